This design comes from an exercise in tuning for small area, a short achievable clock period and few clock cycles on the open sky130 flow, not from production work.
In this exercise RTL edits were held to simulation tests only and were not proved equivalent to the original.
Order is by start time. A run may have started before the one above it ended, and the first run may already hold edits.
Some runs may be left out. An edit can pass the tests and still lose a function that they never use.
No activity file was given, so power comes from the tool's default toggle rates.

==> design.v <==
module board_scan_counter (
  input  logic [675:0] in_bits,
  output logic [43:0] cut
);
  logic t677;
  logic t678;
  logic t679;
  logic t680;
  logic t681;
  logic t682;
  logic t683;
  logic t684;
  logic t685;
  logic t686;
  logic t687;
  logic t688;
  logic t689;
  logic t690;
  logic t691;
  logic t692;
  logic t693;
  logic t694;
  logic t695;
  logic t696;
  logic t697;
  logic t698;
  logic t699;
  logic t700;
  logic t701;
  logic t702;
  logic t703;
  logic t704;
  logic t705;
  logic t706;
  logic t707;
  logic t708;
  logic t709;
  logic t710;
  logic t711;
  logic t712;
  logic t713;
  logic t714;
  logic t715;
  logic t716;
  logic t717;
  logic t718;
  logic t719;
  logic t720;
  logic t721;
  logic t722;
  logic t723;
  logic t724;
  logic t725;
  logic t726;
  logic t727;
  logic t728;
  logic t729;
  logic t730;
  logic t731;
  logic t732;
  logic t733;
  logic t734;
  logic t735;
  logic t736;
  logic t737;
  logic t738;
  logic t739;
  logic t740;
  logic t741;
  logic t742;
  logic t743;
  logic t744;
  logic t745;
  logic t746;
  logic t747;
  logic t748;
  logic t749;
  logic t750;
  logic t751;
  logic t752;
  logic t753;
  logic t754;
  logic t755;
  logic t756;
  logic t757;
  logic t758;
  logic t759;
  logic t760;
  logic t761;
  logic t762;
  logic t763;
  logic t764;
  logic t765;
  logic t766;
  logic t767;
  logic t768;
  logic t769;
  logic t770;
  logic t771;
  logic t772;
  logic t773;
  logic t774;
  logic t775;
  logic t776;
  logic t777;
  logic t778;
  logic t779;
  logic t780;
  logic t781;
  logic t782;
  logic t783;
  logic t784;
  logic t785;
  logic t786;
  logic t787;
  logic t788;
  logic t789;
  logic t790;
  logic t791;
  logic t792;
  logic t793;
  logic t794;
  logic t795;
  logic t796;
  logic t797;
  logic t798;
  logic t799;
  logic t800;
  logic t801;
  logic t802;
  logic t803;
  logic t804;
  logic t805;
  logic t806;
  logic t807;
  logic t808;
  logic t809;
  logic t810;
  logic t811;
  logic t812;
  logic t813;
  logic t814;
  logic t815;
  logic t816;
  logic t817;
  logic t818;
  logic t819;
  logic t820;
  logic t821;
  logic t822;
  logic t823;
  logic t824;
  logic t825;
  logic t826;
  logic t827;
  logic t828;
  logic t829;
  logic t830;
  logic t831;
  logic t832;
  logic t833;
  logic t834;
  logic t835;
  logic t836;
  logic t837;
  logic t838;
  logic t839;
  logic t840;
  logic t841;
  logic t842;
  logic t843;
  logic t844;
  logic t845;
  logic t846;
  logic t847;
  logic t848;
  logic t849;
  logic t850;
  logic t851;
  logic t852;
  logic t853;
  logic t854;
  logic t855;
  logic t856;
  logic t857;
  logic t858;
  logic t859;
  logic t860;
  logic t861;
  logic t862;
  logic t863;
  logic t864;
  logic t865;
  logic t866;
  logic t867;
  logic t868;
  logic t869;
  logic t870;
  logic t871;
  logic t872;
  logic t873;
  logic t874;
  logic t875;
  logic t876;
  logic t877;
  logic t878;
  logic t879;
  logic t880;
  logic t881;
  logic t882;
  logic t883;
  logic t884;
  logic t885;
  logic t886;
  logic t887;
  logic t888;
  logic t889;
  logic t890;
  logic t891;
  logic t892;
  logic t893;
  logic t894;
  logic t895;
  logic t896;
  logic t897;
  logic t898;
  logic t899;
  logic t900;
  logic t901;
  logic t902;
  logic t903;
  logic t904;
  logic t905;
  logic t906;
  logic t907;
  logic t908;
  logic t909;
  logic t910;
  logic t911;
  logic t912;
  logic t913;
  logic t914;
  logic t915;
  logic t916;
  logic t917;
  logic t918;
  logic t919;
  logic t920;
  logic t921;
  logic t922;
  logic t923;
  logic t924;
  logic t925;
  logic t926;
  logic t927;
  logic t928;
  logic t929;
  logic t930;
  logic t931;
  logic t932;
  logic t933;
  logic t934;
  logic t935;
  logic t936;
  logic t937;
  logic t938;
  logic t939;
  logic t940;
  logic t941;
  logic t942;
  logic t943;
  logic t944;
  logic t945;
  logic t946;
  logic t947;
  logic t948;
  logic t949;
  logic t950;
  logic t951;
  logic t952;
  logic t953;
  logic t954;
  logic t955;
  logic t956;
  logic t957;
  logic t958;
  logic t959;
  logic t960;
  logic t961;
  logic t962;
  logic t963;
  logic t964;
  logic t965;
  logic t966;
  logic t967;
  logic t968;
  logic t969;
  logic t970;
  logic t971;
  logic t972;
  logic t973;
  logic t974;
  logic t975;
  logic t976;
  logic t977;
  logic t978;
  logic t979;
  logic t980;
  logic t981;
  logic t982;
  logic t983;
  logic t984;
  logic t985;
  logic t986;
  logic t987;
  logic t988;
  logic t989;
  logic t990;
  logic t991;
  logic t992;
  logic t993;
  logic t994;
  logic t995;
  logic t996;
  logic t997;
  logic t998;
  logic t999;
  logic t1000;
  logic t1001;
  logic t1002;
  logic t1003;
  logic t1004;
  logic t1005;
  logic t1006;
  logic t1007;
  logic t1008;
  logic t1009;
  logic t1010;
  logic t1011;
  logic t1012;
  logic t1013;
  logic t1014;
  logic t1015;
  logic t1016;
  logic t1017;
  logic t1018;
  logic t1019;
  logic t1020;
  logic t1021;
  logic t1022;
  logic t1023;
  logic t1024;
  logic t1025;
  logic t1026;
  logic t1027;
  logic t1028;
  logic t1029;
  logic t1030;
  logic t1031;
  logic t1032;
  logic t1033;
  logic t1034;
  logic t1035;
  logic t1036;
  logic t1037;
  logic t1038;
  logic t1039;
  logic t1040;
  logic t1041;
  logic t1042;
  logic t1043;
  logic t1044;
  logic t1045;
  logic t1046;
  logic t1047;
  logic t1048;
  logic t1049;
  logic t1050;
  logic t1051;
  logic t1052;
  logic t1053;
  logic t1054;
  logic t1055;
  logic t1056;
  logic t1057;
  logic t1058;
  logic t1059;
  logic t1060;
  logic t1061;
  logic t1062;
  logic t1063;
  logic t1064;
  logic t1065;
  logic t1066;
  logic t1067;
  logic t1068;
  logic t1069;
  logic t1070;
  logic t1071;
  logic t1072;
  logic t1073;
  logic t1074;
  logic t1075;
  logic t1076;
  logic t1077;
  logic t1078;
  logic t1079;
  logic t1080;
  logic t1081;
  logic t1082;
  logic t1083;
  logic t1084;
  logic t1085;
  logic t1086;
  logic t1087;
  logic t1088;
  logic t1089;
  logic t1090;
  logic t1091;
  logic t1092;
  logic t1093;
  logic t1094;
  logic t1095;
  logic t1096;
  logic t1097;
  logic t1098;
  logic t1099;
  logic t1100;
  logic t1101;
  logic t1102;
  logic t1103;
  logic t1104;
  logic t1105;
  logic t1106;
  logic t1107;
  logic t1108;
  logic t1109;
  logic t1110;
  logic t1111;
  logic t1112;
  logic t1113;
  logic t1114;
  logic t1115;
  logic t1116;
  logic t1117;
  logic t1118;
  logic t1119;
  logic t1120;
  logic t1121;
  logic t1122;
  logic t1123;
  logic t1124;
  logic t1125;
  logic t1126;
  logic t1127;
  logic t1128;
  logic t1129;
  logic t1130;
  logic t1131;
  logic t1132;
  logic t1133;
  logic t1134;
  logic t1135;
  logic t1136;
  logic t1137;
  logic t1138;
  logic t1139;
  logic t1140;
  logic t1141;
  logic t1142;
  logic t1143;
  logic t1144;
  logic t1145;
  logic t1146;
  logic t1147;
  logic t1148;
  logic t1149;
  logic t1150;
  logic t1151;
  logic t1152;
  logic t1153;
  logic t1154;
  logic t1155;
  logic t1156;
  logic t1157;
  logic t1158;
  logic t1159;
  logic t1160;
  logic t1161;
  logic t1162;
  logic t1163;
  logic t1164;
  logic t1165;
  logic t1166;
  logic t1167;
  logic t1168;
  logic t1169;
  logic t1170;
  logic t1171;
  logic t1172;
  logic t1173;
  logic t1174;
  logic t1175;
  logic t1176;
  logic t1177;
  logic t1178;
  logic t1179;
  logic t1180;
  logic t1181;
  logic t1182;
  logic t1183;
  logic t1184;
  logic t1185;
  logic t1186;
  logic t1187;
  logic t1188;
  logic t1189;
  logic t1190;
  logic t1191;
  logic t1192;
  logic t1193;
  logic t1194;
  logic t1195;
  logic t1196;
  logic t1197;
  logic t1198;
  logic t1199;
  logic t1200;
  logic t1201;
  logic t1202;
  logic t1203;
  logic t1204;
  logic t1205;
  logic t1206;
  logic t1207;
  logic t1208;
  logic t1209;
  logic t1210;
  logic t1211;
  logic t1212;
  logic t1213;
  logic t1214;
  logic t1215;
  logic t1216;
  logic t1217;
  logic t1218;
  logic t1219;
  logic t1220;
  logic t1221;
  logic t1222;
  logic t1223;
  logic t1224;
  logic t1225;
  logic t1226;
  logic t1227;
  logic t1228;
  logic t1229;
  logic t1230;
  logic t1231;
  logic t1232;
  logic t1233;
  logic t1234;
  logic t1235;
  logic t1236;
  logic t1237;
  logic t1238;
  logic t1239;
  logic t1240;
  logic t1241;
  logic t1242;
  logic t1243;
  logic t1244;
  logic t1245;
  logic t1246;
  logic t1247;
  logic t1248;
  logic t1249;
  logic t1250;
  logic t1251;
  logic t1252;
  logic t1253;
  logic t1254;
  logic t1255;
  logic t1256;
  logic t1257;
  logic t1258;
  logic t1259;
  logic t1260;
  logic t1261;
  logic t1262;
  logic t1263;
  logic t1264;
  logic t1265;
  logic t1266;
  logic t1267;
  logic t1268;
  logic t1269;
  logic t1270;
  logic t1271;
  logic t1272;
  logic t1273;
  logic t1274;
  logic t1275;
  logic t1276;
  logic t1277;
  logic t1278;
  logic t1279;
  logic t1280;
  logic t1281;
  logic t1282;
  logic t1283;
  logic t1284;
  logic t1285;
  logic t1286;
  logic t1287;
  logic t1288;
  logic t1289;
  logic t1290;
  logic t1291;
  logic t1292;
  logic t1293;
  logic t1294;
  logic t1295;
  logic t1296;
  logic t1297;
  logic t1298;
  logic t1299;
  logic t1300;
  logic t1301;
  logic t1302;
  logic t1303;
  logic t1304;
  logic t1305;
  logic t1306;
  logic t1307;
  logic t1308;
  logic t1309;
  logic t1310;
  logic t1311;
  logic t1312;
  logic t1313;
  logic t1314;
  logic t1315;
  logic t1316;
  logic t1317;
  logic t1318;
  logic t1319;
  logic t1320;
  logic t1321;
  logic t1322;
  logic t1323;
  logic t1324;
  logic t1325;
  logic t1326;
  logic t1327;
  logic t1328;
  logic t1329;
  logic t1330;
  logic t1331;
  logic t1332;
  logic t1333;
  logic t1334;
  logic t1335;
  logic t1336;
  logic t1337;
  logic t1338;
  logic t1339;
  logic t1340;
  logic t1341;
  logic t1342;
  logic t1343;
  logic t1344;
  logic t1345;
  logic t1346;
  logic t1347;
  logic t1348;
  logic t1349;
  logic t1350;
  logic t1351;
  logic t1352;
  logic t1353;
  logic t1354;
  logic t1355;
  logic t1356;
  logic t1357;
  logic t1358;
  logic t1359;
  logic t1360;
  logic t1361;
  logic t1362;
  logic t1363;
  logic t1364;
  logic t1365;
  logic t1366;
  logic t1367;
  logic t1368;
  logic t1369;
  logic t1370;
  logic t1371;
  logic t1372;
  logic t1373;
  logic t1374;
  logic t1375;
  logic t1376;
  logic t1377;
  logic t1378;
  logic t1379;
  logic t1380;
  logic t1381;
  logic t1382;
  logic t1383;
  logic t1384;
  logic t1385;
  logic t1386;
  logic t1387;
  logic t1388;
  logic t1389;
  logic t1390;
  logic t1391;
  logic t1392;
  logic t1393;
  logic t1394;
  logic t1395;
  logic t1396;
  logic t1397;
  logic t1398;
  logic t1399;
  logic t1400;
  logic t1401;
  logic t1402;
  logic t1403;
  logic t1404;
  logic t1405;
  logic t1406;
  logic t1407;
  logic t1408;
  logic t1409;
  logic t1410;
  logic t1411;
  logic t1412;
  logic t1413;
  logic t1414;
  logic t1415;
  logic t1416;
  logic t1417;
  logic t1418;
  logic t1419;
  logic t1420;
  logic t1421;
  logic t1422;
  logic t1423;
  logic t1424;
  logic t1425;
  logic t1426;
  logic t1427;
  logic t1428;
  logic t1429;
  logic t1430;
  logic t1431;
  logic t1432;
  logic t1433;
  logic t1434;
  logic t1435;
  logic t1436;
  logic t1437;
  logic t1438;
  logic t1439;
  logic t1440;
  logic t1441;
  logic t1442;
  logic t1443;
  logic t1444;
  logic t1445;
  logic t1446;
  logic t1447;
  logic t1448;
  logic t1449;
  logic t1450;
  logic t1451;
  logic t1452;
  logic t1453;
  logic t1454;
  logic t1455;
  logic t1456;
  logic t1457;
  logic t1458;
  logic t1459;
  logic t1460;
  logic t1461;
  logic t1462;
  logic t1463;
  logic t1464;
  logic t1465;
  logic t1466;
  logic t1467;
  logic t1468;
  logic t1469;
  logic t1470;
  logic t1471;
  logic t1472;
  logic t1473;
  logic t1474;
  logic t1475;
  logic t1476;
  logic t1477;
  logic t1478;
  logic t1479;
  logic t1480;
  logic t1481;
  logic t1482;
  logic t1483;
  logic t1484;
  logic t1485;
  logic t1486;
  logic t1487;
  logic t1488;
  logic t1489;
  logic t1490;
  logic t1491;
  logic t1492;
  logic t1493;
  logic t1494;
  logic t1495;
  logic t1496;
  logic t1497;
  logic t1498;
  logic t1499;
  logic t1500;
  logic t1501;
  logic t1502;
  logic t1503;
  logic t1504;
  logic t1505;
  logic t1506;
  logic t1507;
  logic t1508;
  logic t1509;
  logic t1510;
  logic t1511;
  logic t1512;
  logic t1513;
  logic t1514;
  logic t1515;
  logic t1516;
  logic t1517;
  logic t1518;
  logic t1519;
  logic t1520;
  logic t1521;
  logic t1522;
  logic t1523;
  logic t1524;
  logic t1525;
  logic t1526;
  logic t1527;
  logic t1528;
  logic t1529;
  logic t1530;
  logic t1531;
  logic t1532;
  logic t1533;
  logic t1534;
  logic t1535;
  logic t1536;
  logic t1537;
  logic t1538;
  logic t1539;
  logic t1540;
  logic t1541;
  logic t1542;
  logic t1543;
  logic t1544;
  logic t1545;
  logic t1546;
  logic t1547;
  logic t1548;
  logic t1549;
  logic t1550;
  logic t1551;
  logic t1552;
  logic t1553;
  logic t1554;
  logic t1555;
  logic t1556;
  logic t1557;
  logic t1558;
  logic t1559;
  logic t1560;
  logic t1561;
  logic t1562;
  logic t1563;
  logic t1564;
  logic t1565;
  logic t1566;
  logic t1567;
  logic t1568;
  logic t1569;
  logic t1570;
  logic t1571;
  logic t1572;
  logic t1573;
  logic t1574;
  logic t1575;
  logic t1576;
  logic t1577;
  logic t1578;
  logic t1579;
  logic t1580;
  logic t1581;
  logic t1582;
  logic t1583;
  logic t1584;
  logic t1585;
  logic t1586;
  logic t1587;
  logic t1588;
  logic t1589;
  logic t1590;
  logic t1591;
  logic t1592;
  logic t1593;
  logic t1594;
  logic t1595;
  logic t1596;
  logic t1597;
  logic t1598;
  logic t1599;
  logic t1600;
  logic t1601;
  logic t1602;
  logic t1603;
  logic t1604;
  logic t1605;
  logic t1606;
  logic t1607;
  logic t1608;
  logic t1609;
  logic t1610;
  logic t1611;
  logic t1612;
  logic t1613;
  logic t1614;
  logic t1615;
  logic t1616;
  logic t1617;
  logic t1618;
  logic t1619;
  logic t1620;
  logic t1621;
  logic t1622;
  logic t1623;
  logic t1624;
  logic t1625;
  logic t1626;
  logic t1627;
  logic t1628;
  logic t1629;
  logic t1630;
  logic t1631;
  logic t1632;
  logic t1633;
  logic t1634;
  logic t1635;
  logic t1636;
  logic t1637;
  logic t1638;
  logic t1639;
  logic t1640;
  logic t1641;
  logic t1642;
  logic t1643;
  logic t1644;
  logic t1645;
  logic t1646;
  logic t1647;
  logic t1648;
  logic t1649;
  logic t1650;
  logic t1651;
  logic t1652;
  logic t1653;
  logic t1654;
  logic t1655;
  logic t1656;
  logic t1657;
  logic t1658;
  logic t1659;
  logic t1660;
  logic t1661;
  logic t1662;
  logic t1663;
  logic t1664;
  logic t1665;
  logic t1666;
  logic t1667;
  logic t1668;
  logic t1669;
  logic t1670;
  logic t1671;
  logic t1672;
  logic t1673;
  logic t1674;
  logic t1675;
  logic t1676;
  logic t1677;
  logic t1678;
  logic t1679;
  logic t1680;
  logic t1681;
  logic t1682;
  logic t1683;
  logic t1684;
  logic t1687;
  logic t1688;
  logic t1689;
  logic t1690;
  logic t1691;
  logic t1692;
  logic t1693;
  logic t1694;
  logic t1695;
  logic t1696;
  logic t1697;
  logic t1698;
  logic t1699;
  logic t1700;
  logic t1701;
  logic t1702;
  logic t1703;
  logic t1704;
  logic t1705;
  logic t1706;
  logic t1707;
  logic t1708;
  logic t1709;
  logic t1710;
  logic t1711;
  logic t1712;
  logic t1713;
  logic t1714;
  logic t1715;
  logic t1716;
  logic t1717;
  logic t1718;
  logic t1719;
  logic t1720;
  logic t1721;
  logic t1722;
  logic t1723;
  logic t1724;
  logic t1725;
  logic t1726;
  logic t1727;
  logic t1728;
  logic t1729;
  logic t1730;
  logic t1731;
  logic t1732;
  logic t1733;
  logic t1734;
  logic t1735;
  logic t1736;
  logic t1737;
  logic t1738;
  logic t1739;
  logic t1740;
  logic t1741;
  logic t1742;
  logic t1743;
  logic t1744;
  logic t1745;
  logic t1746;
  logic t1747;
  logic t1748;
  logic t1749;
  logic t1750;
  logic t1751;
  logic t1752;
  logic t1753;
  logic t1754;
  logic t1755;
  logic t1756;
  logic t1757;
  logic t1758;
  logic t1759;
  logic t1760;
  logic t1761;
  logic t1762;
  logic t1763;
  logic t1764;
  logic t1765;
  logic t1766;
  logic t1767;
  logic t1768;
  logic t1769;
  logic t1770;
  logic t1771;
  logic t1772;
  logic t1773;
  logic t1774;
  logic t1775;
  logic t1776;
  logic t1777;
  logic t1778;
  logic t1779;
  logic t1780;
  logic t1781;
  logic t1782;
  logic t1783;
  logic t1784;
  logic t1785;
  logic t1786;
  logic t1787;
  logic t1788;
  logic t1789;
  logic t1790;
  logic t1791;
  logic t1792;
  logic t1793;
  logic t1794;
  logic t1795;
  logic t1796;
  logic t1797;
  logic t1798;
  logic t1799;
  logic t1800;
  logic t1801;
  logic t1802;
  logic t1803;
  logic t1804;
  logic t1805;
  logic t1806;
  logic t1807;
  logic t1808;
  logic t1809;
  logic t1810;
  logic t1811;
  logic t1812;
  logic t1813;
  logic t1814;
  logic t1815;
  logic t1816;
  logic t1817;
  logic t1818;
  logic t1819;
  logic t1820;
  logic t1821;
  logic t1822;
  logic t1823;
  logic t1824;
  logic t1825;
  logic t1826;
  logic t1827;
  logic t1828;
  logic t1829;
  logic t1830;
  logic t1831;
  logic t1832;
  logic t1833;
  logic t1834;
  logic t1835;
  logic t1836;
  logic t1837;
  logic t1838;
  logic t1839;
  logic t1840;
  logic t1841;
  logic t1842;
  logic t1843;
  logic t1844;
  logic t1845;
  logic t1846;
  logic t1853;
  logic t1854;
  logic t1855;
  logic t1856;
  logic t1857;
  logic t1858;
  logic t1859;
  logic t1860;
  logic t1861;
  logic t1862;
  logic t1863;
  logic t1864;
  logic t1865;
  logic t1866;
  logic t1867;
  logic t1868;
  logic t1869;
  logic t1870;
  logic t1871;
  logic t1872;
  logic t1873;
  logic t1874;
  logic t1875;
  logic t1876;
  logic t1877;
  logic t1878;
  logic t1879;
  logic t1880;
  logic t1881;
  logic t1882;
  logic t1883;
  logic t1884;
  logic t1885;
  logic t1886;
  logic t1887;
  logic t1888;
  logic t1889;
  logic t1890;
  logic t1891;
  logic t1892;
  logic t1893;
  logic t1894;
  logic t1895;
  logic t1896;
  logic t1897;
  logic t1898;
  logic t1899;
  logic t1900;
  logic t1901;
  logic t1902;
  logic t1903;
  logic t1904;
  logic t1905;
  logic t1906;
  logic t1907;
  logic t1908;
  logic t1909;
  logic t1910;
  logic t1911;
  logic t1912;
  logic t1913;
  logic t1914;
  logic t1915;
  logic t1916;
  logic t1917;
  logic t1918;
  logic t1919;
  logic t1920;
  logic t1935;
  logic t1936;
  logic t1937;
  logic t1938;
  logic t1939;
  logic t1940;
  logic t1941;
  logic t1942;
  logic t1943;
  logic t1944;
  logic t1945;
  logic t1946;
  logic t1947;
  logic t1948;
  logic t1949;
  logic t1950;
  logic t1951;
  logic t1952;
  logic t1953;
  logic t1954;
  logic t1955;
  logic t1956;
  logic t1957;
  logic t1958;
  logic t1975;
  logic t1976;
  logic t1977;
  logic t1978;
  assign t677 = in_bits[0] ^ in_bits[1] ^ in_bits[2];
  assign t678 = (in_bits[0] & in_bits[1]) | (in_bits[0] & in_bits[2]) | (in_bits[1] & in_bits[2]);
  assign t679 = in_bits[3] ^ in_bits[4] ^ in_bits[5];
  assign t680 = (in_bits[3] & in_bits[4]) | (in_bits[3] & in_bits[5]) | (in_bits[4] & in_bits[5]);
  assign t681 = in_bits[6] ^ in_bits[7] ^ in_bits[8];
  assign t682 = (in_bits[6] & in_bits[7]) | (in_bits[6] & in_bits[8]) | (in_bits[7] & in_bits[8]);
  assign t683 = in_bits[9] ^ in_bits[10] ^ in_bits[11];
  assign t684 = (in_bits[9] & in_bits[10]) | (in_bits[9] & in_bits[11]) | (in_bits[10] & in_bits[11]);
  assign t685 = in_bits[12] ^ in_bits[13] ^ in_bits[14];
  assign t686 = (in_bits[12] & in_bits[13]) | (in_bits[12] & in_bits[14]) | (in_bits[13] & in_bits[14]);
  assign t687 = in_bits[15] ^ in_bits[16] ^ in_bits[17];
  assign t688 = (in_bits[15] & in_bits[16]) | (in_bits[15] & in_bits[17]) | (in_bits[16] & in_bits[17]);
  assign t689 = in_bits[18] ^ in_bits[19] ^ in_bits[20];
  assign t690 = (in_bits[18] & in_bits[19]) | (in_bits[18] & in_bits[20]) | (in_bits[19] & in_bits[20]);
  assign t691 = in_bits[21] ^ in_bits[22] ^ in_bits[23];
  assign t692 = (in_bits[21] & in_bits[22]) | (in_bits[21] & in_bits[23]) | (in_bits[22] & in_bits[23]);
  assign t693 = in_bits[24] ^ in_bits[25] ^ in_bits[26];
  assign t694 = (in_bits[24] & in_bits[25]) | (in_bits[24] & in_bits[26]) | (in_bits[25] & in_bits[26]);
  assign t695 = in_bits[27] ^ in_bits[28] ^ in_bits[29];
  assign t696 = (in_bits[27] & in_bits[28]) | (in_bits[27] & in_bits[29]) | (in_bits[28] & in_bits[29]);
  assign t697 = in_bits[30] ^ in_bits[31] ^ in_bits[32];
  assign t698 = (in_bits[30] & in_bits[31]) | (in_bits[30] & in_bits[32]) | (in_bits[31] & in_bits[32]);
  assign t699 = in_bits[33] ^ in_bits[34] ^ in_bits[35];
  assign t700 = (in_bits[33] & in_bits[34]) | (in_bits[33] & in_bits[35]) | (in_bits[34] & in_bits[35]);
  assign t701 = in_bits[36] ^ in_bits[37] ^ in_bits[38];
  assign t702 = (in_bits[36] & in_bits[37]) | (in_bits[36] & in_bits[38]) | (in_bits[37] & in_bits[38]);
  assign t703 = in_bits[39] ^ in_bits[40] ^ in_bits[41];
  assign t704 = (in_bits[39] & in_bits[40]) | (in_bits[39] & in_bits[41]) | (in_bits[40] & in_bits[41]);
  assign t705 = in_bits[42] ^ in_bits[43] ^ in_bits[44];
  assign t706 = (in_bits[42] & in_bits[43]) | (in_bits[42] & in_bits[44]) | (in_bits[43] & in_bits[44]);
  assign t707 = in_bits[45] ^ in_bits[46] ^ in_bits[47];
  assign t708 = (in_bits[45] & in_bits[46]) | (in_bits[45] & in_bits[47]) | (in_bits[46] & in_bits[47]);
  assign t709 = in_bits[48] ^ in_bits[49] ^ in_bits[50];
  assign t710 = (in_bits[48] & in_bits[49]) | (in_bits[48] & in_bits[50]) | (in_bits[49] & in_bits[50]);
  assign t711 = in_bits[51] ^ in_bits[52] ^ in_bits[53];
  assign t712 = (in_bits[51] & in_bits[52]) | (in_bits[51] & in_bits[53]) | (in_bits[52] & in_bits[53]);
  assign t713 = in_bits[54] ^ in_bits[55] ^ in_bits[56];
  assign t714 = (in_bits[54] & in_bits[55]) | (in_bits[54] & in_bits[56]) | (in_bits[55] & in_bits[56]);
  assign t715 = in_bits[57] ^ in_bits[58] ^ in_bits[59];
  assign t716 = (in_bits[57] & in_bits[58]) | (in_bits[57] & in_bits[59]) | (in_bits[58] & in_bits[59]);
  assign t717 = in_bits[60] ^ in_bits[61] ^ in_bits[62];
  assign t718 = (in_bits[60] & in_bits[61]) | (in_bits[60] & in_bits[62]) | (in_bits[61] & in_bits[62]);
  assign t719 = in_bits[63] ^ in_bits[64] ^ in_bits[65];
  assign t720 = (in_bits[63] & in_bits[64]) | (in_bits[63] & in_bits[65]) | (in_bits[64] & in_bits[65]);
  assign t721 = in_bits[66] ^ in_bits[67] ^ in_bits[68];
  assign t722 = (in_bits[66] & in_bits[67]) | (in_bits[66] & in_bits[68]) | (in_bits[67] & in_bits[68]);
  assign t723 = in_bits[69] ^ in_bits[70] ^ in_bits[71];
  assign t724 = (in_bits[69] & in_bits[70]) | (in_bits[69] & in_bits[71]) | (in_bits[70] & in_bits[71]);
  assign t725 = in_bits[72] ^ in_bits[73] ^ in_bits[74];
  assign t726 = (in_bits[72] & in_bits[73]) | (in_bits[72] & in_bits[74]) | (in_bits[73] & in_bits[74]);
  assign t727 = in_bits[75] ^ in_bits[76] ^ in_bits[77];
  assign t728 = (in_bits[75] & in_bits[76]) | (in_bits[75] & in_bits[77]) | (in_bits[76] & in_bits[77]);
  assign t729 = in_bits[78] ^ in_bits[79] ^ in_bits[80];
  assign t730 = (in_bits[78] & in_bits[79]) | (in_bits[78] & in_bits[80]) | (in_bits[79] & in_bits[80]);
  assign t731 = in_bits[81] ^ in_bits[82] ^ in_bits[83];
  assign t732 = (in_bits[81] & in_bits[82]) | (in_bits[81] & in_bits[83]) | (in_bits[82] & in_bits[83]);
  assign t733 = in_bits[84] ^ in_bits[85] ^ in_bits[86];
  assign t734 = (in_bits[84] & in_bits[85]) | (in_bits[84] & in_bits[86]) | (in_bits[85] & in_bits[86]);
  assign t735 = in_bits[87] ^ in_bits[88] ^ in_bits[89];
  assign t736 = (in_bits[87] & in_bits[88]) | (in_bits[87] & in_bits[89]) | (in_bits[88] & in_bits[89]);
  assign t737 = in_bits[90] ^ in_bits[91] ^ in_bits[92];
  assign t738 = (in_bits[90] & in_bits[91]) | (in_bits[90] & in_bits[92]) | (in_bits[91] & in_bits[92]);
  assign t739 = in_bits[93] ^ in_bits[94] ^ in_bits[95];
  assign t740 = (in_bits[93] & in_bits[94]) | (in_bits[93] & in_bits[95]) | (in_bits[94] & in_bits[95]);
  assign t741 = in_bits[96] ^ in_bits[97] ^ in_bits[98];
  assign t742 = (in_bits[96] & in_bits[97]) | (in_bits[96] & in_bits[98]) | (in_bits[97] & in_bits[98]);
  assign t743 = in_bits[99] ^ in_bits[100] ^ in_bits[101];
  assign t744 = (in_bits[99] & in_bits[100]) | (in_bits[99] & in_bits[101]) | (in_bits[100] & in_bits[101]);
  assign t745 = in_bits[102] ^ in_bits[103] ^ in_bits[104];
  assign t746 = (in_bits[102] & in_bits[103]) | (in_bits[102] & in_bits[104]) | (in_bits[103] & in_bits[104]);
  assign t747 = in_bits[105] ^ in_bits[106] ^ in_bits[107];
  assign t748 = (in_bits[105] & in_bits[106]) | (in_bits[105] & in_bits[107]) | (in_bits[106] & in_bits[107]);
  assign t749 = in_bits[108] ^ in_bits[109] ^ in_bits[110];
  assign t750 = (in_bits[108] & in_bits[109]) | (in_bits[108] & in_bits[110]) | (in_bits[109] & in_bits[110]);
  assign t751 = in_bits[111] ^ in_bits[112] ^ in_bits[113];
  assign t752 = (in_bits[111] & in_bits[112]) | (in_bits[111] & in_bits[113]) | (in_bits[112] & in_bits[113]);
  assign t753 = in_bits[114] ^ in_bits[115] ^ in_bits[116];
  assign t754 = (in_bits[114] & in_bits[115]) | (in_bits[114] & in_bits[116]) | (in_bits[115] & in_bits[116]);
  assign t755 = in_bits[117] ^ in_bits[118] ^ in_bits[119];
  assign t756 = (in_bits[117] & in_bits[118]) | (in_bits[117] & in_bits[119]) | (in_bits[118] & in_bits[119]);
  assign t757 = in_bits[120] ^ in_bits[121] ^ in_bits[122];
  assign t758 = (in_bits[120] & in_bits[121]) | (in_bits[120] & in_bits[122]) | (in_bits[121] & in_bits[122]);
  assign t759 = in_bits[123] ^ in_bits[124] ^ in_bits[125];
  assign t760 = (in_bits[123] & in_bits[124]) | (in_bits[123] & in_bits[125]) | (in_bits[124] & in_bits[125]);
  assign t761 = in_bits[126] ^ in_bits[127] ^ in_bits[128];
  assign t762 = (in_bits[126] & in_bits[127]) | (in_bits[126] & in_bits[128]) | (in_bits[127] & in_bits[128]);
  assign t763 = in_bits[129] ^ in_bits[130] ^ in_bits[131];
  assign t764 = (in_bits[129] & in_bits[130]) | (in_bits[129] & in_bits[131]) | (in_bits[130] & in_bits[131]);
  assign t765 = in_bits[132] ^ in_bits[133] ^ in_bits[134];
  assign t766 = (in_bits[132] & in_bits[133]) | (in_bits[132] & in_bits[134]) | (in_bits[133] & in_bits[134]);
  assign t767 = in_bits[135] ^ in_bits[136] ^ in_bits[137];
  assign t768 = (in_bits[135] & in_bits[136]) | (in_bits[135] & in_bits[137]) | (in_bits[136] & in_bits[137]);
  assign t769 = in_bits[138] ^ in_bits[139] ^ in_bits[140];
  assign t770 = (in_bits[138] & in_bits[139]) | (in_bits[138] & in_bits[140]) | (in_bits[139] & in_bits[140]);
  assign t771 = in_bits[141] ^ in_bits[142] ^ in_bits[143];
  assign t772 = (in_bits[141] & in_bits[142]) | (in_bits[141] & in_bits[143]) | (in_bits[142] & in_bits[143]);
  assign t773 = in_bits[144] ^ in_bits[145] ^ in_bits[146];
  assign t774 = (in_bits[144] & in_bits[145]) | (in_bits[144] & in_bits[146]) | (in_bits[145] & in_bits[146]);
  assign t775 = in_bits[147] ^ in_bits[148] ^ in_bits[149];
  assign t776 = (in_bits[147] & in_bits[148]) | (in_bits[147] & in_bits[149]) | (in_bits[148] & in_bits[149]);
  assign t777 = in_bits[150] ^ in_bits[151] ^ in_bits[152];
  assign t778 = (in_bits[150] & in_bits[151]) | (in_bits[150] & in_bits[152]) | (in_bits[151] & in_bits[152]);
  assign t779 = in_bits[153] ^ in_bits[154] ^ in_bits[155];
  assign t780 = (in_bits[153] & in_bits[154]) | (in_bits[153] & in_bits[155]) | (in_bits[154] & in_bits[155]);
  assign t781 = in_bits[156] ^ in_bits[157] ^ in_bits[158];
  assign t782 = (in_bits[156] & in_bits[157]) | (in_bits[156] & in_bits[158]) | (in_bits[157] & in_bits[158]);
  assign t783 = in_bits[159] ^ in_bits[160] ^ in_bits[161];
  assign t784 = (in_bits[159] & in_bits[160]) | (in_bits[159] & in_bits[161]) | (in_bits[160] & in_bits[161]);
  assign t785 = in_bits[162] ^ in_bits[163] ^ in_bits[164];
  assign t786 = (in_bits[162] & in_bits[163]) | (in_bits[162] & in_bits[164]) | (in_bits[163] & in_bits[164]);
  assign t787 = in_bits[165] ^ in_bits[166] ^ in_bits[167];
  assign t788 = (in_bits[165] & in_bits[166]) | (in_bits[165] & in_bits[167]) | (in_bits[166] & in_bits[167]);
  assign t789 = in_bits[168] ^ in_bits[169] ^ in_bits[170];
  assign t790 = (in_bits[168] & in_bits[169]) | (in_bits[168] & in_bits[170]) | (in_bits[169] & in_bits[170]);
  assign t791 = in_bits[171] ^ in_bits[172] ^ in_bits[173];
  assign t792 = (in_bits[171] & in_bits[172]) | (in_bits[171] & in_bits[173]) | (in_bits[172] & in_bits[173]);
  assign t793 = in_bits[174] ^ in_bits[175] ^ in_bits[176];
  assign t794 = (in_bits[174] & in_bits[175]) | (in_bits[174] & in_bits[176]) | (in_bits[175] & in_bits[176]);
  assign t795 = in_bits[177] ^ in_bits[178] ^ in_bits[179];
  assign t796 = (in_bits[177] & in_bits[178]) | (in_bits[177] & in_bits[179]) | (in_bits[178] & in_bits[179]);
  assign t797 = in_bits[180] ^ in_bits[181] ^ in_bits[182];
  assign t798 = (in_bits[180] & in_bits[181]) | (in_bits[180] & in_bits[182]) | (in_bits[181] & in_bits[182]);
  assign t799 = in_bits[183] ^ in_bits[184] ^ in_bits[185];
  assign t800 = (in_bits[183] & in_bits[184]) | (in_bits[183] & in_bits[185]) | (in_bits[184] & in_bits[185]);
  assign t801 = in_bits[186] ^ in_bits[187] ^ in_bits[188];
  assign t802 = (in_bits[186] & in_bits[187]) | (in_bits[186] & in_bits[188]) | (in_bits[187] & in_bits[188]);
  assign t803 = in_bits[189] ^ in_bits[190] ^ in_bits[191];
  assign t804 = (in_bits[189] & in_bits[190]) | (in_bits[189] & in_bits[191]) | (in_bits[190] & in_bits[191]);
  assign t805 = in_bits[192] ^ in_bits[193] ^ in_bits[194];
  assign t806 = (in_bits[192] & in_bits[193]) | (in_bits[192] & in_bits[194]) | (in_bits[193] & in_bits[194]);
  assign t807 = in_bits[195] ^ in_bits[196] ^ in_bits[197];
  assign t808 = (in_bits[195] & in_bits[196]) | (in_bits[195] & in_bits[197]) | (in_bits[196] & in_bits[197]);
  assign t809 = in_bits[198] ^ in_bits[199] ^ in_bits[200];
  assign t810 = (in_bits[198] & in_bits[199]) | (in_bits[198] & in_bits[200]) | (in_bits[199] & in_bits[200]);
  assign t811 = in_bits[201] ^ in_bits[202] ^ in_bits[203];
  assign t812 = (in_bits[201] & in_bits[202]) | (in_bits[201] & in_bits[203]) | (in_bits[202] & in_bits[203]);
  assign t813 = in_bits[204] ^ in_bits[205] ^ in_bits[206];
  assign t814 = (in_bits[204] & in_bits[205]) | (in_bits[204] & in_bits[206]) | (in_bits[205] & in_bits[206]);
  assign t815 = in_bits[207] ^ in_bits[208] ^ in_bits[209];
  assign t816 = (in_bits[207] & in_bits[208]) | (in_bits[207] & in_bits[209]) | (in_bits[208] & in_bits[209]);
  assign t817 = in_bits[210] ^ in_bits[211] ^ in_bits[212];
  assign t818 = (in_bits[210] & in_bits[211]) | (in_bits[210] & in_bits[212]) | (in_bits[211] & in_bits[212]);
  assign t819 = in_bits[213] ^ in_bits[214] ^ in_bits[215];
  assign t820 = (in_bits[213] & in_bits[214]) | (in_bits[213] & in_bits[215]) | (in_bits[214] & in_bits[215]);
  assign t821 = in_bits[216] ^ in_bits[217] ^ in_bits[218];
  assign t822 = (in_bits[216] & in_bits[217]) | (in_bits[216] & in_bits[218]) | (in_bits[217] & in_bits[218]);
  assign t823 = in_bits[219] ^ in_bits[220] ^ in_bits[221];
  assign t824 = (in_bits[219] & in_bits[220]) | (in_bits[219] & in_bits[221]) | (in_bits[220] & in_bits[221]);
  assign t825 = in_bits[222] ^ in_bits[223] ^ in_bits[224];
  assign t826 = (in_bits[222] & in_bits[223]) | (in_bits[222] & in_bits[224]) | (in_bits[223] & in_bits[224]);
  assign t827 = in_bits[225] ^ in_bits[226] ^ in_bits[227];
  assign t828 = (in_bits[225] & in_bits[226]) | (in_bits[225] & in_bits[227]) | (in_bits[226] & in_bits[227]);
  assign t829 = in_bits[228] ^ in_bits[229] ^ in_bits[230];
  assign t830 = (in_bits[228] & in_bits[229]) | (in_bits[228] & in_bits[230]) | (in_bits[229] & in_bits[230]);
  assign t831 = in_bits[231] ^ in_bits[232] ^ in_bits[233];
  assign t832 = (in_bits[231] & in_bits[232]) | (in_bits[231] & in_bits[233]) | (in_bits[232] & in_bits[233]);
  assign t833 = in_bits[234] ^ in_bits[235] ^ in_bits[236];
  assign t834 = (in_bits[234] & in_bits[235]) | (in_bits[234] & in_bits[236]) | (in_bits[235] & in_bits[236]);
  assign t835 = in_bits[237] ^ in_bits[238] ^ in_bits[239];
  assign t836 = (in_bits[237] & in_bits[238]) | (in_bits[237] & in_bits[239]) | (in_bits[238] & in_bits[239]);
  assign t837 = in_bits[240] ^ in_bits[241] ^ in_bits[242];
  assign t838 = (in_bits[240] & in_bits[241]) | (in_bits[240] & in_bits[242]) | (in_bits[241] & in_bits[242]);
  assign t839 = in_bits[243] ^ in_bits[244] ^ in_bits[245];
  assign t840 = (in_bits[243] & in_bits[244]) | (in_bits[243] & in_bits[245]) | (in_bits[244] & in_bits[245]);
  assign t841 = in_bits[246] ^ in_bits[247] ^ in_bits[248];
  assign t842 = (in_bits[246] & in_bits[247]) | (in_bits[246] & in_bits[248]) | (in_bits[247] & in_bits[248]);
  assign t843 = in_bits[249] ^ in_bits[250] ^ in_bits[251];
  assign t844 = (in_bits[249] & in_bits[250]) | (in_bits[249] & in_bits[251]) | (in_bits[250] & in_bits[251]);
  assign t845 = in_bits[252] ^ in_bits[253] ^ in_bits[254];
  assign t846 = (in_bits[252] & in_bits[253]) | (in_bits[252] & in_bits[254]) | (in_bits[253] & in_bits[254]);
  assign t847 = in_bits[255] ^ in_bits[256] ^ in_bits[257];
  assign t848 = (in_bits[255] & in_bits[256]) | (in_bits[255] & in_bits[257]) | (in_bits[256] & in_bits[257]);
  assign t849 = in_bits[258] ^ in_bits[259] ^ in_bits[260];
  assign t850 = (in_bits[258] & in_bits[259]) | (in_bits[258] & in_bits[260]) | (in_bits[259] & in_bits[260]);
  assign t851 = in_bits[261] ^ in_bits[262] ^ in_bits[263];
  assign t852 = (in_bits[261] & in_bits[262]) | (in_bits[261] & in_bits[263]) | (in_bits[262] & in_bits[263]);
  assign t853 = in_bits[264] ^ in_bits[265] ^ in_bits[266];
  assign t854 = (in_bits[264] & in_bits[265]) | (in_bits[264] & in_bits[266]) | (in_bits[265] & in_bits[266]);
  assign t855 = in_bits[267] ^ in_bits[268] ^ in_bits[269];
  assign t856 = (in_bits[267] & in_bits[268]) | (in_bits[267] & in_bits[269]) | (in_bits[268] & in_bits[269]);
  assign t857 = in_bits[270] ^ in_bits[271] ^ in_bits[272];
  assign t858 = (in_bits[270] & in_bits[271]) | (in_bits[270] & in_bits[272]) | (in_bits[271] & in_bits[272]);
  assign t859 = in_bits[273] ^ in_bits[274] ^ in_bits[275];
  assign t860 = (in_bits[273] & in_bits[274]) | (in_bits[273] & in_bits[275]) | (in_bits[274] & in_bits[275]);
  assign t861 = in_bits[276] ^ in_bits[277] ^ in_bits[278];
  assign t862 = (in_bits[276] & in_bits[277]) | (in_bits[276] & in_bits[278]) | (in_bits[277] & in_bits[278]);
  assign t863 = in_bits[279] ^ in_bits[280] ^ in_bits[281];
  assign t864 = (in_bits[279] & in_bits[280]) | (in_bits[279] & in_bits[281]) | (in_bits[280] & in_bits[281]);
  assign t865 = in_bits[282] ^ in_bits[283] ^ in_bits[284];
  assign t866 = (in_bits[282] & in_bits[283]) | (in_bits[282] & in_bits[284]) | (in_bits[283] & in_bits[284]);
  assign t867 = in_bits[285] ^ in_bits[286] ^ in_bits[287];
  assign t868 = (in_bits[285] & in_bits[286]) | (in_bits[285] & in_bits[287]) | (in_bits[286] & in_bits[287]);
  assign t869 = in_bits[288] ^ in_bits[289] ^ in_bits[290];
  assign t870 = (in_bits[288] & in_bits[289]) | (in_bits[288] & in_bits[290]) | (in_bits[289] & in_bits[290]);
  assign t871 = in_bits[291] ^ in_bits[292] ^ in_bits[293];
  assign t872 = (in_bits[291] & in_bits[292]) | (in_bits[291] & in_bits[293]) | (in_bits[292] & in_bits[293]);
  assign t873 = in_bits[294] ^ in_bits[295] ^ in_bits[296];
  assign t874 = (in_bits[294] & in_bits[295]) | (in_bits[294] & in_bits[296]) | (in_bits[295] & in_bits[296]);
  assign t875 = in_bits[297] ^ in_bits[298] ^ in_bits[299];
  assign t876 = (in_bits[297] & in_bits[298]) | (in_bits[297] & in_bits[299]) | (in_bits[298] & in_bits[299]);
  assign t877 = in_bits[300] ^ in_bits[301] ^ in_bits[302];
  assign t878 = (in_bits[300] & in_bits[301]) | (in_bits[300] & in_bits[302]) | (in_bits[301] & in_bits[302]);
  assign t879 = in_bits[303] ^ in_bits[304] ^ in_bits[305];
  assign t880 = (in_bits[303] & in_bits[304]) | (in_bits[303] & in_bits[305]) | (in_bits[304] & in_bits[305]);
  assign t881 = in_bits[306] ^ in_bits[307] ^ in_bits[308];
  assign t882 = (in_bits[306] & in_bits[307]) | (in_bits[306] & in_bits[308]) | (in_bits[307] & in_bits[308]);
  assign t883 = in_bits[309] ^ in_bits[310] ^ in_bits[311];
  assign t884 = (in_bits[309] & in_bits[310]) | (in_bits[309] & in_bits[311]) | (in_bits[310] & in_bits[311]);
  assign t885 = in_bits[312] ^ in_bits[313] ^ in_bits[314];
  assign t886 = (in_bits[312] & in_bits[313]) | (in_bits[312] & in_bits[314]) | (in_bits[313] & in_bits[314]);
  assign t887 = in_bits[315] ^ in_bits[316] ^ in_bits[317];
  assign t888 = (in_bits[315] & in_bits[316]) | (in_bits[315] & in_bits[317]) | (in_bits[316] & in_bits[317]);
  assign t889 = in_bits[318] ^ in_bits[319] ^ in_bits[320];
  assign t890 = (in_bits[318] & in_bits[319]) | (in_bits[318] & in_bits[320]) | (in_bits[319] & in_bits[320]);
  assign t891 = in_bits[321] ^ in_bits[322] ^ in_bits[323];
  assign t892 = (in_bits[321] & in_bits[322]) | (in_bits[321] & in_bits[323]) | (in_bits[322] & in_bits[323]);
  assign t893 = in_bits[324] ^ in_bits[325] ^ in_bits[326];
  assign t894 = (in_bits[324] & in_bits[325]) | (in_bits[324] & in_bits[326]) | (in_bits[325] & in_bits[326]);
  assign t895 = in_bits[327] ^ in_bits[328] ^ in_bits[329];
  assign t896 = (in_bits[327] & in_bits[328]) | (in_bits[327] & in_bits[329]) | (in_bits[328] & in_bits[329]);
  assign t897 = in_bits[330] ^ in_bits[331] ^ in_bits[332];
  assign t898 = (in_bits[330] & in_bits[331]) | (in_bits[330] & in_bits[332]) | (in_bits[331] & in_bits[332]);
  assign t899 = in_bits[333] ^ in_bits[334] ^ in_bits[335];
  assign t900 = (in_bits[333] & in_bits[334]) | (in_bits[333] & in_bits[335]) | (in_bits[334] & in_bits[335]);
  assign t901 = in_bits[336] ^ in_bits[337] ^ in_bits[338];
  assign t902 = (in_bits[336] & in_bits[337]) | (in_bits[336] & in_bits[338]) | (in_bits[337] & in_bits[338]);
  assign t903 = in_bits[339] ^ in_bits[340] ^ in_bits[341];
  assign t904 = (in_bits[339] & in_bits[340]) | (in_bits[339] & in_bits[341]) | (in_bits[340] & in_bits[341]);
  assign t905 = in_bits[342] ^ in_bits[343] ^ in_bits[344];
  assign t906 = (in_bits[342] & in_bits[343]) | (in_bits[342] & in_bits[344]) | (in_bits[343] & in_bits[344]);
  assign t907 = in_bits[345] ^ in_bits[346] ^ in_bits[347];
  assign t908 = (in_bits[345] & in_bits[346]) | (in_bits[345] & in_bits[347]) | (in_bits[346] & in_bits[347]);
  assign t909 = in_bits[348] ^ in_bits[349] ^ in_bits[350];
  assign t910 = (in_bits[348] & in_bits[349]) | (in_bits[348] & in_bits[350]) | (in_bits[349] & in_bits[350]);
  assign t911 = in_bits[351] ^ in_bits[352] ^ in_bits[353];
  assign t912 = (in_bits[351] & in_bits[352]) | (in_bits[351] & in_bits[353]) | (in_bits[352] & in_bits[353]);
  assign t913 = in_bits[354] ^ in_bits[355] ^ in_bits[356];
  assign t914 = (in_bits[354] & in_bits[355]) | (in_bits[354] & in_bits[356]) | (in_bits[355] & in_bits[356]);
  assign t915 = in_bits[357] ^ in_bits[358] ^ in_bits[359];
  assign t916 = (in_bits[357] & in_bits[358]) | (in_bits[357] & in_bits[359]) | (in_bits[358] & in_bits[359]);
  assign t917 = in_bits[360] ^ in_bits[361] ^ in_bits[362];
  assign t918 = (in_bits[360] & in_bits[361]) | (in_bits[360] & in_bits[362]) | (in_bits[361] & in_bits[362]);
  assign t919 = in_bits[363] ^ in_bits[364] ^ in_bits[365];
  assign t920 = (in_bits[363] & in_bits[364]) | (in_bits[363] & in_bits[365]) | (in_bits[364] & in_bits[365]);
  assign t921 = in_bits[366] ^ in_bits[367] ^ in_bits[368];
  assign t922 = (in_bits[366] & in_bits[367]) | (in_bits[366] & in_bits[368]) | (in_bits[367] & in_bits[368]);
  assign t923 = in_bits[369] ^ in_bits[370] ^ in_bits[371];
  assign t924 = (in_bits[369] & in_bits[370]) | (in_bits[369] & in_bits[371]) | (in_bits[370] & in_bits[371]);
  assign t925 = in_bits[372] ^ in_bits[373] ^ in_bits[374];
  assign t926 = (in_bits[372] & in_bits[373]) | (in_bits[372] & in_bits[374]) | (in_bits[373] & in_bits[374]);
  assign t927 = in_bits[375] ^ in_bits[376] ^ in_bits[377];
  assign t928 = (in_bits[375] & in_bits[376]) | (in_bits[375] & in_bits[377]) | (in_bits[376] & in_bits[377]);
  assign t929 = in_bits[378] ^ in_bits[379] ^ in_bits[380];
  assign t930 = (in_bits[378] & in_bits[379]) | (in_bits[378] & in_bits[380]) | (in_bits[379] & in_bits[380]);
  assign t931 = in_bits[381] ^ in_bits[382] ^ in_bits[383];
  assign t932 = (in_bits[381] & in_bits[382]) | (in_bits[381] & in_bits[383]) | (in_bits[382] & in_bits[383]);
  assign t933 = in_bits[384] ^ in_bits[385] ^ in_bits[386];
  assign t934 = (in_bits[384] & in_bits[385]) | (in_bits[384] & in_bits[386]) | (in_bits[385] & in_bits[386]);
  assign t935 = in_bits[387] ^ in_bits[388] ^ in_bits[389];
  assign t936 = (in_bits[387] & in_bits[388]) | (in_bits[387] & in_bits[389]) | (in_bits[388] & in_bits[389]);
  assign t937 = in_bits[390] ^ in_bits[391] ^ in_bits[392];
  assign t938 = (in_bits[390] & in_bits[391]) | (in_bits[390] & in_bits[392]) | (in_bits[391] & in_bits[392]);
  assign t939 = in_bits[393] ^ in_bits[394] ^ in_bits[395];
  assign t940 = (in_bits[393] & in_bits[394]) | (in_bits[393] & in_bits[395]) | (in_bits[394] & in_bits[395]);
  assign t941 = in_bits[396] ^ in_bits[397] ^ in_bits[398];
  assign t942 = (in_bits[396] & in_bits[397]) | (in_bits[396] & in_bits[398]) | (in_bits[397] & in_bits[398]);
  assign t943 = in_bits[399] ^ in_bits[400] ^ in_bits[401];
  assign t944 = (in_bits[399] & in_bits[400]) | (in_bits[399] & in_bits[401]) | (in_bits[400] & in_bits[401]);
  assign t945 = in_bits[402] ^ in_bits[403] ^ in_bits[404];
  assign t946 = (in_bits[402] & in_bits[403]) | (in_bits[402] & in_bits[404]) | (in_bits[403] & in_bits[404]);
  assign t947 = in_bits[405] ^ in_bits[406] ^ in_bits[407];
  assign t948 = (in_bits[405] & in_bits[406]) | (in_bits[405] & in_bits[407]) | (in_bits[406] & in_bits[407]);
  assign t949 = in_bits[408] ^ in_bits[409] ^ in_bits[410];
  assign t950 = (in_bits[408] & in_bits[409]) | (in_bits[408] & in_bits[410]) | (in_bits[409] & in_bits[410]);
  assign t951 = in_bits[411] ^ in_bits[412] ^ in_bits[413];
  assign t952 = (in_bits[411] & in_bits[412]) | (in_bits[411] & in_bits[413]) | (in_bits[412] & in_bits[413]);
  assign t953 = in_bits[414] ^ in_bits[415] ^ in_bits[416];
  assign t954 = (in_bits[414] & in_bits[415]) | (in_bits[414] & in_bits[416]) | (in_bits[415] & in_bits[416]);
  assign t955 = in_bits[417] ^ in_bits[418] ^ in_bits[419];
  assign t956 = (in_bits[417] & in_bits[418]) | (in_bits[417] & in_bits[419]) | (in_bits[418] & in_bits[419]);
  assign t957 = in_bits[420] ^ in_bits[421] ^ in_bits[422];
  assign t958 = (in_bits[420] & in_bits[421]) | (in_bits[420] & in_bits[422]) | (in_bits[421] & in_bits[422]);
  assign t959 = in_bits[423] ^ in_bits[424] ^ in_bits[425];
  assign t960 = (in_bits[423] & in_bits[424]) | (in_bits[423] & in_bits[425]) | (in_bits[424] & in_bits[425]);
  assign t961 = in_bits[426] ^ in_bits[427] ^ in_bits[428];
  assign t962 = (in_bits[426] & in_bits[427]) | (in_bits[426] & in_bits[428]) | (in_bits[427] & in_bits[428]);
  assign t963 = in_bits[429] ^ in_bits[430] ^ in_bits[431];
  assign t964 = (in_bits[429] & in_bits[430]) | (in_bits[429] & in_bits[431]) | (in_bits[430] & in_bits[431]);
  assign t965 = in_bits[432] ^ in_bits[433] ^ in_bits[434];
  assign t966 = (in_bits[432] & in_bits[433]) | (in_bits[432] & in_bits[434]) | (in_bits[433] & in_bits[434]);
  assign t967 = in_bits[435] ^ in_bits[436] ^ in_bits[437];
  assign t968 = (in_bits[435] & in_bits[436]) | (in_bits[435] & in_bits[437]) | (in_bits[436] & in_bits[437]);
  assign t969 = in_bits[438] ^ in_bits[439] ^ in_bits[440];
  assign t970 = (in_bits[438] & in_bits[439]) | (in_bits[438] & in_bits[440]) | (in_bits[439] & in_bits[440]);
  assign t971 = in_bits[441] ^ in_bits[442] ^ in_bits[443];
  assign t972 = (in_bits[441] & in_bits[442]) | (in_bits[441] & in_bits[443]) | (in_bits[442] & in_bits[443]);
  assign t973 = in_bits[444] ^ in_bits[445] ^ in_bits[446];
  assign t974 = (in_bits[444] & in_bits[445]) | (in_bits[444] & in_bits[446]) | (in_bits[445] & in_bits[446]);
  assign t975 = in_bits[447] ^ in_bits[448] ^ in_bits[449];
  assign t976 = (in_bits[447] & in_bits[448]) | (in_bits[447] & in_bits[449]) | (in_bits[448] & in_bits[449]);
  assign t977 = in_bits[450] ^ in_bits[451] ^ in_bits[452];
  assign t978 = (in_bits[450] & in_bits[451]) | (in_bits[450] & in_bits[452]) | (in_bits[451] & in_bits[452]);
  assign t979 = in_bits[453] ^ in_bits[454] ^ in_bits[455];
  assign t980 = (in_bits[453] & in_bits[454]) | (in_bits[453] & in_bits[455]) | (in_bits[454] & in_bits[455]);
  assign t981 = in_bits[456] ^ in_bits[457] ^ in_bits[458];
  assign t982 = (in_bits[456] & in_bits[457]) | (in_bits[456] & in_bits[458]) | (in_bits[457] & in_bits[458]);
  assign t983 = in_bits[459] ^ in_bits[460] ^ in_bits[461];
  assign t984 = (in_bits[459] & in_bits[460]) | (in_bits[459] & in_bits[461]) | (in_bits[460] & in_bits[461]);
  assign t985 = in_bits[462] ^ in_bits[463] ^ in_bits[464];
  assign t986 = (in_bits[462] & in_bits[463]) | (in_bits[462] & in_bits[464]) | (in_bits[463] & in_bits[464]);
  assign t987 = in_bits[465] ^ in_bits[466] ^ in_bits[467];
  assign t988 = (in_bits[465] & in_bits[466]) | (in_bits[465] & in_bits[467]) | (in_bits[466] & in_bits[467]);
  assign t989 = in_bits[468] ^ in_bits[469] ^ in_bits[470];
  assign t990 = (in_bits[468] & in_bits[469]) | (in_bits[468] & in_bits[470]) | (in_bits[469] & in_bits[470]);
  assign t991 = in_bits[471] ^ in_bits[472] ^ in_bits[473];
  assign t992 = (in_bits[471] & in_bits[472]) | (in_bits[471] & in_bits[473]) | (in_bits[472] & in_bits[473]);
  assign t993 = in_bits[474] ^ in_bits[475] ^ in_bits[476];
  assign t994 = (in_bits[474] & in_bits[475]) | (in_bits[474] & in_bits[476]) | (in_bits[475] & in_bits[476]);
  assign t995 = in_bits[477] ^ in_bits[478] ^ in_bits[479];
  assign t996 = (in_bits[477] & in_bits[478]) | (in_bits[477] & in_bits[479]) | (in_bits[478] & in_bits[479]);
  assign t997 = in_bits[480] ^ in_bits[481] ^ in_bits[482];
  assign t998 = (in_bits[480] & in_bits[481]) | (in_bits[480] & in_bits[482]) | (in_bits[481] & in_bits[482]);
  assign t999 = in_bits[483] ^ in_bits[484] ^ in_bits[485];
  assign t1000 = (in_bits[483] & in_bits[484]) | (in_bits[483] & in_bits[485]) | (in_bits[484] & in_bits[485]);
  assign t1001 = in_bits[486] ^ in_bits[487] ^ in_bits[488];
  assign t1002 = (in_bits[486] & in_bits[487]) | (in_bits[486] & in_bits[488]) | (in_bits[487] & in_bits[488]);
  assign t1003 = in_bits[489] ^ in_bits[490] ^ in_bits[491];
  assign t1004 = (in_bits[489] & in_bits[490]) | (in_bits[489] & in_bits[491]) | (in_bits[490] & in_bits[491]);
  assign t1005 = in_bits[492] ^ in_bits[493] ^ in_bits[494];
  assign t1006 = (in_bits[492] & in_bits[493]) | (in_bits[492] & in_bits[494]) | (in_bits[493] & in_bits[494]);
  assign t1007 = in_bits[495] ^ in_bits[496] ^ in_bits[497];
  assign t1008 = (in_bits[495] & in_bits[496]) | (in_bits[495] & in_bits[497]) | (in_bits[496] & in_bits[497]);
  assign t1009 = in_bits[498] ^ in_bits[499] ^ in_bits[500];
  assign t1010 = (in_bits[498] & in_bits[499]) | (in_bits[498] & in_bits[500]) | (in_bits[499] & in_bits[500]);
  assign t1011 = in_bits[501] ^ in_bits[502] ^ in_bits[503];
  assign t1012 = (in_bits[501] & in_bits[502]) | (in_bits[501] & in_bits[503]) | (in_bits[502] & in_bits[503]);
  assign t1013 = in_bits[504] ^ in_bits[505] ^ in_bits[506];
  assign t1014 = (in_bits[504] & in_bits[505]) | (in_bits[504] & in_bits[506]) | (in_bits[505] & in_bits[506]);
  assign t1015 = in_bits[507] ^ in_bits[508] ^ in_bits[509];
  assign t1016 = (in_bits[507] & in_bits[508]) | (in_bits[507] & in_bits[509]) | (in_bits[508] & in_bits[509]);
  assign t1017 = in_bits[510] ^ in_bits[511] ^ in_bits[512];
  assign t1018 = (in_bits[510] & in_bits[511]) | (in_bits[510] & in_bits[512]) | (in_bits[511] & in_bits[512]);
  assign t1019 = in_bits[513] ^ in_bits[514] ^ in_bits[515];
  assign t1020 = (in_bits[513] & in_bits[514]) | (in_bits[513] & in_bits[515]) | (in_bits[514] & in_bits[515]);
  assign t1021 = in_bits[516] ^ in_bits[517] ^ in_bits[518];
  assign t1022 = (in_bits[516] & in_bits[517]) | (in_bits[516] & in_bits[518]) | (in_bits[517] & in_bits[518]);
  assign t1023 = in_bits[519] ^ in_bits[520] ^ in_bits[521];
  assign t1024 = (in_bits[519] & in_bits[520]) | (in_bits[519] & in_bits[521]) | (in_bits[520] & in_bits[521]);
  assign t1025 = in_bits[522] ^ in_bits[523] ^ in_bits[524];
  assign t1026 = (in_bits[522] & in_bits[523]) | (in_bits[522] & in_bits[524]) | (in_bits[523] & in_bits[524]);
  assign t1027 = in_bits[525] ^ in_bits[526] ^ in_bits[527];
  assign t1028 = (in_bits[525] & in_bits[526]) | (in_bits[525] & in_bits[527]) | (in_bits[526] & in_bits[527]);
  assign t1029 = in_bits[528] ^ in_bits[529] ^ in_bits[530];
  assign t1030 = (in_bits[528] & in_bits[529]) | (in_bits[528] & in_bits[530]) | (in_bits[529] & in_bits[530]);
  assign t1031 = in_bits[531] ^ in_bits[532] ^ in_bits[533];
  assign t1032 = (in_bits[531] & in_bits[532]) | (in_bits[531] & in_bits[533]) | (in_bits[532] & in_bits[533]);
  assign t1033 = in_bits[534] ^ in_bits[535] ^ in_bits[536];
  assign t1034 = (in_bits[534] & in_bits[535]) | (in_bits[534] & in_bits[536]) | (in_bits[535] & in_bits[536]);
  assign t1035 = in_bits[537] ^ in_bits[538] ^ in_bits[539];
  assign t1036 = (in_bits[537] & in_bits[538]) | (in_bits[537] & in_bits[539]) | (in_bits[538] & in_bits[539]);
  assign t1037 = in_bits[540] ^ in_bits[541] ^ in_bits[542];
  assign t1038 = (in_bits[540] & in_bits[541]) | (in_bits[540] & in_bits[542]) | (in_bits[541] & in_bits[542]);
  assign t1039 = in_bits[543] ^ in_bits[544] ^ in_bits[545];
  assign t1040 = (in_bits[543] & in_bits[544]) | (in_bits[543] & in_bits[545]) | (in_bits[544] & in_bits[545]);
  assign t1041 = in_bits[546] ^ in_bits[547] ^ in_bits[548];
  assign t1042 = (in_bits[546] & in_bits[547]) | (in_bits[546] & in_bits[548]) | (in_bits[547] & in_bits[548]);
  assign t1043 = in_bits[549] ^ in_bits[550] ^ in_bits[551];
  assign t1044 = (in_bits[549] & in_bits[550]) | (in_bits[549] & in_bits[551]) | (in_bits[550] & in_bits[551]);
  assign t1045 = in_bits[552] ^ in_bits[553] ^ in_bits[554];
  assign t1046 = (in_bits[552] & in_bits[553]) | (in_bits[552] & in_bits[554]) | (in_bits[553] & in_bits[554]);
  assign t1047 = in_bits[555] ^ in_bits[556] ^ in_bits[557];
  assign t1048 = (in_bits[555] & in_bits[556]) | (in_bits[555] & in_bits[557]) | (in_bits[556] & in_bits[557]);
  assign t1049 = in_bits[558] ^ in_bits[559] ^ in_bits[560];
  assign t1050 = (in_bits[558] & in_bits[559]) | (in_bits[558] & in_bits[560]) | (in_bits[559] & in_bits[560]);
  assign t1051 = in_bits[561] ^ in_bits[562] ^ in_bits[563];
  assign t1052 = (in_bits[561] & in_bits[562]) | (in_bits[561] & in_bits[563]) | (in_bits[562] & in_bits[563]);
  assign t1053 = in_bits[564] ^ in_bits[565] ^ in_bits[566];
  assign t1054 = (in_bits[564] & in_bits[565]) | (in_bits[564] & in_bits[566]) | (in_bits[565] & in_bits[566]);
  assign t1055 = in_bits[567] ^ in_bits[568] ^ in_bits[569];
  assign t1056 = (in_bits[567] & in_bits[568]) | (in_bits[567] & in_bits[569]) | (in_bits[568] & in_bits[569]);
  assign t1057 = in_bits[570] ^ in_bits[571] ^ in_bits[572];
  assign t1058 = (in_bits[570] & in_bits[571]) | (in_bits[570] & in_bits[572]) | (in_bits[571] & in_bits[572]);
  assign t1059 = in_bits[573] ^ in_bits[574] ^ in_bits[575];
  assign t1060 = (in_bits[573] & in_bits[574]) | (in_bits[573] & in_bits[575]) | (in_bits[574] & in_bits[575]);
  assign t1061 = in_bits[576] ^ in_bits[577] ^ in_bits[578];
  assign t1062 = (in_bits[576] & in_bits[577]) | (in_bits[576] & in_bits[578]) | (in_bits[577] & in_bits[578]);
  assign t1063 = in_bits[579] ^ in_bits[580] ^ in_bits[581];
  assign t1064 = (in_bits[579] & in_bits[580]) | (in_bits[579] & in_bits[581]) | (in_bits[580] & in_bits[581]);
  assign t1065 = in_bits[582] ^ in_bits[583] ^ in_bits[584];
  assign t1066 = (in_bits[582] & in_bits[583]) | (in_bits[582] & in_bits[584]) | (in_bits[583] & in_bits[584]);
  assign t1067 = in_bits[585] ^ in_bits[586] ^ in_bits[587];
  assign t1068 = (in_bits[585] & in_bits[586]) | (in_bits[585] & in_bits[587]) | (in_bits[586] & in_bits[587]);
  assign t1069 = in_bits[588] ^ in_bits[589] ^ in_bits[590];
  assign t1070 = (in_bits[588] & in_bits[589]) | (in_bits[588] & in_bits[590]) | (in_bits[589] & in_bits[590]);
  assign t1071 = in_bits[591] ^ in_bits[592] ^ in_bits[593];
  assign t1072 = (in_bits[591] & in_bits[592]) | (in_bits[591] & in_bits[593]) | (in_bits[592] & in_bits[593]);
  assign t1073 = in_bits[594] ^ in_bits[595] ^ in_bits[596];
  assign t1074 = (in_bits[594] & in_bits[595]) | (in_bits[594] & in_bits[596]) | (in_bits[595] & in_bits[596]);
  assign t1075 = in_bits[597] ^ in_bits[598] ^ in_bits[599];
  assign t1076 = (in_bits[597] & in_bits[598]) | (in_bits[597] & in_bits[599]) | (in_bits[598] & in_bits[599]);
  assign t1077 = in_bits[600] ^ in_bits[601] ^ in_bits[602];
  assign t1078 = (in_bits[600] & in_bits[601]) | (in_bits[600] & in_bits[602]) | (in_bits[601] & in_bits[602]);
  assign t1079 = in_bits[603] ^ in_bits[604] ^ in_bits[605];
  assign t1080 = (in_bits[603] & in_bits[604]) | (in_bits[603] & in_bits[605]) | (in_bits[604] & in_bits[605]);
  assign t1081 = in_bits[606] ^ in_bits[607] ^ in_bits[608];
  assign t1082 = (in_bits[606] & in_bits[607]) | (in_bits[606] & in_bits[608]) | (in_bits[607] & in_bits[608]);
  assign t1083 = in_bits[609] ^ in_bits[610] ^ in_bits[611];
  assign t1084 = (in_bits[609] & in_bits[610]) | (in_bits[609] & in_bits[611]) | (in_bits[610] & in_bits[611]);
  assign t1085 = in_bits[612] ^ in_bits[613] ^ in_bits[614];
  assign t1086 = (in_bits[612] & in_bits[613]) | (in_bits[612] & in_bits[614]) | (in_bits[613] & in_bits[614]);
  assign t1087 = in_bits[615] ^ in_bits[616] ^ in_bits[617];
  assign t1088 = (in_bits[615] & in_bits[616]) | (in_bits[615] & in_bits[617]) | (in_bits[616] & in_bits[617]);
  assign t1089 = in_bits[618] ^ in_bits[619] ^ in_bits[620];
  assign t1090 = (in_bits[618] & in_bits[619]) | (in_bits[618] & in_bits[620]) | (in_bits[619] & in_bits[620]);
  assign t1091 = in_bits[621] ^ in_bits[622] ^ in_bits[623];
  assign t1092 = (in_bits[621] & in_bits[622]) | (in_bits[621] & in_bits[623]) | (in_bits[622] & in_bits[623]);
  assign t1093 = in_bits[624] ^ in_bits[625] ^ in_bits[626];
  assign t1094 = (in_bits[624] & in_bits[625]) | (in_bits[624] & in_bits[626]) | (in_bits[625] & in_bits[626]);
  assign t1095 = in_bits[627] ^ in_bits[628] ^ in_bits[629];
  assign t1096 = (in_bits[627] & in_bits[628]) | (in_bits[627] & in_bits[629]) | (in_bits[628] & in_bits[629]);
  assign t1097 = in_bits[630] ^ in_bits[631] ^ in_bits[632];
  assign t1098 = (in_bits[630] & in_bits[631]) | (in_bits[630] & in_bits[632]) | (in_bits[631] & in_bits[632]);
  assign t1099 = in_bits[633] ^ in_bits[634] ^ in_bits[635];
  assign t1100 = (in_bits[633] & in_bits[634]) | (in_bits[633] & in_bits[635]) | (in_bits[634] & in_bits[635]);
  assign t1101 = in_bits[636] ^ in_bits[637] ^ in_bits[638];
  assign t1102 = (in_bits[636] & in_bits[637]) | (in_bits[636] & in_bits[638]) | (in_bits[637] & in_bits[638]);
  assign t1103 = in_bits[639] ^ in_bits[640] ^ in_bits[641];
  assign t1104 = (in_bits[639] & in_bits[640]) | (in_bits[639] & in_bits[641]) | (in_bits[640] & in_bits[641]);
  assign t1105 = in_bits[642] ^ in_bits[643] ^ in_bits[644];
  assign t1106 = (in_bits[642] & in_bits[643]) | (in_bits[642] & in_bits[644]) | (in_bits[643] & in_bits[644]);
  assign t1107 = in_bits[645] ^ in_bits[646] ^ in_bits[647];
  assign t1108 = (in_bits[645] & in_bits[646]) | (in_bits[645] & in_bits[647]) | (in_bits[646] & in_bits[647]);
  assign t1109 = in_bits[648] ^ in_bits[649] ^ in_bits[650];
  assign t1110 = (in_bits[648] & in_bits[649]) | (in_bits[648] & in_bits[650]) | (in_bits[649] & in_bits[650]);
  assign t1111 = in_bits[651] ^ in_bits[652] ^ in_bits[653];
  assign t1112 = (in_bits[651] & in_bits[652]) | (in_bits[651] & in_bits[653]) | (in_bits[652] & in_bits[653]);
  assign t1113 = in_bits[654] ^ in_bits[655] ^ in_bits[656];
  assign t1114 = (in_bits[654] & in_bits[655]) | (in_bits[654] & in_bits[656]) | (in_bits[655] & in_bits[656]);
  assign t1115 = in_bits[657] ^ in_bits[658] ^ in_bits[659];
  assign t1116 = (in_bits[657] & in_bits[658]) | (in_bits[657] & in_bits[659]) | (in_bits[658] & in_bits[659]);
  assign t1117 = in_bits[660] ^ in_bits[661] ^ in_bits[662];
  assign t1118 = (in_bits[660] & in_bits[661]) | (in_bits[660] & in_bits[662]) | (in_bits[661] & in_bits[662]);
  assign t1119 = in_bits[663] ^ in_bits[664] ^ in_bits[665];
  assign t1120 = (in_bits[663] & in_bits[664]) | (in_bits[663] & in_bits[665]) | (in_bits[664] & in_bits[665]);
  assign t1121 = in_bits[666] ^ in_bits[667] ^ in_bits[668];
  assign t1122 = (in_bits[666] & in_bits[667]) | (in_bits[666] & in_bits[668]) | (in_bits[667] & in_bits[668]);
  assign t1123 = in_bits[669] ^ in_bits[670] ^ in_bits[671];
  assign t1124 = (in_bits[669] & in_bits[670]) | (in_bits[669] & in_bits[671]) | (in_bits[670] & in_bits[671]);
  assign t1125 = in_bits[672] ^ in_bits[673] ^ in_bits[674];
  assign t1126 = (in_bits[672] & in_bits[673]) | (in_bits[672] & in_bits[674]) | (in_bits[673] & in_bits[674]);
  assign t1127 = in_bits[675] ^ t677 ^ t679;
  assign t1128 = (in_bits[675] & t677) | (in_bits[675] & t679) | (t677 & t679);
  assign t1129 = t681 ^ t683 ^ t685;
  assign t1130 = (t681 & t683) | (t681 & t685) | (t683 & t685);
  assign t1131 = t687 ^ t689 ^ t691;
  assign t1132 = (t687 & t689) | (t687 & t691) | (t689 & t691);
  assign t1133 = t693 ^ t695 ^ t697;
  assign t1134 = (t693 & t695) | (t693 & t697) | (t695 & t697);
  assign t1135 = t699 ^ t701 ^ t703;
  assign t1136 = (t699 & t701) | (t699 & t703) | (t701 & t703);
  assign t1137 = t705 ^ t707 ^ t709;
  assign t1138 = (t705 & t707) | (t705 & t709) | (t707 & t709);
  assign t1139 = t711 ^ t713 ^ t715;
  assign t1140 = (t711 & t713) | (t711 & t715) | (t713 & t715);
  assign t1141 = t717 ^ t719 ^ t721;
  assign t1142 = (t717 & t719) | (t717 & t721) | (t719 & t721);
  assign t1143 = t723 ^ t725 ^ t727;
  assign t1144 = (t723 & t725) | (t723 & t727) | (t725 & t727);
  assign t1145 = t729 ^ t731 ^ t733;
  assign t1146 = (t729 & t731) | (t729 & t733) | (t731 & t733);
  assign t1147 = t735 ^ t737 ^ t739;
  assign t1148 = (t735 & t737) | (t735 & t739) | (t737 & t739);
  assign t1149 = t741 ^ t743 ^ t745;
  assign t1150 = (t741 & t743) | (t741 & t745) | (t743 & t745);
  assign t1151 = t747 ^ t749 ^ t751;
  assign t1152 = (t747 & t749) | (t747 & t751) | (t749 & t751);
  assign t1153 = t753 ^ t755 ^ t757;
  assign t1154 = (t753 & t755) | (t753 & t757) | (t755 & t757);
  assign t1155 = t759 ^ t761 ^ t763;
  assign t1156 = (t759 & t761) | (t759 & t763) | (t761 & t763);
  assign t1157 = t765 ^ t767 ^ t769;
  assign t1158 = (t765 & t767) | (t765 & t769) | (t767 & t769);
  assign t1159 = t771 ^ t773 ^ t775;
  assign t1160 = (t771 & t773) | (t771 & t775) | (t773 & t775);
  assign t1161 = t777 ^ t779 ^ t781;
  assign t1162 = (t777 & t779) | (t777 & t781) | (t779 & t781);
  assign t1163 = t783 ^ t785 ^ t787;
  assign t1164 = (t783 & t785) | (t783 & t787) | (t785 & t787);
  assign t1165 = t789 ^ t791 ^ t793;
  assign t1166 = (t789 & t791) | (t789 & t793) | (t791 & t793);
  assign t1167 = t795 ^ t797 ^ t799;
  assign t1168 = (t795 & t797) | (t795 & t799) | (t797 & t799);
  assign t1169 = t801 ^ t803 ^ t805;
  assign t1170 = (t801 & t803) | (t801 & t805) | (t803 & t805);
  assign t1171 = t807 ^ t809 ^ t811;
  assign t1172 = (t807 & t809) | (t807 & t811) | (t809 & t811);
  assign t1173 = t813 ^ t815 ^ t817;
  assign t1174 = (t813 & t815) | (t813 & t817) | (t815 & t817);
  assign t1175 = t819 ^ t821 ^ t823;
  assign t1176 = (t819 & t821) | (t819 & t823) | (t821 & t823);
  assign t1177 = t825 ^ t827 ^ t829;
  assign t1178 = (t825 & t827) | (t825 & t829) | (t827 & t829);
  assign t1179 = t831 ^ t833 ^ t835;
  assign t1180 = (t831 & t833) | (t831 & t835) | (t833 & t835);
  assign t1181 = t837 ^ t839 ^ t841;
  assign t1182 = (t837 & t839) | (t837 & t841) | (t839 & t841);
  assign t1183 = t843 ^ t845 ^ t847;
  assign t1184 = (t843 & t845) | (t843 & t847) | (t845 & t847);
  assign t1185 = t849 ^ t851 ^ t853;
  assign t1186 = (t849 & t851) | (t849 & t853) | (t851 & t853);
  assign t1187 = t855 ^ t857 ^ t859;
  assign t1188 = (t855 & t857) | (t855 & t859) | (t857 & t859);
  assign t1189 = t861 ^ t863 ^ t865;
  assign t1190 = (t861 & t863) | (t861 & t865) | (t863 & t865);
  assign t1191 = t867 ^ t869 ^ t871;
  assign t1192 = (t867 & t869) | (t867 & t871) | (t869 & t871);
  assign t1193 = t873 ^ t875 ^ t877;
  assign t1194 = (t873 & t875) | (t873 & t877) | (t875 & t877);
  assign t1195 = t879 ^ t881 ^ t883;
  assign t1196 = (t879 & t881) | (t879 & t883) | (t881 & t883);
  assign t1197 = t885 ^ t887 ^ t889;
  assign t1198 = (t885 & t887) | (t885 & t889) | (t887 & t889);
  assign t1199 = t891 ^ t893 ^ t895;
  assign t1200 = (t891 & t893) | (t891 & t895) | (t893 & t895);
  assign t1201 = t897 ^ t899 ^ t901;
  assign t1202 = (t897 & t899) | (t897 & t901) | (t899 & t901);
  assign t1203 = t903 ^ t905 ^ t907;
  assign t1204 = (t903 & t905) | (t903 & t907) | (t905 & t907);
  assign t1205 = t909 ^ t911 ^ t913;
  assign t1206 = (t909 & t911) | (t909 & t913) | (t911 & t913);
  assign t1207 = t915 ^ t917 ^ t919;
  assign t1208 = (t915 & t917) | (t915 & t919) | (t917 & t919);
  assign t1209 = t921 ^ t923 ^ t925;
  assign t1210 = (t921 & t923) | (t921 & t925) | (t923 & t925);
  assign t1211 = t927 ^ t929 ^ t931;
  assign t1212 = (t927 & t929) | (t927 & t931) | (t929 & t931);
  assign t1213 = t933 ^ t935 ^ t937;
  assign t1214 = (t933 & t935) | (t933 & t937) | (t935 & t937);
  assign t1215 = t939 ^ t941 ^ t943;
  assign t1216 = (t939 & t941) | (t939 & t943) | (t941 & t943);
  assign t1217 = t945 ^ t947 ^ t949;
  assign t1218 = (t945 & t947) | (t945 & t949) | (t947 & t949);
  assign t1219 = t951 ^ t953 ^ t955;
  assign t1220 = (t951 & t953) | (t951 & t955) | (t953 & t955);
  assign t1221 = t957 ^ t959 ^ t961;
  assign t1222 = (t957 & t959) | (t957 & t961) | (t959 & t961);
  assign t1223 = t963 ^ t965 ^ t967;
  assign t1224 = (t963 & t965) | (t963 & t967) | (t965 & t967);
  assign t1225 = t969 ^ t971 ^ t973;
  assign t1226 = (t969 & t971) | (t969 & t973) | (t971 & t973);
  assign t1227 = t975 ^ t977 ^ t979;
  assign t1228 = (t975 & t977) | (t975 & t979) | (t977 & t979);
  assign t1229 = t981 ^ t983 ^ t985;
  assign t1230 = (t981 & t983) | (t981 & t985) | (t983 & t985);
  assign t1231 = t987 ^ t989 ^ t991;
  assign t1232 = (t987 & t989) | (t987 & t991) | (t989 & t991);
  assign t1233 = t993 ^ t995 ^ t997;
  assign t1234 = (t993 & t995) | (t993 & t997) | (t995 & t997);
  assign t1235 = t999 ^ t1001 ^ t1003;
  assign t1236 = (t999 & t1001) | (t999 & t1003) | (t1001 & t1003);
  assign t1237 = t1005 ^ t1007 ^ t1009;
  assign t1238 = (t1005 & t1007) | (t1005 & t1009) | (t1007 & t1009);
  assign t1239 = t1011 ^ t1013 ^ t1015;
  assign t1240 = (t1011 & t1013) | (t1011 & t1015) | (t1013 & t1015);
  assign t1241 = t1017 ^ t1019 ^ t1021;
  assign t1242 = (t1017 & t1019) | (t1017 & t1021) | (t1019 & t1021);
  assign t1243 = t1023 ^ t1025 ^ t1027;
  assign t1244 = (t1023 & t1025) | (t1023 & t1027) | (t1025 & t1027);
  assign t1245 = t1029 ^ t1031 ^ t1033;
  assign t1246 = (t1029 & t1031) | (t1029 & t1033) | (t1031 & t1033);
  assign t1247 = t1035 ^ t1037 ^ t1039;
  assign t1248 = (t1035 & t1037) | (t1035 & t1039) | (t1037 & t1039);
  assign t1249 = t1041 ^ t1043 ^ t1045;
  assign t1250 = (t1041 & t1043) | (t1041 & t1045) | (t1043 & t1045);
  assign t1251 = t1047 ^ t1049 ^ t1051;
  assign t1252 = (t1047 & t1049) | (t1047 & t1051) | (t1049 & t1051);
  assign t1253 = t1053 ^ t1055 ^ t1057;
  assign t1254 = (t1053 & t1055) | (t1053 & t1057) | (t1055 & t1057);
  assign t1255 = t1059 ^ t1061 ^ t1063;
  assign t1256 = (t1059 & t1061) | (t1059 & t1063) | (t1061 & t1063);
  assign t1257 = t1065 ^ t1067 ^ t1069;
  assign t1258 = (t1065 & t1067) | (t1065 & t1069) | (t1067 & t1069);
  assign t1259 = t1071 ^ t1073 ^ t1075;
  assign t1260 = (t1071 & t1073) | (t1071 & t1075) | (t1073 & t1075);
  assign t1261 = t1077 ^ t1079 ^ t1081;
  assign t1262 = (t1077 & t1079) | (t1077 & t1081) | (t1079 & t1081);
  assign t1263 = t1083 ^ t1085 ^ t1087;
  assign t1264 = (t1083 & t1085) | (t1083 & t1087) | (t1085 & t1087);
  assign t1265 = t1089 ^ t1091 ^ t1093;
  assign t1266 = (t1089 & t1091) | (t1089 & t1093) | (t1091 & t1093);
  assign t1267 = t1095 ^ t1097 ^ t1099;
  assign t1268 = (t1095 & t1097) | (t1095 & t1099) | (t1097 & t1099);
  assign t1269 = t1101 ^ t1103 ^ t1105;
  assign t1270 = (t1101 & t1103) | (t1101 & t1105) | (t1103 & t1105);
  assign t1271 = t1107 ^ t1109 ^ t1111;
  assign t1272 = (t1107 & t1109) | (t1107 & t1111) | (t1109 & t1111);
  assign t1273 = t1113 ^ t1115 ^ t1117;
  assign t1274 = (t1113 & t1115) | (t1113 & t1117) | (t1115 & t1117);
  assign t1275 = t1119 ^ t1121 ^ t1123;
  assign t1276 = (t1119 & t1121) | (t1119 & t1123) | (t1121 & t1123);
  assign t1277 = t1125 ^ t1127 ^ t1129;
  assign t1278 = (t1125 & t1127) | (t1125 & t1129) | (t1127 & t1129);
  assign t1279 = t1131 ^ t1133 ^ t1135;
  assign t1280 = (t1131 & t1133) | (t1131 & t1135) | (t1133 & t1135);
  assign t1281 = t1137 ^ t1139 ^ t1141;
  assign t1282 = (t1137 & t1139) | (t1137 & t1141) | (t1139 & t1141);
  assign t1283 = t1143 ^ t1145 ^ t1147;
  assign t1284 = (t1143 & t1145) | (t1143 & t1147) | (t1145 & t1147);
  assign t1285 = t1149 ^ t1151 ^ t1153;
  assign t1286 = (t1149 & t1151) | (t1149 & t1153) | (t1151 & t1153);
  assign t1287 = t1155 ^ t1157 ^ t1159;
  assign t1288 = (t1155 & t1157) | (t1155 & t1159) | (t1157 & t1159);
  assign t1289 = t1161 ^ t1163 ^ t1165;
  assign t1290 = (t1161 & t1163) | (t1161 & t1165) | (t1163 & t1165);
  assign t1291 = t1167 ^ t1169 ^ t1171;
  assign t1292 = (t1167 & t1169) | (t1167 & t1171) | (t1169 & t1171);
  assign t1293 = t1173 ^ t1175 ^ t1177;
  assign t1294 = (t1173 & t1175) | (t1173 & t1177) | (t1175 & t1177);
  assign t1295 = t1179 ^ t1181 ^ t1183;
  assign t1296 = (t1179 & t1181) | (t1179 & t1183) | (t1181 & t1183);
  assign t1297 = t1185 ^ t1187 ^ t1189;
  assign t1298 = (t1185 & t1187) | (t1185 & t1189) | (t1187 & t1189);
  assign t1299 = t1191 ^ t1193 ^ t1195;
  assign t1300 = (t1191 & t1193) | (t1191 & t1195) | (t1193 & t1195);
  assign t1301 = t1197 ^ t1199 ^ t1201;
  assign t1302 = (t1197 & t1199) | (t1197 & t1201) | (t1199 & t1201);
  assign t1303 = t1203 ^ t1205 ^ t1207;
  assign t1304 = (t1203 & t1205) | (t1203 & t1207) | (t1205 & t1207);
  assign t1305 = t1209 ^ t1211 ^ t1213;
  assign t1306 = (t1209 & t1211) | (t1209 & t1213) | (t1211 & t1213);
  assign t1307 = t1215 ^ t1217 ^ t1219;
  assign t1308 = (t1215 & t1217) | (t1215 & t1219) | (t1217 & t1219);
  assign t1309 = t1221 ^ t1223 ^ t1225;
  assign t1310 = (t1221 & t1223) | (t1221 & t1225) | (t1223 & t1225);
  assign t1311 = t1227 ^ t1229 ^ t1231;
  assign t1312 = (t1227 & t1229) | (t1227 & t1231) | (t1229 & t1231);
  assign t1313 = t1233 ^ t1235 ^ t1237;
  assign t1314 = (t1233 & t1235) | (t1233 & t1237) | (t1235 & t1237);
  assign t1315 = t1239 ^ t1241 ^ t1243;
  assign t1316 = (t1239 & t1241) | (t1239 & t1243) | (t1241 & t1243);
  assign t1317 = t1245 ^ t1247 ^ t1249;
  assign t1318 = (t1245 & t1247) | (t1245 & t1249) | (t1247 & t1249);
  assign t1319 = t1251 ^ t1253 ^ t1255;
  assign t1320 = (t1251 & t1253) | (t1251 & t1255) | (t1253 & t1255);
  assign t1321 = t1257 ^ t1259 ^ t1261;
  assign t1322 = (t1257 & t1259) | (t1257 & t1261) | (t1259 & t1261);
  assign t1323 = t1263 ^ t1265 ^ t1267;
  assign t1324 = (t1263 & t1265) | (t1263 & t1267) | (t1265 & t1267);
  assign t1325 = t1269 ^ t1271 ^ t1273;
  assign t1326 = (t1269 & t1271) | (t1269 & t1273) | (t1271 & t1273);
  assign t1327 = t1275 ^ t1277 ^ t1279;
  assign t1328 = (t1275 & t1277) | (t1275 & t1279) | (t1277 & t1279);
  assign t1329 = t1281 ^ t1283 ^ t1285;
  assign t1330 = (t1281 & t1283) | (t1281 & t1285) | (t1283 & t1285);
  assign t1331 = t1287 ^ t1289 ^ t1291;
  assign t1332 = (t1287 & t1289) | (t1287 & t1291) | (t1289 & t1291);
  assign t1333 = t1293 ^ t1295 ^ t1297;
  assign t1334 = (t1293 & t1295) | (t1293 & t1297) | (t1295 & t1297);
  assign t1335 = t1299 ^ t1301 ^ t1303;
  assign t1336 = (t1299 & t1301) | (t1299 & t1303) | (t1301 & t1303);
  assign t1337 = t1305 ^ t1307 ^ t1309;
  assign t1338 = (t1305 & t1307) | (t1305 & t1309) | (t1307 & t1309);
  assign t1339 = t1311 ^ t1313 ^ t1315;
  assign t1340 = (t1311 & t1313) | (t1311 & t1315) | (t1313 & t1315);
  assign t1341 = t1317 ^ t1319 ^ t1321;
  assign t1342 = (t1317 & t1319) | (t1317 & t1321) | (t1319 & t1321);
  assign t1343 = t1323 ^ t1325 ^ t1327;
  assign t1344 = (t1323 & t1325) | (t1323 & t1327) | (t1325 & t1327);
  assign t1345 = t1329 ^ t1331 ^ t1333;
  assign t1346 = (t1329 & t1331) | (t1329 & t1333) | (t1331 & t1333);
  assign t1347 = t1335 ^ t1337 ^ t1339;
  assign t1348 = (t1335 & t1337) | (t1335 & t1339) | (t1337 & t1339);
  assign t1349 = t1341 ^ t1343 ^ t1345;
  assign t1350 = (t1341 & t1343) | (t1341 & t1345) | (t1343 & t1345);
  assign t1351 = t678 ^ t680 ^ t682;
  assign t1352 = (t678 & t680) | (t678 & t682) | (t680 & t682);
  assign t1353 = t684 ^ t686 ^ t688;
  assign t1354 = (t684 & t686) | (t684 & t688) | (t686 & t688);
  assign t1355 = t690 ^ t692 ^ t694;
  assign t1356 = (t690 & t692) | (t690 & t694) | (t692 & t694);
  assign t1357 = t696 ^ t698 ^ t700;
  assign t1358 = (t696 & t698) | (t696 & t700) | (t698 & t700);
  assign t1359 = t702 ^ t704 ^ t706;
  assign t1360 = (t702 & t704) | (t702 & t706) | (t704 & t706);
  assign t1361 = t708 ^ t710 ^ t712;
  assign t1362 = (t708 & t710) | (t708 & t712) | (t710 & t712);
  assign t1363 = t714 ^ t716 ^ t718;
  assign t1364 = (t714 & t716) | (t714 & t718) | (t716 & t718);
  assign t1365 = t720 ^ t722 ^ t724;
  assign t1366 = (t720 & t722) | (t720 & t724) | (t722 & t724);
  assign t1367 = t726 ^ t728 ^ t730;
  assign t1368 = (t726 & t728) | (t726 & t730) | (t728 & t730);
  assign t1369 = t732 ^ t734 ^ t736;
  assign t1370 = (t732 & t734) | (t732 & t736) | (t734 & t736);
  assign t1371 = t738 ^ t740 ^ t742;
  assign t1372 = (t738 & t740) | (t738 & t742) | (t740 & t742);
  assign t1373 = t744 ^ t746 ^ t748;
  assign t1374 = (t744 & t746) | (t744 & t748) | (t746 & t748);
  assign t1375 = t750 ^ t752 ^ t754;
  assign t1376 = (t750 & t752) | (t750 & t754) | (t752 & t754);
  assign t1377 = t756 ^ t758 ^ t760;
  assign t1378 = (t756 & t758) | (t756 & t760) | (t758 & t760);
  assign t1379 = t762 ^ t764 ^ t766;
  assign t1380 = (t762 & t764) | (t762 & t766) | (t764 & t766);
  assign t1381 = t768 ^ t770 ^ t772;
  assign t1382 = (t768 & t770) | (t768 & t772) | (t770 & t772);
  assign t1383 = t774 ^ t776 ^ t778;
  assign t1384 = (t774 & t776) | (t774 & t778) | (t776 & t778);
  assign t1385 = t780 ^ t782 ^ t784;
  assign t1386 = (t780 & t782) | (t780 & t784) | (t782 & t784);
  assign t1387 = t786 ^ t788 ^ t790;
  assign t1388 = (t786 & t788) | (t786 & t790) | (t788 & t790);
  assign t1389 = t792 ^ t794 ^ t796;
  assign t1390 = (t792 & t794) | (t792 & t796) | (t794 & t796);
  assign t1391 = t798 ^ t800 ^ t802;
  assign t1392 = (t798 & t800) | (t798 & t802) | (t800 & t802);
  assign t1393 = t804 ^ t806 ^ t808;
  assign t1394 = (t804 & t806) | (t804 & t808) | (t806 & t808);
  assign t1395 = t810 ^ t812 ^ t814;
  assign t1396 = (t810 & t812) | (t810 & t814) | (t812 & t814);
  assign t1397 = t816 ^ t818 ^ t820;
  assign t1398 = (t816 & t818) | (t816 & t820) | (t818 & t820);
  assign t1399 = t822 ^ t824 ^ t826;
  assign t1400 = (t822 & t824) | (t822 & t826) | (t824 & t826);
  assign t1401 = t828 ^ t830 ^ t832;
  assign t1402 = (t828 & t830) | (t828 & t832) | (t830 & t832);
  assign t1403 = t834 ^ t836 ^ t838;
  assign t1404 = (t834 & t836) | (t834 & t838) | (t836 & t838);
  assign t1405 = t840 ^ t842 ^ t844;
  assign t1406 = (t840 & t842) | (t840 & t844) | (t842 & t844);
  assign t1407 = t846 ^ t848 ^ t850;
  assign t1408 = (t846 & t848) | (t846 & t850) | (t848 & t850);
  assign t1409 = t852 ^ t854 ^ t856;
  assign t1410 = (t852 & t854) | (t852 & t856) | (t854 & t856);
  assign t1411 = t858 ^ t860 ^ t862;
  assign t1412 = (t858 & t860) | (t858 & t862) | (t860 & t862);
  assign t1413 = t864 ^ t866 ^ t868;
  assign t1414 = (t864 & t866) | (t864 & t868) | (t866 & t868);
  assign t1415 = t870 ^ t872 ^ t874;
  assign t1416 = (t870 & t872) | (t870 & t874) | (t872 & t874);
  assign t1417 = t876 ^ t878 ^ t880;
  assign t1418 = (t876 & t878) | (t876 & t880) | (t878 & t880);
  assign t1419 = t882 ^ t884 ^ t886;
  assign t1420 = (t882 & t884) | (t882 & t886) | (t884 & t886);
  assign t1421 = t888 ^ t890 ^ t892;
  assign t1422 = (t888 & t890) | (t888 & t892) | (t890 & t892);
  assign t1423 = t894 ^ t896 ^ t898;
  assign t1424 = (t894 & t896) | (t894 & t898) | (t896 & t898);
  assign t1425 = t900 ^ t902 ^ t904;
  assign t1426 = (t900 & t902) | (t900 & t904) | (t902 & t904);
  assign t1427 = t906 ^ t908 ^ t910;
  assign t1428 = (t906 & t908) | (t906 & t910) | (t908 & t910);
  assign t1429 = t912 ^ t914 ^ t916;
  assign t1430 = (t912 & t914) | (t912 & t916) | (t914 & t916);
  assign t1431 = t918 ^ t920 ^ t922;
  assign t1432 = (t918 & t920) | (t918 & t922) | (t920 & t922);
  assign t1433 = t924 ^ t926 ^ t928;
  assign t1434 = (t924 & t926) | (t924 & t928) | (t926 & t928);
  assign t1435 = t930 ^ t932 ^ t934;
  assign t1436 = (t930 & t932) | (t930 & t934) | (t932 & t934);
  assign t1437 = t936 ^ t938 ^ t940;
  assign t1438 = (t936 & t938) | (t936 & t940) | (t938 & t940);
  assign t1439 = t942 ^ t944 ^ t946;
  assign t1440 = (t942 & t944) | (t942 & t946) | (t944 & t946);
  assign t1441 = t948 ^ t950 ^ t952;
  assign t1442 = (t948 & t950) | (t948 & t952) | (t950 & t952);
  assign t1443 = t954 ^ t956 ^ t958;
  assign t1444 = (t954 & t956) | (t954 & t958) | (t956 & t958);
  assign t1445 = t960 ^ t962 ^ t964;
  assign t1446 = (t960 & t962) | (t960 & t964) | (t962 & t964);
  assign t1447 = t966 ^ t968 ^ t970;
  assign t1448 = (t966 & t968) | (t966 & t970) | (t968 & t970);
  assign t1449 = t972 ^ t974 ^ t976;
  assign t1450 = (t972 & t974) | (t972 & t976) | (t974 & t976);
  assign t1451 = t978 ^ t980 ^ t982;
  assign t1452 = (t978 & t980) | (t978 & t982) | (t980 & t982);
  assign t1453 = t984 ^ t986 ^ t988;
  assign t1454 = (t984 & t986) | (t984 & t988) | (t986 & t988);
  assign t1455 = t990 ^ t992 ^ t994;
  assign t1456 = (t990 & t992) | (t990 & t994) | (t992 & t994);
  assign t1457 = t996 ^ t998 ^ t1000;
  assign t1458 = (t996 & t998) | (t996 & t1000) | (t998 & t1000);
  assign t1459 = t1002 ^ t1004 ^ t1006;
  assign t1460 = (t1002 & t1004) | (t1002 & t1006) | (t1004 & t1006);
  assign t1461 = t1008 ^ t1010 ^ t1012;
  assign t1462 = (t1008 & t1010) | (t1008 & t1012) | (t1010 & t1012);
  assign t1463 = t1014 ^ t1016 ^ t1018;
  assign t1464 = (t1014 & t1016) | (t1014 & t1018) | (t1016 & t1018);
  assign t1465 = t1020 ^ t1022 ^ t1024;
  assign t1466 = (t1020 & t1022) | (t1020 & t1024) | (t1022 & t1024);
  assign t1467 = t1026 ^ t1028 ^ t1030;
  assign t1468 = (t1026 & t1028) | (t1026 & t1030) | (t1028 & t1030);
  assign t1469 = t1032 ^ t1034 ^ t1036;
  assign t1470 = (t1032 & t1034) | (t1032 & t1036) | (t1034 & t1036);
  assign t1471 = t1038 ^ t1040 ^ t1042;
  assign t1472 = (t1038 & t1040) | (t1038 & t1042) | (t1040 & t1042);
  assign t1473 = t1044 ^ t1046 ^ t1048;
  assign t1474 = (t1044 & t1046) | (t1044 & t1048) | (t1046 & t1048);
  assign t1475 = t1050 ^ t1052 ^ t1054;
  assign t1476 = (t1050 & t1052) | (t1050 & t1054) | (t1052 & t1054);
  assign t1477 = t1056 ^ t1058 ^ t1060;
  assign t1478 = (t1056 & t1058) | (t1056 & t1060) | (t1058 & t1060);
  assign t1479 = t1062 ^ t1064 ^ t1066;
  assign t1480 = (t1062 & t1064) | (t1062 & t1066) | (t1064 & t1066);
  assign t1481 = t1068 ^ t1070 ^ t1072;
  assign t1482 = (t1068 & t1070) | (t1068 & t1072) | (t1070 & t1072);
  assign t1483 = t1074 ^ t1076 ^ t1078;
  assign t1484 = (t1074 & t1076) | (t1074 & t1078) | (t1076 & t1078);
  assign t1485 = t1080 ^ t1082 ^ t1084;
  assign t1486 = (t1080 & t1082) | (t1080 & t1084) | (t1082 & t1084);
  assign t1487 = t1086 ^ t1088 ^ t1090;
  assign t1488 = (t1086 & t1088) | (t1086 & t1090) | (t1088 & t1090);
  assign t1489 = t1092 ^ t1094 ^ t1096;
  assign t1490 = (t1092 & t1094) | (t1092 & t1096) | (t1094 & t1096);
  assign t1491 = t1098 ^ t1100 ^ t1102;
  assign t1492 = (t1098 & t1100) | (t1098 & t1102) | (t1100 & t1102);
  assign t1493 = t1104 ^ t1106 ^ t1108;
  assign t1494 = (t1104 & t1106) | (t1104 & t1108) | (t1106 & t1108);
  assign t1495 = t1110 ^ t1112 ^ t1114;
  assign t1496 = (t1110 & t1112) | (t1110 & t1114) | (t1112 & t1114);
  assign t1497 = t1116 ^ t1118 ^ t1120;
  assign t1498 = (t1116 & t1118) | (t1116 & t1120) | (t1118 & t1120);
  assign t1499 = t1122 ^ t1124 ^ t1126;
  assign t1500 = (t1122 & t1124) | (t1122 & t1126) | (t1124 & t1126);
  assign t1501 = t1128 ^ t1130 ^ t1132;
  assign t1502 = (t1128 & t1130) | (t1128 & t1132) | (t1130 & t1132);
  assign t1503 = t1134 ^ t1136 ^ t1138;
  assign t1504 = (t1134 & t1136) | (t1134 & t1138) | (t1136 & t1138);
  assign t1505 = t1140 ^ t1142 ^ t1144;
  assign t1506 = (t1140 & t1142) | (t1140 & t1144) | (t1142 & t1144);
  assign t1507 = t1146 ^ t1148 ^ t1150;
  assign t1508 = (t1146 & t1148) | (t1146 & t1150) | (t1148 & t1150);
  assign t1509 = t1152 ^ t1154 ^ t1156;
  assign t1510 = (t1152 & t1154) | (t1152 & t1156) | (t1154 & t1156);
  assign t1511 = t1158 ^ t1160 ^ t1162;
  assign t1512 = (t1158 & t1160) | (t1158 & t1162) | (t1160 & t1162);
  assign t1513 = t1164 ^ t1166 ^ t1168;
  assign t1514 = (t1164 & t1166) | (t1164 & t1168) | (t1166 & t1168);
  assign t1515 = t1170 ^ t1172 ^ t1174;
  assign t1516 = (t1170 & t1172) | (t1170 & t1174) | (t1172 & t1174);
  assign t1517 = t1176 ^ t1178 ^ t1180;
  assign t1518 = (t1176 & t1178) | (t1176 & t1180) | (t1178 & t1180);
  assign t1519 = t1182 ^ t1184 ^ t1186;
  assign t1520 = (t1182 & t1184) | (t1182 & t1186) | (t1184 & t1186);
  assign t1521 = t1188 ^ t1190 ^ t1192;
  assign t1522 = (t1188 & t1190) | (t1188 & t1192) | (t1190 & t1192);
  assign t1523 = t1194 ^ t1196 ^ t1198;
  assign t1524 = (t1194 & t1196) | (t1194 & t1198) | (t1196 & t1198);
  assign t1525 = t1200 ^ t1202 ^ t1204;
  assign t1526 = (t1200 & t1202) | (t1200 & t1204) | (t1202 & t1204);
  assign t1527 = t1206 ^ t1208 ^ t1210;
  assign t1528 = (t1206 & t1208) | (t1206 & t1210) | (t1208 & t1210);
  assign t1529 = t1212 ^ t1214 ^ t1216;
  assign t1530 = (t1212 & t1214) | (t1212 & t1216) | (t1214 & t1216);
  assign t1531 = t1218 ^ t1220 ^ t1222;
  assign t1532 = (t1218 & t1220) | (t1218 & t1222) | (t1220 & t1222);
  assign t1533 = t1224 ^ t1226 ^ t1228;
  assign t1534 = (t1224 & t1226) | (t1224 & t1228) | (t1226 & t1228);
  assign t1535 = t1230 ^ t1232 ^ t1234;
  assign t1536 = (t1230 & t1232) | (t1230 & t1234) | (t1232 & t1234);
  assign t1537 = t1236 ^ t1238 ^ t1240;
  assign t1538 = (t1236 & t1238) | (t1236 & t1240) | (t1238 & t1240);
  assign t1539 = t1242 ^ t1244 ^ t1246;
  assign t1540 = (t1242 & t1244) | (t1242 & t1246) | (t1244 & t1246);
  assign t1541 = t1248 ^ t1250 ^ t1252;
  assign t1542 = (t1248 & t1250) | (t1248 & t1252) | (t1250 & t1252);
  assign t1543 = t1254 ^ t1256 ^ t1258;
  assign t1544 = (t1254 & t1256) | (t1254 & t1258) | (t1256 & t1258);
  assign t1545 = t1260 ^ t1262 ^ t1264;
  assign t1546 = (t1260 & t1262) | (t1260 & t1264) | (t1262 & t1264);
  assign t1547 = t1266 ^ t1268 ^ t1270;
  assign t1548 = (t1266 & t1268) | (t1266 & t1270) | (t1268 & t1270);
  assign t1549 = t1272 ^ t1274 ^ t1276;
  assign t1550 = (t1272 & t1274) | (t1272 & t1276) | (t1274 & t1276);
  assign t1551 = t1351 ^ t1353 ^ t1355;
  assign t1552 = (t1351 & t1353) | (t1351 & t1355) | (t1353 & t1355);
  assign t1553 = t1357 ^ t1359 ^ t1361;
  assign t1554 = (t1357 & t1359) | (t1357 & t1361) | (t1359 & t1361);
  assign t1555 = t1363 ^ t1365 ^ t1367;
  assign t1556 = (t1363 & t1365) | (t1363 & t1367) | (t1365 & t1367);
  assign t1557 = t1369 ^ t1371 ^ t1373;
  assign t1558 = (t1369 & t1371) | (t1369 & t1373) | (t1371 & t1373);
  assign t1559 = t1375 ^ t1377 ^ t1379;
  assign t1560 = (t1375 & t1377) | (t1375 & t1379) | (t1377 & t1379);
  assign t1561 = t1381 ^ t1383 ^ t1385;
  assign t1562 = (t1381 & t1383) | (t1381 & t1385) | (t1383 & t1385);
  assign t1563 = t1387 ^ t1389 ^ t1391;
  assign t1564 = (t1387 & t1389) | (t1387 & t1391) | (t1389 & t1391);
  assign t1565 = t1393 ^ t1395 ^ t1397;
  assign t1566 = (t1393 & t1395) | (t1393 & t1397) | (t1395 & t1397);
  assign t1567 = t1399 ^ t1401 ^ t1403;
  assign t1568 = (t1399 & t1401) | (t1399 & t1403) | (t1401 & t1403);
  assign t1569 = t1405 ^ t1407 ^ t1409;
  assign t1570 = (t1405 & t1407) | (t1405 & t1409) | (t1407 & t1409);
  assign t1571 = t1411 ^ t1413 ^ t1415;
  assign t1572 = (t1411 & t1413) | (t1411 & t1415) | (t1413 & t1415);
  assign t1573 = t1417 ^ t1419 ^ t1421;
  assign t1574 = (t1417 & t1419) | (t1417 & t1421) | (t1419 & t1421);
  assign t1575 = t1423 ^ t1425 ^ t1427;
  assign t1576 = (t1423 & t1425) | (t1423 & t1427) | (t1425 & t1427);
  assign t1577 = t1429 ^ t1431 ^ t1433;
  assign t1578 = (t1429 & t1431) | (t1429 & t1433) | (t1431 & t1433);
  assign t1579 = t1435 ^ t1437 ^ t1439;
  assign t1580 = (t1435 & t1437) | (t1435 & t1439) | (t1437 & t1439);
  assign t1581 = t1441 ^ t1443 ^ t1445;
  assign t1582 = (t1441 & t1443) | (t1441 & t1445) | (t1443 & t1445);
  assign t1583 = t1447 ^ t1449 ^ t1451;
  assign t1584 = (t1447 & t1449) | (t1447 & t1451) | (t1449 & t1451);
  assign t1585 = t1453 ^ t1455 ^ t1457;
  assign t1586 = (t1453 & t1455) | (t1453 & t1457) | (t1455 & t1457);
  assign t1587 = t1459 ^ t1461 ^ t1463;
  assign t1588 = (t1459 & t1461) | (t1459 & t1463) | (t1461 & t1463);
  assign t1589 = t1465 ^ t1467 ^ t1469;
  assign t1590 = (t1465 & t1467) | (t1465 & t1469) | (t1467 & t1469);
  assign t1591 = t1471 ^ t1473 ^ t1475;
  assign t1592 = (t1471 & t1473) | (t1471 & t1475) | (t1473 & t1475);
  assign t1593 = t1477 ^ t1479 ^ t1481;
  assign t1594 = (t1477 & t1479) | (t1477 & t1481) | (t1479 & t1481);
  assign t1595 = t1483 ^ t1485 ^ t1487;
  assign t1596 = (t1483 & t1485) | (t1483 & t1487) | (t1485 & t1487);
  assign t1597 = t1489 ^ t1491 ^ t1493;
  assign t1598 = (t1489 & t1491) | (t1489 & t1493) | (t1491 & t1493);
  assign t1599 = t1495 ^ t1497 ^ t1499;
  assign t1600 = (t1495 & t1497) | (t1495 & t1499) | (t1497 & t1499);
  assign t1601 = t1278 ^ t1280 ^ t1282;
  assign t1602 = (t1278 & t1280) | (t1278 & t1282) | (t1280 & t1282);
  assign t1603 = t1284 ^ t1286 ^ t1288;
  assign t1604 = (t1284 & t1286) | (t1284 & t1288) | (t1286 & t1288);
  assign t1605 = t1290 ^ t1292 ^ t1294;
  assign t1606 = (t1290 & t1292) | (t1290 & t1294) | (t1292 & t1294);
  assign t1607 = t1296 ^ t1298 ^ t1300;
  assign t1608 = (t1296 & t1298) | (t1296 & t1300) | (t1298 & t1300);
  assign t1609 = t1302 ^ t1304 ^ t1306;
  assign t1610 = (t1302 & t1304) | (t1302 & t1306) | (t1304 & t1306);
  assign t1611 = t1308 ^ t1310 ^ t1312;
  assign t1612 = (t1308 & t1310) | (t1308 & t1312) | (t1310 & t1312);
  assign t1613 = t1314 ^ t1316 ^ t1318;
  assign t1614 = (t1314 & t1316) | (t1314 & t1318) | (t1316 & t1318);
  assign t1615 = t1320 ^ t1322 ^ t1324;
  assign t1616 = (t1320 & t1322) | (t1320 & t1324) | (t1322 & t1324);
  assign t1617 = t1326 ^ t1501 ^ t1503;
  assign t1618 = (t1326 & t1501) | (t1326 & t1503) | (t1501 & t1503);
  assign t1619 = t1505 ^ t1507 ^ t1509;
  assign t1620 = (t1505 & t1507) | (t1505 & t1509) | (t1507 & t1509);
  assign t1621 = t1511 ^ t1513 ^ t1515;
  assign t1622 = (t1511 & t1513) | (t1511 & t1515) | (t1513 & t1515);
  assign t1623 = t1517 ^ t1519 ^ t1521;
  assign t1624 = (t1517 & t1519) | (t1517 & t1521) | (t1519 & t1521);
  assign t1625 = t1523 ^ t1525 ^ t1527;
  assign t1626 = (t1523 & t1525) | (t1523 & t1527) | (t1525 & t1527);
  assign t1627 = t1529 ^ t1531 ^ t1533;
  assign t1628 = (t1529 & t1531) | (t1529 & t1533) | (t1531 & t1533);
  assign t1629 = t1535 ^ t1537 ^ t1539;
  assign t1630 = (t1535 & t1537) | (t1535 & t1539) | (t1537 & t1539);
  assign t1631 = t1541 ^ t1543 ^ t1545;
  assign t1632 = (t1541 & t1543) | (t1541 & t1545) | (t1543 & t1545);
  assign t1633 = t1547 ^ t1549 ^ t1551;
  assign t1634 = (t1547 & t1549) | (t1547 & t1551) | (t1549 & t1551);
  assign t1635 = t1553 ^ t1555 ^ t1557;
  assign t1636 = (t1553 & t1555) | (t1553 & t1557) | (t1555 & t1557);
  assign t1637 = t1559 ^ t1561 ^ t1563;
  assign t1638 = (t1559 & t1561) | (t1559 & t1563) | (t1561 & t1563);
  assign t1639 = t1565 ^ t1567 ^ t1569;
  assign t1640 = (t1565 & t1567) | (t1565 & t1569) | (t1567 & t1569);
  assign t1641 = t1571 ^ t1573 ^ t1575;
  assign t1642 = (t1571 & t1573) | (t1571 & t1575) | (t1573 & t1575);
  assign t1643 = t1577 ^ t1579 ^ t1581;
  assign t1644 = (t1577 & t1579) | (t1577 & t1581) | (t1579 & t1581);
  assign t1645 = t1583 ^ t1585 ^ t1587;
  assign t1646 = (t1583 & t1585) | (t1583 & t1587) | (t1585 & t1587);
  assign t1647 = t1589 ^ t1591 ^ t1593;
  assign t1648 = (t1589 & t1591) | (t1589 & t1593) | (t1591 & t1593);
  assign t1649 = t1595 ^ t1597 ^ t1599;
  assign t1650 = (t1595 & t1597) | (t1595 & t1599) | (t1597 & t1599);
  assign t1651 = t1328 ^ t1330 ^ t1332;
  assign t1652 = (t1328 & t1330) | (t1328 & t1332) | (t1330 & t1332);
  assign t1653 = t1334 ^ t1336 ^ t1338;
  assign t1654 = (t1334 & t1336) | (t1334 & t1338) | (t1336 & t1338);
  assign t1655 = t1340 ^ t1342 ^ t1601;
  assign t1656 = (t1340 & t1342) | (t1340 & t1601) | (t1342 & t1601);
  assign t1657 = t1603 ^ t1605 ^ t1607;
  assign t1658 = (t1603 & t1605) | (t1603 & t1607) | (t1605 & t1607);
  assign t1659 = t1609 ^ t1611 ^ t1613;
  assign t1660 = (t1609 & t1611) | (t1609 & t1613) | (t1611 & t1613);
  assign t1661 = t1615 ^ t1617 ^ t1619;
  assign t1662 = (t1615 & t1617) | (t1615 & t1619) | (t1617 & t1619);
  assign t1663 = t1621 ^ t1623 ^ t1625;
  assign t1664 = (t1621 & t1623) | (t1621 & t1625) | (t1623 & t1625);
  assign t1665 = t1627 ^ t1629 ^ t1631;
  assign t1666 = (t1627 & t1629) | (t1627 & t1631) | (t1629 & t1631);
  assign t1667 = t1633 ^ t1635 ^ t1637;
  assign t1668 = (t1633 & t1635) | (t1633 & t1637) | (t1635 & t1637);
  assign t1669 = t1639 ^ t1641 ^ t1643;
  assign t1670 = (t1639 & t1641) | (t1639 & t1643) | (t1641 & t1643);
  assign t1671 = t1645 ^ t1647 ^ t1649;
  assign t1672 = (t1645 & t1647) | (t1645 & t1649) | (t1647 & t1649);
  assign t1673 = t1344 ^ t1346 ^ t1348;
  assign t1674 = (t1344 & t1346) | (t1344 & t1348) | (t1346 & t1348);
  assign t1675 = t1651 ^ t1653 ^ t1655;
  assign t1676 = (t1651 & t1653) | (t1651 & t1655) | (t1653 & t1655);
  assign t1677 = t1657 ^ t1659 ^ t1661;
  assign t1678 = (t1657 & t1659) | (t1657 & t1661) | (t1659 & t1661);
  assign t1679 = t1663 ^ t1665 ^ t1667;
  assign t1680 = (t1663 & t1665) | (t1663 & t1667) | (t1665 & t1667);
  assign t1681 = t1669 ^ t1671 ^ t1350;
  assign t1682 = (t1669 & t1671) | (t1669 & t1350) | (t1671 & t1350);
  assign t1683 = t1673 ^ t1675 ^ t1677;
  assign t1684 = (t1673 & t1675) | (t1673 & t1677) | (t1675 & t1677);
  assign t1687 = t1352 ^ t1354 ^ t1356;
  assign t1688 = (t1352 & t1354) | (t1352 & t1356) | (t1354 & t1356);
  assign t1689 = t1358 ^ t1360 ^ t1362;
  assign t1690 = (t1358 & t1360) | (t1358 & t1362) | (t1360 & t1362);
  assign t1691 = t1364 ^ t1366 ^ t1368;
  assign t1692 = (t1364 & t1366) | (t1364 & t1368) | (t1366 & t1368);
  assign t1693 = t1370 ^ t1372 ^ t1374;
  assign t1694 = (t1370 & t1372) | (t1370 & t1374) | (t1372 & t1374);
  assign t1695 = t1376 ^ t1378 ^ t1380;
  assign t1696 = (t1376 & t1378) | (t1376 & t1380) | (t1378 & t1380);
  assign t1697 = t1382 ^ t1384 ^ t1386;
  assign t1698 = (t1382 & t1384) | (t1382 & t1386) | (t1384 & t1386);
  assign t1699 = t1388 ^ t1390 ^ t1392;
  assign t1700 = (t1388 & t1390) | (t1388 & t1392) | (t1390 & t1392);
  assign t1701 = t1394 ^ t1396 ^ t1398;
  assign t1702 = (t1394 & t1396) | (t1394 & t1398) | (t1396 & t1398);
  assign t1703 = t1400 ^ t1402 ^ t1404;
  assign t1704 = (t1400 & t1402) | (t1400 & t1404) | (t1402 & t1404);
  assign t1705 = t1406 ^ t1408 ^ t1410;
  assign t1706 = (t1406 & t1408) | (t1406 & t1410) | (t1408 & t1410);
  assign t1707 = t1412 ^ t1414 ^ t1416;
  assign t1708 = (t1412 & t1414) | (t1412 & t1416) | (t1414 & t1416);
  assign t1709 = t1418 ^ t1420 ^ t1422;
  assign t1710 = (t1418 & t1420) | (t1418 & t1422) | (t1420 & t1422);
  assign t1711 = t1424 ^ t1426 ^ t1428;
  assign t1712 = (t1424 & t1426) | (t1424 & t1428) | (t1426 & t1428);
  assign t1713 = t1430 ^ t1432 ^ t1434;
  assign t1714 = (t1430 & t1432) | (t1430 & t1434) | (t1432 & t1434);
  assign t1715 = t1436 ^ t1438 ^ t1440;
  assign t1716 = (t1436 & t1438) | (t1436 & t1440) | (t1438 & t1440);
  assign t1717 = t1442 ^ t1444 ^ t1446;
  assign t1718 = (t1442 & t1444) | (t1442 & t1446) | (t1444 & t1446);
  assign t1719 = t1448 ^ t1450 ^ t1452;
  assign t1720 = (t1448 & t1450) | (t1448 & t1452) | (t1450 & t1452);
  assign t1721 = t1454 ^ t1456 ^ t1458;
  assign t1722 = (t1454 & t1456) | (t1454 & t1458) | (t1456 & t1458);
  assign t1723 = t1460 ^ t1462 ^ t1464;
  assign t1724 = (t1460 & t1462) | (t1460 & t1464) | (t1462 & t1464);
  assign t1725 = t1466 ^ t1468 ^ t1470;
  assign t1726 = (t1466 & t1468) | (t1466 & t1470) | (t1468 & t1470);
  assign t1727 = t1472 ^ t1474 ^ t1476;
  assign t1728 = (t1472 & t1474) | (t1472 & t1476) | (t1474 & t1476);
  assign t1729 = t1478 ^ t1480 ^ t1482;
  assign t1730 = (t1478 & t1480) | (t1478 & t1482) | (t1480 & t1482);
  assign t1731 = t1484 ^ t1486 ^ t1488;
  assign t1732 = (t1484 & t1486) | (t1484 & t1488) | (t1486 & t1488);
  assign t1733 = t1490 ^ t1492 ^ t1494;
  assign t1734 = (t1490 & t1492) | (t1490 & t1494) | (t1492 & t1494);
  assign t1735 = t1496 ^ t1498 ^ t1500;
  assign t1736 = (t1496 & t1498) | (t1496 & t1500) | (t1498 & t1500);
  assign t1737 = t1502 ^ t1504 ^ t1506;
  assign t1738 = (t1502 & t1504) | (t1502 & t1506) | (t1504 & t1506);
  assign t1739 = t1508 ^ t1510 ^ t1512;
  assign t1740 = (t1508 & t1510) | (t1508 & t1512) | (t1510 & t1512);
  assign t1741 = t1514 ^ t1516 ^ t1518;
  assign t1742 = (t1514 & t1516) | (t1514 & t1518) | (t1516 & t1518);
  assign t1743 = t1520 ^ t1522 ^ t1524;
  assign t1744 = (t1520 & t1522) | (t1520 & t1524) | (t1522 & t1524);
  assign t1745 = t1526 ^ t1528 ^ t1530;
  assign t1746 = (t1526 & t1528) | (t1526 & t1530) | (t1528 & t1530);
  assign t1747 = t1532 ^ t1534 ^ t1536;
  assign t1748 = (t1532 & t1534) | (t1532 & t1536) | (t1534 & t1536);
  assign t1749 = t1538 ^ t1540 ^ t1542;
  assign t1750 = (t1538 & t1540) | (t1538 & t1542) | (t1540 & t1542);
  assign t1751 = t1544 ^ t1546 ^ t1548;
  assign t1752 = (t1544 & t1546) | (t1544 & t1548) | (t1546 & t1548);
  assign t1753 = t1550 ^ t1552 ^ t1554;
  assign t1754 = (t1550 & t1552) | (t1550 & t1554) | (t1552 & t1554);
  assign t1755 = t1556 ^ t1558 ^ t1560;
  assign t1756 = (t1556 & t1558) | (t1556 & t1560) | (t1558 & t1560);
  assign t1757 = t1562 ^ t1564 ^ t1566;
  assign t1758 = (t1562 & t1564) | (t1562 & t1566) | (t1564 & t1566);
  assign t1759 = t1568 ^ t1570 ^ t1572;
  assign t1760 = (t1568 & t1570) | (t1568 & t1572) | (t1570 & t1572);
  assign t1761 = t1574 ^ t1576 ^ t1578;
  assign t1762 = (t1574 & t1576) | (t1574 & t1578) | (t1576 & t1578);
  assign t1763 = t1580 ^ t1582 ^ t1584;
  assign t1764 = (t1580 & t1582) | (t1580 & t1584) | (t1582 & t1584);
  assign t1765 = t1586 ^ t1588 ^ t1590;
  assign t1766 = (t1586 & t1588) | (t1586 & t1590) | (t1588 & t1590);
  assign t1767 = t1592 ^ t1594 ^ t1596;
  assign t1768 = (t1592 & t1594) | (t1592 & t1596) | (t1594 & t1596);
  assign t1769 = t1598 ^ t1600 ^ t1687;
  assign t1770 = (t1598 & t1600) | (t1598 & t1687) | (t1600 & t1687);
  assign t1771 = t1689 ^ t1691 ^ t1693;
  assign t1772 = (t1689 & t1691) | (t1689 & t1693) | (t1691 & t1693);
  assign t1773 = t1695 ^ t1697 ^ t1699;
  assign t1774 = (t1695 & t1697) | (t1695 & t1699) | (t1697 & t1699);
  assign t1775 = t1701 ^ t1703 ^ t1705;
  assign t1776 = (t1701 & t1703) | (t1701 & t1705) | (t1703 & t1705);
  assign t1777 = t1707 ^ t1709 ^ t1711;
  assign t1778 = (t1707 & t1709) | (t1707 & t1711) | (t1709 & t1711);
  assign t1779 = t1713 ^ t1715 ^ t1717;
  assign t1780 = (t1713 & t1715) | (t1713 & t1717) | (t1715 & t1717);
  assign t1781 = t1719 ^ t1721 ^ t1723;
  assign t1782 = (t1719 & t1721) | (t1719 & t1723) | (t1721 & t1723);
  assign t1783 = t1725 ^ t1727 ^ t1729;
  assign t1784 = (t1725 & t1727) | (t1725 & t1729) | (t1727 & t1729);
  assign t1785 = t1731 ^ t1733 ^ t1735;
  assign t1786 = (t1731 & t1733) | (t1731 & t1735) | (t1733 & t1735);
  assign t1787 = t1602 ^ t1604 ^ t1606;
  assign t1788 = (t1602 & t1604) | (t1602 & t1606) | (t1604 & t1606);
  assign t1789 = t1608 ^ t1610 ^ t1612;
  assign t1790 = (t1608 & t1610) | (t1608 & t1612) | (t1610 & t1612);
  assign t1791 = t1614 ^ t1616 ^ t1618;
  assign t1792 = (t1614 & t1616) | (t1614 & t1618) | (t1616 & t1618);
  assign t1793 = t1620 ^ t1622 ^ t1624;
  assign t1794 = (t1620 & t1622) | (t1620 & t1624) | (t1622 & t1624);
  assign t1795 = t1626 ^ t1628 ^ t1630;
  assign t1796 = (t1626 & t1628) | (t1626 & t1630) | (t1628 & t1630);
  assign t1797 = t1632 ^ t1634 ^ t1636;
  assign t1798 = (t1632 & t1634) | (t1632 & t1636) | (t1634 & t1636);
  assign t1799 = t1638 ^ t1640 ^ t1642;
  assign t1800 = (t1638 & t1640) | (t1638 & t1642) | (t1640 & t1642);
  assign t1801 = t1644 ^ t1646 ^ t1648;
  assign t1802 = (t1644 & t1646) | (t1644 & t1648) | (t1646 & t1648);
  assign t1803 = t1650 ^ t1737 ^ t1739;
  assign t1804 = (t1650 & t1737) | (t1650 & t1739) | (t1737 & t1739);
  assign t1805 = t1741 ^ t1743 ^ t1745;
  assign t1806 = (t1741 & t1743) | (t1741 & t1745) | (t1743 & t1745);
  assign t1807 = t1747 ^ t1749 ^ t1751;
  assign t1808 = (t1747 & t1749) | (t1747 & t1751) | (t1749 & t1751);
  assign t1809 = t1753 ^ t1755 ^ t1757;
  assign t1810 = (t1753 & t1755) | (t1753 & t1757) | (t1755 & t1757);
  assign t1811 = t1759 ^ t1761 ^ t1763;
  assign t1812 = (t1759 & t1761) | (t1759 & t1763) | (t1761 & t1763);
  assign t1813 = t1765 ^ t1767 ^ t1769;
  assign t1814 = (t1765 & t1767) | (t1765 & t1769) | (t1767 & t1769);
  assign t1815 = t1771 ^ t1773 ^ t1775;
  assign t1816 = (t1771 & t1773) | (t1771 & t1775) | (t1773 & t1775);
  assign t1817 = t1777 ^ t1779 ^ t1781;
  assign t1818 = (t1777 & t1779) | (t1777 & t1781) | (t1779 & t1781);
  assign t1819 = t1783 ^ t1785 ^ t1652;
  assign t1820 = (t1783 & t1785) | (t1783 & t1652) | (t1785 & t1652);
  assign t1821 = t1654 ^ t1656 ^ t1658;
  assign t1822 = (t1654 & t1656) | (t1654 & t1658) | (t1656 & t1658);
  assign t1823 = t1660 ^ t1662 ^ t1664;
  assign t1824 = (t1660 & t1662) | (t1660 & t1664) | (t1662 & t1664);
  assign t1825 = t1666 ^ t1668 ^ t1670;
  assign t1826 = (t1666 & t1668) | (t1666 & t1670) | (t1668 & t1670);
  assign t1827 = t1672 ^ t1787 ^ t1789;
  assign t1828 = (t1672 & t1787) | (t1672 & t1789) | (t1787 & t1789);
  assign t1829 = t1791 ^ t1793 ^ t1795;
  assign t1830 = (t1791 & t1793) | (t1791 & t1795) | (t1793 & t1795);
  assign t1831 = t1797 ^ t1799 ^ t1801;
  assign t1832 = (t1797 & t1799) | (t1797 & t1801) | (t1799 & t1801);
  assign t1833 = t1803 ^ t1805 ^ t1807;
  assign t1834 = (t1803 & t1805) | (t1803 & t1807) | (t1805 & t1807);
  assign t1835 = t1809 ^ t1811 ^ t1813;
  assign t1836 = (t1809 & t1811) | (t1809 & t1813) | (t1811 & t1813);
  assign t1837 = t1815 ^ t1817 ^ t1819;
  assign t1838 = (t1815 & t1817) | (t1815 & t1819) | (t1817 & t1819);
  assign t1839 = t1674 ^ t1676 ^ t1678;
  assign t1840 = (t1674 & t1676) | (t1674 & t1678) | (t1676 & t1678);
  assign t1841 = t1680 ^ t1821 ^ t1823;
  assign t1842 = (t1680 & t1821) | (t1680 & t1823) | (t1821 & t1823);
  assign t1843 = t1825 ^ t1827 ^ t1829;
  assign t1844 = (t1825 & t1827) | (t1825 & t1829) | (t1827 & t1829);
  assign t1845 = t1831 ^ t1833 ^ t1835;
  assign t1846 = (t1831 & t1833) | (t1831 & t1835) | (t1833 & t1835);
  assign t1853 = t1688 ^ t1690 ^ t1692;
  assign t1854 = (t1688 & t1690) | (t1688 & t1692) | (t1690 & t1692);
  assign t1855 = t1694 ^ t1696 ^ t1698;
  assign t1856 = (t1694 & t1696) | (t1694 & t1698) | (t1696 & t1698);
  assign t1857 = t1700 ^ t1702 ^ t1704;
  assign t1858 = (t1700 & t1702) | (t1700 & t1704) | (t1702 & t1704);
  assign t1859 = t1706 ^ t1708 ^ t1710;
  assign t1860 = (t1706 & t1708) | (t1706 & t1710) | (t1708 & t1710);
  assign t1861 = t1712 ^ t1714 ^ t1716;
  assign t1862 = (t1712 & t1714) | (t1712 & t1716) | (t1714 & t1716);
  assign t1863 = t1718 ^ t1720 ^ t1722;
  assign t1864 = (t1718 & t1720) | (t1718 & t1722) | (t1720 & t1722);
  assign t1865 = t1724 ^ t1726 ^ t1728;
  assign t1866 = (t1724 & t1726) | (t1724 & t1728) | (t1726 & t1728);
  assign t1867 = t1730 ^ t1732 ^ t1734;
  assign t1868 = (t1730 & t1732) | (t1730 & t1734) | (t1732 & t1734);
  assign t1869 = t1736 ^ t1738 ^ t1740;
  assign t1870 = (t1736 & t1738) | (t1736 & t1740) | (t1738 & t1740);
  assign t1871 = t1742 ^ t1744 ^ t1746;
  assign t1872 = (t1742 & t1744) | (t1742 & t1746) | (t1744 & t1746);
  assign t1873 = t1748 ^ t1750 ^ t1752;
  assign t1874 = (t1748 & t1750) | (t1748 & t1752) | (t1750 & t1752);
  assign t1875 = t1754 ^ t1756 ^ t1758;
  assign t1876 = (t1754 & t1756) | (t1754 & t1758) | (t1756 & t1758);
  assign t1877 = t1760 ^ t1762 ^ t1764;
  assign t1878 = (t1760 & t1762) | (t1760 & t1764) | (t1762 & t1764);
  assign t1879 = t1766 ^ t1768 ^ t1770;
  assign t1880 = (t1766 & t1768) | (t1766 & t1770) | (t1768 & t1770);
  assign t1881 = t1772 ^ t1774 ^ t1776;
  assign t1882 = (t1772 & t1774) | (t1772 & t1776) | (t1774 & t1776);
  assign t1883 = t1778 ^ t1780 ^ t1782;
  assign t1884 = (t1778 & t1780) | (t1778 & t1782) | (t1780 & t1782);
  assign t1885 = t1784 ^ t1786 ^ t1853;
  assign t1886 = (t1784 & t1786) | (t1784 & t1853) | (t1786 & t1853);
  assign t1887 = t1855 ^ t1857 ^ t1859;
  assign t1888 = (t1855 & t1857) | (t1855 & t1859) | (t1857 & t1859);
  assign t1889 = t1861 ^ t1863 ^ t1865;
  assign t1890 = (t1861 & t1863) | (t1861 & t1865) | (t1863 & t1865);
  assign t1891 = t1867 ^ t1869 ^ t1871;
  assign t1892 = (t1867 & t1869) | (t1867 & t1871) | (t1869 & t1871);
  assign t1893 = t1873 ^ t1875 ^ t1877;
  assign t1894 = (t1873 & t1875) | (t1873 & t1877) | (t1875 & t1877);
  assign t1895 = t1879 ^ t1881 ^ t1883;
  assign t1896 = (t1879 & t1881) | (t1879 & t1883) | (t1881 & t1883);
  assign t1897 = t1885 ^ t1887 ^ t1889;
  assign t1898 = (t1885 & t1887) | (t1885 & t1889) | (t1887 & t1889);
  assign t1899 = t1788 ^ t1790 ^ t1792;
  assign t1900 = (t1788 & t1790) | (t1788 & t1792) | (t1790 & t1792);
  assign t1901 = t1794 ^ t1796 ^ t1798;
  assign t1902 = (t1794 & t1796) | (t1794 & t1798) | (t1796 & t1798);
  assign t1903 = t1800 ^ t1802 ^ t1804;
  assign t1904 = (t1800 & t1802) | (t1800 & t1804) | (t1802 & t1804);
  assign t1905 = t1806 ^ t1808 ^ t1810;
  assign t1906 = (t1806 & t1808) | (t1806 & t1810) | (t1808 & t1810);
  assign t1907 = t1812 ^ t1814 ^ t1816;
  assign t1908 = (t1812 & t1814) | (t1812 & t1816) | (t1814 & t1816);
  assign t1909 = t1818 ^ t1820 ^ t1891;
  assign t1910 = (t1818 & t1820) | (t1818 & t1891) | (t1820 & t1891);
  assign t1911 = t1893 ^ t1895 ^ t1897;
  assign t1912 = (t1893 & t1895) | (t1893 & t1897) | (t1895 & t1897);
  assign t1913 = t1822 ^ t1824 ^ t1826;
  assign t1914 = (t1822 & t1824) | (t1822 & t1826) | (t1824 & t1826);
  assign t1915 = t1828 ^ t1830 ^ t1832;
  assign t1916 = (t1828 & t1830) | (t1828 & t1832) | (t1830 & t1832);
  assign t1917 = t1834 ^ t1836 ^ t1899;
  assign t1918 = (t1834 & t1836) | (t1834 & t1899) | (t1836 & t1899);
  assign t1919 = t1901 ^ t1903 ^ t1905;
  assign t1920 = (t1901 & t1903) | (t1901 & t1905) | (t1903 & t1905);
  assign t1935 = t1854 ^ t1856 ^ t1858;
  assign t1936 = (t1854 & t1856) | (t1854 & t1858) | (t1856 & t1858);
  assign t1937 = t1860 ^ t1862 ^ t1864;
  assign t1938 = (t1860 & t1862) | (t1860 & t1864) | (t1862 & t1864);
  assign t1939 = t1866 ^ t1868 ^ t1870;
  assign t1940 = (t1866 & t1868) | (t1866 & t1870) | (t1868 & t1870);
  assign t1941 = t1872 ^ t1874 ^ t1876;
  assign t1942 = (t1872 & t1874) | (t1872 & t1876) | (t1874 & t1876);
  assign t1943 = t1878 ^ t1880 ^ t1882;
  assign t1944 = (t1878 & t1880) | (t1878 & t1882) | (t1880 & t1882);
  assign t1945 = t1884 ^ t1886 ^ t1888;
  assign t1946 = (t1884 & t1886) | (t1884 & t1888) | (t1886 & t1888);
  assign t1947 = t1890 ^ t1935 ^ t1937;
  assign t1948 = (t1890 & t1935) | (t1890 & t1937) | (t1935 & t1937);
  assign t1949 = t1939 ^ t1892 ^ t1894;
  assign t1950 = (t1939 & t1892) | (t1939 & t1894) | (t1892 & t1894);
  assign t1951 = t1896 ^ t1898 ^ t1941;
  assign t1952 = (t1896 & t1898) | (t1896 & t1941) | (t1898 & t1941);
  assign t1953 = t1943 ^ t1945 ^ t1947;
  assign t1954 = (t1943 & t1945) | (t1943 & t1947) | (t1945 & t1947);
  assign t1955 = t1900 ^ t1902 ^ t1904;
  assign t1956 = (t1900 & t1902) | (t1900 & t1904) | (t1902 & t1904);
  assign t1957 = t1906 ^ t1908 ^ t1910;
  assign t1958 = (t1906 & t1908) | (t1906 & t1910) | (t1908 & t1910);
  assign t1975 = t1936 ^ t1938 ^ t1940;
  assign t1976 = (t1936 & t1938) | (t1936 & t1940) | (t1938 & t1940);
  assign t1977 = t1942 ^ t1944 ^ t1946;
  assign t1978 = (t1942 & t1944) | (t1942 & t1946) | (t1944 & t1946);
  assign cut[0] = t1347;
  assign cut[1] = t1349;
  assign cut[2] = t1679;
  assign cut[3] = t1681;
  assign cut[4] = t1682;
  assign cut[5] = t1683;
  assign cut[6] = t1684;
  assign cut[7] = t1837;
  assign cut[8] = t1838;
  assign cut[9] = t1839;
  assign cut[10] = t1840;
  assign cut[11] = t1841;
  assign cut[12] = t1842;
  assign cut[13] = t1843;
  assign cut[14] = t1844;
  assign cut[15] = t1845;
  assign cut[16] = t1846;
  assign cut[17] = t1907;
  assign cut[18] = t1909;
  assign cut[19] = t1911;
  assign cut[20] = t1912;
  assign cut[21] = t1913;
  assign cut[22] = t1914;
  assign cut[23] = t1915;
  assign cut[24] = t1916;
  assign cut[25] = t1917;
  assign cut[26] = t1918;
  assign cut[27] = t1919;
  assign cut[28] = t1920;
  assign cut[29] = t1948;
  assign cut[30] = t1949;
  assign cut[31] = t1950;
  assign cut[32] = t1951;
  assign cut[33] = t1952;
  assign cut[34] = t1953;
  assign cut[35] = t1954;
  assign cut[36] = t1955;
  assign cut[37] = t1956;
  assign cut[38] = t1957;
  assign cut[39] = t1958;
  assign cut[40] = t1975;
  assign cut[41] = t1976;
  assign cut[42] = t1977;
  assign cut[43] = t1978;
endmodule
module board_scan_counter_back (
  input  logic [43:0] cut,
  output logic [9:0] sum_a,
  output logic [9:0] sum_b
);
  logic t1685;
  logic t1686;
  logic t1847;
  logic t1848;
  logic t1849;
  logic t1850;
  logic t1851;
  logic t1852;
  logic t1921;
  logic t1922;
  logic t1923;
  logic t1924;
  logic t1925;
  logic t1926;
  logic t1927;
  logic t1928;
  logic t1929;
  logic t1930;
  logic t1931;
  logic t1932;
  logic t1933;
  logic t1934;
  logic t1959;
  logic t1960;
  logic t1961;
  logic t1962;
  logic t1963;
  logic t1964;
  logic t1965;
  logic t1966;
  logic t1967;
  logic t1968;
  logic t1969;
  logic t1970;
  logic t1971;
  logic t1972;
  logic t1973;
  logic t1974;
  logic t1979;
  logic t1980;
  logic t1981;
  logic t1982;
  logic t1983;
  logic t1984;
  logic t1985;
  logic t1986;
  logic t1987;
  logic t1988;
  logic t1989;
  logic t1990;
  logic t1991;
  logic t1992;
  logic t1993;
  logic t1994;
  logic t1995;
  logic t1996;
  logic t1997;
  logic t1998;
  logic t1999;
  logic t2000;
  logic t2001;
  logic t2002;
  assign t1685 = cut[2] ^ cut[3] ^ cut[5];
  assign t1686 = (cut[2] & cut[3]) | (cut[2] & cut[5]) | (cut[3] & cut[5]);
  assign t1847 = cut[4] ^ cut[7] ^ cut[6];
  assign t1848 = (cut[4] & cut[7]) | (cut[4] & cut[6]) | (cut[7] & cut[6]);
  assign t1849 = cut[9] ^ cut[11] ^ cut[13];
  assign t1850 = (cut[9] & cut[11]) | (cut[9] & cut[13]) | (cut[11] & cut[13]);
  assign t1851 = cut[15] ^ t1686 ^ t1847;
  assign t1852 = (cut[15] & t1686) | (cut[15] & t1847) | (t1686 & t1847);
  assign t1921 = cut[17] ^ cut[8] ^ cut[18];
  assign t1922 = (cut[17] & cut[8]) | (cut[17] & cut[18]) | (cut[8] & cut[18]);
  assign t1923 = cut[19] ^ cut[10] ^ cut[12];
  assign t1924 = (cut[19] & cut[10]) | (cut[19] & cut[12]) | (cut[10] & cut[12]);
  assign t1925 = cut[14] ^ cut[16] ^ cut[21];
  assign t1926 = (cut[14] & cut[16]) | (cut[14] & cut[21]) | (cut[16] & cut[21]);
  assign t1927 = cut[23] ^ cut[25] ^ cut[27];
  assign t1928 = (cut[23] & cut[25]) | (cut[23] & cut[27]) | (cut[25] & cut[27]);
  assign t1929 = t1921 ^ t1848 ^ t1850;
  assign t1930 = (t1921 & t1848) | (t1921 & t1850) | (t1848 & t1850);
  assign t1931 = t1923 ^ t1925 ^ t1927;
  assign t1932 = (t1923 & t1925) | (t1923 & t1927) | (t1925 & t1927);
  assign t1933 = t1852 ^ t1929 ^ t1931;
  assign t1934 = (t1852 & t1929) | (t1852 & t1931) | (t1929 & t1931);
  assign t1959 = cut[20] ^ cut[30] ^ cut[32];
  assign t1960 = (cut[20] & cut[30]) | (cut[20] & cut[32]) | (cut[30] & cut[32]);
  assign t1961 = cut[34] ^ cut[22] ^ cut[24];
  assign t1962 = (cut[34] & cut[22]) | (cut[34] & cut[24]) | (cut[22] & cut[24]);
  assign t1963 = cut[26] ^ cut[28] ^ cut[36];
  assign t1964 = (cut[26] & cut[28]) | (cut[26] & cut[36]) | (cut[28] & cut[36]);
  assign t1965 = cut[38] ^ t1922 ^ t1959;
  assign t1966 = (cut[38] & t1922) | (cut[38] & t1959) | (t1922 & t1959);
  assign t1967 = t1924 ^ t1926 ^ t1928;
  assign t1968 = (t1924 & t1926) | (t1924 & t1928) | (t1926 & t1928);
  assign t1969 = t1961 ^ t1963 ^ t1965;
  assign t1970 = (t1961 & t1963) | (t1961 & t1965) | (t1963 & t1965);
  assign t1971 = t1930 ^ t1932 ^ t1967;
  assign t1972 = (t1930 & t1932) | (t1930 & t1967) | (t1932 & t1967);
  assign t1973 = t1969 ^ t1934 ^ t1971;
  assign t1974 = (t1969 & t1934) | (t1969 & t1971) | (t1934 & t1971);
  assign t1979 = cut[29] ^ cut[40] ^ cut[31];
  assign t1980 = (cut[29] & cut[40]) | (cut[29] & cut[31]) | (cut[40] & cut[31]);
  assign t1981 = cut[33] ^ cut[35] ^ cut[42];
  assign t1982 = (cut[33] & cut[35]) | (cut[33] & cut[42]) | (cut[35] & cut[42]);
  assign t1983 = cut[37] ^ cut[39] ^ t1979;
  assign t1984 = (cut[37] & cut[39]) | (cut[37] & t1979) | (cut[39] & t1979);
  assign t1985 = t1960 ^ t1981 ^ t1962;
  assign t1986 = (t1960 & t1981) | (t1960 & t1962) | (t1981 & t1962);
  assign t1987 = t1964 ^ t1983 ^ t1966;
  assign t1988 = (t1964 & t1983) | (t1964 & t1966) | (t1983 & t1966);
  assign t1989 = t1985 ^ t1968 ^ t1970;
  assign t1990 = (t1985 & t1968) | (t1985 & t1970) | (t1968 & t1970);
  assign t1991 = t1987 ^ t1972 ^ t1989;
  assign t1992 = (t1987 & t1972) | (t1987 & t1989) | (t1972 & t1989);
  assign t1993 = cut[41] ^ cut[43] ^ t1980;
  assign t1994 = (cut[41] & cut[43]) | (cut[41] & t1980) | (cut[43] & t1980);
  assign t1995 = t1982 ^ t1993 ^ t1984;
  assign t1996 = (t1982 & t1993) | (t1982 & t1984) | (t1993 & t1984);
  assign t1997 = t1986 ^ t1995 ^ t1988;
  assign t1998 = (t1986 & t1995) | (t1986 & t1988) | (t1995 & t1988);
  assign t1999 = t1990 ^ t1997 ^ t1992;
  assign t2000 = (t1990 & t1997) | (t1990 & t1992) | (t1997 & t1992);
  assign t2001 = t1994 ^ t1996 ^ t1998;
  assign t2002 = (t1994 & t1996) | (t1994 & t1998) | (t1996 & t1998);
  assign sum_a = {1'b0, t2002, t2001, t1999, t1974, t1973, t1933, t1849, t1685, cut[0]};
  assign sum_b = {1'b0, 1'b0, t2000, 1'b0, t1991, 1'b0, 1'b0, t1851, 1'b0, cut[1]};
endmodule
module flood_fill_engine (
  input  logic       CLOCK,
  input  logic       RESET_N,
  input  logic [4:0] SIZE,
  input  logic       LOAD_VALID,
  input  logic [4:0] LOAD_X,
  input  logic [4:0] LOAD_Y,
  input  logic [2:0] LOAD_COLOR,
  input  logic       LOAD_DONE,
  input  logic       COLOR_SEL_SIG,
  input  logic [2:0] COLOR_SELECTED,
  output logic       CHANGING_COLOR,
  input  logic [4:0] RD_X,
  input  logic [4:0] RD_Y,
  output logic [2:0] RD_COLOR,
  output logic [7:0] MOVES,
  output logic [9:0] FLOODED_COUNT,
  output logic       WON,
  output logic [1:0] DBG_STATE
);
  localparam int N          = 26;
  localparam int NCELL      = N * N;
  localparam int GROW_STEPS = 3;
  localparam int NCUT       = 44;    
  logic             busy, start_q, sel_q, won_q;
  logic [4:0]       size_q;
  logic [2:0]       target_q;
  logic [NCUT-1:0]  cut, cut_q;
  logic [9:0]       sum_a, sum_b, area, need_carry;
  logic [NCELL-1:0]   flooded;
  logic [NCELL*3-1:0] color;
  logic             sel_rise, start, request, recolor, grow_en, more;
  logic [2:0]       grow_color, wr_color;
  logic [N-1:0]     row_act, col_act, load_row, load_col;
  logic [NCELL-1:0] match, match_or;
  logic [NCELL-1:0] fl [GROW_STEPS+1];
  assign sel_rise   = COLOR_SEL_SIG & ~sel_q;
  assign start      = ~busy & LOAD_DONE;
  assign request    = ~busy & ~LOAD_DONE & sel_rise & ~won_q;
  assign recolor    = request & (COLOR_SELECTED != target_q);
  assign grow_en    = busy | recolor;
  assign grow_color = busy ? target_q : COLOR_SELECTED;
  assign wr_color   = !RESET_N ? 3'd0 : (recolor ? COLOR_SELECTED : LOAD_COLOR);
  assign area       = 10'(size_q) * 10'(size_q);
  for (genvar k = 0; k < N; k++) begin : g_line
    assign row_act[k]  = grow_en && (5'(k) < size_q);
    assign col_act[k]  = (5'(k) < size_q);
    assign load_row[k] = ~busy && LOAD_VALID && (LOAD_Y == 5'(k));
    assign load_col[k] = (LOAD_X == 5'(k));
  end
  assign match_or = match | flooded;
  assign fl[0]    = flooded;
  for (genvar s = 0; s < GROW_STEPS; s++) begin : g_step
    for (genvar gy = 0; gy < N; gy++) begin : g_row
      for (genvar gx = 0; gx < N; gx++) begin : g_col
        localparam int I = gy * N + gx;
        logic nb;
        assign nb = ((gx > 0)     ? fl[s][(gx > 0     ? I - 1 : I)] : 1'b0) |
                    ((gx < N - 1) ? fl[s][(gx < N - 1 ? I + 1 : I)] : 1'b0) |
                    ((gy > 0)     ? fl[s][(gy > 0     ? I - N : I)] : 1'b0) |
                    ((gy < N - 1) ? fl[s][(gy < N - 1 ? I + N : I)] : 1'b0);
        assign fl[s+1][I] = match_or[I] & (fl[0][I] | nb);
      end
    end
  end
  assign more = |(fl[1] & ~fl[0]);
  for (genvar gy = 0; gy < N; gy++) begin : g_row
    for (genvar gx = 0; gx < N; gx++) begin : g_col
      localparam int I = gy * N + gx;
      logic [2:0] color_q;
      logic       flooded_q;
      logic       wr;
      assign color[I*3 +: 3] = color_q;
      assign flooded[I]      = flooded_q;
      assign match[I]        = row_act[gy] & col_act[gx] & (color_q == grow_color);
      assign wr              = !RESET_N || (load_row[gy] && load_col[gx]) || (recolor && flooded_q);
      always_ff @(posedge CLOCK) begin
        if (wr) color_q <= wr_color;
        if (!RESET_N || start) flooded_q <= (I == 0) && RESET_N;
        else                   flooded_q <= fl[GROW_STEPS][I];
      end
    end
  end
  board_scan_counter u_count (
    .in_bits (flooded),
    .cut     (cut)
  );
  board_scan_counter_back u_count_back (
    .cut   (cut_q),
    .sum_a (sum_a),
    .sum_b (sum_b)
  );
  assign FLOODED_COUNT = sum_a + sum_b;
  assign need_carry    = sum_a ^ sum_b ^ area;
  always_comb begin
    WON = !need_carry[0];
    for (int i = 1; i < 10; i++)
      WON &= need_carry[i] == ((sum_a[i-1] & sum_b[i-1]) |
                               ((sum_a[i-1] | sum_b[i-1]) & !area[i-1]));
  end
  always_ff @(posedge CLOCK) begin
    if (!RESET_N) begin
      busy     <= 1'b0;
      start_q  <= 1'b0;
      sel_q    <= 1'b0;
      won_q    <= 1'b0;
      size_q   <= 5'd2;
      target_q <= 3'd0;
      MOVES    <= 8'd0;
      cut_q    <= '0;
    end else begin
      sel_q <= COLOR_SEL_SIG;
      won_q <= WON;
      cut_q <= cut;
      if (start) begin
        busy     <= 1'b1;
        start_q  <= 1'b1;
        size_q   <= SIZE;
        target_q <= color[2:0];
        MOVES    <= 8'd0;
      end else if (request) begin
        busy <= 1'b1;
        if (recolor) begin
          target_q <= COLOR_SELECTED;
          if (MOVES != 8'hff) MOVES <= MOVES + 8'd1;
        end
      end else if (busy && !more) begin
        if (start_q) start_q <= 1'b0;
        else         busy    <= 1'b0;
      end
    end
  end
  logic [N-1:0]   rd_row_sel, rd_col_sel;
  logic [N*3-1:0] rd_row;
  for (genvar k = 0; k < N; k++) begin : g_rd_sel
    assign rd_row_sel[k] = (RD_Y == 5'(k));
    assign rd_col_sel[k] = (RD_X == 5'(k));
  end
  always_comb begin
    rd_row = '0;
    for (int y = 0; y < N; y++) rd_row |= {(N*3){rd_row_sel[y]}} & color[y*N*3 +: N*3];
    RD_COLOR = '0;
    for (int x = 0; x < N; x++) RD_COLOR |= {3{rd_col_sel[x]}} & rd_row[x*3 +: 3];
  end
  assign CHANGING_COLOR = busy;
  assign DBG_STATE      = {1'b0, busy};
endmodule
==> run.sh <==
#!/bin/bash
# synth_recipe.tcl (not shown) runs the flow's synth.tcl, then flattens the netlist and writes it again
# the make line also repeats each setting of config.mk as NAME=value (left out here)
make -C /OpenROAD-flow-scripts/flow DESIGN_CONFIG=/design/flow/config.mk WORK_HOME=/design/flow/orfs CLKGATE_MAP_FILE= SYNTH_SCRIPT=/design/flow/synth_recipe.tcl finish
==> config.mk <==
export PLATFORM = sky130hd
export DESIGN_NAME = flood_fill_engine
export DESIGN_NICKNAME = flood_fill_engine
export VERILOG_FILES = /design/flow/design.v
export SDC_FILE = /design/flow/constraint.sdc
export NUM_CORES = 4
export LEC_CHECK = 0
export CAP_MARGIN = 20
export CELL_PAD_IN_SITES_DETAIL_PLACEMENT = 0
export CELL_PAD_IN_SITES_GLOBAL_PLACEMENT = 1
export CORE_MARGIN = 2
export CORE_UTILIZATION = 60
export CTS_BUF_LIST = sky130_fd_sc_hd__clkbuf_8
export CTS_CLUSTER_DIAMETER = 60
export CTS_CLUSTER_SIZE = 20
export PLACE_DENSITY = 0.7
export SETUP_SLACK_MARGIN = 3.0
export SLEW_MARGIN = 20
==> constraint.sdc <==
create_clock -name core_clock -period 10.0 [get_ports {CLOCK}]
set_input_delay 2.0000 -clock core_clock [delete_from_list [all_inputs] [get_ports {CLOCK}]]
set_output_delay 2.0000 -clock core_clock [all_outputs]
set_load 0.01 [all_outputs]
==> results of run 1 <==
[per-layer routing]
metal  overflow  global-route usage [%]
met5         38                    75.2
met4        743                    83.8
met3        385                    85.2
met2       1165                    96.3
met1        323                    90.9
[worst max-delay path by stage]
stage	startpoint	to	slack, ps	cells after the start
CTS	cut_q[20]$_SDFF_PN0_	WON	2430	17
floorplan	COLOR_SELECTED[0]	g_row[0].g_col[0].color_q[2]$_DFFE_PP_	-490	7
global placement	RD_Y[3]	RD_COLOR[1]	550	16
detailed placement	RD_Y[3]	RD_COLOR[1]	510	16
[metrics by stage]
| stage | worst slack [ps] | hold WS [ps] | cell area, um^2 |
|---|---|---|---|
| floorplan | -490 | 438 | 179000 |
| global placement | 547 | 452 | 188000 |
| detailed placement | 505 | 459 | 188000 |
| CTS | 2430 | 475 | 195000 |
[Yosys cell counts, types with 257 or more instances]
library cell  number  area share, %
edfxtp_1        2028             34
xnor2_1         1961            9.6
nand2_1         1235            2.6
nor2_1          1168            2.5
inv_1           1078            2.3
a21oi_1         1023            2.9
a22oi_1         1019            4.3
clkbuf_1         905            1.9
dfxtp_1          740            8.3
nor3_1           711            2.0
a31oi_1          698            2.4
a221o_1          676            3.8
fa_1             669            7.5
nand3_1          653            1.8
nand4_1          593            2.1
and2_1           466            1.6
o21ai_0          273           0.76
nor4_1           257           0.90
[power by group through the flow]
| stage | clock, mW | combinational (mW) | sequential [mW] |
|---|---|---|---|
| floorplan | 0 | 3.05 | 13.7 |
| global placement | 0 | 4.96 | 14.0 |
| detailed placement | 0 | 5.04 | 14.0 |
| CTS | 7.76 | 5.11 | 13.7 |
[timing repair]
action,CTS
cloned,4
pin swaps,66
endpoints found under the setup margin,10
gates resized for setup,267
setup buffers,91
[kinds of logic after synthesis]
| kind of cell | share of synthesized area (%) |
|---|---|
| multiplexers | 0.0280 |
| buffers and inverters | 5.58 |
| AO/OA/AOI/OAI | 18.3 |
| other | 0.00210 |
| flip-flops | 42.3 |
| XOR/XNOR | 10.1 |
| AND/OR/NAND/NOR | 16.1 |
| adder cells (fa/ha/maj) | 7.63 |
==> impl_results.md, run 1 <==
* Mapped Nets at 18939
* CTS Buf Count at 244
* Initial Util at 60.3%
* Post-Syn Area at 179000 um^2
* Largest net degree at the start of global routing at 185
* Yosys cell types at 93
* H-tree lvl count at 4
* DP Cell Count at 21847
* Error: [ERROR GRT-0116] Global routing finished with congestion. Check the congestion regions in the DRC Viewer.
* Cells after Synth at 18213
* Fail Step: global routing (5_1_grt)
* First-pass GRT wire length at 1890 mm
* Vias in the first global route at 201970
* FFs w/ async S/R, synth at 0%
* Dpl hpwl at 978 mm
* RePlAce Congestion at 1.67
* CTS Sinks at 2768
* CTS Hold Bufs at 0
* Overflow left after global routing at 2654
* CTS Root Cell: clkbuf_8
* I/O pin count at 61
* Chip height at 550 um
* All-Layer GR Usage at 89.8%
* Clock Tree Buf Depth at 4
* Syn_area_per_cell at 9.82 um^2
* Die width at 550 um
* Row count at 200
* Post-synth EDFFs at 2028
* Sequential area share after synthesis at 42.3%
* Synth warn at 2
* Seq cells post-synth at 2768
* Port Buffers at 59
* Outcome: aborted with a tool error
* Main flop type after synthesis: edfxtp_1
Testbench counts, summed over its fixed seeds: cycles 2,037.
==> run 2, diff against run 1 <==
--- a/design.v
+++ b/design.v
@@ -1,5 +1,5 @@
 module board_scan_counter (
   input  logic [675:0] in_bits,
-  output logic [43:0] cut
+  output logic [31:0] cut
 );
   logic t677;
@@ -1011,4 +1011,6 @@
   logic t1683;
   logic t1684;
+  logic t1685;
+  logic t1686;
   logic t1687;
   logic t1688;
@@ -1171,4 +1173,8 @@
   logic t1845;
   logic t1846;
+  logic t1847;
+  logic t1848;
+  logic t1849;
+  logic t1850;
   logic t1853;
   logic t1854;
@@ -1239,4 +1245,12 @@
   logic t1919;
   logic t1920;
+  logic t1921;
+  logic t1922;
+  logic t1923;
+  logic t1924;
+  logic t1925;
+  logic t1926;
+  logic t1927;
+  logic t1928;
   logic t1935;
   logic t1936;
@@ -1263,8 +1277,18 @@
   logic t1957;
   logic t1958;
+  logic t1959;
+  logic t1960;
+  logic t1961;
+  logic t1962;
+  logic t1963;
+  logic t1964;
   logic t1975;
   logic t1976;
   logic t1977;
   logic t1978;
+  logic t1979;
+  logic t1980;
+  logic t1981;
+  logic t1982;
   assign t677 = in_bits[0] ^ in_bits[1] ^ in_bits[2];
   assign t678 = (in_bits[0] & in_bits[1]) | (in_bits[0] & in_bits[2]) | (in_bits[1] & in_bits[2]);
@@ -2275,4 +2299,6 @@
   assign t1683 = t1673 ^ t1675 ^ t1677;
   assign t1684 = (t1673 & t1675) | (t1673 & t1677) | (t1675 & t1677);
+  assign t1685 = t1679 ^ t1681 ^ t1683;
+  assign t1686 = (t1679 & t1681) | (t1679 & t1683) | (t1681 & t1683);
   assign t1687 = t1352 ^ t1354 ^ t1356;
   assign t1688 = (t1352 & t1354) | (t1352 & t1356) | (t1354 & t1356);
@@ -2435,4 +2461,8 @@
   assign t1845 = t1831 ^ t1833 ^ t1835;
   assign t1846 = (t1831 & t1833) | (t1831 & t1835) | (t1833 & t1835);
+  assign t1847 = t1682 ^ t1837 ^ t1684;
+  assign t1848 = (t1682 & t1837) | (t1682 & t1684) | (t1837 & t1684);
+  assign t1849 = t1839 ^ t1841 ^ t1843;
+  assign t1850 = (t1839 & t1841) | (t1839 & t1843) | (t1841 & t1843);
   assign t1853 = t1688 ^ t1690 ^ t1692;
   assign t1854 = (t1688 & t1690) | (t1688 & t1692) | (t1690 & t1692);
@@ -2503,4 +2533,12 @@
   assign t1919 = t1901 ^ t1903 ^ t1905;
   assign t1920 = (t1901 & t1903) | (t1901 & t1905) | (t1903 & t1905);
+  assign t1921 = t1907 ^ t1838 ^ t1909;
+  assign t1922 = (t1907 & t1838) | (t1907 & t1909) | (t1838 & t1909);
+  assign t1923 = t1911 ^ t1840 ^ t1842;
+  assign t1924 = (t1911 & t1840) | (t1911 & t1842) | (t1840 & t1842);
+  assign t1925 = t1844 ^ t1846 ^ t1913;
+  assign t1926 = (t1844 & t1846) | (t1844 & t1913) | (t1846 & t1913);
+  assign t1927 = t1915 ^ t1917 ^ t1919;
+  assign t1928 = (t1915 & t1917) | (t1915 & t1919) | (t1917 & t1919);
   assign t1935 = t1854 ^ t1856 ^ t1858;
   assign t1936 = (t1854 & t1856) | (t1854 & t1858) | (t1856 & t1858);
@@ -2527,74 +2565,58 @@
   assign t1957 = t1906 ^ t1908 ^ t1910;
   assign t1958 = (t1906 & t1908) | (t1906 & t1910) | (t1908 & t1910);
+  assign t1959 = t1912 ^ t1949 ^ t1951;
+  assign t1960 = (t1912 & t1949) | (t1912 & t1951) | (t1949 & t1951);
+  assign t1961 = t1953 ^ t1914 ^ t1916;
+  assign t1962 = (t1953 & t1914) | (t1953 & t1916) | (t1914 & t1916);
+  assign t1963 = t1918 ^ t1920 ^ t1955;
+  assign t1964 = (t1918 & t1920) | (t1918 & t1955) | (t1920 & t1955);
   assign t1975 = t1936 ^ t1938 ^ t1940;
   assign t1976 = (t1936 & t1938) | (t1936 & t1940) | (t1938 & t1940);
   assign t1977 = t1942 ^ t1944 ^ t1946;
   assign t1978 = (t1942 & t1944) | (t1942 & t1946) | (t1944 & t1946);
+  assign t1979 = t1948 ^ t1975 ^ t1950;
+  assign t1980 = (t1948 & t1975) | (t1948 & t1950) | (t1975 & t1950);
+  assign t1981 = t1952 ^ t1954 ^ t1977;
+  assign t1982 = (t1952 & t1954) | (t1952 & t1977) | (t1954 & t1977);
   assign cut[0] = t1347;
   assign cut[1] = t1349;
-  assign cut[2] = t1679;
-  assign cut[3] = t1681;
-  assign cut[4] = t1682;
-  assign cut[5] = t1683;
-  assign cut[6] = t1684;
-  assign cut[7] = t1837;
-  assign cut[8] = t1838;
-  assign cut[9] = t1839;
-  assign cut[10] = t1840;
-  assign cut[11] = t1841;
-  assign cut[12] = t1842;
-  assign cut[13] = t1843;
-  assign cut[14] = t1844;
-  assign cut[15] = t1845;
-  assign cut[16] = t1846;
-  assign cut[17] = t1907;
-  assign cut[18] = t1909;
-  assign cut[19] = t1911;
-  assign cut[20] = t1912;
-  assign cut[21] = t1913;
-  assign cut[22] = t1914;
-  assign cut[23] = t1915;
-  assign cut[24] = t1916;
-  assign cut[25] = t1917;
-  assign cut[26] = t1918;
-  assign cut[27] = t1919;
-  assign cut[28] = t1920;
-  assign cut[29] = t1948;
-  assign cut[30] = t1949;
-  assign cut[31] = t1950;
-  assign cut[32] = t1951;
-  assign cut[33] = t1952;
-  assign cut[34] = t1953;
-  assign cut[35] = t1954;
-  assign cut[36] = t1955;
-  assign cut[37] = t1956;
-  assign cut[38] = t1957;
-  assign cut[39] = t1958;
-  assign cut[40] = t1975;
-  assign cut[41] = t1976;
-  assign cut[42] = t1977;
-  assign cut[43] = t1978;
+  assign cut[2] = t1685;
+  assign cut[3] = t1686;
+  assign cut[4] = t1845;
+  assign cut[5] = t1847;
+  assign cut[6] = t1848;
+  assign cut[7] = t1849;
+  assign cut[8] = t1850;
+  assign cut[9] = t1921;
+  assign cut[10] = t1922;
+  assign cut[11] = t1923;
+  assign cut[12] = t1924;
+  assign cut[13] = t1925;
+  assign cut[14] = t1926;
+  assign cut[15] = t1927;
+  assign cut[16] = t1928;
+  assign cut[17] = t1956;
+  assign cut[18] = t1957;
+  assign cut[19] = t1958;
+  assign cut[20] = t1959;
+  assign cut[21] = t1960;
+  assign cut[22] = t1961;
+  assign cut[23] = t1962;
+  assign cut[24] = t1963;
+  assign cut[25] = t1964;
+  assign cut[26] = t1976;
+  assign cut[27] = t1978;
+  assign cut[28] = t1979;
+  assign cut[29] = t1980;
+  assign cut[30] = t1981;
+  assign cut[31] = t1982;
 endmodule
 module board_scan_counter_back (
-  input  logic [43:0] cut,
+  input  logic [31:0] cut,
   output logic [9:0] sum_a,
   output logic [9:0] sum_b
 );
-  logic t1685;
-  logic t1686;
-  logic t1847;
-  logic t1848;
-  logic t1849;
-  logic t1850;
   logic t1851;
   logic t1852;
-  logic t1921;
-  logic t1922;
-  logic t1923;
-  logic t1924;
-  logic t1925;
-  logic t1926;
-  logic t1927;
-  logic t1928;
   logic t1929;
   logic t1930;
@@ -2603,10 +2625,4 @@
   logic t1933;
   logic t1934;
-  logic t1959;
-  logic t1960;
-  logic t1961;
-  logic t1962;
-  logic t1963;
-  logic t1964;
   logic t1965;
   logic t1966;
@@ -2619,8 +2635,4 @@
   logic t1973;
   logic t1974;
-  logic t1979;
-  logic t1980;
-  logic t1981;
-  logic t1982;
   logic t1983;
   logic t1984;
@@ -2643,60 +2655,36 @@
   logic t2001;
   logic t2002;
-  assign t1685 = cut[2] ^ cut[3] ^ cut[5];
-  assign t1686 = (cut[2] & cut[3]) | (cut[2] & cut[5]) | (cut[3] & cut[5]);
-  assign t1847 = cut[4] ^ cut[7] ^ cut[6];
-  assign t1848 = (cut[4] & cut[7]) | (cut[4] & cut[6]) | (cut[7] & cut[6]);
-  assign t1849 = cut[9] ^ cut[11] ^ cut[13];
-  assign t1850 = (cut[9] & cut[11]) | (cut[9] & cut[13]) | (cut[11] & cut[13]);
-  assign t1851 = cut[15] ^ t1686 ^ t1847;
-  assign t1852 = (cut[15] & t1686) | (cut[15] & t1847) | (t1686 & t1847);
-  assign t1921 = cut[17] ^ cut[8] ^ cut[18];
-  assign t1922 = (cut[17] & cut[8]) | (cut[17] & cut[18]) | (cut[8] & cut[18]);
-  assign t1923 = cut[19] ^ cut[10] ^ cut[12];
-  assign t1924 = (cut[19] & cut[10]) | (cut[19] & cut[12]) | (cut[10] & cut[12]);
-  assign t1925 = cut[14] ^ cut[16] ^ cut[21];
-  assign t1926 = (cut[14] & cut[16]) | (cut[14] & cut[21]) | (cut[16] & cut[21]);
-  assign t1927 = cut[23] ^ cut[25] ^ cut[27];
-  assign t1928 = (cut[23] & cut[25]) | (cut[23] & cut[27]) | (cut[25] & cut[27]);
-  assign t1929 = t1921 ^ t1848 ^ t1850;
-  assign t1930 = (t1921 & t1848) | (t1921 & t1850) | (t1848 & t1850);
-  assign t1931 = t1923 ^ t1925 ^ t1927;
-  assign t1932 = (t1923 & t1925) | (t1923 & t1927) | (t1925 & t1927);
+  assign t1851 = cut[4] ^ cut[3] ^ cut[5];
+  assign t1852 = (cut[4] & cut[3]) | (cut[4] & cut[5]) | (cut[3] & cut[5]);
+  assign t1929 = cut[9] ^ cut[6] ^ cut[8];
+  assign t1930 = (cut[9] & cut[6]) | (cut[9] & cut[8]) | (cut[6] & cut[8]);
+  assign t1931 = cut[11] ^ cut[13] ^ cut[15];
+  assign t1932 = (cut[11] & cut[13]) | (cut[11] & cut[15]) | (cut[13] & cut[15]);
   assign t1933 = t1852 ^ t1929 ^ t1931;
   assign t1934 = (t1852 & t1929) | (t1852 & t1931) | (t1929 & t1931);
-  assign t1959 = cut[20] ^ cut[30] ^ cut[32];
-  assign t1960 = (cut[20] & cut[30]) | (cut[20] & cut[32]) | (cut[30] & cut[32]);
-  assign t1961 = cut[34] ^ cut[22] ^ cut[24];
-  assign t1962 = (cut[34] & cut[22]) | (cut[34] & cut[24]) | (cut[22] & cut[24]);
-  assign t1963 = cut[26] ^ cut[28] ^ cut[36];
-  assign t1964 = (cut[26] & cut[28]) | (cut[26] & cut[36]) | (cut[28] & cut[36]);
-  assign t1965 = cut[38] ^ t1922 ^ t1959;
-  assign t1966 = (cut[38] & t1922) | (cut[38] & t1959) | (t1922 & t1959);
-  assign t1967 = t1924 ^ t1926 ^ t1928;
-  assign t1968 = (t1924 & t1926) | (t1924 & t1928) | (t1926 & t1928);
-  assign t1969 = t1961 ^ t1963 ^ t1965;
-  assign t1970 = (t1961 & t1963) | (t1961 & t1965) | (t1963 & t1965);
+  assign t1965 = cut[18] ^ cut[10] ^ cut[20];
+  assign t1966 = (cut[18] & cut[10]) | (cut[18] & cut[20]) | (cut[10] & cut[20]);
+  assign t1967 = cut[12] ^ cut[14] ^ cut[16];
+  assign t1968 = (cut[12] & cut[14]) | (cut[12] & cut[16]) | (cut[14] & cut[16]);
+  assign t1969 = cut[22] ^ cut[24] ^ t1965;
+  assign t1970 = (cut[22] & cut[24]) | (cut[22] & t1965) | (cut[24] & t1965);
   assign t1971 = t1930 ^ t1932 ^ t1967;
   assign t1972 = (t1930 & t1932) | (t1930 & t1967) | (t1932 & t1967);
   assign t1973 = t1969 ^ t1934 ^ t1971;
   assign t1974 = (t1969 & t1934) | (t1969 & t1971) | (t1934 & t1971);
-  assign t1979 = cut[29] ^ cut[40] ^ cut[31];
-  assign t1980 = (cut[29] & cut[40]) | (cut[29] & cut[31]) | (cut[40] & cut[31]);
-  assign t1981 = cut[33] ^ cut[35] ^ cut[42];
-  assign t1982 = (cut[33] & cut[35]) | (cut[33] & cut[42]) | (cut[35] & cut[42]);
-  assign t1983 = cut[37] ^ cut[39] ^ t1979;
-  assign t1984 = (cut[37] & cut[39]) | (cut[37] & t1979) | (cut[39] & t1979);
-  assign t1985 = t1960 ^ t1981 ^ t1962;
-  assign t1986 = (t1960 & t1981) | (t1960 & t1962) | (t1981 & t1962);
-  assign t1987 = t1964 ^ t1983 ^ t1966;
-  assign t1988 = (t1964 & t1983) | (t1964 & t1966) | (t1983 & t1966);
+  assign t1983 = cut[17] ^ cut[19] ^ cut[28];
+  assign t1984 = (cut[17] & cut[19]) | (cut[17] & cut[28]) | (cut[19] & cut[28]);
+  assign t1985 = cut[21] ^ cut[30] ^ cut[23];
+  assign t1986 = (cut[21] & cut[30]) | (cut[21] & cut[23]) | (cut[30] & cut[23]);
+  assign t1987 = cut[25] ^ t1983 ^ t1966;
+  assign t1988 = (cut[25] & t1983) | (cut[25] & t1966) | (t1983 & t1966);
   assign t1989 = t1985 ^ t1968 ^ t1970;
   assign t1990 = (t1985 & t1968) | (t1985 & t1970) | (t1968 & t1970);
   assign t1991 = t1987 ^ t1972 ^ t1989;
   assign t1992 = (t1987 & t1972) | (t1987 & t1989) | (t1972 & t1989);
-  assign t1993 = cut[41] ^ cut[43] ^ t1980;
-  assign t1994 = (cut[41] & cut[43]) | (cut[41] & t1980) | (cut[43] & t1980);
-  assign t1995 = t1982 ^ t1993 ^ t1984;
-  assign t1996 = (t1982 & t1993) | (t1982 & t1984) | (t1993 & t1984);
+  assign t1993 = cut[26] ^ cut[27] ^ cut[29];
+  assign t1994 = (cut[26] & cut[27]) | (cut[26] & cut[29]) | (cut[27] & cut[29]);
+  assign t1995 = cut[31] ^ t1993 ^ t1984;
+  assign t1996 = (cut[31] & t1993) | (cut[31] & t1984) | (t1993 & t1984);
   assign t1997 = t1986 ^ t1995 ^ t1988;
   assign t1998 = (t1986 & t1995) | (t1986 & t1988) | (t1995 & t1988);
@@ -2705,5 +2693,5 @@
   assign t2001 = t1994 ^ t1996 ^ t1998;
   assign t2002 = (t1994 & t1996) | (t1994 & t1998) | (t1996 & t1998);
-  assign sum_a = {1'b0, t2002, t2001, t1999, t1974, t1973, t1933, t1849, t1685, cut[0]};
+  assign sum_a = {1'b0, t2002, t2001, t1999, t1974, t1973, t1933, cut[7], cut[2], cut[0]};
   assign sum_b = {1'b0, 1'b0, t2000, 1'b0, t1991, 1'b0, 1'b0, t1851, 1'b0, cut[1]};
 endmodule
@@ -2731,10 +2719,10 @@
   localparam int NCELL      = N * N;
   localparam int GROW_STEPS = 3;
-  localparam int NCUT       = 44;    
+  localparam int NCUT       = 32;    
   logic             busy, start_q, sel_q, won_q;
   logic [4:0]       size_q;
   logic [2:0]       target_q;
   logic [NCUT-1:0]  cut, cut_q;
-  logic [9:0]       sum_a, sum_b, area, need_carry;
+  logic [9:0]       sum_a, sum_b, area_q, need_carry;
   logic [NCELL-1:0]   flooded;
   logic [NCELL*3-1:0] color;
@@ -2751,5 +2739,4 @@
   assign grow_color = busy ? target_q : COLOR_SELECTED;
   assign wr_color   = !RESET_N ? 3'd0 : (recolor ? COLOR_SELECTED : LOAD_COLOR);
-  assign area       = 10'(size_q) * 10'(size_q);
   for (genvar k = 0; k < N; k++) begin : g_line
     assign row_act[k]  = grow_en && (5'(k) < size_q);
@@ -2801,10 +2788,10 @@
   );
   assign FLOODED_COUNT = sum_a + sum_b;
-  assign need_carry    = sum_a ^ sum_b ^ area;
+  assign need_carry    = sum_a ^ sum_b ^ area_q;
   always_comb begin
     WON = !need_carry[0];
     for (int i = 1; i < 10; i++)
       WON &= need_carry[i] == ((sum_a[i-1] & sum_b[i-1]) |
-                               ((sum_a[i-1] | sum_b[i-1]) & !area[i-1]));
+                               ((sum_a[i-1] | sum_b[i-1]) & !area_q[i-1]));
   end
   always_ff @(posedge CLOCK) begin
@@ -2815,4 +2802,5 @@
       won_q    <= 1'b0;
       size_q   <= 5'd2;
+      area_q   <= 10'd4;
       target_q <= 3'd0;
       MOVES    <= 8'd0;
@@ -2826,4 +2814,5 @@
         start_q  <= 1'b1;
         size_q   <= SIZE;
+        area_q   <= 10'(SIZE) * 10'(SIZE);
         target_q <= color[2:0];
         MOVES    <= 8'd0;
==> config.mk (replaced) <==
export PLATFORM = sky130hd
export DESIGN_NAME = flood_fill_engine
export DESIGN_NICKNAME = flood_fill_engine
export VERILOG_FILES = /design/flow/design.v
export SDC_FILE = /design/flow/constraint.sdc
export NUM_CORES = 4
export LEC_CHECK = 0
export CAP_MARGIN = 20
export CELL_PAD_IN_SITES_DETAIL_PLACEMENT = 1
export CELL_PAD_IN_SITES_GLOBAL_PLACEMENT = 2
export CORE_MARGIN = 2
export CORE_UTILIZATION = 25
export CTS_BUF_LIST = sky130_fd_sc_hd__clkbuf_8
export CTS_CLUSTER_DIAMETER = 50
export CTS_CLUSTER_SIZE = 16
export PLACE_DENSITY = 0.4
export SETUP_SLACK_MARGIN = 3.0
export SLEW_MARGIN = 20
==> impl_results.md, run 2 <==
* First-pass GRT wire length at 2300 mm
* R2R setup slack at 2750 ps
* Clock Tree Buf Depth at 4 (unchanged)
* DRT Wirelength at 1880 mm
* Outcome: complete, no violations
* Largest register by flop count: g_row.g_col.color_q
* Core area at 716000 um^2
* Final hold viol count at 0
* Initial Util at 25.1% (-35 points)
* Post-Syn Area at 179000 um^2 (+0.24%)
* Net Switching at 12.2 mW
* CTS Sinks at 2764 (-0.14%)
* Port Buffers at 59 (unchanged)
* H-tree lvl count at 6 (+2)
* Remaining antenna violation count at 0
* Clock skew at 109 ps
* All-Layer GR Usage at 49.9%
* Hold endpoint: g_row[16].g_col[19].flooded_q$_SDFF_PP0_
* Net Sw Frac at 35.6%
* Peak fanout along the critical path at 10
* Yosys cell types at 86 (-7.5%)
* Arrival time worst endpoint at 6980 ps
* Main flop type after synthesis: edfxtp_1
* Largest net degree at the start of global routing at 124
* Dpl hpwl at 1530 mm (+56%)
* Layout area overhead at 21.9%
* 1st-iter DRT viols at 37932
* RePlAce Congestion at 1.10 (-34%)
* Max-slew headroom at 5.83%
* Most frequent cells in the layout: edfxtp_1 (2028), xnor2_1 (1940), nand2_1 (1912), a22oi_1 (1680), buf_4 (1359)
* Top Registers: g_row.g_col.color_q (2028), g_row.g_col.flooded_q (676), cut_q (32)
* I/O pin count at 61 (unchanged)
* Largest cells by area after synthesis: edfxtp_1 (34%), xnor2_1 (9.5%), dfxtp_1 (8.2%)
* Tmin final at 8980 ps
* Hold path start: g_row[16].g_col[19].flooded_q$_SDFF_PP0_
* Share of cells above drive strength 1 at 15.5%
* Post-synth EDFFs at 2028 (unchanged)
* Worst hold path depth at 2
* Synth warn at 2 (unchanged)
* RSZ-0062 raised after global routing: yes
* Max Freq at 111 MHz
* Max cap viols at 0
* Critical Path RT at 8000 ps
* Mapped Nets at 19679 (+3.9%)
* Kind of start point of the critical path: input port
* Later-pin clock latency in the skew report at 1470 ps
* Post-synth top area share at 34.0% (-0.081 points)
* Slew @ Worst Pin at 1410 ps
* Clock slew at reported path FFs at 60 ps
* CTS Buf Count at 561 (+130%)
* Synth top cells by count: edfxtp_1 (2028), xnor2_1 (1940), nand2_1 (1925)
* DRT Pass-1 Iters at 7
* Initial antenna violation count at 402
* Sequential area share after synthesis at 42.2% (-0.15 points)
* CTS Hold Bufs at 0 (unchanged)
* Vias in the first global route at 181633
* TNS Setup at 0 ps
* Logic pwr share at 18.8%
* Die area at 724000 um^2
* CTS Root Cell: clkbuf_8
* Detail-routed via count per cell at 6.60
* Clk pwr share at 40.7%
* Post-synth top area cell: edfxtp_1
* Tcrit/Tclk final at 89.8%
* Leakage power at 82.2 nW
* Int Pwr at 22.1 mW
* Worst R2R End: cut_q[7]$_SDFF_PN0_
* Per-cell routed wire length at 62.4 um
* R2R depth at 13
* Sequential cell fraction of total power at 40.6%
* Min-delay worst type: register to register
* PwrDens at 157 nW/um^2
* WHS at 479 ps
* FFs w/ async S/R, synth at 0% (unchanged)
* Pwr Total at 34.3 mW
* Most common cell in the synthesized netlist: edfxtp_1
* Overflow left after global routing at 0
* Largest register FFs at 2028
* NumNets Final at 20654
* Chip height at 851 um (+55%)
* Die width at 851 um (+55%)
* Setup ws final at 1020 ps
* Commonest non-fill, non-tap cell in the layout: edfxtp_1
* Via count at 199453
* Seq cells post-synth at 2764 (-0.14%)
* Crit. End Element: output pin
* VDD IR max at 0.000162 V
* DRC violations left at 0
* Slew Limit Fails at 0
* CTS tree: done
* Dpl ws at -452 ps (-957 ps)
* Critical R2R Launch: g_row[8].g_col[8].flooded_q$_SDFF_PP0_
* Final Util at 30.5%
* Crit Path Class: input port to output pin
* Cells after Synth at 18951 (+4.1%)
* Final setup viols at 0
* Syn_area_per_cell at 9.46 um^2 (-3.7%)
* Row count at 311 (+56%)
[run 2: metal layers]
metal / up-vias / part of all wire [%] / track usage [%] / routed length [um]
li1: 71995 / - / - / -
met1: 106266 / 39 / 63.7 / 740000
met2: 16909 / 39 / 67.1 / 728000
met3: 4146 / 13 / 19.3 / 237000
met4: 137 / 9.3 / 37.9 / 176000
met5: - / 0.093 / 0.184 / 1760
[run 2: cell type report]
class	count	area [um^2]
Fill cell	80907	497000
Multi-Input combinational cell	13783	97700
Sequential cell	2764	75600
Timing Repair Buffer	1679	16000
Tap cell	9546	11900
Clock buffer	616	8480
Inverter	1137	4270
Clock inverter	409	3900
Antenna cell	270	676
[run 2: logic make-up (layout without fill, tap and decap cells)]
logic type | Yosys count | after routing | share of synthesized area [%]
XOR/XNOR | 2058 | 2058 | 10.0
adder cells (fa/ha/maj) | 692 | 692 | 7.63
flip-flops | 2764 | 2764 | 42.2
multiplexers | 5 | 5 | 0.0279
AND/OR/NAND/NOR | 6422 | 6422 | 17.7
other | 1 | 271 | 0.00209
buffers and inverters | 2404 | 3841 | 5.33
AO/OA/AOI/OAI | 4605 | 4605 | 17.1
[run 2: power by group through the flow]
| stage | Sequential [mW] | Clock (mW) | Combinational (mW) |
|---|---|---|---|
| final | 13.9 | 14.0 | 6.45 |
| after global routing | 13.9 | 14.4 | 6.43 |
| after CTS | 13.9 | 14.0 | 6.17 |
| after detailed placement | 14.1 | 0 | 6.06 |
| after global placement | 14.2 | 0 | 6.01 |
| after floorplan | 13.7 | 0 | 2.89 |
[run 2: worst max path at each step]
stage | from | to | slack, ps
3_5_place_dp | RD_Y[3] | RD_COLOR[2] | -450
5_1_grt | RD_Y[2] | RD_COLOR[0] | 1350
4_1_cts | RD_Y[3] | RD_COLOR[0] | 1460
3_3_place_gp | RD_Y[2] | RD_COLOR[2] | -710
6_report | RD_Y[3] | RD_COLOR[0] | 1020
2_1_floorplan | COLOR_SELECTED[0] | g_row[0].g_col[0].color_q[2]$_DFFE_PP_ | -730
[run 2: timing repair]
item	in CTS	in global routing
endpoints found under the setup margin	13	10
pin swaps	60	34
gates cloned	20	1
gates resized for setup	250	53
setup buffers	115	18
[run 2: worst max-delay path: stages]
cell and delay (ps):
buf_12 110, or2_4 200, buf_4 140, nor2_4 40, buf_12 170, buf_16 180, a22oi_2 260, nand3_1 110
nor3_2 230, nand4_1 350, a31oi_4 980, buf_6 200, o2111ai_4 120, buf_6 170, nor4_4 270, buf_6 190
nand4_1 550, buf_4 370, buf_6 120
[run 2: metrics by stage]
step | std cells | instance area [um^2]
6_report | 30204 | 219000
5_1_grt | 29980 | 218000
4_1_cts | 29901 | 217000
3_5_place_dp | 28741 | 202000
3_3_place_gp | 28725 | 202000
2_1_floorplan | 18951 | 179000
Testbench counts for the RTL of run 2, summed over its fixed seeds: cycles 2,037.

re-timing with driven ports:
No port has a modelled driver above. Below, the same layout with a new extraction and two added sets of constraints. Step 1 assumes that a clkbuf_16 drives the clock port and a buf_2 every other input. Step 2, shift: input delay + t, output delay - t, t = (earliest + latest rising clock arrival at the registers) / 2. This alone moves slack from input paths to output paths. Three values: ideal ports, drivers, drivers and shift; two values: the first two.
run: run 2
shift t [ns]: 1.562
setup slack, ns: 1.025 / 0.961 / 0.961
worst slew at a driven data input, ns: 0.32
After both steps setup and hold are still met in run 2. For run 2, drivers alone change the setup slack by -0.064 ns; drivers and shift together by -0.064 ns.
